Background: an optimization exercise with open tools, aiming at small area, a short achievable clock period and few clock cycles. Do not read the settings as production practice.
At most, simulation tests tie the RTL to the original design; equivalence was not proved.
Order is by start time. A run may have started before the one above it ended, and the first run may already hold edits.
The series may have gaps, and a smaller design here may also do less where the tests do not look.
No functional check of the RTL was part of runs 4 to 7.
Power figures rest on the tool's default switching activity, not on a simulated workload.

--- design/flow/run.sh ---
#!/bin/bash
# synth_recipe.tcl (not shown) runs the flow's synth.tcl, then flattens the netlist and writes it again
# the make line also repeats each setting of config.mk as NAME=value (left out here)
make -C /OpenROAD-flow-scripts/flow DESIGN_CONFIG=/design/flow/config.mk WORK_HOME=/design/flow/orfs CLKGATE_MAP_FILE= SYNTH_SCRIPT=/design/flow/synth_recipe.tcl finish
--- design/flow/design.v ---
package cachePkg;
    typedef struct packed {
        logic [5-1:0]      tag;
        logic [1-1:0]      setIdx;
        logic [2-1:0] word;
        logic [2-1:0] byteOff;
    } cpuAddr_t;
    typedef struct packed {
        logic                     isWrite;
        cpuAddr_t                 addr;
        logic [8-1:0] wrByte;
    } cpuReq_t;
    typedef struct packed {
        logic                     hit;
        logic [32-1:0] rdWord;
    } cpuResp_t;
    typedef struct packed {
        logic                          isWrite;      
        logic [6-1:0] lineAddr;
        logic [128-1:0]      line;
    } memReq_t;
    typedef struct packed {
        logic [128-1:0] line;
    } memResp_t;
    typedef struct packed {
        logic                     valid;
        logic                     dirty;
        logic [5-1:0]  tag;
        logic [128-1:0] line;
    } wayLookup_t;
    typedef struct packed {
        logic                                          fill;
        logic                                          byteWrite;
        logic [1-1:0]                       setIdx;
        logic [5-1:0]                       tag;
        logic [128-1:0]                      line;
        logic [2+2-1:0] lane;   
        logic [8-1:0]                      byteVal;
    } wayUpdate_t;
endpackage
`timescale 1ns/100ps
module cacheWay
(
    input  logic                    clk,
    input  logic                    rst,
    input  logic [1-1:0] lookupSet,
    input  logic [5-1:0] lookupTag,
    input  cachePkg::wayUpdate_t              update,
    output cachePkg::wayLookup_t              lookup,
    output logic                    tagMatch
);
    localparam int LaneW = 2 + 2;
    logic                     validBits [2];
    logic                     dirtyBits [2];
    logic [5-1:0]  tagMem    [2];
    logic [128-1:0] lineMem   [2];
    logic [LaneW-1:0]         laneShift;
    assign laneShift = ~update.lane;  
    always_ff @(posedge clk) begin
        if (rst) begin
            for (int s = 0; s < 2; s++) begin
                validBits[s] <= 1'b0;
                dirtyBits[s] <= 1'b0;
            end
        end else if (update.fill) begin
            validBits[update.setIdx] <= 1'b1;
            dirtyBits[update.setIdx] <= 1'b0;  
        end else if (update.byteWrite) begin
            dirtyBits[update.setIdx] <= 1'b1;
        end
    end
    always_ff @(posedge clk) begin
        if (update.fill) begin
            tagMem[update.setIdx]  <= update.tag;
            lineMem[update.setIdx] <= update.line;
        end else if (update.byteWrite) begin
            lineMem[update.setIdx][laneShift*8 +: 8] <= update.byteVal;
        end
    end
    always_comb begin
        lookup.valid = validBits[lookupSet];
        lookup.dirty = dirtyBits[lookupSet];
        lookup.tag   = tagMem[lookupSet];
        lookup.line  = lineMem[lookupSet];
    end
    assign tagMatch = lookup.valid && (lookup.tag == lookupTag);
endmodule
`timescale 1ns/100ps
module cacheController
(
    input  logic                    clk,
    input  logic                    rst,
    input  logic                    cpuReqValid,
    input  cachePkg::cpuReq_t                 cpuReq,
    output logic                    cpuRespValid,
    output cachePkg::cpuResp_t                cpuResp,
    output logic                    cpuCredit,
    output logic                    memReqValid,
    output cachePkg::memReq_t                 memReq,
    input  logic                    memRespValid,
    input  cachePkg::memResp_t                memResp,
    input  logic                    memCredit,
    input  cachePkg::wayLookup_t              way0Lookup,
    input  cachePkg::wayLookup_t              way1Lookup,
    input  logic                    way0Match,
    input  logic                    way1Match,
    output logic [1-1:0] lookupSet,
    output logic [5-1:0] lookupTag,
    output cachePkg::wayUpdate_t              way0Update,
    output cachePkg::wayUpdate_t              way1Update
);
    localparam int MemCreditW = $clog2(1 + 1);
    typedef enum logic [2:0] {
        stIdle,
        stLookup,
        stWriteBack,
        stRefill,
        stRespond
    } ctrlState_t;
    ctrlState_t                    state;
    cachePkg::cpuReq_t                       req;         
    logic                          missed;
    logic                          memIssued;   
    logic [2-1:0]    lruVictim;
    logic [MemCreditW-1:0]         memCredits;
    logic                          hit;
    logic                          hitWay;
    logic                          victimWay;
    logic                          memIssue;
    logic                          targetWay;
    cachePkg::wayLookup_t                    hitLookup;
    cachePkg::wayLookup_t                    victimLookup;
    cachePkg::wayUpdate_t                    upd;
    logic [2-1:0]  wordShift;
    logic [32-1:0]      readWord;
    assign lookupSet = req.addr.setIdx;
    assign lookupTag = req.addr.tag;
    assign hit       = way0Match | way1Match;
    assign hitWay    = way1Match;
    assign victimWay = lruVictim[req.addr.setIdx];  
    assign hitLookup    = hitWay ? way1Lookup : way0Lookup;
    assign victimLookup = victimWay ? way1Lookup : way0Lookup;
    assign wordShift = ~req.addr.word;  
    assign readWord  = hitLookup.line[wordShift*32 +: 32];
    assign memIssue = ((state == stWriteBack) || (state == stRefill)) &&
                      !memIssued && (memCredits != '0);
    assign cpuCredit = cpuRespValid;  
    always_comb begin
        upd.fill      = (state == stRefill) && memIssued && memRespValid;
        upd.byteWrite = (state == stLookup) && hit && req.isWrite;
        upd.setIdx    = req.addr.setIdx;
        upd.tag       = req.addr.tag;
        upd.line      = memResp.line;
        upd.lane      = {req.addr.word, req.addr.byteOff};
        upd.byteVal   = req.wrByte;
        targetWay  = upd.fill ? victimWay : hitWay;
        way0Update = upd;
        way1Update = upd;
        if (targetWay) begin
            way0Update.fill      = 1'b0;
            way0Update.byteWrite = 1'b0;
        end else begin
            way1Update.fill      = 1'b0;
            way1Update.byteWrite = 1'b0;
        end
    end
    always_ff @(posedge clk) begin
        if (rst) begin
            state        <= stIdle;
            missed       <= 1'b0;
            memIssued    <= 1'b0;
            lruVictim    <= '0;    
            memCredits   <= MemCreditW'(1);
            cpuRespValid <= 1'b0;
            memReqValid  <= 1'b0;
        end else begin
            cpuRespValid <= 1'b0;
            memReqValid  <= memIssue;
            memCredits   <= memCredits + MemCreditW'(memCredit) - MemCreditW'(memIssue);
            case (state)
                stIdle: begin
                    if (cpuReqValid) begin
                        missed <= 1'b0;
                        state  <= stLookup;
                    end
                end
                stLookup: begin
                    if (hit) begin
                        lruVictim[req.addr.setIdx] <= ~hitWay;
                        cpuRespValid               <= 1'b1;
                        state                      <= stRespond;
                    end else begin
                        missed    <= 1'b1;
                        memIssued <= 1'b0;
                        if (victimLookup.valid && victimLookup.dirty) begin
                            state <= stWriteBack;
                        end else begin
                            state <= stRefill;
                        end
                    end
                end
                stWriteBack: begin
                    if (memIssue) begin
                        memIssued <= 1'b1;
                    end else if (memIssued && memCredit) begin  
                        memIssued <= 1'b0;
                        state     <= stRefill;
                    end
                end
                stRefill: begin
                    if (memIssue) begin
                        memIssued <= 1'b1;
                    end else if (memIssued && memRespValid) begin
                        memIssued <= 1'b0;
                        state     <= stLookup;  
                    end
                end
                stRespond: begin
                    state <= stIdle;
                end
                default: begin
                    state <= stIdle;
                end
            endcase
        end
    end
    always_ff @(posedge clk) begin
        if ((state == stIdle) && cpuReqValid) begin
            req <= cpuReq;
        end
        if ((state == stLookup) && hit) begin
            cpuResp.hit    <= !missed;
            cpuResp.rdWord <= readWord;
        end
        if (memIssue) begin
            memReq.isWrite <= (state == stWriteBack);
            if (state == stWriteBack) begin
                memReq.lineAddr <= {victimLookup.tag, req.addr.setIdx};  
            end else begin
                memReq.lineAddr <= {req.addr.tag, req.addr.setIdx};
            end
            memReq.line <= victimLookup.line;
        end
    end
endmodule
`timescale 1ns/100ps
module cacheTop
(
    input  logic                          clk,
    input  logic                          rst,
    input  logic                          cpuReqValid,
    input  logic                          cpuReqWrite,
    input  logic [10-1:0]      cpuReqAddr,
    input  logic [8-1:0]      cpuReqByte,
    output logic                          cpuRespValid,
    output logic                          cpuRespHit,
    output logic [32-1:0]      cpuRespWord,
    output logic                          cpuCredit,
    output logic                          memReqValid,
    output logic                          memReqWrite,
    output logic [6-1:0] memReqLineAddr,
    output logic [128-1:0]      memReqLine,
    input  logic                          memRespValid,
    input  logic [128-1:0]      memRespLine,
    input  logic                          memCredit
);
    cachePkg::cpuReq_t                 cpuReq;
    cachePkg::cpuResp_t                cpuResp;
    cachePkg::memReq_t                 memReq;
    cachePkg::memResp_t                memResp;
    assign cpuReq.isWrite = cpuReqWrite;
    assign cpuReq.addr    = cachePkg::cpuAddr_t'(cpuReqAddr);
    assign cpuReq.wrByte  = cpuReqByte;
    assign cpuRespHit     = cpuResp.hit;
    assign cpuRespWord    = cpuResp.rdWord;
    assign memReqWrite    = memReq.isWrite;
    assign memReqLineAddr = memReq.lineAddr;
    assign memReqLine     = memReq.line;
    assign memResp.line   = memRespLine;
    cachePkg::wayLookup_t              way0Lookup;
    cachePkg::wayLookup_t              way1Lookup;
    cachePkg::wayUpdate_t              way0Update;
    cachePkg::wayUpdate_t              way1Update;
    logic                    way0Match;
    logic                    way1Match;
    logic [1-1:0] lookupSet;
    logic [5-1:0] lookupTag;
    cacheWay way0_i (
        .clk       (clk),
        .rst       (rst),
        .lookupSet (lookupSet),
        .lookupTag (lookupTag),
        .update    (way0Update),
        .lookup    (way0Lookup),
        .tagMatch  (way0Match)
    );
    cacheWay way1_i (
        .clk       (clk),
        .rst       (rst),
        .lookupSet (lookupSet),
        .lookupTag (lookupTag),
        .update    (way1Update),
        .lookup    (way1Lookup),
        .tagMatch  (way1Match)
    );
    cacheController ctrl_i (
        .clk          (clk),
        .rst          (rst),
        .cpuReqValid  (cpuReqValid),
        .cpuReq       (cpuReq),
        .cpuRespValid (cpuRespValid),
        .cpuResp      (cpuResp),
        .cpuCredit    (cpuCredit),
        .memReqValid  (memReqValid),
        .memReq       (memReq),
        .memRespValid (memRespValid),
        .memResp      (memResp),
        .memCredit    (memCredit),
        .way0Lookup   (way0Lookup),
        .way1Lookup   (way1Lookup),
        .way0Match    (way0Match),
        .way1Match    (way1Match),
        .lookupSet    (lookupSet),
        .lookupTag    (lookupTag),
        .way0Update   (way0Update),
        .way1Update   (way1Update)
    );
endmodule
--- design/flow/constraint.sdc ---
create_clock -name core_clock -period 5.0 [get_ports {clk}]
set_input_delay 1.0000 -clock core_clock [delete_from_list [all_inputs] [get_ports {clk}]]
set_output_delay 1.0000 -clock core_clock [all_outputs]
set_load 0.01 [all_outputs]
--- design/flow/config.mk ---
export PLATFORM = sky130hd
export DESIGN_NAME = cacheTop
export DESIGN_NICKNAME = cacheTop
export VERILOG_FILES = /design/flow/design.v
export SDC_FILE = /design/flow/constraint.sdc
export NUM_CORES = 4
export LEC_CHECK = 0
export CAP_MARGIN = 20
export CORE_MARGIN = 2
export CORE_UTILIZATION = 40
export SLEW_MARGIN = 20
==> results of run 1 <==
## path summary, 6_finish.rpt
| kind | slack (ps) | end | cells past startpoint |
|---|---|---|---|
| worst max-delay path | 830 | ctrl_i.cpuResp[13]$_DFFE_PP_ | 8 |
| worst min-delay path | 460 | ctrl_i.cpuResp[32]$_DFFE_PP_ | 1 |
| worst max register to register | 830 | ctrl_i.cpuResp[13]$_DFFE_PP_ | 8 |
| worst min register to register | 460 | ctrl_i.cpuResp[32]$_DFFE_PP_ | 1 |
## routing by layer
metal,global-route usage (%),up-vias
met5,0,-
met4,6.70,0
met3,5.58,126
met2,39.4,873
met1,31.7,10298
li1,-,7944
## final cells by class
cell class              count  area [um2]
clock buffers              94        2070
inverters                   6        27.5
fillers                  6699       41700
repair buffers            421        3990
multi-input cells         844       10800
well taps                1070        1340
clock inverters            48         425
flip-flops and latches    738       22000
## placed cells by master, fill, tap and decap left out, types with 6 or more instances in the layout
cell type / instances
sky130_fd_sc_hd__edfxtp_1: 723
sky130_fd_sc_hd__clkdlybuf4s50_1: 322
sky130_fd_sc_hd__mux2_2: 262
sky130_fd_sc_hd__mux4_2: 261
sky130_fd_sc_hd__buf_4: 97
sky130_fd_sc_hd__clkbuf_16: 79
sky130_fd_sc_hd__a21oi_1: 72
sky130_fd_sc_hd__a22oi_1: 64
sky130_fd_sc_hd__nand2_1: 60
sky130_fd_sc_hd__nor2_1: 18
sky130_fd_sc_hd__clkinv_1: 18
sky130_fd_sc_hd__dfxtp_1: 14
sky130_fd_sc_hd__nand2_2: 12
sky130_fd_sc_hd__clkbuf_1: 11
sky130_fd_sc_hd__clkinv_2: 11
sky130_fd_sc_hd__o21ai_0: 9
sky130_fd_sc_hd__mux2i_1: 9
sky130_fd_sc_hd__nor3_1: 9
sky130_fd_sc_hd__xnor2_1: 7
sky130_fd_sc_hd__xor2_1: 6
## through the flow
stage | hold slack, ps | std cells | setup slack (ps) | area [um2]
5_1_grt | 485 | 3221 | 536 | 40700
3_5_place_dp | 443 | 3079 | 734 | 38200
6_report | 459 | 3221 | 834 | 40700
4_1_cts | 458 | 3221 | 731 | 40700
2_1_floorplan | 424 | 1719 | 1040 | 33400
3_3_place_gp | 441 | 3079 | 694 | 38200
## cell usage after synthesis, drive strengths merged, types with 2 or more instances
library cell    n
nor4b           4
nor2b           5
a211oi          3
clkbuf         98
a21o            5
xor2            6
and3            2
and4            4
nand4           2
edfxtp        723
or2             2
mux4          261
inv             6
nor3           11
mux2          263
xnor2           7
nand2          73
o21ai           9
nand2b          5
and2            3
mux2i           9
buf            33
dfxtp          15
nor2           19
a21oi          73
nand3           9
a22oi          64
## power groups by stage
stage               sequential (mW)  clock, mW  combinational [mW]
floorplan                      7.77          0                1.96
global placement               7.70          0                3.69
detailed placement             7.70          0                3.71
CTS                            7.58       5.80                3.74
global route                   7.61       6.01                3.88
finish                         7.58       5.70                3.67
## sequential cells by signal (all words and copies together), names as in the netlist, 3 cells and up, named ones only
register        flops
way0_i.lineMem    256
way1_i.lineMem    256
ctrl_i.memReq     135
ctrl_i.cpuResp     33
ctrl_i.req         19
way0_i.tagMem      10
way1_i.tagMem      10
ctrl_i.state        3
## cell families after synthesis
| group | count (synthesis) |
|---|---|
| multiplexers | 533 |
| AND/OR/NAND/NOR | 140 |
| buffers and inverters | 137 |
| flip-flops | 738 |
| XOR/XNOR | 13 |
| AO/OA/AOI/OAI | 158 |
==> run summary, run 1 <==
Hold path
The worst hold path begins at ctrl_i.missed$_SDFFE_PP0P_. The path type of the worst min-delay path is reg2reg.

Critical path
The number of buffers and inverters on the critical path is 1. The critical path data required time is 5370 ps. The slowest stage of the critical path is the sky130_fd_sc_hd__dfxtp_4 cell.

Of all nets on the critical path, the largest fanout is 42. Data on the critical path arrives at its endpoint at 4530 ps. The critical path endpoint category is a flip-flop. For this run, the slowest stage of the critical path takes 760 ps.

The kind of cell with the highest combined delay along the critical path is simple AND/OR/NAND/NOR gates. STA classifies the critical path startpoint as a flip-flop. The critical path goes through mux2i_1, xnor2_1, nor4b_2, nand2_8, buf_4, mux4_2, a22oi_1, nand2_1. The worst setup path is of the reg2reg kind.

Synthesis
The number of synthesized register bits is 738. sky130_fd_sc_hd__edfxtp_1 takes more of the synthesized area than any other cell. The share of cell area taken by muxes after synthesis is 26.7%.

The cell area that synthesis handed to floorplanning was 33400 um2. Counting distinct cell types in the post-synthesis netlist gives 38. A synthesized cell averages 19.4 um2. When the netlist entered floorplanning its net count stood at 1871. Of the post-synthesis cell area, the dominant cell type holds 65.0%. The synthesized-area fraction occupied by xor and xnor cells is 0.341%. The synthesized netlist devotes 2.11% of its cell area to simple gates. In the synthesized netlist the async set-or-reset flop fraction comes to 0%. The fraction of the mapped netlist area in adder cells is 0%.

The synthesized design contains 723 enable-type register cells. By area the synthesized netlist is led by sky130_fd_sc_hd__edfxtp_1, sky130_fd_sc_hd__mux4_2, sky130_fd_sc_hd__mux2_2, sky130_fd_sc_hd__a22oi_1, sky130_fd_sc_hd__clkbuf_1. The complex-gate fraction of the synthesized area is 3.13%. After synthesis, the largest family of logic cells by area is multiplexers. Summing the sequential cell areas from Yosys gives 65.9% of the chip area.

The most used flip-flop cell after synthesis is sky130_fd_sc_hd__edfxtp_1. The post-synthesis cell count is 1719. During synthesis, Yosys emitted a total of 2 warnings.

Route
The via total after detailed routing is 19.2k. The first TritonRoute pass finished after 5 iterations. After detailed routing, the number of remaining DRC violations is 0.

The wire length after detailed routing is 102000 um. The DRC violation total after the first TritonRoute iteration is 2046. The routed length on met3 is 8760 um. Once detail routing completed, the nets flagged for antenna violations numbered 0. After detailed routing, the number of vias per cell comes to 5.97. Summed over all nets, wire length on met2 after detailed routing comes to 50300 um. After detailed routing, the wire length on met1 is 40900 um.

The detailed router used layers up to and including met4. The routed length per placed instance is 31.8 um.

Clock tree
The post-CTS resize count is 0. Clock-pin slew was measured on the worst setup and hold paths at 60 ps. The total CTS buffers is 78. The maximum buffer depth of the clock tree is 3.

CTS saw 738 sinks. The TritonCTS clock tree is done. Once the clock tree was built, the setup fixing pass inserted 0 buffers.

The hold-fix buffer count after cts is 0. CTS built an H-tree with a depth of 3. The later-pin clock latency in the skew report is 650 ps.

The buffer cell driving the clock tree root is sky130_fd_sc_hd__clkbuf_16.

Die
The overall die width is 293 um. The starting utilization of the core area is 40.5%. The die outline area is 85800 um2. Row generation in the floorplan step produced 105 rows. The y dimension of the die is 293 um.

The number of ports placed on the die boundary is 323. In this run the standard cell core region covers 82400 um2.

STA
Derived from the worst setup path, the maximum achievable clock frequency is 0.240 GHz. The share of the clock period used by the worst path is 83.3%. The final setup violation count is 0. The max-slew violation count is 0. The clock arrives with 25.4 ps of skew. Measured against its own limit, the worst slew margin works out to 24.6%. For the pin with the worst max-slew slack, the measured transition is 1130 ps.

The clock period minus final worst setup slack is 4170 ps. The final hold violation count was 0. Setup repair after global routing left no endpoint under its margin. For the final routed database, the setup TNS stands at 0 ps.

Job
The tool flagged a number of max-cap violations equal to 0.

Global route
Summed over all layers, the global routing overflow is 0. The global routing usage summed across all routing layers is 23.9%. The maximum number of pins on one net before global-route repair is 141. The initial antenna violation count is 1.

The first global-routing pass estimated 145000 um of wire. The number of global-route vias before repair was 19.9k.

Place
Summed over all nets, the half-perimeter wirelength after detailed placement is 69600 um. Buffers placed on the I/O ports in this run total 322. The last weighted congestion value of the routability-driven placer is 0.827.

Pwr
The share of total power dissipated in sequential elements is 44.7%. Per report_power, the clock group accounts for 33.6% of the total. The cell-internal power is 12.2 mW. The net switching share of the total power is 28.0%. The static leakage is 13.1 nW. In this run, the combinational gates consume 21.7% of the power. Dividing total power by cell area gives a power density of 416 nW/um2. Total power for the finished layout comes to 16.9 mW.

In this run the power spent charging and discharging nets is 4.75 mW. The worst-case IR drop observed on VDD is 456 uV.

Cells and area
The layout cell share with drive strength beyond 1 is 35.8%. Compared with the post-synthesis result, the final layout area differs by 22.0%. The net count reported at finish is 2241.

0 antenna diodes ended up in the layout. The final core utilization is 49.4%.

Status
The run finished with no timing, DRC or antenna violations.
Testbench counts, summed over its fixed seeds: cycles 90,903.
==> run 2: changes to the inputs <==
==> design/flow/design.v (replaced) <==
`timescale 1ns/100ps
module cacheTop
(
    input  logic                          clk,
    input  logic                          rst,
    input  logic                          cpuReqValid,
    input  logic                          cpuReqWrite,
    input  logic [10-1:0]      cpuReqAddr,
    input  logic [8-1:0]      cpuReqByte,
    output logic                          cpuRespValid,
    output logic                          cpuRespHit,
    output logic [32-1:0]      cpuRespWord,
    output logic                          cpuCredit,
    output logic                          memReqValid,
    output logic                          memReqWrite,
    output logic [6-1:0] memReqLineAddr,
    output logic [128-1:0]      memReqLine,
    input  logic                          memRespValid,
    input  logic [128-1:0]      memRespLine,
    input  logic                          memCredit
);
    logic         valid [2][2];    
    logic         dirty [2][2];
    logic [4:0]   tags  [2][2];
    logic [127:0] lines [2][2];
    logic [1:0]   lruVictim;       
    logic         stWb;            
    logic         stRdIssue;       
    logic         stRd;            
    logic         idle;
    logic         reqWrite;        
    logic [9:0]   reqAddr;
    logic [7:0]   reqByte;
    assign idle = !stWb && !stRdIssue && !stRd;
    logic [4:0] inTag;
    logic       inSet;
    logic [1:0] inWord;
    logic       match [2][2];
    logic       hitWay0, hitWay1, hit;
    logic       victim, victimDirty;
    logic [31:0] setWord [2][2];
    logic [31:0] hitWord;
    assign inTag  = cpuReqAddr[9:5];
    assign inSet  = cpuReqAddr[4];
    assign inWord = cpuReqAddr[3:2];
    always_comb begin
        for (int s = 0; s < 2; s++) begin
            for (int w = 0; w < 2; w++) begin
                match[s][w]   = valid[s][w] && (tags[s][w] == inTag);
                setWord[s][w] = lines[s][w][(3 - inWord) * 32 +: 32];
            end
        end
    end
    assign hitWay0 = inSet ? match[1][0] : match[0][0];
    assign hitWay1 = inSet ? match[1][1] : match[0][1];
    assign hit     = hitWay0 || hitWay1;
    assign hitWord = inSet ? (match[1][0] ? setWord[1][0] : setWord[1][1])
                           : (match[0][0] ? setWord[0][0] : setWord[0][1]);
    assign victim      = lruVictim[inSet];
    assign victimDirty = valid[inSet][victim] && dirty[inSet][victim];
    logic newReq, hitNow, missNow, fillNow;
    assign newReq  = idle && cpuReqValid;
    assign hitNow  = newReq && hit;
    assign missNow = newReq && !hit;
    assign fillNow = stRd && memRespValid;
    assign cpuRespValid = hitNow || fillNow;
    assign cpuCredit    = cpuRespValid;
    assign cpuRespHit   = !stRd;
    assign cpuRespWord  = stRd ? memRespLine[(3 - reqAddr[3:2]) * 32 +: 32] : hitWord;
    assign memReqValid    = missNow || stRdIssue;
    assign memReqWrite    = idle && victimDirty;
    assign memReqLineAddr = !idle       ? reqAddr[9:4] :
                            victimDirty ? {tags[inSet][victim], inSet} : cpuReqAddr[9:4];
    assign memReqLine     = lines[inSet][victim];
    always_ff @(posedge clk) begin
        if (rst) begin
            stWb      <= 1'b0;
            stRdIssue <= 1'b0;
            stRd      <= 1'b0;
        end else begin
            if (missNow) begin
                stWb <= victimDirty;
                stRd <= !victimDirty;
            end
            if (stWb && memCredit) begin
                stWb      <= 1'b0;
                stRdIssue <= 1'b1;
            end
            if (stRdIssue) begin
                stRdIssue <= 1'b0;
                stRd      <= 1'b1;
            end
            if (fillNow) begin
                stRd <= 1'b0;
            end
        end
    end
    always_ff @(posedge clk) begin
        if (idle) begin
            reqWrite <= cpuReqWrite;
            reqAddr  <= cpuReqAddr;
            reqByte  <= cpuReqByte;
        end
    end
    logic reqSet;
    assign reqSet = reqAddr[4];
    always_ff @(posedge clk) begin
        for (int s = 0; s < 2; s++) begin
            if (rst) begin
                lruVictim[s] <= 1'b0;
                valid[s][0]  <= 1'b0;
                valid[s][1]  <= 1'b0;
            end else if (hitNow && inSet == s) begin
                lruVictim[s] <= !hitWay1;
            end else if (fillNow && reqSet == s) begin
                lruVictim[s]              <= !lruVictim[s];
                valid[s][lruVictim[s]]    <= 1'b1;
            end
        end
    end
    always_ff @(posedge clk) begin
        for (int s = 0; s < 2; s++) begin
            for (int w = 0; w < 2; w++) begin
                if (fillNow && reqSet == s && lruVictim[s] == w) begin
                    dirty[s][w] <= reqWrite;
                    tags[s][w]  <= reqAddr[9:5];
                end else if (hitNow && cpuReqWrite && inSet == s && match[s][w]) begin
                    dirty[s][w] <= 1'b1;
                end
            end
        end
    end
    logic [7:0]   byteSrc;
    logic [127:0] newLine;
    logic [15:0]  laneHit;       
    logic [15:0]  laneReq;       
    assign byteSrc = stRd ? reqByte : cpuReqByte;
    always_comb begin
        for (int k = 0; k < 16; k++) begin
            laneHit[k] = (cpuReqAddr[3:0] == k);
            laneReq[k] = reqWrite && (reqAddr[3:0] == k);
            newLine[(15 - k) * 8 +: 8] = (stRd && !laneReq[k]) ? memRespLine[(15 - k) * 8 +: 8]
                                                                : byteSrc;
        end
    end
    always_ff @(posedge clk) begin
        for (int s = 0; s < 2; s++) begin
            for (int w = 0; w < 2; w++) begin
                for (int k = 0; k < 16; k++) begin
                    if ((fillNow && reqSet == s && lruVictim[s] == w) ||
                        (hitNow && cpuReqWrite && inSet == s && match[s][w] && laneHit[k])) begin
                        lines[s][w][(15 - k) * 8 +: 8] <= newLine[(15 - k) * 8 +: 8];
                    end
                end
            end
        end
    end
endmodule
--- a/design/flow/config.mk
+++ b/design/flow/config.mk
@@ -9,3 +9,4 @@
 export CORE_MARGIN = 2
 export CORE_UTILIZATION = 40
+export SETUP_SLACK_MARGIN = 1.5
 export SLEW_MARGIN = 20
==> run 2 against run 1 <==
Effect of this change: first-iteration DRC count increased by 130%; largest power group unchanged; hold slack improved by 89 ps; highest routed layer is now met5; core utilization increased by 6.1 points; clock power decreased by about 20%; clock skew decreased by 8.1 ps; synthesized cell count increased by 43%; die area decreased by 13%; sequential share of layout area decreased by 12 points; maximum frequency decreased by 5.6%; clock-buffer cell count decreased by 18.
==> run summary, run 2 <==
Status
The flow ran to the end and the layout has no timing, DRC or antenna violations.

Synthesis
The proportion of synthesized chip area in sequential cells is 58.2% (-7.8 points). The most instantiated library cell after synthesis is sky130_fd_sc_hd__edfxtp_1. Ranked by total cell area, the synthesized netlist is headed by sky130_fd_sc_hd__edfxtp_1, sky130_fd_sc_hd__mux2i_1, sky130_fd_sc_hd__a21oi_1, sky130_fd_sc_hd__a211oi_1, sky130_fd_sc_hd__nor2b_1. Sorting the synthesized cells by how often they occur yields sky130_fd_sc_hd__edfxtp_1, sky130_fd_sc_hd__mux2i_1, sky130_fd_sc_hd__a21oi_1, sky130_fd_sc_hd__clkbuf_1, sky130_fd_sc_hd__nand2_1. The number of synthesized register bits is 564 (-24%). The number of flops mapped to enable cells by yosys was 559 (-23%). The simple-gate share of the synthesized area is 9.83% (+7.7 points).

The complex-gate fraction of the synthesized area is 15.9% (+13 points). The post-synth design cell area was 29000 um2 (-13%). The async set or reset register ratio after synthesis is 0% (unchanged). The net count after synthesis is 2613 (+40%). The number of warnings issued by yosys was 6 (+4). In the synthesized netlist the dominant register cell turns out to be sky130_fd_sc_hd__edfxtp_1.

The count of distinct cell types in the synthesized netlist was 51 (+34%). The largest area contributor in the synthesized netlist is sky130_fd_sc_hd__edfxtp_1. The share of cell area taken by muxes after synthesis is 12.1% (-15 points).

The synthesized-area fraction occupied by xor and xnor cells is 0.681% (+0.34 points). The fraction of the mapped netlist area in adder cells is 0% (unchanged). The area share of the largest cell type after synthesis came to 57.8% (-7.2 points). The post-synthesis cell count is 2461 (+43%). The mean post-synth cell area was 11.8 um2 (-39%). After synthesis, the largest family of logic cells by area is compound AO/OA/AOI/OAI gates.

Place
The half-perimeter wire length of the detailed placement result is 96600 um (+39%). The setup slack after placement is -251 ps (-984 ps). The last weighted congestion value of the routability-driven placer is 1.03 (+25%). The total placed instance area was 35200 um2 (-8.0%).

The number of cells in the design after placement is 3796 (+23%). The count of input and output buffers was 322 (unchanged).

STA
The final hold violation count was 0 (unchanged). The final setup violation count was 0 (unchanged). The achievable frequency is 0.227 GHz (-5.6%). Setup repair after global routing could not meet its margin everywhere.

The share of the clock period used by the worst path was 88.3% (+4.9 points). The max-slew violation count is 0 (unchanged). The clock period minus final worst setup slack is 4410 ps (+247 ps). The post-route clock skew came to 17.4 ps (-8.07 ps). The worst slack on hold paths is 548 ps (+89.0 ps). The measured slew at the worst slew-check pin came to 892 ps (-240 ps). The final worst slack is 587 ps (-247 ps).

The worst slew slack as a fraction of its limit is 39.4% (+15 points).

Global route
The initial antenna violation count was 22 (+21). The number of global-route vias before repair came to 25.2k (+26%). The global-route congestion overflow total was 0 (unchanged). The global routing usage summed across all routing layers is 37.7% (+14 points). The maximum number of pins on one net before global-route repair is 59 (-58%). The global-route wire length before repair is 195000 um (+35%).

Job
The number of maximum-capacitance violations is 0 (unchanged).

Critical path
The critical path data required time is 4000 ps (-1370 ps). The reg-to-reg startpoint is tags[0][1]$_DFFE_PP_. The kind of critical path is reg2out. The highest net fanout along the worst path is 13 (-69%). The critical path endpoint category is a primary output. The arrival time at the worst endpoint was 3410 ps (-1120 ps). The endpoint identified for the worst register-to-register timing path is lines[0][112]$_DFFE_PP_. The sort of element at the start of the critical path is a flip-flop. The cell depth of the worst flop-to-flop path is 11 (+3). The reg2reg setup slack came to 1720 ps (+890 ps).

Hold path
The worst hold path belongs to the class reg2reg. The cell depth of the worst min-delay path is 1 (unchanged). The beginning of the worst hold path is stWb$_SDFFE_PP0P_. The path with the worst hold slack has its endpoint at stRdIssue$_SDFF_PP0_.

Route
The number of optimization iterations in the first detailed-route pass is 8 (+3). The count of antenna-violating nets left after detailed routing is 0 (unchanged). The wire length after detailed routing was 145000 um (+42%). The via total after detailed routing is 26.7k (+39%). The average via count per standard cell is 6.64 (+11%).

The routed length per placed instance is 36.1 um (+14%). The DRC violations left is 0 (unchanged). The DRC violation total after the first TritonRoute iteration is 4795 (+130%).

Die
The floorplan row count is 98 (-6.7%). The die outline area is 74700 um2 (-13%). The starting utilization of the core area was 40.5% (about the same). The y dimension of the die is 273 um (-6.7%).

The overall die width came to 273 um (-6.7%). The number of ports placed on the die boundary was 323 (unchanged). The floorplan core area came to 71600 um2 (-13%).

Cells and area
More flip-flops sit in one register than any other, and that register is lines. The number of fill cells in the layout was 5953 (-11%). The layout cell share with drive strength beyond 1 is 24.3% (-12 points). The final instance area was 39800 um2 (-2.3%). The commonest non-fill, non-tap cell in the layout is sky130_fd_sc_hd__edfxtp_1. The register with the most flip-flops in the layout has 512 of them.

The net count reported at finish is 3164 (+41%). In the final layout, the registers with the most flip-flops are lines (512), tags (20), reqAddr (10). The sequential cell area came to 16900 um2 (-23%). The library cells used most frequently in the layout, excluding fill and tap cells, are sky130_fd_sc_hd__edfxtp_1, sky130_fd_sc_hd__buf_4, sky130_fd_sc_hd__mux2i_1. Compared with the post-synthesis result, the final layout area differs by 37.1%.

The area of the multi-input gates is 12300 um2 (+13%). The count of non-filler cells in the finished layout is 4017 (+25%).

Pwr
The cell area power density came to 311 nW/um2 (-25%). The net switching share of the total power is 27.6% (-0.49 points). The total design power is 12.4 mW (-27%). The static leakage is 13.3 nW (+0.87%).

The peak ir drop on the vdd network is 286 uV (-37%). The net switching component of the power is 3.41 mW (-28%). The sequential cell fraction of total power is 44.6% (about the same). The share of total power in combinational logic is 18.6% (-3.1 points). The cell-internal power came to 8.95 mW (-27%). The clock share of power is 36.8% (+3.2 points).

Clock tree
The later-pin clock latency in the skew report is 650 ps (about the same). TritonCTS built the clock tree. The total CTS buffers is 61 (-22%).

The number of clock sinks seen by CTS is 564 (-24%). The H-tree depth reported by CTS is 2 (-1). The maximum buffer depth of the clock tree came to 3 (unchanged).

The clock-pin slew on the worst setup and hold paths is 60 ps (about the same). In this run the clock root is driven by a sky130_fd_sc_hd__clkbuf_16.
[run 2: layer usage]
metal | part of all wire [%] | global-route usage [%] | wire (um) | up-vias
met3 | 15 | 14.1 | 21900 | 506
li1 | - | - | - | 10706
met1 | 36 | 48.4 | 52000 | 13038
met4 | 7.5 | 22.5 | 10900 | 30
met5 | 0.13 | 0 | 194 | -
met2 | 41 | 54.1 | 60000 | 2388
[run 2: through the flow]
step | TNS [ps] | util, %
finish | 0 | 55.6
global route | 0 | 55.6
CTS | 0 | 54.8
detailed placement | -3140 | 49.1
global placement | -3100 | 49.1
floorplan | 0 | -
[run 2: worst max-delay path by stage]
stage                    startpoint              end  cells after the start
3_3_place_gp          cpuReqAddr[7]  cpuRespWord[10]                     11
3_5_place_dp          cpuReqAddr[7]  cpuRespWord[10]                     11
6_report       tags[0][1]$_DFFE_PP_  cpuRespWord[14]                     10
5_1_grt               cpuReqAddr[6]  cpuRespWord[20]                     14
4_1_cts               cpuReqAddr[9]  cpuRespWord[14]                     14
2_1_floorplan         cpuReqAddr[6]  cpuRespWord[15]                     10
[run 2: cell families after synthesis]
family / Yosys count
flip-flops: 564
AND/OR/NAND/NOR: 596
buffers and inverters: 231
XOR/XNOR: 20
AO/OA/AOI/OAI: 738
multiplexers: 312
[run 2: power by group through the flow]
| stage | Clock [mW] | Combinational [mW] | Sequential [mW] |
|---|---|---|---|
| final | 4.54 | 2.30 | 5.51 |
| after global routing | 4.73 | 2.34 | 5.52 |
| after CTS | 4.56 | 2.19 | 5.51 |
| after detailed placement | 0 | 2.06 | 5.62 |
| after global placement | 0 | 2.04 | 5.61 |
| after floorplan | 0 | 0.931 | 5.58 |
[run 2: final cells by class]
type | count | area share [%]
clock buffers | 76 | 3.98
inverters | 7 | 0.0755
flip-flops and latches | 564 | 42.5
repair buffers | 712 | 18.5
well taps | 950 | 2.99
multi-input cells | 1666 | 30.9
diodes | 5 | 0.0314
clock inverters | 37 | 0.987
[run 2: critical path: stages (launching register included)]
cell and delay (ps):
sky130_fd_sc_hd__edfxtp_1 450, sky130_fd_sc_hd__xnor2_2 230, sky130_fd_sc_hd__nand4_4 160, sky130_fd_sc_hd__buf_4 170, sky130_fd_sc_hd__or2_4 310, sky130_fd_sc_hd__buf_12 180
sky130_fd_sc_hd__buf_4 190, sky130_fd_sc_hd__a31oi_1 350, sky130_fd_sc_hd__o2111ai_2 190, sky130_fd_sc_hd__o32a_1 370, sky130_fd_sc_hd__buf_2 160
[run 2: what timing repair did]
action                                  CTS  global route
setup buffers                            68            12
gates resized for setup                 439            97
pin swaps                                56            27
cloned                                   22             1
endpoints found under the setup margin  171            80
hold buffers                              0             0
==> run 3: changes to the inputs <==
--- a/design/flow/config.mk
+++ b/design/flow/config.mk
@@ -9,4 +9,4 @@
 export CORE_MARGIN = 2
 export CORE_UTILIZATION = 40
-export SETUP_SLACK_MARGIN = 1.5
+export SETUP_SLACK_MARGIN = 2.0
 export SLEW_MARGIN = 20
==> run 3 against run 2 <==
Effect of this change: clock power hardly changed; worst setup slack better by 18 ps; synthesized area stayed put; maximum frequency is 0.42% higher; clock skew is 14 ps higher; sequential cell count stayed put; synthesized cell count stayed put; non-clock buffer count is 180 higher; power is 2.8% higher.
==> run summary, run 3 <==
Status
The flow ran to the end and the layout has no timing, DRC or antenna violations.

Synthesis
The fraction of the mapped netlist area in adder cells was 0% (unchanged). The number of warnings issued by yosys is 6 (unchanged). The mean post-synth cell area was 11.8 um2 (unchanged). The count of distinct cell types in the synthesized netlist is 51 (unchanged). The share of cell area taken by muxes after synthesis is 12.1% (unchanged). The net count after synthesis is 2613 (unchanged). The async set or reset register ratio after synthesis is 0% (unchanged). The synthesized-area fraction occupied by xor and xnor cells is 0.681% (unchanged). The number of flops mapped to enable cells by yosys was 559 (unchanged). Counting instances in the post-synthesis netlist gives the leading cell types as sky130_fd_sc_hd__edfxtp_1, sky130_fd_sc_hd__mux2i_1, sky130_fd_sc_hd__a21oi_1, sky130_fd_sc_hd__clkbuf_1, sky130_fd_sc_hd__nand2_1. The simple-gate share of the synthesized area is 9.83% (unchanged). The largest total area in the synthesized netlist belongs to sky130_fd_sc_hd__edfxtp_1. Among all cell types in the netlist, the one instantiated most often is sky130_fd_sc_hd__edfxtp_1. The area share of the largest cell type after synthesis was 57.8% (unchanged). The post-synthesis cell count is 2461 (unchanged). The complex-gate fraction of the synthesized area is 15.9% (unchanged). For this run, the leading register cell type out of synthesis is sky130_fd_sc_hd__edfxtp_1. The post-synth design cell area is 29000 um2 (unchanged). The proportion of synthesized chip area in sequential cells was 58.2% (unchanged). The largest family of logic cells by synthesized area is compound AO/OA/AOI/OAI gates. The number of synthesized register bits is 564 (unchanged).

In the post-synthesis netlist, the biggest area contributors are sky130_fd_sc_hd__edfxtp_1, sky130_fd_sc_hd__mux2i_1, sky130_fd_sc_hd__a21oi_1, sky130_fd_sc_hd__a211oi_1, sky130_fd_sc_hd__nor2b_1.

STA
Setup repair after global routing could not meet its margin everywhere. The final hold violation count is 0 (unchanged). The clock period minus final worst setup slack is 4390 ps (-18.4 ps).

The achievable frequency is 0.228 GHz (+0.42%). The post-route clock skew is 31.4 ps (+14.0 ps). The final setup violation count is 0 (unchanged). The max-slew violation count is 0 (unchanged). The final worst slack is 606 ps (+18.4 ps). The worst slack on hold paths was 532 ps (-15.4 ps). The worst slew slack as a fraction of its limit is 27.1% (-12 points).

The measured slew at the worst slew-check pin is 1090 ps (+202 ps). The share of the clock period used by the worst path is 87.9% (-0.37 points). The final sum of negative setup slack is 0 ps (unchanged).

Critical path
The critical path endpoint category is a primary output. The reg-to-reg startpoint is lruVictim[0]$_SDFFE_PP0P_. Tracing the worst setup path back leads to its startpoint at tags[2][4]$_DFFE_PP_. The termination of the worst setup path is cpuRespWord[11]. The reg2reg setup slack is 1880 ps (+160 ps). The arrival time at the worst endpoint came to 3390 ps (-20 ps). The cell depth of the worst flop-to-flop path is 10 (-1).

The critical register-to-register path endpoint is lines[0][23]$_DFFE_PP_. The worst setup path is of the reg2out kind. The highest net fanout along the worst path is 5 (-8). STA classifies the critical path startpoint as a flip-flop.

The critical path data required time came to 4000 ps (about the same).

Route
The DRC violations left is 0 (unchanged). The routed length per placed instance is 37.8 um (+4.8%). The number of optimization iterations in the first detailed-route pass is 6 (-2). The DRC violation total after the first TritonRoute iteration was 3892 (-19%). The count of antenna-violating nets left after detailed routing came to 0 (unchanged).

The wire length after detailed routing is 159000 um (+9.6%). The average via count per standard cell came to 6.66 (+0.30%). The via total after detailed routing is 28.0k (+4.9%).

Hold path
The tightest min-delay check is of the reg2reg type.

Cells and area
Leaving out fill and tap cells, the most frequent cell in the layout is sky130_fd_sc_hd__edfxtp_1. The layout cell share with drive strength beyond 1 is 41.0% (+17 points). Leaving out fill and tap cells, the most frequent cells in the layout are sky130_fd_sc_hd__edfxtp_1, sky130_fd_sc_hd__buf_4, sky130_fd_sc_hd__mux2i_1. The final instance area is 43700 um2 (+9.9%). In the final layout, the registers with the most flip-flops are lines (512), tags (20), reqAddr (10). The register with the most flip-flops is lines.

The area growth from synthesis to final layout is 50.6%. The net count reported at finish was 3349 (+5.8%). The flip-flop count of the largest register after layout is 512 (unchanged).

Global route
The global-route congestion overflow total is 0 (unchanged). The number of global-route vias before repair is 26.4k (+5.0%). The global routing usage summed across all routing layers is 39.4% (+1.7 points). The initial antenna violation count is 7 (-68%). The maximum number of pins on one net before global-route repair is 93 (+58%). The global-route wire length before repair was 203000 um (+4.1%).

Die
The starting utilization of the core area was 40.5% (unchanged). The floorplan row count was 98 (unchanged). The number of ports placed on the die boundary is 323 (unchanged). The floorplan core area came to 71600 um2 (unchanged). The overall die width is 273 um (unchanged). The y dimension of the die was 273 um (unchanged). The die outline area is 74700 um2 (unchanged).

Pwr
The cell area power density is 291 nW/um2 (-6.5%). The static leakage is 15.0 nW (+13%). The total design power is 12.7 mW (+2.8%). The peak ir drop on the vdd network is 336 uV (+17%).

Clock tree
The number of clock sinks seen by CTS is 564 (unchanged). The later-pin clock latency in the skew report is 630 ps (-20 ps). The hold-fix buffer count after cts is 0 (unchanged).

The H-tree depth reported by CTS came to 3 (+1). The total CTS buffers is 66 (+8.2%). The maximum buffer depth of the clock tree is 3 (unchanged). The buffer cell driving the clock tree root is sky130_fd_sc_hd__clkbuf_16. The clock-pin slew on the worst setup and hold paths is 60 ps (about the same).

The TritonCTS clock tree is done.

Place
The total placed instance area is 36100 um2 (+2.6%). The last weighted congestion value of the routability-driven placer came to 0.969 (-6.0%). The setup slack after placement came to -540 ps (-289 ps).

The half-perimeter wire length of the detailed placement result is 101000 um (+4.9%). The count of input and output buffers is 322 (unchanged).

Job
The number of maximum-capacitance violations is 0 (unchanged).
run 3: cell counts after synthesis:
No cell type changed its count.
run 3: worst min path at each step:
stage	slack, ps	to	cells past startpoint	from
2_1_floorplan	470	stRdIssue$_SDFF_PP0_	1	stRdIssue$_SDFF_PP0_
3_3_place_gp	500	tags[1][3]$_DFFE_PP_	0	reqAddr[8]$_DFFE_PN_
6_report	530	tags[0][4]$_DFFE_PP_	0	reqAddr[9]$_DFFE_PN_
4_1_cts	530	tags[0][4]$_DFFE_PP_	0	reqAddr[9]$_DFFE_PN_
5_1_grt	550	tags[0][4]$_DFFE_PP_	0	reqAddr[9]$_DFFE_PN_
3_5_place_dp	520	stRdIssue$_SDFF_PP0_	1	stRdIssue$_SDFF_PP0_
run 3: worst max-delay path: stages (launching register included):
cell and delay [ps]:
sky130_fd_sc_hd__edfxtp_1 470, sky130_fd_sc_hd__xnor2_2 170, sky130_fd_sc_hd__nand4_1 140, sky130_fd_sc_hd__buf_4 170, sky130_fd_sc_hd__nor2_4 120, sky130_fd_sc_hd__buf_12 160, sky130_fd_sc_hd__buf_16 160, sky130_fd_sc_hd__buf_6 120
sky130_fd_sc_hd__buf_16 120, sky130_fd_sc_hd__buf_4 110, sky130_fd_sc_hd__mux2i_2 220, sky130_fd_sc_hd__a221oi_2 90, sky130_fd_sc_hd__buf_4 140, sky130_fd_sc_hd__o32a_1 380, sky130_fd_sc_hd__buf_2 190
run 3: per-layer routing:
layer  vias to the layer above  GRT usage [%]  routed length, um
li1                      11059              -                  -
met1                     13866           48.2              55400
met2                      2402           61.8              70100
met3                       634           8.60              18300
met4                         6           28.1              15000
met5                         -              0                 34
run 3: stage by stage:
step / std cells / utilization, %
after floorplan: 2461 / -
after global placement: 3824 / 50.3
after detailed placement: 3826 / 50.4
after CTS: 4050 / 57.1
after global routing: 4197 / 61.0
final: 4200 / 61.1
run 3: cell families after synthesis:
logic type / count (synthesis)
and+or+nand+nor: 596
muxes: 312
AOI/OAI and AO/OA: 738
DFF: 564
xor gates and xnor gates: 20
buffers and inverters: 231
run 3: final cells by class:
type                            count  area [um2]
Multi-Input combinational cell   1666       14400
Tap cell                          950        1190
Clock inverter                     38         214
Sequential cell                   564       16900
Fill cell                        5658       27900
Antenna cell                        3        7.51
Clock buffer                       80        1730
Inverter                            7        26.3
Timing Repair Buffer              892        9230
run 3: where the power goes:
part	switching [mW]	total, mW	internal (mW)
registers	0.0727	5.53	5.45
logic	1.61	2.65	1.04
clock network	2.02	4.53	2.51
run 3: what timing repair did:
| action | 4_1_cts | 5_1_grt |
|---|---|---|
| pin swaps | 71 | 64 |
| cloned | 24 | 27 |
| gates resized for setup | 558 | 675 |
| setup endpoints to repair | 725 | 358 |
| setup buffers | 82 | 119 |
==> run 4: changes to the inputs <==
==> design/flow/design.v (replaced) <==
`timescale 1ns/100ps
module cacheTop
(
    input  logic                          clk,
    input  logic                          rst,
    input  logic                          cpuReqValid,
    input  logic                          cpuReqWrite,
    input  logic [10-1:0]      cpuReqAddr,
    input  logic [8-1:0]      cpuReqByte,
    output logic                          cpuRespValid,
    output logic                          cpuRespHit,
    output logic [32-1:0]      cpuRespWord,
    output logic                          cpuCredit,
    output logic                          memReqValid,
    output logic                          memReqWrite,
    output logic [6-1:0] memReqLineAddr,
    output logic [128-1:0]      memReqLine,
    input  logic                          memRespValid,
    input  logic [128-1:0]      memRespLine,
    input  logic                          memCredit
);
    logic [3:0]   valid;
    logic [3:0]   dirty;
    logic [4:0]   tags  [4];
    logic [127:0] lines [4];
    logic [1:0]   lruVictim;       
    logic         stLate;          
    logic         stWb;            
    logic         stRdIssue;       
    logic         stRd;            
    logic         idle;
    logic         reqWrite;        
    logic [9:0]   reqAddr;
    logic [7:0]   reqByte;
    assign idle = !stLate && !stWb && !stRdIssue && !stRd;
    logic [4:0]  inTag;
    logic        inSet;
    logic [3:0]  mruSlot;          
    logic [3:0]  match;            
    logic [3:0]  victimSlot;       
    logic        hitMru, hitLru, hitWay1, victimDirty;
    logic [4:0]  victimTag;
    assign inTag  = cpuReqAddr[9:5];
    assign inSet  = cpuReqAddr[4];
    always_comb begin
        victimTag = '0;
        for (int i = 0; i < 4; i++) begin
            mruSlot[i]    = (lruVictim[i / 2] != i[0]);
            match[i]      = valid[i] && (inSet == i[1]) && (tags[i] == inTag);
            victimSlot[i] = (inSet == i[1]) && !mruSlot[i];
            victimTag     = victimTag | ({5{victimSlot[i]}} & tags[i]);
        end
    end
    assign hitMru      = |(match & mruSlot);
    assign hitLru      = |(match & ~mruSlot);
    assign hitWay1     = match[1] || match[3];
    assign victimDirty = |(victimSlot & valid & dirty);
    logic newReq, hitNow, lateNow, missNow, fillNow;
    assign newReq  = idle && cpuReqValid;
    assign hitNow  = newReq && hitMru;
    assign lateNow = newReq && hitLru;
    assign missNow = newReq && !hitMru && !hitLru;
    assign fillNow = stRd && memRespValid;
    logic        rdSet;
    logic [1:0]  rdWord;
    logic [3:0]  rdSlot;
    logic [31:0] slotWord [4];
    logic [31:0] hitWord;
    logic [31:0] missWord;
    assign rdSet  = stLate ? reqAddr[4]   : inSet;
    assign rdWord = stLate ? reqAddr[3:2] : cpuReqAddr[3:2];
    always_comb begin
        hitWord = '0;
        for (int i = 0; i < 4; i++) begin
            rdSlot[i] = (rdSet == i[1]) && mruSlot[i];
            case (rdWord)
                2'd0:    slotWord[i] = lines[i][127:96];
                2'd1:    slotWord[i] = lines[i][95:64];
                2'd2:    slotWord[i] = lines[i][63:32];
                default: slotWord[i] = lines[i][31:0];
            endcase
            hitWord = hitWord | ({32{rdSlot[i]}} & slotWord[i]);
        end
        case (reqAddr[3:2])
            2'd0:    missWord = memRespLine[127:96];
            2'd1:    missWord = memRespLine[95:64];
            2'd2:    missWord = memRespLine[63:32];
            default: missWord = memRespLine[31:0];
        endcase
    end
    assign cpuRespValid = hitNow || stLate || fillNow;
    assign cpuCredit    = cpuRespValid;
    assign cpuRespHit   = !stRd;
    assign cpuRespWord  = stRd ? missWord : hitWord;
    always_comb begin
        memReqLine = '0;
        for (int i = 0; i < 4; i++) begin
            memReqLine = memReqLine | ({128{victimSlot[i]}} & lines[i]);
        end
    end
    assign memReqValid    = missNow || stRdIssue;
    assign memReqWrite    = idle && victimDirty;
    assign memReqLineAddr = !idle       ? reqAddr[9:4] :
                            victimDirty ? {victimTag, inSet} : cpuReqAddr[9:4];
    always_ff @(posedge clk) begin
        if (rst) begin
            stLate    <= 1'b0;
            stWb      <= 1'b0;
            stRdIssue <= 1'b0;
            stRd      <= 1'b0;
        end else begin
            stLate <= lateNow;
            if (missNow) begin
                stWb <= victimDirty;
                stRd <= !victimDirty;
            end
            if (stWb && memCredit) begin
                stWb      <= 1'b0;
                stRdIssue <= 1'b1;
            end
            if (stRdIssue) begin
                stRdIssue <= 1'b0;
                stRd      <= 1'b1;
            end
            if (fillNow) begin
                stRd <= 1'b0;
            end
        end
    end
    always_ff @(posedge clk) begin
        if (idle) begin
            reqWrite <= cpuReqWrite;
            reqAddr  <= cpuReqAddr;
            reqByte  <= cpuReqByte;
        end
    end
    logic [3:0] fillSlot;          
    logic [3:0] hitWrSlot;         
    always_comb begin
        for (int i = 0; i < 4; i++) begin
            fillSlot[i]  = fillNow && (reqAddr[4] == i[1]) && !mruSlot[i];
            hitWrSlot[i] = newReq && cpuReqWrite && match[i];
        end
    end
    always_ff @(posedge clk) begin
        for (int s = 0; s < 2; s++) begin
            if (rst) begin
                lruVictim[s] <= 1'b0;
            end else if ((lateNow && inSet == s) || (fillNow && reqAddr[4] == s)) begin
                lruVictim[s] <= !lruVictim[s];
            end
        end
    end
    always_ff @(posedge clk) begin
        for (int i = 0; i < 4; i++) begin
            if (rst) begin
                valid[i] <= 1'b0;
            end else if (fillSlot[i]) begin
                valid[i] <= 1'b1;
            end
            if (fillSlot[i]) begin
                dirty[i] <= reqWrite;
                tags[i]  <= reqAddr[9:5];
            end else if (hitWrSlot[i]) begin
                dirty[i] <= 1'b1;
            end
        end
    end
    logic [7:0]   byteSrc;
    logic [127:0] newLine;
    logic [15:0]  laneHit;       
    logic [15:0]  laneMem;       
    assign byteSrc = stRd ? reqByte : cpuReqByte;
    always_comb begin
        for (int k = 0; k < 16; k++) begin
            laneHit[k] = (cpuReqAddr[3:0] == k);
            laneMem[k] = stRd && !(reqWrite && (reqAddr[3:0] == k));
            newLine[(15 - k) * 8 +: 8] = laneMem[k] ? memRespLine[(15 - k) * 8 +: 8] : byteSrc;
        end
    end
    always_ff @(posedge clk) begin
        for (int i = 0; i < 4; i++) begin
            for (int k = 0; k < 16; k++) begin
                if (fillSlot[i] || (hitWrSlot[i] && laneHit[k])) begin
                    lines[i][(15 - k) * 8 +: 8] <= newLine[(15 - k) * 8 +: 8];
                end
            end
        end
    end
endmodule
--- a/design/flow/config.mk
+++ b/design/flow/config.mk
@@ -8,5 +8,5 @@
 export CAP_MARGIN = 20
 export CORE_MARGIN = 2
-export CORE_UTILIZATION = 40
-export SETUP_SLACK_MARGIN = 2.0
+export CORE_UTILIZATION = 60
+export SETUP_SLACK_MARGIN = 1.5
 export SLEW_MARGIN = 20
==> run 4 against run 3 <==
Effect of this change: die area down 35%; combinational power fell by 5%; cell count is 20% lower; synthesized area decreased by 3.1%; sequential share of layout area is 7.3 points higher; critical endpoint is now cpuRespWord[7]; largest cell class unchanged.
==> run summary, run 4 <==
Clock tree
The later-pin clock latency in the skew report is 640 ps (about the same). The total CTS buffers came to 58 (-12%). The clock-pin slew on the worst setup and hold paths was 60 ps (about the same). The hold-fix buffer count after cts was 0 (unchanged). The number of clock sinks seen by CTS was 565 (+0.18%).

The H-tree depth reported by CTS is 2 (-1). The maximum buffer depth of the clock tree is 3 (unchanged). The root buffer cell chosen for the clock tree is sky130_fd_sc_hd__clkbuf_16. TritonCTS built the clock tree.

Die
The floorplan core area is 46500 um2 (-35%). The y dimension of the die is 221 um (-19%). The die outline area is 48600 um2 (-35%). The floorplan row count was 79 (-19%). The number of ports placed on the die boundary is 323 (unchanged).

The starting utilization of the core area is 60.6% (+20 points). The overall die width is 221 um (-19%).

Cells and area
In the layout the commonest cells are sky130_fd_sc_hd__edfxtp_1, sky130_fd_sc_hd__a21oi_1, sky130_fd_sc_hd__clkdlybuf4s50_1. Leaving out fill and tap cells, the most frequent cell in the layout is sky130_fd_sc_hd__edfxtp_1. The layout cell share with drive strength beyond 1 was 20.0% (-21 points). lines holds more flip-flops than any other register. The final core utilization is 79.0% (+18 points). From synthesis to final layout, the design area changed by 30.5%. The largest registers in the layout are lines (512), tags (20), reqAddr (10).

The flip-flop count of the largest register after layout came to 512 (unchanged). The net count reported at finish is 2843 (-15%). The number of fill cells in the layout is 2735 (-52%).

STA
The final worst slack is 911 ps (+305 ps). The worst slew slack as a fraction of its limit is 19.3% (-7.8 points). The clock period minus final worst setup slack is 4090 ps (-305 ps). The share of the clock period used by the worst path was 81.8% (-6.1 points). The max-slew violation count is 0 (unchanged). The final hold violation count is 0 (unchanged). Setup repair after global routing could not meet its margin everywhere. The final sum of negative setup slack is 0 ps (unchanged). The achievable frequency is 0.245 GHz (+7.5%). The measured slew at the worst slew-check pin is 1190 ps (+93.4 ps). The post-route clock skew came to 25.1 ps (-6.26 ps).

The final setup violation count is 0 (unchanged).

Route
The DRC violations left is 0 (unchanged). The count of antenna-violating nets left after detailed routing is 0 (unchanged). The routed length per placed instance came to 34.3 um (-9.4%). The average via count per standard cell was 7.40 (+11%). The via total after detailed routing is 24.8k (-11%). The number of optimization iterations in the first detailed-route pass is 8 (+2). The DRC violation total after the first TritonRoute iteration is 4183 (+7.5%).

The wire length after detailed routing is 115000 um (-28%).

Global route
The maximum number of pins on one net before global-route repair was 95 (+2.2%). The global-route congestion overflow total was 0 (unchanged). The global routing usage summed across all routing layers is 44.7% (+5.4 points). The number of global-route vias before repair is 23.4k (-11%). The initial antenna violation count came to 7 (unchanged). The global-route wire length before repair is 154000 um (-24%).

Pwr
The peak ir drop on the vdd network is 379 uV (+13%). The static leakage is 12.9 nW (-14%). The cell area power density is 338 nW/um2 (+16%).

Place
The count of input and output buffers came to 322 (unchanged). The last weighted congestion value of the routability-driven placer was 0.953 (-1.6%). The half-perimeter wire length of the detailed placement result came to 66200 um (-35%).

The setup slack after placement is 263 ps (+803 ps).

Status
The flow ran to the end and the layout has no timing, DRC or antenna violations.

Critical path
The critical path in this run is classified as reg2out. The critical path data required time was 4000 ps (about the same). The reg2reg setup slack is 1510 ps (-370 ps). The arrival time at the worst endpoint is 3090 ps (-300 ps). STA classifies the critical path endpoint as a primary output.

The sort of element at the start of the critical path is a flip-flop. The highest net fanout along the worst path is 4 (-1).

Synthesis
The post-synth design cell area is 28100 um2 (-3.1%). The number of warnings issued by yosys is 4 (-2). The area share of the largest cell type after synthesis is 59.2% (+1.4 points). Ranked by instance count, the synthesized netlist is headed by sky130_fd_sc_hd__edfxtp_1, sky130_fd_sc_hd__a21oi_1, sky130_fd_sc_hd__mux2i_1, sky130_fd_sc_hd__nand2_1, sky130_fd_sc_hd__clkbuf_1. The largest area contributor in the synthesized netlist is sky130_fd_sc_hd__edfxtp_1. The most used flip-flop cell after synthesis is sky130_fd_sc_hd__edfxtp_1. The async set or reset register ratio after synthesis came to 0% (unchanged). The mean post-synth cell area is 12.6 um2 (+7.0%). The proportion of synthesized chip area in sequential cells is 59.9% (+1.8 points).

The number of synthesized register bits is 565 (+0.18%). The post-synthesis cell count is 2229 (-9.4%). In the post-synthesis netlist, the cell with the most instances is sky130_fd_sc_hd__edfxtp_1. The number of flops mapped to enable cells by yosys is 555 (-0.72%). After synthesis, the cell types taking the most area are sky130_fd_sc_hd__edfxtp_1, sky130_fd_sc_hd__mux2i_1, sky130_fd_sc_hd__a21oi_1, sky130_fd_sc_hd__mux4_2, sky130_fd_sc_hd__a211oi_1. The count of distinct cell types in the synthesized netlist is 52 (+2.0%). The net count after synthesis is 2381 (-8.9%).

Job
The number of maximum-capacitance violations is 0 (unchanged).

Hold path
The path class of the tightest hold or removal check is reg2reg.
run 4: changes by cell type in the layout (fill, tap and decap cells not counted), sizes merged, moves of 38 or more:
cell / change
buf: -381
mux2i: -106
nor3: -97
clkdlybuf4s50: +73
o221ai: +64
o21ai: -62
clkbuf: -38
run 4: cells by family (layout without fill, tap and decap cells):
family          count (synthesis)  count (layout)  share of synthesized area [%]
xor+xnor                       20              20                          0.623
compound gates                738             738                           17.4
other cells                     0               2                              0
buf+inv                       211             716                           3.17
flops                         565             565                           59.9
mux                           240             241                           11.5
simple gates                  455             456                           7.38
run 4: path summary, 6_finish.rpt:
kind                                            from                   endpoint  depth (start not counted)
worst min register to register  stRdIssue$_SDFF_PP0_       stRdIssue$_SDFF_PP0_                          1
worst max-delay path            reqAddr[3]$_DFFE_PN_             cpuRespWord[7]                          9
worst min-delay path            stRdIssue$_SDFF_PP0_       stRdIssue$_SDFF_PP0_                          1
worst max register to register  tags[1][4]$_DFFE_PP_  lruVictim[0]$_SDFFE_PP0P_                         21
run 4: through the flow:
step | hold WS (ps) | std cells | cell area, um2 | power, mW
floorplan | 423 | 2229 | 28200 | 6.77
global placement | 439 | 3102 | 32700 | 7.75
detailed placement | 460 | 3102 | 32700 | 7.80
CTS | 477 | 3303 | 35900 | 12.2
global route | 519 | 3344 | 36700 | 12.6
finish | 500 | 3345 | 36700 | 12.4
run 4: power by group:
part	internal [mW]	leakage (nW)	switching (mW)
Sequential	5.49	5.09	0.0380
Combinational	0.989	6.92	1.53
Clock	2.52	0.911	1.86
Total	9.00	12.9	3.42
run 4: critical path, cell delays in order (launching register included):
cell                       delay [ps]
sky130_fd_sc_hd__edfxtp_1         450
sky130_fd_sc_hd__buf_12           160
sky130_fd_sc_hd__mux2_4           300
sky130_fd_sc_hd__buf_12           150
sky130_fd_sc_hd__buf_12           130
sky130_fd_sc_hd__buf_16           140
sky130_fd_sc_hd__mux4_2           290
sky130_fd_sc_hd__a211o_1          260
sky130_fd_sc_hd__o32a_1           380
sky130_fd_sc_hd__buf_2            180
run 4: layer usage:
metal	GRT usage [%]	up-vias	share of wire [%]
li1	-	9781	-
met1	57.2	11763	32
met2	67.2	2597	44
met3	11.8	607	16
met4	30.9	8	8.3
met5	0	-	0.038
run 4: timing repair:
item,in CTS,in global routing
pin swaps,45,38
setup buffers,76,31
gates resized for setup,314,99
gates cloned,20,8
endpoints found under the setup margin,171,99
run 4: layout make-up:
class | instances | area [um2] | share of cell area, %
Clock inverter | 39 | 395 | 1.08
Multi-Input combinational cell | 1455 | 10800 | 29.4
Inverter | 13 | 48.8 | 0.133
Tap cell | 607 | 759 | 2.07
Timing Repair Buffer | 598 | 6350 | 17.3
Clock buffer | 66 | 1480 | 4.03
Sequential cell | 565 | 16900 | 46.0
Antenna cell | 2 | 5.00 | 0.0136
==> run 5: changes to the inputs <==
--- a/design/flow/config.mk
+++ b/design/flow/config.mk
@@ -8,5 +8,5 @@
 export CAP_MARGIN = 20
 export CORE_MARGIN = 2
-export CORE_UTILIZATION = 60
+export CORE_UTILIZATION = 40
 export SETUP_SLACK_MARGIN = 1.5
 export SLEW_MARGIN = 20
==> run 5 against run 4 <==
Effect of this change: still clean; critical endpoint is now cpuRespWord[10]; critical path depth grew 1; sequential power is essentially flat; core utilization shrank 26 points.
==> run summary, run 5 <==
Synthesis
The proportion of synthesized chip area in sequential cells was 59.9% (unchanged). The async set or reset register ratio after synthesis is 0% (unchanged). By area the synthesized netlist is led by sky130_fd_sc_hd__edfxtp_1, sky130_fd_sc_hd__mux2i_1, sky130_fd_sc_hd__a21oi_1, sky130_fd_sc_hd__mux4_2, sky130_fd_sc_hd__a211oi_1. The number of synthesized register bits is 565 (unchanged).

The net count after synthesis is 2381 (unchanged). The number of warnings issued by yosys is 4 (unchanged). The most instantiated library cell after synthesis is sky130_fd_sc_hd__edfxtp_1. The post-synth design cell area is 28100 um2 (unchanged). The largest area contributor in the synthesized netlist is sky130_fd_sc_hd__edfxtp_1. The most used flip-flop cell after synthesis is sky130_fd_sc_hd__edfxtp_1. The number of flops mapped to enable cells by yosys is 555 (unchanged).

The area share of the largest cell type after synthesis is 59.2% (unchanged). The count of distinct cell types in the synthesized netlist is 52 (unchanged). By count the netlist is led by sky130_fd_sc_hd__edfxtp_1, sky130_fd_sc_hd__a21oi_1, sky130_fd_sc_hd__mux2i_1, sky130_fd_sc_hd__nand2_1, sky130_fd_sc_hd__clkbuf_1.

The post-synthesis cell count is 2229 (unchanged). The mean post-synth cell area was 12.6 um2 (unchanged).

Job
The number of maximum-capacitance violations is 0 (unchanged).

Cells and area
The flip-flop count of the largest register after layout is 512 (unchanged). The library cells used most frequently in the layout, excluding fill and tap cells, are sky130_fd_sc_hd__edfxtp_1, sky130_fd_sc_hd__a21oi_1, sky130_fd_sc_hd__clkdlybuf4s50_1. The number of fill cells in the layout was 5782 (+110%). The net count reported at finish is 2843 (unchanged). The area of the multi-input gates came to 10800 um2 (-0.41%). The area growth from synthesis to final layout is 31.8%. The commonest non-fill, non-tap cell in the layout is sky130_fd_sc_hd__edfxtp_1. The register with the most flip-flops is lines. The layout cell share with drive strength beyond 1 was 20.4% (+0.45 points). The largest registers in the layout are lines (512), tags (20), reqAddr (10). The number of inserted diodes is 0 (-2). The sequential cell area is 16900 um2 (about the same).

Route
The wire length after detailed routing is 119000 um (+4.0%). The via total after detailed routing is 23.7k (-4.2%). The DRC violation total after the first TritonRoute iteration was 3296 (-21%).

The routed length per placed instance is 32.4 um (-5.4%). The count of antenna-violating nets left after detailed routing is 0 (unchanged). The DRC violations left is 0 (unchanged).

The average via count per standard cell is 6.45 (-13%). The number of optimization iterations in the first detailed-route pass was 8 (unchanged).

Critical path
Traced cell by cell, the critical path runs through buf_8, mux2_4, buf_12, buf_12, buf_12, buf_8, mux4_2, a211o_1, o32a_1, buf_2. The cell depth of the worst flop-to-flop path is 8 (-62%). The slowest stage of the critical path is the sky130_fd_sc_hd__o32a_1 cell.

The maximum single-stage delay on the critical path is 360 ps (-90 ps). The most numerous cell type found on the critical path is sky130_fd_sc_hd__buf_12. The highest net fanout along the worst path is 8 (+4). The critical path endpoint category is a primary output. The number of buffers and inverters on the critical path came to 6 (+1). The worst setup path is launched from an input pin.

The kind of cell with the highest combined delay on the critical path is buffers and inverters. The reg2reg setup slack is 1640 ps (+130 ps). The critical path data required time is 4000 ps (about the same).

The reg-to-reg startpoint is stRd$_SDFFE_PP0P_. The arrival time at the worst endpoint is 3040 ps (-50 ps). The kind of critical path is in2out. The critical register-to-register path endpoint is lines[3][66]$_DFFE_PP_.

Die
The die outline area was 72500 um2 (+49%). The floorplan row count was 97 (+23%). The starting utilization of the core area is 40.3% (-20 points). The y dimension of the die is 269 um (+22%). The overall die width is 269 um (+22%). The floorplan core area came to 69800 um2 (+50%).

The number of ports placed on the die boundary is 323 (unchanged).

Global route
The maximum number of pins on one net before global-route repair came to 67 (-29%). The global-route congestion overflow total is 0 (unchanged). The global routing usage summed across all routing layers is 31.6% (-13 points). The global-route wire length before repair was 165000 um (+7.2%). The number of global-route vias before repair came to 23.5k (+0.26%). The initial antenna violation count is 5 (-2).

STA
The final hold violation count was 0 (unchanged). The worst slew slack as a fraction of its limit was 25.2% (+5.9 points). Setup repair after global routing could not meet its margin everywhere.

The worst slack on hold paths is 486 ps (-14.5 ps). The share of the clock period used by the worst path is 80.9% (-0.89 points). The max-slew violation count was 0 (unchanged). The final setup violation count was 0 (unchanged). The clock period minus final worst setup slack is 4040 ps (-44.3 ps). The final sum of negative setup slack came to 0 ps (unchanged). The achievable frequency is 0.247 GHz (+1.1%). The post-route clock skew was 25.7 ps (+0.588 ps). The measured slew at the worst slew-check pin is 1120 ps (-68.0 ps).

Clock tree
The later-pin clock latency in the skew report came to 640 ps (about the same). The total CTS buffers is 59 (+1.7%). TritonCTS built the clock tree.

The number of clock sinks seen by CTS was 565 (unchanged). The maximum buffer depth of the clock tree is 3 (unchanged). The clock-pin slew on the worst setup and hold paths is 60 ps (about the same). Clock tree synthesis selected as its root buffer the cell sky130_fd_sc_hd__clkbuf_16. The H-tree depth reported by CTS was 2 (unchanged).

Hold path
In this run the worst hold path is classified as reg2reg. The cell depth of the worst min-delay path is 1 (unchanged). The beginning of the worst hold path is stRdIssue$_SDFF_PP0_. The path with the worst hold slack has its endpoint at stRdIssue$_SDFF_PP0_.

Place
The count of input and output buffers is 322 (unchanged). The last weighted congestion value of the routability-driven placer is 0.921 (-3.3%). The half-perimeter wire length of the detailed placement result is 70200 um (+6.1%).

Pwr
The cell area power density came to 338 nW/um2 (-0.12%). The static leakage is 12.9 nW (-0.37%). The peak ir drop on the vdd network came to 290 uV (-23%).

Status
The run finished with no timing, DRC or antenna violations.
==> run 5: cell counts after synthesis <==
Identical to the previous run, type by type.
==> run 5: cells by family after synthesis <==
group           after synthesis  synth area share, %
xor+xnor                     20                0.623
compound gates              738                 17.4
flops                       565                 59.9
mux                         240                 11.5
buf+inv                     211                 3.17
simple gates                455                 7.38
==> run 5: worst max-delay path by stage <==
stage	startpoint	endpoint	slack (ps)	cells after the start
2_1_floorplan	cpuReqAddr[3]	cpuRespWord[11]	1410	9
3_3_place_gp	cpuReqAddr[2]	cpuRespWord[23]	210	7
3_5_place_dp	cpuReqAddr[2]	cpuRespWord[23]	180	7
4_1_cts	reqAddr[2]$_DFFE_PN_	cpuRespWord[5]	930	8
5_1_grt	reqAddr[2]$_DFFE_PN_	cpuRespWord[3]	900	8
6_report	cpuReqAddr[3]	cpuRespWord[10]	960	10
==> run 5: through the flow <==
stage	std cells	setup WS, ps	util [%]	area, um2	power (mW)
floorplan	2229	1410	-	28200	6.77
global placement	3440	205	47.5	33200	7.83
detailed placement	3440	175	47.5	33200	7.87
CTS	3654	927	52.6	36700	12.4
global route	3679	898	53.1	37100	12.8
finish	3679	955	53.1	37100	12.5
==> run 5: per-layer routing <==
metal | global-route usage, % | part of all wire [%] | wire length, um | up-vias
li1 | - | - | - | 9777
met1 | 39.9 | 36 | 43500 | 11683
met2 | 50.5 | 46 | 54600 | 1835
met3 | 7.28 | 12 | 13800 | 423
met4 | 16.9 | 6.1 | 7260 | 10
met5 | 0 | 0.060 | 71 | -
==> run 5: layout make-up <==
type / count / area share [%]
Inverter: 13 / 0.152
Tap cell: 940 / 3.17
Clock buffer: 80 / 4.42
Sequential cell: 565 / 45.5
Clock inverter: 29 / 0.847
Multi-Input combinational cell: 1454 / 29.0
Timing Repair Buffer: 598 / 16.9
==> run 5: repair_timing <==
action / CTS / global route
setup buffers: 82 / 21
resized for setup: 347 / 86
hold buffers: 0 / 0
gates cloned: 23 / 3
pin swaps: 47 / 32
endpoints found under the setup margin: 171 / 226
==> run 5: power by group <==
part           switching, mW  internal, mW
Clock                   1.85          2.64
Sequential            0.0476          5.49
Combinational           1.51         0.991
==> run 6: changes to the inputs <==
--- a/design/flow/design.v
+++ b/design/flow/design.v
@@ -25,4 +25,5 @@
     logic [127:0] lines [4];
     logic [1:0]   lruVictim;       
+    logic         stIdle;          
     logic         stLate;          
     logic         stWb;            
@@ -33,5 +34,5 @@
     logic [9:0]   reqAddr;
     logic [7:0]   reqByte;
-    assign idle = !stLate && !stWb && !stRdIssue && !stRd;
+    assign idle = stIdle;
     logic [4:0]  inTag;
     logic        inSet;
@@ -62,23 +63,21 @@
     assign missNow = newReq && !hitMru && !hitLru;
     assign fillNow = stRd && memRespValid;
-    logic        rdSet;
-    logic [1:0]  rdWord;
     logic [3:0]  rdSlot;
-    logic [31:0] slotWord [4];
-    logic [31:0] hitWord;
+    logic [31:0] victimWord;
+    logic [31:0] lateWord;
     logic [31:0] missWord;
-    assign rdSet  = stLate ? reqAddr[4]   : inSet;
-    assign rdWord = stLate ? reqAddr[3:2] : cpuReqAddr[3:2];
-    always_comb begin
-        hitWord = '0;
-        for (int i = 0; i < 4; i++) begin
-            rdSlot[i] = (rdSet == i[1]) && mruSlot[i];
-            case (rdWord)
-                2'd0:    slotWord[i] = lines[i][127:96];
-                2'd1:    slotWord[i] = lines[i][95:64];
-                2'd2:    slotWord[i] = lines[i][63:32];
-                default: slotWord[i] = lines[i][31:0];
-            endcase
-            hitWord = hitWord | ({32{rdSlot[i]}} & slotWord[i]);
+    logic [3:0]  wordDec;
+    logic [15:0] rdSel;
+    always_comb begin
+        cpuRespWord = '0;
+        for (int w = 0; w < 4; w++) begin
+            wordDec[w] = (cpuReqAddr[3:2] == w);
+        end
+        for (int i = 0; i < 4; i++) begin
+            rdSlot[i] = idle && (inSet == i[1]) && mruSlot[i];
+            for (int w = 0; w < 4; w++) begin
+                rdSel[i * 4 + w] = rdSlot[i] && wordDec[w];
+                cpuRespWord = cpuRespWord | ({32{rdSel[i * 4 + w]}} & lines[i][(3 - w) * 32 +: 32]);
+            end
         end
         case (reqAddr[3:2])
@@ -88,9 +87,18 @@
             default: missWord = memRespLine[31:0];
         endcase
+        case (cpuReqAddr[3:2])
+            2'd0:    victimWord = memReqLine[127:96];
+            2'd1:    victimWord = memReqLine[95:64];
+            2'd2:    victimWord = memReqLine[63:32];
+            default: victimWord = memReqLine[31:0];
+        endcase
+        cpuRespWord = cpuRespWord | ({32{stRd}} & missWord) | ({32{stLate}} & lateWord);
+    end
+    always_ff @(posedge clk) begin
+        lateWord <= victimWord;
     end
     assign cpuRespValid = hitNow || stLate || fillNow;
     assign cpuCredit    = cpuRespValid;
     assign cpuRespHit   = !stRd;
-    assign cpuRespWord  = stRd ? missWord : hitWord;
     always_comb begin
         memReqLine = '0;
@@ -105,4 +113,5 @@
     always_ff @(posedge clk) begin
         if (rst) begin
+            stIdle    <= 1'b1;
             stLate    <= 1'b0;
             stWb      <= 1'b0;
@@ -111,4 +120,10 @@
         end else begin
             stLate <= lateNow;
+            if (lateNow || missNow) begin
+                stIdle <= 1'b0;
+            end
+            if (stLate || fillNow) begin
+                stIdle <= 1'b1;
+            end
             if (missNow) begin
                 stWb <= victimDirty;
==> run 6 against run 5 <==
Effect of this change: sequential cell count up 33; largest power group unchanged; critical path depth up 1; critical path type unchanged; via count up 7.9%; still clean; highest routed layer unchanged; clock power up 14%.
==> run summary, run 6 <==
Cells and area
The largest registers in the layout are lines (512), lateWord (32), tags (20). lines holds more flip-flops than any other register. The net count reported at finish came to 2908 (+2.3%). The area growth from synthesis to final layout is 33.6%. The final instance area is 38400 um2 (+3.6%). The commonest non-fill, non-tap cell in the layout is sky130_fd_sc_hd__edfxtp_1. The count of non-filler cells in the finished layout was 3759 (+2.2%). The layout cell share with drive strength beyond 1 is 23.1% (+2.7 points). The flip-flop count of the largest register after layout is 512 (unchanged). In the layout the commonest cells are sky130_fd_sc_hd__edfxtp_1, sky130_fd_sc_hd__a22oi_1, sky130_fd_sc_hd__a21oi_1.

Clock tree
The buffer cell driving the clock tree root is sky130_fd_sc_hd__clkbuf_16. The maximum buffer depth of the clock tree is 3 (unchanged). TritonCTS built the clock tree.

The later-pin clock latency in the skew report is 640 ps (about the same). The total CTS buffers is 67 (+14%). The clock-pin slew on the worst setup and hold paths is 70 ps (about the same). The H-tree depth reported by CTS is 3 (+1). The number of clock sinks seen by CTS is 598 (+5.8%).

Global route
The maximum number of pins on one net before global-route repair is 79 (+18%). The number of global-route vias before repair came to 24.6k (+4.8%). The global-route wire length before repair is 180000 um (+8.9%). The global routing usage summed across all routing layers is 34.3% (+2.8 points). The initial antenna violation count came to 6 (+1). The global-route congestion overflow total came to 0 (unchanged).

STA
The worst slack on hold paths is 473 ps (-12.5 ps). The achievable frequency was 0.261 GHz (+5.4%). The clock period minus final worst setup slack is 3840 ps (-208 ps). The final setup violation count was 0 (unchanged).

The final sum of negative setup slack was 0 ps (unchanged). The share of the clock period used by the worst path is 76.7% (-4.2 points). The final hold violation count was 0 (unchanged). The post-route clock skew is 22.2 ps (-3.47 ps).

The worst slew slack as a fraction of its limit is 22.7% (-2.4 points). Setup repair after global routing could not meet its margin everywhere. The max-slew violation count came to 0 (unchanged).

The measured slew at the worst slew-check pin was 1160 ps (+40.1 ps).

Synthesis
The post-synthesis cell count is 2268 (+1.7%). The count of distinct cell types in the synthesized netlist came to 52 (unchanged). In the post-synthesis netlist, the biggest area contributors are sky130_fd_sc_hd__edfxtp_1, sky130_fd_sc_hd__a22oi_1, sky130_fd_sc_hd__mux4_2, sky130_fd_sc_hd__a21oi_1, sky130_fd_sc_hd__mux2i_1. The number of warnings issued by yosys was 3 (-1). The area share of the largest cell type after synthesis is 58.0% (-1.3 points). The async set or reset register ratio after synthesis came to 0% (unchanged).

By count the netlist is led by sky130_fd_sc_hd__edfxtp_1, sky130_fd_sc_hd__a21oi_1, sky130_fd_sc_hd__a22oi_1, sky130_fd_sc_hd__nor2_1. The number of flops mapped to enable cells by yosys is 555 (unchanged). The proportion of synthesized chip area in sequential cells is 61.0% (+1.0 points).

The largest area contributor in the synthesized netlist is sky130_fd_sc_hd__edfxtp_1. The most used flip-flop cell after synthesis is sky130_fd_sc_hd__edfxtp_1. The mean post-synth cell area is 12.7 um2 (+0.44%). The post-synth design cell area is 28800 um2 (+2.2%). The number of synthesized register bits is 598 (+5.8%). By instance count, the leading cell after synthesis is sky130_fd_sc_hd__edfxtp_1. The net count after synthesis is 2420 (+1.6%).

Die
The floorplan core area is 71400 um2 (+2.3%). The floorplan row count is 98 (+1.0%). The number of ports placed on the die boundary is 323 (unchanged). The y dimension of the die is 272 um (+1.1%). The starting utilization of the core area is 40.3% (about the same).

The die outline area is 74000 um2 (+2.2%). The overall die width is 272 um (+1.1%).

Status
The run finished with no timing, DRC or antenna violations.

Critical path
The cell depth of the worst flop-to-flop path is 17 (+9). The worst setup path is of the in2out kind. The arrival time at the worst endpoint is 2840 ps (-200 ps). In this run the critical register-to-register path is launched from tags[2][4]$_DFFE_PP_. The maximum single-stage delay on the critical path came to 280 ps (-80 ps). The sort of element at the start of the critical path is an input pin. The dominant cell type by count on the critical path is sky130_fd_sc_hd__buf_4. STA classifies the critical path endpoint as a primary output. The reg2reg setup slack is 1560 ps (-80 ps).

The critical path data required time is 4000 ps (about the same). Traced cell by cell, the critical path runs through buf_16, nand3b_1, buf_6, nor3_4, buf_4, buf_4, a22oi_1, nand4_1, nor2_1, nand3_2, clkdlybuf4s15_1. The highest net fanout along the worst path is 7 (-1).

The critical register-to-register path endpoint is lines[2][27]$_DFFE_PP_. The slowest stage cell on the critical path is sky130_fd_sc_hd__clkdlybuf4s15_1.

Place
The half-perimeter wire length of the detailed placement result is 76400 um (+8.8%). The number of cells in the design after placement is 3489 (+1.4%). The count of input and output buffers is 322 (unchanged). The last weighted congestion value of the routability-driven placer is 0.927 (+0.66%).

The total placed instance area is 33700 um2 (+1.6%).

Route
The wire length after detailed routing is 136000 um (+14%). The routed length per placed instance came to 36.2 um (+12%). The DRC violation total after the first TritonRoute iteration is 4598 (+40%). The via total after detailed routing was 25.6k (+7.9%). The number of optimization iterations in the first detailed-route pass is 10 (+2).

The average via count per standard cell was 6.81 (+5.6%). The DRC violations left came to 0 (unchanged). The count of antenna-violating nets left after detailed routing was 0 (unchanged).

Pwr
The static leakage is 13.3 nW (+3.3%). The cell area power density is 334 nW/um2 (-1.2%). The peak ir drop on the vdd network is 198 uV (-32%).

Hold path
The beginning of the worst hold path is stWb$_SDFFE_PP0P_. The cell depth of the worst min-delay path is 2 (+1). For hold timing, the worst endpoint is stRdIssue$_SDFF_PP0_.

The min-delay analysis places its worst path in the category reg2reg.

Job
The number of maximum-capacitance violations is 0 (unchanged).
-- run 6: changes by cell type after synthesis, moves of 53 or more --
cell / change
sky130_fd_sc_hd__a31oi_1: -66
sky130_fd_sc_hd__a22oi_1: +264
sky130_fd_sc_hd__mux2i_1: -67
sky130_fd_sc_hd__clkbuf_1: -58
sky130_fd_sc_hd__nand2_1: -53
sky130_fd_sc_hd__a222oi_1: +62
sky130_fd_sc_hd__o221ai_1: -65
sky130_fd_sc_hd__buf_2: +55
-- run 6: critical path, delay by kind of cell --
kind / cells / cell delay, ps
AND/OR/NAND/NOR: 5 / 670
buffers and inverters: 5 / 910
AO/OA/AOI/OAI: 1 / 240
-- run 6: cells by family (layout without fill, tap and decap cells) --
kind of cell           after synthesis  count (layout)  synth area share (%)
AO/OA/AOI/OAI                      753             753                  17.6
flip-flops                         598             598                  61.0
AND/OR/NAND/NOR                    517             520                  8.59
buffers and inverters              206             742                  3.27
multiplexers                       173             173                  8.82
XOR/XNOR                            21              21                 0.744
other                                0               2                     0
-- run 6: layout make-up --
cell class	count	area, um2
fill	5901	33000
sequential	598	17500
multi-input combinational	1467	10900
timing repair buffer	610	6450
clock buffer	84	1780
tap	950	1190
clock inverter	36	444
inverter	12	45.0
antenna	2	5.00
-- run 6: worst max path at each step --
stage / start / end / slack [ps]
floorplan: cpuReqAddr[9] / cpuRespValid / 1580
global placement: cpuReqAddr[2] / cpuRespWord[10] / 240
detailed placement: cpuReqAddr[2] / cpuRespWord[10] / 250
CTS: memRespLine[10] / cpuRespWord[10] / 1230
global route: reqAddr[2]$_DFFE_PP_ / cpuRespWord[30] / 1100
finish: cpuReqAddr[4] / cpuRespWord[16] / 1160
-- run 6: metal layers --
metal	GRT usage (%)	share of wire, %	vias to the layer above
met5	0	0.032	-
met4	19.8	7.3	8
met3	10.8	15	614
met2	52.0	43	2521
met1	43.5	34	12422
li1	-	-	10030
-- run 6: report_power, final --
part	internal, mW	leakage (nW)	total [mW]	switching, mW
Combinational	0.769	6.85	2.00	1.23
Sequential	5.67	5.37	5.72	0.0475
Clock	3.01	1.08	5.11	2.10
Total	9.45	13.3	12.8	3.38
-- run 6: timing repair --
action,CTS,global route
setup buffers,82,34
setup endpoints to repair,168,240
resized for setup,467,98
cloned,18,14
pin swaps,96,37
hold buffers,0,0
-- run 6: per-stage QoR --
stage          utilization [%]  setup slack [ps]  power (mW)
6_report                  53.8              1160        12.8
5_1_grt                   53.8              1100        13.1
4_1_cts                   52.5              1230        12.7
3_5_place_dp              47.2               249        7.54
3_3_place_gp              47.2               245        7.51
2_1_floorplan                -              1580        6.66
==> run 7: changes to the inputs <==
--- a/design/flow/design.v
+++ b/design/flow/design.v
@@ -53,5 +53,14 @@
         end
     end
-    assign hitMru      = |(match & mruSlot);
+    logic [4:0] mruTag [2];
+    logic [1:0] mruValid, mruEq;
+    always_comb begin
+        for (int t = 0; t < 2; t++) begin
+            mruTag[t]   = lruVictim[t] ? tags[2 * t]  : tags[2 * t + 1];
+            mruValid[t] = lruVictim[t] ? valid[2 * t] : valid[2 * t + 1];
+            mruEq[t]    = mruValid[t] && (mruTag[t] == inTag);
+        end
+    end
+    assign hitMru      = inSet ? mruEq[1] : mruEq[0];
     assign hitLru      = |(match & ~mruSlot);
     assign hitWay1     = match[1] || match[3];
@@ -63,38 +72,29 @@
     assign missNow = newReq && !hitMru && !hitLru;
     assign fillNow = stRd && memRespValid;
-    logic [3:0]  rdSlot;
-    logic [31:0] victimWord;
-    logic [31:0] lateWord;
-    logic [31:0] missWord;
-    logic [3:0]  wordDec;
+    logic [3:0]  wordDec;          
+    logic [3:0]  lateSlot;         
+    logic [3:0]  lateWordDec;      
+    logic [3:0]  missWordDec;      
     logic [15:0] rdSel;
+    logic [3:0]  missSel;
     always_comb begin
         cpuRespWord = '0;
         for (int w = 0; w < 4; w++) begin
-            wordDec[w] = (cpuReqAddr[3:2] == w);
-        end
-        for (int i = 0; i < 4; i++) begin
-            rdSlot[i] = idle && (inSet == i[1]) && mruSlot[i];
+            wordDec[w]     = (cpuReqAddr[3:2] == w);
+            missWordDec[w] = (reqAddr[3:2] == w);
+            missSel[w]     = stRd && missWordDec[w];
+            cpuRespWord    = cpuRespWord | ({32{missSel[w]}} & memRespLine[(3 - w) * 32 +: 32]);
+        end
+        for (int i = 0; i < 4; i++) begin
             for (int w = 0; w < 4; w++) begin
-                rdSel[i * 4 + w] = rdSlot[i] && wordDec[w];
+                rdSel[i * 4 + w] = (idle && mruSlot[i] && (inSet == i[1]) && wordDec[w]) ||
+                                   (lateSlot[i] && lateWordDec[w]);
                 cpuRespWord = cpuRespWord | ({32{rdSel[i * 4 + w]}} & lines[i][(3 - w) * 32 +: 32]);
             end
         end
-        case (reqAddr[3:2])
-            2'd0:    missWord = memRespLine[127:96];
-            2'd1:    missWord = memRespLine[95:64];
-            2'd2:    missWord = memRespLine[63:32];
-            default: missWord = memRespLine[31:0];
-        endcase
-        case (cpuReqAddr[3:2])
-            2'd0:    victimWord = memReqLine[127:96];
-            2'd1:    victimWord = memReqLine[95:64];
-            2'd2:    victimWord = memReqLine[63:32];
-            default: victimWord = memReqLine[31:0];
-        endcase
-        cpuRespWord = cpuRespWord | ({32{stRd}} & missWord) | ({32{stLate}} & lateWord);
-    end
-    always_ff @(posedge clk) begin
-        lateWord <= victimWord;
+    end
+    always_ff @(posedge clk) begin
+        lateSlot    <= {4{lateNow}} & match;
+        lateWordDec <= wordDec;
     end
     assign cpuRespValid = hitNow || stLate || fillNow;
==> run 7 against run 6 <==
Effect of this change: non-clock buffer count rose by 97; combinational power rose by 6%; global-route usage fell by 0.41 points; sequential power fell by 3.7%; power fell by 4.3%; core utilization rose by 3.9 points.
==> run summary, run 7 <==
Status
The run finished with no timing, DRC or antenna violations.

Route
The number of optimization iterations in the first detailed-route pass was 9 (-1). The DRC violation total after the first TritonRoute iteration is 4016 (-13%). The routed length per placed instance is 34.3 um (-5.2%). The average via count per standard cell is 6.62 (-2.7%).

The via total after detailed routing is 24.8k (-3.0%). The count of antenna-violating nets left after detailed routing is 0 (unchanged). The wire length after detailed routing came to 129000 um (-5.4%).

The DRC violations left is 0 (unchanged).

Critical path
The critical path endpoint category is a primary output. The maximum single-stage delay on the critical path came to 380 ps (+100 ps). For this design, the slowest cell found on the critical path is sky130_fd_sc_hd__o21ai_4.

The highest net fanout along the worst path is 5 (-2). The startpoint identified for the worst register-to-register timing path is tags[3][1]$_DFFE_PP_. The worst setup path is launched from an input pin.

The reg2reg setup slack is 1510 ps (-50 ps). The arrival time at the worst endpoint is 2840 ps (about the same). The critical path data required time is 4000 ps (about the same). The cell depth of the worst flop-to-flop path was 22 (+5).

The dominant cell type by count on the critical path is sky130_fd_sc_hd__buf_6. By startpoint and endpoint, the worst setup path is classified as in2out. Traced cell by cell, the critical path runs through clkbuf_16, nand3b_1, buf_6, o21ai_4, buf_12, buf_16, buf_4, buf_6, a22oi_1, and3_1, nand4_1, buf_2. The critical register-to-register path endpoint is lines[3][36]$_DFFE_PP_.

Synthesis
The area share of the largest cell type after synthesis is 59.8% (+1.8 points). The synthesized design spends more area on one cell type than any other, namely sky130_fd_sc_hd__edfxtp_1. By instance count, the leading cell after synthesis is sky130_fd_sc_hd__edfxtp_1. The count of distinct cell types in the synthesized netlist was 56 (+7.7%). The post-synthesis cell count came to 2181 (-3.8%). The proportion of synthesized chip area in sequential cells came to 61.1% (+0.18 points).

The commonest cells after synthesis are sky130_fd_sc_hd__edfxtp_1, sky130_fd_sc_hd__a21oi_1, sky130_fd_sc_hd__nor2_1, sky130_fd_sc_hd__mux2i_1, sky130_fd_sc_hd__nor2b_1. In the synthesized netlist the dominant register cell turns out to be sky130_fd_sc_hd__edfxtp_1. The number of warnings issued by yosys is 4 (+1). The post-synth design cell area is 27900 um2 (-3.0%).

The number of flops mapped to enable cells by yosys is 555 (unchanged). The async set or reset register ratio after synthesis is 0% (unchanged). The number of synthesized register bits is 574 (-4.0%). The mean post-synth cell area is 12.8 um2 (+0.85%). Sorting the synthesized cells by area gives the leading types as sky130_fd_sc_hd__edfxtp_1, sky130_fd_sc_hd__a21oi_1, sky130_fd_sc_hd__mux2i_1, sky130_fd_sc_hd__a211oi_1, sky130_fd_sc_hd__nor2b_1.

The net count after synthesis is 2333 (-3.6%).

Global route
The global-route wire length before repair came to 172000 um (-4.7%). The maximum number of pins on one net before global-route repair came to 61 (-23%). The global-route congestion overflow total is 0 (unchanged). The number of global-route vias before repair came to 24.1k (-2.2%). The initial antenna violation count is 8 (+2). The global routing usage summed across all routing layers is 33.9% (-0.41 points).

STA
The final sum of negative setup slack is 0 ps (unchanged). The achievable frequency is 0.260 GHz (about the same). The post-route clock skew came to 24.8 ps (+2.56 ps). The worst slack on hold paths was 463 ps (-10.4 ps).

The final setup violation count is 0 (unchanged). The max-slew violation count is 0 (unchanged). The final hold violation count came to 0 (unchanged). The final worst slack is 1160 ps (-3.79 ps). Setup repair after global routing could not meet its margin everywhere. The worst slew slack as a fraction of its limit came to 18.8% (-3.9 points). The measured slew at the worst slew-check pin is 1190 ps (+33.4 ps). The share of the clock period used by the worst path was 76.8% (about the same). The clock period minus final worst setup slack came to 3840 ps (+3.79 ps).

Pwr
The peak ir drop on the vdd network came to 270 uV (+37%). The cell area power density was 309 nW/um2 (-7.6%). The cell-internal power came to 8.99 mW (-4.8%). The total design power is 12.3 mW (-4.3%). The net switching component of the power is 3.28 mW (-2.9%). The clock share of power is 37.8% (-2.1 points). The sequential cell fraction of total power is 44.9% (+0.3 points).

The share of total power in combinational logic is 17.3% (+1.7 points). The static leakage came to 13.7 nW (+3.1%). The net switching share of the total power came to 26.7% (+0.39 points).

Die
The floorplan core area is 68800 um2 (-3.6%). The y dimension of the die is 268 um (-1.5%). The starting utilization of the core area is 40.5% (+0.22 points).

The overall die width is 268 um (-1.5%). The die outline area came to 71800 um2 (-3.0%). The number of ports placed on the die boundary is 323 (unchanged). The floorplan row count came to 96 (-2.0%).

Clock tree
The buffer cell driving the clock tree root is sky130_fd_sc_hd__clkbuf_16. The clock-pin slew on the worst setup and hold paths is 60 ps (about the same). The TritonCTS clock tree is done.

The hold-fix buffer count after cts came to 0 (unchanged). The later-pin clock latency in the skew report came to 650 ps (about the same). The number of clock sinks seen by CTS is 574 (-4.0%). The total CTS buffers is 61 (-9.0%). The maximum buffer depth of the clock tree came to 3 (unchanged). The H-tree depth reported by CTS is 2 (-1).

Place
The half-perimeter wire length of the detailed placement result was 73800 um (-3.4%). The last weighted congestion value of the routability-driven placer was 0.943 (+1.7%). The count of input and output buffers is 322 (unchanged). The setup slack after placement is 233 ps (-16.4 ps).

Cells and area
The flip-flop count of the largest register after layout is 512 (unchanged). The largest registers in the layout are lines (512), tags (20), reqAddr (10). In the layout the commonest cells are sky130_fd_sc_hd__edfxtp_1, sky130_fd_sc_hd__a21oi_1, sky130_fd_sc_hd__buf_4.

The layout cell share with drive strength beyond 1 was 30.1% (+6.9 points). The sequential cell area is 17100 um2 (-2.7%). The net count reported at finish came to 2920 (+0.41%). The area growth from synthesis to final layout is 42.5%. The area of the multi-input gates is 11600 um2 (+6.1%). More flip-flops sit in one register than any other, and that register is lines. The number of fill cells in the layout was 5317 (-9.9%).

The final core utilization is 57.7% (+3.9 points). The library cell used most frequently in the layout, excluding fill and tap cells, is sky130_fd_sc_hd__edfxtp_1. The number of inserted diodes is 0 (-2).

Hold path
The cell depth of the worst min-delay path was 1 (-1). In this run the most critical hold path is launched from stRdIssue$_SDFF_PP0_. The path type of the worst min-delay path is reg2reg. The end point of the worst hold path is stRdIssue$_SDFF_PP0_.

Job
The number of maximum-capacitance violations came to 0 (unchanged).
[run 7: metrics by stage]
| stage | std cells | cell area (um2) |
|---|---|---|
| floorplan | 2181 | 27900 |
| global placement | 3401 | 32900 |
| detailed placement | 3401 | 32900 |
| CTS | 3671 | 38000 |
| global route | 3749 | 39700 |
| finish | 3749 | 39700 |
[run 7: area by class of cell]
type / count / area share [%]
timing repair buffer: 707 / 19.6
inverter: 18 / 0.189
clock inverter: 47 / 1.17
clock buffer: 66 / 3.94
tap: 931 / 2.93
sequential: 574 / 42.9
multi-input combinational: 1406 / 29.2
[run 7: power by group through the flow]
stage	logic, mW	clock network, mW	registers (mW)
floorplan	0.866	0	5.59
global placement	1.71	0	5.62
detailed placement	1.74	0	5.62
CTS	1.97	4.63	5.51
global route	2.19	4.81	5.51
finish	2.13	4.64	5.51
[run 7: worst max-delay path by stage]
stage	from	to	slack, ps	depth (start not counted)
final	cpuReqAddr[4]	cpuRespWord[24]	1160	12
after global routing	cpuReqAddr[4]	cpuRespWord[1]	1130	10
after CTS	cpuReqAddr[4]	cpuRespWord[1]	1200	10
after detailed placement	cpuReqAddr[3]	cpuRespWord[13]	230	10
after global placement	cpuReqAddr[3]	cpuRespWord[27]	260	10
after floorplan	cpuReqAddr[4]	cpuRespWord[1]	1630	8
[run 7: layer usage]
metal	vias to the layer above	routed length, um	GRT usage, %	share of wire, %
met3	504	17400	9.81	13
met1	12206	45200	42.3	35
met4	8	8230	19.2	6.4
met5	-	47	0	0.037
li1	9913	-	-	-
met2	2198	57800	53.0	45
[run 7: cell families (layout without fill, tap and decap cells)]
group	Yosys count	count (layout)	share of synthesized area [%]
buf+inv	201	838	3.38
xor+xnor	30	30	0.969
mux	166	166	7.42
flops	574	574	61.1
simple gates	434	434	8.02
compound gates	776	776	19.1
[run 7: worst max-delay path, delay by kind of cell]
family          cells  cell delay (ps)
compound gates      2              450
buf+inv             7              950
simple gates        3              420
[run 7: repair_timing]
item | 4_1_cts | 5_1_grt
endpoints found under the setup margin | 167 | 244
resized for setup | 644 | 253
setup buffers | 130 | 66
pin swaps | 71 | 94
gates cloned | 27 | 11
==> run 8: changes to the inputs <==
--- a/design/flow/design.v
+++ b/design/flow/design.v
@@ -33,5 +33,4 @@
     logic         reqWrite;        
     logic [9:0]   reqAddr;
-    logic [7:0]   reqByte;
     assign idle = stIdle;
     logic [4:0]  inTag;
@@ -147,13 +146,12 @@
             reqWrite <= cpuReqWrite;
             reqAddr  <= cpuReqAddr;
-            reqByte  <= cpuReqByte;
         end
     end
     logic [3:0] fillSlot;          
-    logic [3:0] hitWrSlot;         
-    always_comb begin
-        for (int i = 0; i < 4; i++) begin
-            fillSlot[i]  = fillNow && (reqAddr[4] == i[1]) && !mruSlot[i];
-            hitWrSlot[i] = newReq && cpuReqWrite && match[i];
+    logic [3:0] wrSlot;            
+    always_comb begin
+        for (int i = 0; i < 4; i++) begin
+            fillSlot[i] = fillNow && (reqAddr[4] == i[1]) && !mruSlot[i];
+            wrSlot[i]   = newReq && cpuReqWrite && (match[i] || (missNow && victimSlot[i]));
         end
     end
@@ -177,19 +175,17 @@
                 dirty[i] <= reqWrite;
                 tags[i]  <= reqAddr[9:5];
-            end else if (hitWrSlot[i]) begin
+            end else if (newReq && cpuReqWrite && match[i]) begin
                 dirty[i] <= 1'b1;
             end
         end
     end
-    logic [7:0]   byteSrc;
     logic [127:0] newLine;
     logic [15:0]  laneHit;       
     logic [15:0]  laneMem;       
-    assign byteSrc = stRd ? reqByte : cpuReqByte;
     always_comb begin
         for (int k = 0; k < 16; k++) begin
             laneHit[k] = (cpuReqAddr[3:0] == k);
-            laneMem[k] = stRd && !(reqWrite && (reqAddr[3:0] == k));
-            newLine[(15 - k) * 8 +: 8] = laneMem[k] ? memRespLine[(15 - k) * 8 +: 8] : byteSrc;
+            laneMem[k] = !(reqWrite && (reqAddr[3:0] == k));
+            newLine[(15 - k) * 8 +: 8] = stRd ? memRespLine[(15 - k) * 8 +: 8] : cpuReqByte;
         end
     end
@@ -197,5 +193,5 @@
         for (int i = 0; i < 4; i++) begin
             for (int k = 0; k < 16; k++) begin
-                if (fillSlot[i] || (hitWrSlot[i] && laneHit[k])) begin
+                if ((fillSlot[i] && laneMem[k]) || (wrSlot[i] && laneHit[k])) begin
                     lines[i][(15 - k) * 8 +: 8] <= newLine[(15 - k) * 8 +: 8];
                 end
==> run 8 against run 7 <==
Effect of this change: still clean; non-clock buffer count decreased by 113; die area decreased by 2.1%; routed wire length decreased by 5.0%; first-iteration DRC count increased by 3.1%; clock skew decreased by 8.2 ps; sequential power about the same; cell area decreased by 7.0%; critical path type unchanged; largest cell class unchanged; highest routed layer unchanged.
==> run summary, run 8 <==
Status
The run finished with no timing, DRC or antenna violations.

Critical path
The worst setup path is of the in2out kind. Walking the worst path, the cells encountered are buf_8, nor2b_4, buf_6, buf_6, a32o_2, buf_8, a22oi_1, nand4_1, nor2_1, nand4_1, buf_2. The critical path endpoint category is a primary output. The slowest stage cell on the critical path is sky130_fd_sc_hd__a32o_2. The highest net fanout along the worst path is 20 (+15). The critical path data required time came to 4000 ps (about the same). STA classifies the critical path startpoint as an input pin.

The maximum single-stage delay on the critical path is 300 ps (-80 ps). The arrival time at the worst endpoint is 2930 ps (+90 ps).

STA
The share of the clock period used by the worst path was 78.6% (+1.7 points). The final worst slack is 1070 ps (-87.3 ps). The clock period minus final worst setup slack is 3930 ps (+87.3 ps). The final sum of negative setup slack is 0 ps (unchanged). The post-route clock skew is 16.6 ps (-8.16 ps).

The max-slew violation count was 0 (unchanged). The worst slack on hold paths is 466 ps (+3.13 ps). The achievable frequency is 0.255 GHz (-2.2%). The final setup violation count is 0 (unchanged). The worst slew slack as a fraction of its limit is 22.6% (+3.8 points). The final hold violation count is 0 (unchanged). The measured slew at the worst slew-check pin came to 1160 ps (-34.1 ps). Setup repair after global routing could not meet its margin everywhere.

Route
The DRC violation total after the first TritonRoute iteration was 4142 (+3.1%). The DRC violations left is 0 (unchanged). The number of optimization iterations in the first detailed-route pass is 6 (-3). The via total after detailed routing came to 23.7k (-4.6%). The average via count per standard cell is 6.64 (+0.20%).

The wire length after detailed routing is 122000 um (-5.0%). The count of antenna-violating nets left after detailed routing is 0 (unchanged). The routed length per placed instance is 34.2 um (-0.22%).

Synthesis
The post-synthesis cell count is 2171 (-0.46%). The count of distinct cell types in the synthesized netlist is 57 (+1.8%). The most used flip-flop cell after synthesis is sky130_fd_sc_hd__edfxtp_1. The number of warnings issued by yosys is 4 (unchanged).

The net count after synthesis is 2323 (-0.43%). The complex-gate fraction of the synthesized area is 18.0% (-1.1 points). By count the netlist is led by sky130_fd_sc_hd__edfxtp_1, sky130_fd_sc_hd__nand2_1, sky130_fd_sc_hd__a22oi_1, sky130_fd_sc_hd__clkbuf_1. The largest total area in the synthesized netlist belongs to sky130_fd_sc_hd__edfxtp_1. The fraction of the mapped netlist area in adder cells is 0% (unchanged). The async set or reset register ratio after synthesis is 0% (unchanged). The mean post-synth cell area was 12.6 um2 (-1.7%). The post-synth design cell area is 27300 um2 (-2.1%). The area share of the largest cell type after synthesis is 60.2% (+0.42 points). The synthesized-area fraction occupied by xor and xnor cells came to 1.06% (+0.094 points).

The most instantiated library cell after synthesis is sky130_fd_sc_hd__edfxtp_1. The proportion of synthesized chip area in sequential cells is 61.6% (+0.45 points). The simple-gate share of the synthesized area is 10.3% (+2.2 points). In the post-synthesis netlist, the biggest area contributors are sky130_fd_sc_hd__edfxtp_1, sky130_fd_sc_hd__a22oi_1, sky130_fd_sc_hd__nand2_1, sky130_fd_sc_hd__mux2i_1, sky130_fd_sc_hd__mux4_2. The number of flops mapped to enable cells by yosys is 547 (-1.4%). The share of cell area taken by muxes after synthesis is 5.81% (-1.6 points).

The number of synthesized register bits is 566 (-1.4%). The largest family of logic cells by synthesized area is compound AO/OA/AOI/OAI gates.

Clock tree
The total CTS buffers is 58 (-4.9%). TritonCTS built the clock tree. The H-tree depth reported by CTS came to 2 (unchanged).

The maximum buffer depth of the clock tree came to 3 (unchanged). The number of clock sinks seen by CTS is 566 (-1.4%). The clock-pin slew on the worst setup and hold paths came to 60 ps (about the same).

The root buffer cell chosen for the clock tree is sky130_fd_sc_hd__clkbuf_16. The later-pin clock latency in the skew report is 630 ps (-20 ps).

Place
The last weighted congestion value of the routability-driven placer came to 0.949 (+0.61%). The total placed instance area came to 32100 um2 (-2.6%). The setup slack after placement is 250 ps (+16.9 ps). The number of cells in the design after placement is 3323 (-2.3%). The half-perimeter wire length of the detailed placement result came to 73900 um (+0.20%).

The count of input and output buffers is 322 (unchanged).

Cells and area
The net count reported at finish is 2795 (-4.3%). The count of non-filler cells in the finished layout is 3568 (-4.8%). The layout cell share with drive strength beyond 1 came to 24.0% (-6.0 points). The area growth from synthesis to final layout is 35.4%.

The largest registers in the layout are lines (512), tags (20), reqAddr (10). The library cell used most frequently in the layout, excluding fill and tap cells, is sky130_fd_sc_hd__edfxtp_1. The flip-flop count of the largest register after layout is 512 (unchanged). The top cell types in the final layout, fill and taps aside, are sky130_fd_sc_hd__edfxtp_1, sky130_fd_sc_hd__nand2_1, sky130_fd_sc_hd__a22oi_1. The register with the most flip-flops is lines.

The final core utilization is 54.8% (-2.9 points). The final instance area was 37000 um2 (-7.0%).

Pwr
The static leakage is 13.4 nW (-1.9%). The cell area power density is 326 nW/um2 (+5.4%). The peak ir drop on the vdd network is 234 uV (-13%). The total design power is 12.0 mW (-2.0%).

Global route
The global-route wire length before repair was 162000 um (-5.4%). The initial antenna violation count came to 5 (-3). The maximum number of pins on one net before global-route repair came to 164 (+170%). The number of global-route vias before repair is 22.7k (-5.9%).

The global-route congestion overflow total is 0 (unchanged). The global routing usage summed across all routing layers was 32.2% (-1.7 points).

Die
The starting utilization of the core area was 40.5% (about the same). The floorplan core area was 67400 um2 (-2.1%). The overall die width came to 265 um (-1.1%). The y dimension of the die came to 265 um (-1.1%).

The floorplan row count was 95 (-1.0%). The number of ports placed on the die boundary is 323 (unchanged). The die outline area is 70300 um2 (-2.1%).

Hold path
The path type of the worst min-delay path is reg2reg.

Job
The number of maximum-capacitance violations is 0 (unchanged).
-- run 8: cell count changes in the layout (fill, tap and decap cells not counted), sizes merged, moves of 84 or more --
cell	change
a21oi	-225
buf	-121
a22oi	+149
dlygate4sd2	-84
nand2	+304
nor2	-110
-- run 8: where the power goes --
group | internal, mW | switching, mW | leakage (nW)
logic | 0.789 | 1.20 | 7.34
registers | 5.42 | 0.0757 | 5.13
clock network | 2.66 | 1.89 | 0.972
-- run 8: cell type report --
type / count / area [um2]
Antenna cell: 3 / 7.51
Clock buffer: 61 / 1480
Inverter: 11 / 41.3
Clock inverter: 48 / 489
Fill cell: 5527 / 30400
Multi-Input combinational cell: 1412 / 10500
Tap cell: 873 / 1090
Sequential cell: 566 / 16800
Timing Repair Buffer: 594 / 6540
-- run 8: final timing paths --
kind / depth (start not counted) / slack, ps / end / from
min: 2 / 470 / stRdIssue$_SDFF_PP0_ / stWb$_SDFFE_PP0P_
min reg2reg: 2 / 470 / stRdIssue$_SDFF_PP0_ / stWb$_SDFFE_PP0P_
max reg2reg: 11 / 1890 / lines[0][3]$_DFFE_PP_ / lruVictim[1]$_SDFFE_PP0P_
max: 11 / 1070 / cpuRespWord[18] / cpuReqAddr[3]
-- run 8: cells by family after synthesis --
kind of cell / after synthesis
flip-flops: 566
buffers and inverters: 195
AND/OR/NAND/NOR: 609
multiplexers: 123
XOR/XNOR: 28
AO/OA/AOI/OAI: 650
-- run 8: what timing repair did --
action / CTS / global route
gates resized for setup: 415 / 187
pin swaps: 75 / 55
setup endpoints to repair: 246 / 133
cloned: 11 / 17
setup buffers: 72 / 33
hold buffers: 0 / 0
-- run 8: metal layers --
layer / up-vias / part of all wire [%] / track usage, %
met1: 11649 / 36 / 41.7
met2: 2029 / 45 / 51.2
met4: 4 / 6.0 / 15.6
met5: - / 0.028 / 0
met3: 406 / 13 / 7.59
li1: 9590 / - / -
-- run 8: worst max-delay path, delay by kind of cell --
| kind | cells | cell delay [ps] |
|---|---|---|
| buf+inv | 5 | 770 |
| compound gates | 2 | 480 |
| simple gates | 4 | 650 |
Testbench counts for the RTL of run 8, summed over its fixed seeds: cycles 43,346.
==> run 9: changes to the inputs <==
==> design/flow/flow/run.sh (new file) <==
#!/bin/bash
# The standard layout, with each port buffered by the smallest buffer
# (the resizer upsizes the ones that timing needs) instead of ORFS's default
# choice of buffer cell.
set -euo pipefail
export BUFFER_PORTS_ARGS="-buffer_cell sky130_fd_sc_hd__buf_1"
bash standard.sh > standard.log 2>&1
==> design/flow/standard.sh (new file) <==
#!/bin/bash
# synth_recipe.tcl (not shown) runs the flow's synth.tcl, then flattens the netlist and writes it again
# the make line also repeats each setting of config.mk as NAME=value (left out here)
make -C /OpenROAD-flow-scripts/flow DESIGN_CONFIG=/design/flow/config.mk WORK_HOME=/design/flow/orfs CLKGATE_MAP_FILE= SYNTH_SCRIPT=/design/flow/synth_recipe.tcl "${@:-finish}"
--- a/design/flow/config.mk
+++ b/design/flow/config.mk
@@ -11,2 +11,3 @@
 export SETUP_SLACK_MARGIN = 1.5
 export SLEW_MARGIN = 20
+export TNS_END_PERCENT = 10
removed: design/flow/run.sh
==> run 9 against run 8 <==
Effect of this change: cell count fell by 1.3%; cell area fell by 8.0%; maximum frequency rose by 0.20%; synthesized area did not move; synthesized cell count did not move; critical path depth fell by 1; worst setup slack improved by 7.8 ps; clock skew rose by 15 ps; non-clock buffer count fell by 46; sequential cell count did not move; clock-buffer cell count rose by 8.
==> run summary, run 9 <==
Status
The run finished with no timing, DRC or antenna violations.

Clock tree
The buffer cell driving the clock tree root is sky130_fd_sc_hd__clkbuf_16. The H-tree depth reported by CTS was 2 (unchanged). The total CTS buffers came to 57 (-1.7%). The maximum buffer depth of the clock tree is 3 (unchanged).

TritonCTS built the clock tree. The clock-pin slew on the worst setup and hold paths is 70 ps (about the same). The number of clock sinks seen by CTS is 566 (unchanged). The later-pin clock latency in the skew report is 660 ps (+30 ps).

Die
The overall die width is 265 um (unchanged). The y dimension of the die is 265 um (unchanged). The floorplan core area came to 67400 um2 (unchanged). The floorplan row count is 95 (unchanged).

The starting utilization of the core area is 40.5% (unchanged). The number of ports placed on the die boundary came to 323 (unchanged). The die outline area is 70300 um2 (unchanged).

Route
The routed length per placed instance is 33.0 um (-3.6%). The wire length after detailed routing came to 116000 um (-4.8%). The average via count per standard cell is 6.63 (about the same). The count of antenna-violating nets left after detailed routing is 0 (unchanged). The via total after detailed routing is 23.4k (-1.3%). The DRC violations left is 0 (unchanged). The number of optimization iterations in the first detailed-route pass is 7 (+1). The DRC violation total after the first TritonRoute iteration is 4055 (-2.1%).

Place
The number of cells in the design after placement is 3293 (-0.90%). The last weighted congestion value of the routability-driven placer is 0.962 (+1.3%). The setup slack after placement came to 573 ps (+323 ps). The count of input and output buffers was 322 (unchanged). The half-perimeter wire length of the detailed placement result is 72600 um (-1.8%).

Synthesis
The most common cell in the synthesized netlist is sky130_fd_sc_hd__edfxtp_1. The count of distinct cell types in the synthesized netlist was 57 (unchanged). The number of flops mapped to enable cells by yosys is 547 (unchanged).

The most used flip-flop cell after synthesis is sky130_fd_sc_hd__edfxtp_1. The number of synthesized register bits is 566 (unchanged). The net count after synthesis was 2323 (unchanged).

The proportion of synthesized chip area in sequential cells is 61.6% (unchanged). The biggest area contributor in the post-synthesis netlist is sky130_fd_sc_hd__edfxtp_1. The mean post-synth cell area is 12.6 um2 (unchanged). The number of warnings issued by yosys is 4 (unchanged). The post-synthesis cell count came to 2171 (unchanged). The area share of the largest cell type after synthesis is 60.2% (unchanged). The post-synth design cell area came to 27300 um2 (unchanged). By area the synthesized netlist is led by sky130_fd_sc_hd__edfxtp_1, sky130_fd_sc_hd__a22oi_1, sky130_fd_sc_hd__nand2_1, sky130_fd_sc_hd__mux2i_1, sky130_fd_sc_hd__mux4_2. The async set or reset register ratio after synthesis is 0% (unchanged). In the synthesized netlist, the cells that appear most often are sky130_fd_sc_hd__edfxtp_1, sky130_fd_sc_hd__nand2_1, sky130_fd_sc_hd__a22oi_1, sky130_fd_sc_hd__clkbuf_1.

Cells and area
The layout cell share with drive strength beyond 1 is 19.2% (-4.9 points). The commonest non-fill, non-tap cell in the layout is sky130_fd_sc_hd__edfxtp_1. In the layout the commonest cells are sky130_fd_sc_hd__edfxtp_1, sky130_fd_sc_hd__nand2_1, sky130_fd_sc_hd__buf_1.

The flip-flop count of the largest register after layout is 512 (unchanged). The count of non-filler cells in the finished layout is 3523 (-1.3%). The net count reported at finish is 2749 (-1.6%).

The largest registers in the layout are lines (512), tags (20), reqAddr (10). The area growth from synthesis to final layout is 24.5%. lines holds more flip-flops than any other register.

Pwr
The static leakage is 11.5 nW (-14%). The cell area power density is 340 nW/um2 (+4.3%). The total design power is 11.5 mW (-4.0%).

The peak ir drop on the vdd network is 256 uV (+9.6%).

STA
The final hold violation count is 0 (unchanged). The final worst slack is 1080 ps (+7.84 ps). The max-slew violation count is 0 (unchanged). The clock period minus final worst setup slack was 3920 ps (-7.84 ps). The achievable frequency is 0.255 GHz (+0.20%). The post-route clock skew was 31.6 ps (+14.9 ps).

Setup repair after global routing could not meet its margin everywhere. The final setup violation count is 0 (unchanged). The share of the clock period used by the worst path is 78.4% (-0.16 points). The worst slew slack as a fraction of its limit came to 18.3% (-4.2 points). The final sum of negative setup slack is 0 ps (unchanged). The worst slack on hold paths came to 468 ps (+2.35 ps). The measured slew at the worst slew-check pin was 1220 ps (+63.5 ps).

Global route
The maximum number of pins on one net before global-route repair is 164 (unchanged). The global routing usage summed across all routing layers was 31.9% (-0.39 points). The initial antenna violation count is 5 (unchanged). The global-route wire length before repair is 161000 um (-0.99%). The number of global-route vias before repair is 22.5k (-0.75%). The global-route congestion overflow total is 0 (unchanged).

Hold path
The cell depth of the worst min-delay path is 2 (unchanged). The worst hold path begins at stWb$_SDFFE_PP0P_. The path with the worst hold slack has its endpoint at stRdIssue$_SDFF_PP0_. The worst hold path belongs to the class reg2reg.

Critical path
The reg2reg setup slack is 1580 ps (-310 ps). The arrival time at the worst endpoint was 2920 ps (about the same). The worst setup path is launched from an input pin.

The reg-to-reg startpoint is lruVictim[1]$_SDFFE_PP0P_. The highest net fanout along the worst path is 6 (-70%). The kind of critical path is in2out. The critical path endpoint category is a primary output.

The critical path data required time is 4000 ps (about the same). The cell depth of the worst flop-to-flop path was 6 (-5). The endpoint identified for the worst register-to-register timing path is lines[0][93]$_DFFE_PP_.

Job
The number of maximum-capacitance violations was 0 (unchanged).
## run 9: cell count changes in the layout (fill, tap and decap cells not counted), sizes merged
cell           previous run  this run
clkinv                   33        23
diode                     3         6
clkdlybuf4s50           174         0
dlymetal6s2s             63         0
nor2b                    87        86
buf                     296       539
a32o                     18        20
clkbuf                   83        74
bufinv                   10         7
bufbuf                    2         4
dlygate4sd2              37         0
clkinvlp                  3         4
inv                      13        14
## run 9: worst max-delay path by stage
stage                              start  cells past startpoint              end  slack, ps
3_3_place_gp               cpuReqAddr[2]                      9  cpuRespWord[12]        630
4_1_cts                    cpuReqAddr[4]                     11  cpuRespWord[20]       1140
6_report                   cpuReqAddr[4]                     10  cpuRespWord[21]       1080
5_1_grt        lruVictim[0]$_SDFFE_PP0P_                     10  cpuRespWord[10]       1060
3_5_place_dp               cpuReqAddr[2]                      8   cpuRespWord[9]        570
2_1_floorplan              cpuReqAddr[4]                      9  cpuRespWord[13]       1500
## run 9: what timing repair did
item                                    4_1_cts  5_1_grt
gates cloned                                 11        2
gates resized for setup                     192       58
pin swaps                                    58       28
setup buffers                                85       20
endpoints found under the setup margin      307      129
hold buffers                                  0        0
hold endpoints to repair                      0        0
## run 9: final cells by class
type | instances | area (um2)
Clock buffer | 69 | 1470
Sequential cell | 566 | 16800
Timing Repair Buffer | 548 | 3940
Clock inverter | 37 | 404
Multi-Input combinational cell | 1413 | 10200
Antenna cell | 6 | 15.0
Fill cell | 5875 | 33400
Tap cell | 873 | 1090
Inverter | 11 | 41.3
## run 9: per-stage QoR
step | instance area [um2] | util (%)
after floorplan | 27300 | -
after global placement | 29700 | 44.1
final | 34000 | 50.4
after detailed placement | 29700 | 44.1
after global routing | 34000 | 50.4
after CTS | 33500 | 49.7
## run 9: cells by family (layout without fill, tap and decap cells)
family,Yosys count,after routing,share of synthesized area [%]
and+or+nand+nor,609,609,10.3
muxes,123,123,5.81
DFF,566,566,61.6
xor gates and xnor gates,28,28,1.06
AOI/OAI and AO/OA,650,653,18.0
buffers and inverters,195,665,3.27
other,0,6,0
## run 9: power by group
group | leakage [nW] | total [mW] | internal, mW | switching [mW]
logic | 5.46 | 1.69 | 0.550 | 1.14
clock network | 0.907 | 4.36 | 2.47 | 1.89
registers | 5.13 | 5.50 | 5.42 | 0.0812
total | 11.5 | 11.5 | 8.43 | 3.11
## run 9: worst max-delay path, cell delays in order
cell and delay (ps):
sky130_fd_sc_hd__clkbuf_16 140, sky130_fd_sc_hd__and2_4 190, sky130_fd_sc_hd__a32o_2 360, sky130_fd_sc_hd__buf_12 170, sky130_fd_sc_hd__buf_16 140, sky130_fd_sc_hd__a22oi_1 180, sky130_fd_sc_hd__nand2_1 110, sky130_fd_sc_hd__a221oi_2 230
sky130_fd_sc_hd__nand3_2 200, sky130_fd_sc_hd__buf_6 190
## run 9: metal layers
layer,vias to the layer above,track usage [%],wire length [um]
met4,2,16.1,6630
met1,11452,40.3,41100
met3,388,8.82,15500
met2,2001,50.3,53000
met5,-,0,14
li1,9517,-,-
==> run 10: changes to the inputs <==
--- a/design/flow/config.mk
+++ b/design/flow/config.mk
@@ -11,3 +11,2 @@
 export SETUP_SLACK_MARGIN = 1.5
 export SLEW_MARGIN = 20
-export TNS_END_PERCENT = 10
==> run 10 against run 9 <==
Effect of this change: still clean; routed wire length up 3.5%; hold slack better by 8.2 ps; synthesized cell count unchanged; cell area up 2.4%; synthesized area unchanged; power up 2.3%; critical path depth down 1; register-to-register slack better by 20 ps; clock-buffer cell count unchanged; clock power up 4%; first-iteration DRC count down 5.5%; maximum frequency down 1.3%; critical endpoint is now cpuRespWord[16].
==> run summary, run 10 <==
Route
The DRC violation total after the first TritonRoute iteration came to 3833 (-5.5%). The average via count per standard cell is 6.67 (+0.56%). The number of optimization iterations in the first detailed-route pass is 10 (+3). The wire length after detailed routing came to 120000 um (+3.5%).

The via total after detailed routing came to 23.8k (+1.7%). The count of antenna-violating nets left after detailed routing came to 0 (unchanged). The routed length per placed instance came to 33.8 um (+2.3%). The DRC violations left is 0 (unchanged).

Synthesis
The number of warnings issued by yosys is 4 (unchanged). The number of synthesized register bits is 566 (unchanged). The mean post-synth cell area is 12.6 um2 (unchanged). The biggest area contributor in the post-synthesis netlist is sky130_fd_sc_hd__edfxtp_1. sky130_fd_sc_hd__edfxtp_1 is the most common cell in the netlist. The number of flops mapped to enable cells by yosys came to 547 (unchanged). The area share of the largest cell type after synthesis was 60.2% (unchanged). Ranked by total cell area, the synthesized netlist is headed by sky130_fd_sc_hd__edfxtp_1, sky130_fd_sc_hd__a22oi_1, sky130_fd_sc_hd__nand2_1, sky130_fd_sc_hd__mux2i_1, sky130_fd_sc_hd__mux4_2. The most used flip-flop cell after synthesis is sky130_fd_sc_hd__edfxtp_1.

The post-synthesis cell count is 2171 (unchanged). The async set or reset register ratio after synthesis is 0% (unchanged). The net count after synthesis is 2323 (unchanged). By count the netlist is led by sky130_fd_sc_hd__edfxtp_1, sky130_fd_sc_hd__nand2_1, sky130_fd_sc_hd__a22oi_1, sky130_fd_sc_hd__clkbuf_1. The count of distinct cell types in the synthesized netlist came to 57 (unchanged).

The proportion of synthesized chip area in sequential cells is 61.6% (unchanged). The post-synth design cell area is 27300 um2 (unchanged).

Cells and area
The layout cell share with drive strength beyond 1 is 21.6% (+2.4 points). The count of non-filler cells in the finished layout was 3563 (+1.1%). The largest registers in the layout are lines (512), tags (20), reqAddr (10). In the layout the commonest cells are sky130_fd_sc_hd__edfxtp_1, sky130_fd_sc_hd__nand2_1, sky130_fd_sc_hd__buf_1.

The area growth from synthesis to final layout is 27.5%. The library cell used most frequently in the layout, excluding fill and tap cells, is sky130_fd_sc_hd__edfxtp_1. The net count reported at finish was 2790 (+1.5%). The register with the most flip-flops is lines. The flip-flop count of the largest register after layout is 512 (unchanged).

Global route
The routing usage on met3 is 9.29% (+0.46 points). The maximum number of pins on one net before global-route repair is 162 (-1.2%). The global routing met2 resource utilization is 51.7% (+1.4 points).

The global-route wire length before repair is 164000 um (+2.1%). The routing usage on met1 is 41.2% (+0.91 points). The initial antenna violation count is 6 (+1). The global routing usage summed across all routing layers was 32.6% (+0.72 points). The most used routing layer in global routing is met2. The number of global-route vias before repair was 22.8k (+1.1%). The global-route congestion overflow total came to 0 (unchanged).

Pwr
The peak ir drop on the vdd network is 272 uV (+6.3%). The cell area power density came to 339 nW/um2 (-0.13%). The static leakage is 11.9 nW (+3.5%). The total design power is 11.8 mW (+2.3%).

STA
Setup repair after global routing could not meet its margin everywhere. The clock period minus final worst setup slack came to 3970 ps (+53.5 ps). The final setup violation count is 0 (unchanged). The final hold violation count is 0 (unchanged).

The worst slew slack as a fraction of its limit is 24.4% (+6.1 points). The final sum of negative setup slack was 0 ps (unchanged). The measured slew at the worst slew-check pin came to 1130 ps (-87.8 ps). The max-slew violation count came to 0 (unchanged). The achievable frequency is 0.252 GHz (-1.3%).

The post-route clock skew is 15.9 ps (-15.6 ps). The share of the clock period used by the worst path is 79.5% (+1.1 points).

Critical path
The critical path ends at cpuRespWord[16]. The highest net fanout along the worst path came to 8 (+2). The logic depth of the worst path, buffers included came to 9 (-1). The critical path endpoint category is a primary output. The arrival time at the worst endpoint came to 2970 ps (+50 ps). The reg2reg setup slack was 1600 ps (+20 ps).

The worst setup path is launched from an input pin. The critical path data required time was 4000 ps (about the same). The maximum single-stage delay on the critical path was 400 ps (+40 ps).

The number of buffers and inverters on the critical path is 4 (unchanged). The cell depth of the worst flop-to-flop path came to 7 (+1). The signal on the critical path passes through buf_8, nor2b_4, buf_6, a32o_4, buf_12, a222oi_1, and3_1, nand4_1, buf_2.

The startpoint identified for the worst register-to-register timing path is lruVictim[1]$_SDFFE_PP0P_. Tracing the worst setup path back leads to its startpoint at cpuReqAddr[2]. The kind of critical path is in2out.

The critical register-to-register path endpoint is lines[0][87]$_DFFE_PP_. The slowest stage cell on the critical path is sky130_fd_sc_hd__a222oi_1. The kind of cell with the highest combined delay on the critical path is compound AO/OA/AOI/OAI gates.

Hold path
In this run the worst hold path is classified as reg2reg.

Place
The count of input and output buffers is 322 (unchanged). The half-perimeter wire length of the detailed placement result was 73400 um (+1.1%). The last weighted congestion value of the routability-driven placer is 0.939 (-2.4%). The number of cells in the design after placement came to 3301 (+0.24%).

Die
The floorplan core area came to 67400 um2 (unchanged). The floorplan row count was 95 (unchanged). The y dimension of the die is 265 um (unchanged). The starting utilization of the core area is 40.5% (unchanged). The die outline area was 70300 um2 (unchanged). The overall die width is 265 um (unchanged). The number of ports placed on the die boundary is 323 (unchanged).

Job
The number of maximum-capacitance violations is 0 (unchanged).

Clock tree
The later-pin clock latency in the skew report came to 670 ps (about the same). The TritonCTS clock tree is done. The total CTS buffers is 59 (+3.5%).

CTS placed an instance of sky130_fd_sc_hd__clkbuf_16 at the clock tree root. The number of clock sinks seen by CTS came to 566 (unchanged). The maximum buffer depth of the clock tree is 3 (unchanged). The H-tree depth reported by CTS was 2 (unchanged). The clock-pin slew on the worst setup and hold paths came to 60 ps (about the same).

Status
The run finished with no timing, DRC or antenna violations.
[run 10: cell counts after synthesis]
Identical to the previous run, type by type.
[run 10: timing repair]
| action | in CTS | in global routing |
|---|---|---|
| setup buffers | 67 | 56 |
| pin swaps | 70 | 58 |
| hold endpoints to repair | 0 | 0 |
| endpoints found under the setup margin | 254 | 101 |
| gates cloned | 19 | 7 |
| hold buffers | 0 | 0 |
| gates resized for setup | 215 | 98 |
[run 10: how the worst min path moves through the flow]
| stage | startpoint | cells after the start | slack (ps) | endpoint |
|---|---|---|---|---|
| after floorplan | stWb$_SDFFE_PP0P_ | 2 | 430 | stRdIssue$_SDFF_PP0_ |
| final | stWb$_SDFFE_PP0P_ | 2 | 480 | stRdIssue$_SDFF_PP0_ |
| after CTS | stWb$_SDFFE_PP0P_ | 2 | 470 | stRdIssue$_SDFF_PP0_ |
| after global routing | stWb$_SDFFE_PP0P_ | 2 | 500 | stRdIssue$_SDFF_PP0_ |
| after global placement | stWb$_SDFFE_PP0P_ | 2 | 450 | stRdIssue$_SDFF_PP0_ |
| after detailed placement | stWb$_SDFFE_PP0P_ | 2 | 460 | stRdIssue$_SDFF_PP0_ |
[run 10: area by class of cell]
| class | instances | area [um2] |
|---|---|---|
| Fill cell | 5816 | 32600 |
| Inverter | 11 | 41.3 |
| Tap cell | 873 | 1090 |
| Multi-Input combinational cell | 1415 | 10400 |
| Timing Repair Buffer | 585 | 4520 |
| Sequential cell | 566 | 16800 |
| Antenna cell | 4 | 10.0 |
| Clock buffer | 69 | 1510 |
| Clock inverter | 40 | 445 |
[run 10: cell families after synthesis]
| family | after synthesis | synth area share, % |
|---|---|---|
| AND/OR/NAND/NOR | 609 | 10.3 |
| buffers and inverters | 195 | 3.27 |
| multiplexers | 123 | 5.81 |
| AO/OA/AOI/OAI | 650 | 18.0 |
| XOR/XNOR | 28 | 1.06 |
| flip-flops | 566 | 61.6 |
[run 10: worst register-to-register path: cells and delay by family, from the launching register on]
kind	cells	cell delay, ps
buffers and inverters	2	340
AND/OR/NAND/NOR	3	870
flip-flops	1	380
AO/OA/AOI/OAI	2	1430
[run 10: per-layer routing]
layer | vias to the layer above | part of all wire [%]
li1 | 9603 | -
met1 | 11619 | 35
met2 | 2079 | 45
met3 | 453 | 14
met4 | 4 | 6.3
met5 | - | 0.019
[run 10: per-stage QoR]
stage | area, um2 | hold WS, ps | setup WS [ps] | utilization, %
after floorplan | 27300 | 430 | 1500 | -
after global placement | 29800 | 449 | 659 | 44.2
after detailed placement | 29800 | 464 | 606 | 44.2
after CTS | 33700 | 473 | 1130 | 50.0
after global routing | 34800 | 498 | 1040 | 51.6
final | 34800 | 477 | 1030 | 51.6
[run 10: power by group]
| part | switching, mW | total [mW] | internal, mW | leakage [nW] |
|---|---|---|---|---|
| logic | 1.18 | 1.79 | 0.609 | 5.84 |
| clock network | 1.94 | 4.52 | 2.59 | 0.921 |
| registers | 0.0786 | 5.50 | 5.42 | 5.13 |
==> run 11: changes to the inputs <==
--- a/design/flow/config.mk
+++ b/design/flow/config.mk
@@ -6,4 +6,5 @@
 export NUM_CORES = 4
 export LEC_CHECK = 0
+export ABC_AREA = 1
 export CAP_MARGIN = 20
 export CORE_MARGIN = 2
@@ -11,2 +12,3 @@
 export SETUP_SLACK_MARGIN = 1.5
 export SLEW_MARGIN = 20
+export TNS_END_PERCENT = 10
==> run 11 against run 10 <==
Effect of this change: sequential cell count unchanged; first-iteration DRC count fell by 0.86%; clock-buffer cell count down 1; power up 6.5%; sequential power rose by 2%; combinational power up 28%; via count up 9.5%; cell area decreased by 1.7%; worst setup slack better by 340 ps.
==> run summary, run 11 <==
Place
The count of input and output buffers is 322 (unchanged). The half-perimeter wire length of the detailed placement result was 77700 um (+5.8%). The number of cells in the design after placement was 4167 (+26%).

The last weighted congestion value of the routability-driven placer is 0.915 (-2.5%).

Route
The number of optimization iterations in the first detailed-route pass was 7 (-3). The DRC violation total after the first TritonRoute iteration is 3800 (-0.86%). The count of antenna-violating nets left after detailed routing is 0 (unchanged).

The wire length after detailed routing is 125000 um (+3.7%). The routed length per placed instance was 28.5 um (-16%). The DRC violations left is 0 (unchanged).

The via total after detailed routing came to 26.0k (+9.5%). The average via count per standard cell was 5.94 (-11%).

Synthesis
The async set or reset register ratio after synthesis was 0% (unchanged). The area share of the largest cell type after synthesis came to 58.9% (-1.3 points). Yosys instantiated no cell more often than sky130_fd_sc_hd__nand2_1. The number of synthesized register bits is 566 (unchanged). The net count after synthesis was 3144 (+35%). The proportion of synthesized chip area in sequential cells is 60.3% (-1.3 points).

The largest area contributor in the synthesized netlist is sky130_fd_sc_hd__edfxtp_1. The post-synthesis cell count is 2992 (+38%). The count of distinct cell types in the synthesized netlist is 42 (-26%). By area the synthesized netlist is led by sky130_fd_sc_hd__edfxtp_1, sky130_fd_sc_hd__nand2_1, sky130_fd_sc_hd__inv_1, sky130_fd_sc_hd__o2111ai_1, sky130_fd_sc_hd__nand3_1.

The post-synth design cell area is 27900 um2 (+2.2%). The mean post-synth cell area is 9.32 um2 (-26%). Among all flip-flop cells after synthesis, the most frequent one is sky130_fd_sc_hd__edfxtp_1. By count the netlist is led by sky130_fd_sc_hd__nand2_1, sky130_fd_sc_hd__edfxtp_1, sky130_fd_sc_hd__inv_1, sky130_fd_sc_hd__nor2_1, sky130_fd_sc_hd__nand3_1. The number of warnings issued by yosys is 4 (unchanged). The number of flops mapped to enable cells by yosys is 547 (unchanged).

Clock tree
The later-pin clock latency in the skew report was 650 ps (-20 ps). The maximum buffer depth of the clock tree came to 3 (unchanged). The number of clock sinks seen by CTS came to 566 (unchanged). The total CTS buffers came to 59 (unchanged).

The H-tree depth reported by CTS is 2 (unchanged). The TritonCTS clock tree is done. The clock-pin slew on the worst setup and hold paths is 60 ps (about the same).

The tree is rooted in a sky130_fd_sc_hd__clkbuf_16.

Critical path
The critical path in this run is classified as in2out. The sort of element at the start of the critical path is an input pin. The critical path data required time is 4000 ps (about the same). The arrival time at the worst endpoint is 2640 ps (-330 ps). The highest net fanout along the worst path is 51 (+43). STA classifies the critical path endpoint as a primary output.

STA
The share of the clock period used by the worst path came to 72.8% (-6.7 points). The final sum of negative setup slack is 0 ps (unchanged). The final setup violation count is 0 (unchanged). The final hold violation count is 0 (unchanged). The clock period minus final worst setup slack is 3640 ps (-335 ps).

The achievable frequency came to 0.275 GHz (+9.2%). The measured slew at the worst slew-check pin is 1020 ps (-114 ps). Setup repair after global routing could not meet its margin everywhere. The max-slew violation count is 0 (unchanged). The worst slew slack as a fraction of its limit is 31.9% (+7.5 points). The post-route clock skew is 28.1 ps (+12.2 ps).

Pwr
The sequential cell fraction of total power is 44.7% (-1.8 points). The static leakage is 13.0 nW (+9.2%). The net switching component of the power is 3.73 mW (+17%). The cell area power density came to 367 nW/um2 (+8.3%). The total design power came to 12.6 mW (+6.5%). The cell-internal power is 8.84 mW (+2.6%).

The net switching share of the total power came to 29.7% (+2.6 points). The peak ir drop on the vdd network is 331 uV (+21%). The share of total power in combinational logic is 18.2% (+3.1 points). The clock share of power came to 37.1% (-1.2 points).

Die
The die outline area was 71800 um2 (+2.1%). The floorplan row count is 96 (+1.1%). The overall die width is 268 um (+1.1%). The starting utilization of the core area came to 40.5% (about the same). The floorplan core area came to 68800 um2 (+2.1%). The y dimension of the die is 268 um (+1.1%). The number of ports placed on the die boundary is 323 (unchanged).

Cells and area
The layout cell share with drive strength beyond 1 is 12.3% (-9.3 points). Leaving out fill and tap cells, the most frequent cell in the layout is sky130_fd_sc_hd__nand2_1. The largest registers in the layout are lines (512), tags (20), reqAddr (10). The library cells used most frequently in the layout, excluding fill and tap cells, are sky130_fd_sc_hd__nand2_1, sky130_fd_sc_hd__edfxtp_1, sky130_fd_sc_hd__buf_1. The flip-flop count of the largest register after layout came to 512 (unchanged). The count of non-filler cells in the finished layout is 4375 (+23%).

The area growth from synthesis to final layout is 22.7%. The net count reported at finish is 3546 (+27%). More flip-flops sit in one register than any other, and that register is lines.

Global route
The number of global-route vias before repair is 23.9k (+5.2%). The maximum number of pins on one net before global-route repair is 104 (-36%). The global-route wire length before repair is 169000 um (+3.1%).

The global routing usage summed across all routing layers is 33.4% (+0.86 points). The initial antenna violation count is 6 (unchanged). The global-route congestion overflow total is 0 (unchanged).

Hold path
The path type of the worst min-delay path is reg2reg.

Status
The run finished with no timing, DRC or antenna violations.

Job
The number of maximum-capacitance violations is 0 (unchanged).
run 11: power groups by stage:
stage / Combinational (mW) / Clock [mW] / Sequential (mW)
2_1_floorplan: 1.05 / 0 / 5.67
3_3_place_gp: 1.97 / 0 / 5.71
3_5_place_dp: 1.97 / 0 / 5.72
4_1_cts: 2.14 / 4.65 / 5.62
5_1_grt: 2.38 / 4.82 / 5.63
6_report: 2.29 / 4.66 / 5.62
run 11: per-stage QoR:
stage	hold WS (ps)	utilization (%)	instance area (um2)	setup WS (ps)
after detailed placement	443	44.1	30300	543
final	453	49.7	34200	1360
after floorplan	419	-	27900	1840
after global routing	468	49.7	34200	1370
after CTS	454	49.0	33700	1450
after global placement	433	44.1	30300	567
run 11: worst paths after layout:
kind | from | to | slack, ps | cells past startpoint
hold reg to reg | stLate$_SDFF_PP0_ | stIdle$_SDFFE_PP1P_ | 450 | 2
setup reg to reg | stRd$_SDFFE_PP0P_ | lines[2][7]$_DFFE_PP_ | 1730 | 7
hold / removal | stLate$_SDFF_PP0_ | stIdle$_SDFFE_PP1P_ | 450 | 2
setup / recovery | cpuReqAddr[4] | memReqLine[56] | 1360 | 7
run 11: routing by layer:
metal / vias to the layer above / wire (um) / part of all wire (%) / global-route usage, %
met5: - / 65 / 0.052 / 0
met4: 10 / 9010 / 7.2 / 20.1
met1: 12414 / 44800 / 36 / 42.1
met2: 1952 / 53900 / 43 / 50.5
li1: 11142 / - / - / -
met3: 488 / 16900 / 14 / 10.5
run 11: area by class of cell:
cell class                 instances  area [um2]
antenna                            1        2.50
clock buffer                      68        1510
clock inverter                    42         508
fill                            6362       34600
inverter                         269        1150
multi-input combinational       2013        9930
sequential                       566       16800
tap                              931        1160
timing repair buffer             483        3120
timing repair inverter             2        17.5
run 11: worst max-delay path: stages:
cell                        delay [ps]
sky130_fd_sc_hd__buf_12            130
sky130_fd_sc_hd__nor2_4            160
sky130_fd_sc_hd__buf_4             180
sky130_fd_sc_hd__buf_6             530
sky130_fd_sc_hd__nand2_1           100
sky130_fd_sc_hd__o2111ai_1         260
sky130_fd_sc_hd__buf_1             200
run 11: cell families (layout without fill, tap and decap cells):
group	count (synthesis)	in the layout	synth area share, %
compound gates	413	413	10.2
xor+xnor	1	1	0.0314
buf+inv	414	864	6.05
flops	566	566	60.3
other cells	0	1	0
simple gates	1598	1599	23.5
run 11: what timing repair did:
item | 4_1_cts | 5_1_grt
setup endpoints to repair | 170 | 63
resized for setup | 161 | 65
pin swaps | 33 | 23
setup buffers | 67 | 19
gates cloned | 7 | 4
hold buffers | 0 | 0
==> run 12: changes to the inputs <==
--- a/design/flow/config.mk
+++ b/design/flow/config.mk
@@ -6,8 +6,9 @@
 export NUM_CORES = 4
 export LEC_CHECK = 0
-export ABC_AREA = 1
 export CAP_MARGIN = 20
 export CORE_MARGIN = 2
 export CORE_UTILIZATION = 40
+export CTS_CLUSTER_DIAMETER = 70
+export CTS_CLUSTER_SIZE = 30
 export SETUP_SLACK_MARGIN = 1.5
 export SLEW_MARGIN = 20
==> run 12 against run 11 <==
Effect of this change: still clean; cell area is 3.5% lower; worst setup slack worse by 250 ps; sequential cell count stayed put; synthesized area is 2.1% lower; routed wire length is 8.7% lower; clock power is 32% lower; critical path depth is 1 higher; clock-buffer cell count is 27 lower; power is 18% lower; critical endpoint is now cpuRespWord[23]; largest cell class unchanged; largest power group unchanged; highest routed layer is now met4.
==> run summary, run 12 <==
Pwr
The peak ir drop on the vdd network is 181 uV (-45%). The cell area power density is 313 nW/um2 (-15%). The total design power came to 10.3 mW (-18%). The static leakage was 11.0 nW (-15%).

Clock tree
The total CTS buffers is 34 (-42%). The H-tree depth reported by CTS is 2 (unchanged). The TritonCTS clock tree is done. The later-pin clock latency in the skew report is 600 ps (-50 ps). The number of clock sinks seen by CTS is 566 (unchanged).

The hold-fix buffer count after cts was 0 (unchanged). Clock tree synthesis selected as its root buffer the cell sky130_fd_sc_hd__clkbuf_16. The maximum buffer depth of the clock tree was 3 (unchanged).

The clock-pin slew on the worst setup and hold paths was 80 ps (+20 ps).

Critical path
The kind of critical path is reg2out. In this design, the largest share of critical-path delay is due to buffers and inverters. The number of buffers and inverters on the critical path came to 4 (unchanged).

STA classifies the critical path startpoint as a flip-flop. The critical path data required time is 4000 ps (about the same). The maximum single-stage delay on the critical path is 500 ps (-30 ps). The slowest stage cell on the critical path is sky130_fd_sc_hd__edfxtp_1. The critical path endpoint category is a primary output.

Traced cell by cell, the critical path runs through buf_4, buf_6, bufbuf_16, mux4_2, a222oi_1, and3_1, nand4_1, buf_2. The highest net fanout along the worst path is 13 (-75%). The arrival time at the worst endpoint is 2890 ps (+250 ps).

Synthesis
By area the synthesized netlist is led by sky130_fd_sc_hd__edfxtp_1, sky130_fd_sc_hd__a22oi_1, sky130_fd_sc_hd__nand2_1, sky130_fd_sc_hd__mux2i_1, sky130_fd_sc_hd__mux4_2. The proportion of synthesized chip area in sequential cells is 61.6% (+1.3 points). The async set or reset register ratio after synthesis is 0% (unchanged).

The number of warnings issued by yosys is 4 (unchanged). The net count after synthesis is 2323 (-26%). The most instantiated library cell after synthesis is sky130_fd_sc_hd__edfxtp_1.

The mean post-synth cell area is 12.6 um2 (+35%). For this run, the leading register cell type out of synthesis is sky130_fd_sc_hd__edfxtp_1. The post-synth design cell area is 27300 um2 (-2.1%).

The number of flops mapped to enable cells by yosys is 547 (unchanged). The largest area contributor in the synthesized netlist is sky130_fd_sc_hd__edfxtp_1. The area share of the largest cell type after synthesis is 60.2% (+1.3 points). The number of synthesized register bits is 566 (unchanged).

The count of distinct cell types in the synthesized netlist was 57 (+36%). The post-synthesis cell count is 2171 (-27%). The commonest cells after synthesis are sky130_fd_sc_hd__edfxtp_1, sky130_fd_sc_hd__nand2_1, sky130_fd_sc_hd__a22oi_1, sky130_fd_sc_hd__clkbuf_1.

Global route
The routing usage on met3 is 7.88% (-2.6 points). The global-route congestion overflow total was 0 (unchanged). The global routing usage summed across all routing layers was 31.5% (-1.9 points). The global-route wire length before repair was 159000 um (-6.0%). The initial antenna violation count came to 3 (-3). The global routing met2 resource utilization is 50.1% (-0.48 points). The most used routing layer in global routing is met2. The maximum number of pins on one net before global-route repair is 164 (+58%).

The routing usage on met1 is 40.5% (-1.6 points). The number of global-route vias before repair is 22.1k (-7.6%).

STA
The worst slack on hold paths came to 471 ps (+17.8 ps). The measured slew at the worst slew-check pin is 1170 ps (+154 ps). The final sum of negative setup slack came to 0 ps (unchanged). The max-slew violation count is 0 (unchanged). The worst slew slack as a fraction of its limit is 21.6% (-10 points). The clock period minus final worst setup slack is 3890 ps (+253 ps). Setup repair after global routing could not meet its margin everywhere. The final setup violation count is 0 (unchanged). The achievable frequency was 0.257 GHz (-6.5%). The post-route clock skew is 21.3 ps (-6.84 ps). The final worst slack was 1110 ps (-253 ps).

The share of the clock period used by the worst path is 77.8% (+5.1 points). The final hold violation count came to 0 (unchanged).

Place
The count of input and output buffers is 322 (unchanged). The half-perimeter wire length of the detailed placement result came to 72600 um (-6.5%). The total placed instance area is 29700 um2 (-2.0%).

The last weighted congestion value of the routability-driven placer is 0.962 (+5.1%). The setup slack after placement is 573 ps (+30.0 ps). The number of cells in the design after placement came to 3293 (-21%).

Cells and area
The commonest non-fill, non-tap cell in the layout is sky130_fd_sc_hd__edfxtp_1. The final core utilization was 49.0% (-0.70 points). The final instance area was 33000 um2 (-3.5%). The register with the most flip-flops is lines. The layout cell share with drive strength beyond 1 is 17.5% (+5.2 points).

The area growth from synthesis to final layout is 21.1%. The flip-flop count of the largest register after layout came to 512 (unchanged). In the layout the commonest cells are sky130_fd_sc_hd__edfxtp_1, sky130_fd_sc_hd__nand2_1, sky130_fd_sc_hd__buf_1. The count of non-filler cells in the finished layout is 3458 (-21%). The net count reported at finish is 2709 (-24%).

In the final layout, the registers with the most flip-flops are lines (512), tags (20), reqAddr (10).

Die
The starting utilization of the core area is 40.5% (about the same). The y dimension of the die is 265 um (-1.0%). The floorplan core area came to 67400 um2 (-2.1%). The overall die width came to 265 um (-1.0%). The number of ports placed on the die boundary is 323 (unchanged).

The die outline area is 70300 um2 (-2.1%). The floorplan row count is 95 (-1.0%).

Route
The average via count per standard cell is 6.63 (+12%). The routed length per placed instance is 32.9 um (+15%). The via total after detailed routing is 22.9k (-12%).

The DRC violations left was 0 (unchanged). The wire length after detailed routing is 114000 um (-8.7%). The count of antenna-violating nets left after detailed routing was 0 (unchanged).

The DRC violation total after the first TritonRoute iteration is 3488 (-8.2%). The number of optimization iterations in the first detailed-route pass was 7 (unchanged).

Status
The run finished with no timing, DRC or antenna violations.

Job
The number of maximum-capacitance violations is 0 (unchanged).

Hold path
The path class of the tightest hold or removal check is reg2reg.
## run 12: logic make-up after synthesis
kind of cell              count (synthesis)  share of synthesized area, %
and+or+nand+nor                         609                          10.3
xor gates and xnor gates                 28                          1.06
buffers and inverters                   195                          3.27
muxes                                   123                          5.81
DFF                                     566                          61.6
AOI/OAI and AO/OA                       650                          18.0
## run 12: layout make-up
class / count / area, um2
Tap cell: 873 / 1090
Multi-Input combinational cell: 1413 / 10200
Antenna cell: 3 / 7.51
Clock buffer: 41 / 941
Sequential cell: 566 / 16800
Fill cell: 5947 / 34400
Clock inverter: 20 / 224
Timing Repair Buffer: 531 / 3750
Inverter: 11 / 41.3
## run 12: path summary, 6_finish.rpt
kind	endpoint	cells past startpoint	slack (ps)	from
worst min register to register	stRdIssue$_SDFF_PP0_	2	470	stWb$_SDFFE_PP0P_
worst min-delay path	stRdIssue$_SDFF_PP0_	2	470	stWb$_SDFFE_PP0P_
worst max register to register	lines[0][93]$_DFFE_PP_	6	1680	lruVictim[1]$_SDFFE_PP0P_
worst max-delay path	cpuRespWord[23]	8	1110	reqAddr[3]$_DFFE_PP_
## run 12: timing repair
action                                  4_1_cts  5_1_grt
resized for setup                           205       37
endpoints found under the setup margin      306       84
setup buffers                                79        9
gates cloned                                 13        0
pin swaps                                    59       17
hold endpoints to repair                      0        0
## run 12: layer usage
metal  share of wire, %  routed length [um]
met5                  0                   0
met4                5.7                6500
met3                 13               14500
met2                 46               52000
met1                 36               40800
## run 12: worst min-delay path, cell delays in order, from the launching register on
cell,delay [ps]
sky130_fd_sc_hd__dfxtp_1,320
sky130_fd_sc_hd__nand2_1,70
sky130_fd_sc_hd__nor3_1,40
## run 12: report_power, final
group | switching (mW) | total [mW] | internal [mW]
clock | 1.67 | 3.18 | 1.51
sequential | 0.0801 | 5.49 | 5.41
combinational | 1.13 | 1.67 | 0.544
==> run 13: changes to the inputs <==
--- a/design/flow/config.mk
+++ b/design/flow/config.mk
@@ -6,4 +6,5 @@
 export NUM_CORES = 4
 export LEC_CHECK = 0
+export ABC_AREA = 1
 export CAP_MARGIN = 20
 export CORE_MARGIN = 2
@@ -11,5 +12,5 @@
 export CTS_CLUSTER_DIAMETER = 70
 export CTS_CLUSTER_SIZE = 30
-export SETUP_SLACK_MARGIN = 1.5
+export SETUP_SLACK_MARGIN = 2.0
 export SLEW_MARGIN = 20
 export TNS_END_PERCENT = 10
==> run 13 against run 12 <==
Effect of this change: clock-buffer cell count decreased by 4; core utilization rose by 2.6 points; via count increased by 18%.
==> run summary, run 13 <==
Status
The run finished with no timing, DRC or antenna violations.

Clock tree
The H-tree depth reported by CTS is 2 (unchanged). The hold-fix buffer count after cts was 0 (unchanged). The number of clock sinks seen by CTS was 566 (unchanged). The maximum buffer depth of the clock tree came to 3 (unchanged). TritonCTS built the clock tree. The total CTS buffers is 36 (+5.9%). The later-pin clock latency in the skew report is 630 ps (+30 ps).

The clock-pin slew on the worst setup and hold paths is 80 ps (about the same). The tree is rooted in a sky130_fd_sc_hd__clkbuf_16.

Die
The starting utilization of the core area came to 40.5% (about the same). The die outline area is 71800 um2 (+2.1%). The floorplan row count is 96 (+1.1%). The y dimension of the die is 268 um (+1.1%). The floorplan core area was 68800 um2 (+2.1%). The overall die width came to 268 um (+1.1%). The number of ports placed on the die boundary is 323 (unchanged).

Synthesis
The post-synth design cell area is 27900 um2 (+2.2%). The number of flops mapped to enable cells by yosys is 547 (unchanged). The largest area contributor in the synthesized netlist is sky130_fd_sc_hd__edfxtp_1. The post-synthesis cell count is 2992 (+38%). The proportion of synthesized chip area in sequential cells is 60.3% (-1.3 points). The number of warnings issued by yosys is 4 (unchanged). The mean post-synth cell area was 9.32 um2 (-26%). The async set or reset register ratio after synthesis was 0% (unchanged). The most instantiated library cell after synthesis is sky130_fd_sc_hd__nand2_1. The number of synthesized register bits came to 566 (unchanged). The net count after synthesis is 3144 (+35%). The area share of the largest cell type after synthesis was 58.9% (-1.3 points). In the post-synthesis netlist, the biggest area contributors are sky130_fd_sc_hd__edfxtp_1, sky130_fd_sc_hd__nand2_1, sky130_fd_sc_hd__inv_1, sky130_fd_sc_hd__o2111ai_1, sky130_fd_sc_hd__nand3_1. The count of distinct cell types in the synthesized netlist is 42 (-26%). The most used flip-flop cell after synthesis is sky130_fd_sc_hd__edfxtp_1. Ranked by instance count, the synthesized netlist is headed by sky130_fd_sc_hd__nand2_1, sky130_fd_sc_hd__edfxtp_1, sky130_fd_sc_hd__inv_1, sky130_fd_sc_hd__nor2_1, sky130_fd_sc_hd__nand3_1.

Route
The average via count per standard cell was 6.17 (-6.8%). The wire length after detailed routing came to 134000 um (+18%). The DRC violations left is 0 (unchanged). The routed length per placed instance is 30.6 um (-7.0%). The number of optimization iterations in the first detailed-route pass is 10 (+3). The via total after detailed routing is 27.1k (+18%). The DRC violation total after the first TritonRoute iteration is 4113 (+18%). The count of antenna-violating nets left after detailed routing is 0 (unchanged).

Cells and area
In the layout the commonest cells are sky130_fd_sc_hd__nand2_1, sky130_fd_sc_hd__edfxtp_1, sky130_fd_sc_hd__buf_1. The area of the multi-input gates is 10700 um2 (+5.4%). From synthesis to final layout, the design area changed by 27.3%.

The net count reported at finish is 3571 (+32%). The largest registers in the layout are lines (512), tags (20), reqAddr (10). The flip-flop count of the largest register after layout is 512 (unchanged). The layout cell share with drive strength beyond 1 is 17.8% (+0.29 points). The register with the most flip-flops in the final layout is lines. The number of fill cells in the layout came to 6239 (+4.9%). The sequential cell area is 16800 um2 (about the same). The commonest non-fill, non-tap cell in the layout is sky130_fd_sc_hd__nand2_1.

STA
The worst slew slack as a fraction of its limit came to 24.1% (+2.5 points). The final sum of negative setup slack was 0 ps (unchanged). The share of the clock period used by the worst path is 74.2% (-3.6 points). The clock period minus final worst setup slack is 3710 ps (-182 ps). The measured slew at the worst slew-check pin came to 1140 ps (-36.4 ps). The final hold violation count is 0 (unchanged). Setup repair after global routing could not meet its margin everywhere. The max-slew violation count was 0 (unchanged).

The final worst slack is 1290 ps (+182 ps). The worst slack on hold paths is 460 ps (-10.9 ps). The post-route clock skew was 45.3 ps (+24.0 ps).

The final setup violation count is 0 (unchanged). The achievable frequency is 0.270 GHz (+4.9%).

Pwr
The share of total power in combinational logic is 22.2% (+6.0 points). The cell-internal power is 7.80 mW (+4.6%). The peak ir drop on the vdd network is 216 uV (+19%). The net switching share of the total power is 33.2% (+5.4 points).

The sequential cell fraction of total power is 47.9% (-5.2 points). The clock share of power is 29.8% (-1.0 points). The net switching component of the power was 3.88 mW (+35%).

The static leakage came to 13.8 nW (+25%). The cell area power density is 329 nW/um2 (+5.1%).

Hold path
The worst hold path belongs to the class reg2reg.

Global route
The number of global-route vias before repair is 24.9k (+12%). The global routing usage summed across all routing layers was 34.9% (+3.3 points). The initial antenna violation count is 10 (+7). The global-route congestion overflow total is 0 (unchanged). The global-route wire length before repair was 176000 um (+11%). The maximum number of pins on one net before global-route repair is 60 (-63%).

Critical path
The signal on the critical path passes through buf_8, buf_12, nor2_4, nand2_4, buf_6, o22ai_4, inv_2, o211ai_1, nor3_2, nand2_2, buf_6. Following the worst setup path forward leads to its endpoint at cpuRespWord[4]. The maximum single-stage delay on the critical path was 270 ps (-230 ps).

The worst setup path is captured at a primary output. In this run the critical register-to-register path is captured at lines[3][7]$_DFFE_PP_. The critical path data required time is 4000 ps (about the same).

Broken down by cell family, the worst path's largest delay share belongs to buffers and inverters. The reg2reg setup slack is 1980 ps (+300 ps). The cell depth of the worst flop-to-flop path is 7 (+1). Among the stages of the critical path, the cell type that occurs most often is sky130_fd_sc_hd__buf_6.

The sort of element at the start of the critical path is an input pin. The logic depth of the worst path, buffers included came to 11 (+3). The arrival time at the worst endpoint is 2710 ps (-180 ps). The slowest stage cell on the critical path is sky130_fd_sc_hd__o211ai_1. The highest net fanout along the worst path was 7 (-6). The worst setup path is of the in2out kind. The launch point of the critical path is cpuReqAddr[4]. The number of buffers and inverters on the critical path is 5 (+1). The reg-to-reg startpoint is stRd$_SDFFE_PP0P_.

Place
The half-perimeter wire length of the detailed placement result is 80900 um (+11%). The last weighted congestion value of the routability-driven placer is 0.934 (-2.8%). The setup slack after placement is 644 ps (+70.5 ps). The count of input and output buffers is 322 (unchanged).

Job
The number of maximum-capacitance violations is 0 (unchanged).
[run 13: through the flow]
step,total power [mW],utilization (%),cell area [um2],std cells
after floorplan,6.73,-,28000,2992
after global placement,7.68,44.1,30300,4165
after detailed placement,7.69,44.1,30400,4167
after CTS,11.4,49.6,34100,4335
after global routing,11.9,51.6,35500,4378
final,11.7,51.6,35500,4381
[run 13: timing repair]
action | 4_1_cts | 5_1_grt
cloned | 18 | 10
setup endpoints to repair | 534 | 326
pin swaps | 72 | 54
gates resized for setup | 332 | 184
setup buffers | 84 | 33
[run 13: worst min-delay path by stage]
stage                          from                   end  slack, ps  cells after the start
3_3_place_gp      stLate$_SDFF_PP0_   stIdle$_SDFFE_PP1P_        430                      2
6_report          stLate$_SDFF_PP0_   stIdle$_SDFFE_PP1P_        460                      2
2_1_floorplan     stLate$_SDFF_PP0_   stIdle$_SDFFE_PP1P_        420                      2
5_1_grt        stRdIssue$_SDFF_PP0_  stRdIssue$_SDFF_PP0_        480                      1
3_5_place_dp      stLate$_SDFF_PP0_   stIdle$_SDFFE_PP1P_        430                      2
4_1_cts        stRdIssue$_SDFF_PP0_  stRdIssue$_SDFF_PP0_        450                      1
[run 13: cells by family (layout without fill, tap and decap cells)]
group / Yosys count / in the layout / share of synthesized area, %
AOI/OAI and AO/OA: 413 / 413 / 10.2
xor gates and xnor gates: 1 / 1 / 0.0314
buffers and inverters: 414 / 868 / 6.05
DFF: 566 / 566 / 60.3
other: 0 / 3 / 0
and+or+nand+nor: 1598 / 1599 / 23.5
[run 13: area by class of cell]
class	count	share of cell area, %
sequential	566	47.4
clock inverter	29	1.13
antenna	3	0.0211
timing repair inverter	2	0.0811
clock buffer	37	2.61
multi-input combinational	2013	30.2
timing repair buffer	531	12.1
inverter	269	3.27
tap	931	3.28
[run 13: tightest hold or removal path, stage by stage (launching register included)]
cell                      delay (ps)
sky130_fd_sc_hd__dfxtp_1         340
sky130_fd_sc_hd__nor2_1           50
sky130_fd_sc_hd__nand2_1          50
[run 13: power groups by stage]
stage	sequential [mW]	clock (mW)	combinational, mW
final	5.60	3.49	2.59
after detailed placement	5.72	0	1.97
after global placement	5.72	0	1.97
after CTS	5.60	3.46	2.32
after global routing	5.61	3.63	2.66
after floorplan	5.67	0	1.06
[run 13: metal layers]
layer	share of wire [%]	GRT usage [%]	up-vias
met3	15	11.6	628
met1	35	43.8	12890
met4	7.6	20.5	14
met5	0.060	0	-
met2	42	52.5	2363
li1	-	-	11157
==> run 14: changes to the inputs <==
--- a/design/flow/config.mk
+++ b/design/flow/config.mk
@@ -12,5 +12,5 @@
 export CTS_CLUSTER_DIAMETER = 70
 export CTS_CLUSTER_SIZE = 30
-export SETUP_SLACK_MARGIN = 2.0
+export SETUP_SLACK_MARGIN = 1.5
 export SLEW_MARGIN = 20
 export TNS_END_PERCENT = 10
==> run 14 against run 13 <==
Effect of this change: clock power is 8.3% lower; synthesized cell count unchanged; maximum frequency grew 1.7%; synthesized area stayed put; critical endpoint is now memReqLine[42]; largest cell class unchanged.
==> run summary, run 14 <==
Route
The wire length after detailed routing was 122000 um (-9.3%). The routed length per placed instance came to 28.2 um (-7.9%). The count of antenna-violating nets left after detailed routing was 0 (unchanged). The DRC violation total after the first TritonRoute iteration came to 3701 (-10%). The number of optimization iterations in the first detailed-route pass is 6 (-4). The via total after detailed routing is 25.7k (-4.8%). The DRC violations left is 0 (unchanged). The average via count per standard cell is 5.97 (-3.4%).

Critical path
The cell depth of the worst flop-to-flop path is 5 (-2). The termination of the worst setup path is memReqLine[42]. Walking the worst path, the cells encountered are buf_12, buf_8, clkinvlp_4, nand2_4, buf_6, o2111ai_1, buf_1. The highest net fanout along the worst path is 46 (+39). The critical path starts at cpuReqAddr[4].

STA classifies the critical path startpoint as an input pin. The kind of critical path is in2out. The critical path data required time is 4000 ps (about the same). The worst setup path is captured at a primary output. Among all stages on the critical path, the largest delay is contributed by sky130_fd_sc_hd__buf_6. The arrival time at the worst endpoint is 2650 ps (-60 ps).

The reg2reg setup slack is 1790 ps (-190 ps). The reg-to-reg startpoint is stRd$_SDFFE_PP0P_. The critical register-to-register path endpoint is lines[2][66]$_DFFE_PP_. The maximum single-stage delay on the critical path is 460 ps (+190 ps).

Synthesis
The area share of the largest cell type after synthesis is 58.9% (unchanged). The post-synth design cell area is 27900 um2 (unchanged). The number of synthesized register bits came to 566 (unchanged). The async set or reset register ratio after synthesis was 0% (unchanged).

The proportion of synthesized chip area in sequential cells is 60.3% (unchanged). Sorting the synthesized cells by area gives the leading types as sky130_fd_sc_hd__edfxtp_1, sky130_fd_sc_hd__nand2_1, sky130_fd_sc_hd__inv_1, sky130_fd_sc_hd__o2111ai_1, sky130_fd_sc_hd__nand3_1. The commonest cells after synthesis are sky130_fd_sc_hd__nand2_1, sky130_fd_sc_hd__edfxtp_1, sky130_fd_sc_hd__inv_1, sky130_fd_sc_hd__nor2_1, sky130_fd_sc_hd__nand3_1.

The post-synthesis cell count is 2992 (unchanged). The count of distinct cell types in the synthesized netlist is 42 (unchanged). The net count after synthesis is 3144 (unchanged). The number of warnings issued by yosys is 4 (unchanged). Of all cell types, the one taking the most synthesized area is sky130_fd_sc_hd__edfxtp_1. The most instantiated library cell after synthesis is sky130_fd_sc_hd__nand2_1. The most used flip-flop cell after synthesis is sky130_fd_sc_hd__edfxtp_1. The mean post-synth cell area is 9.32 um2 (unchanged). The number of flops mapped to enable cells by yosys was 547 (unchanged).

Cells and area
The area growth from synthesis to final layout is 18.7%. The register with the most flip-flops is lines. The commonest non-fill, non-tap cell in the layout is sky130_fd_sc_hd__nand2_1. The number of fill cells in the layout is 6484 (+3.9%). The largest registers in the layout are lines (512), tags (20), reqAddr (10).

The net count reported at finish was 3508 (-1.8%). The area of the multi-input gates came to 9870 um2 (-7.8%). In the layout the commonest cells are sky130_fd_sc_hd__nand2_1, sky130_fd_sc_hd__edfxtp_1, sky130_fd_sc_hd__buf_1. The final instance area is 33100 um2 (-6.7%).

The flip-flop count of the largest register after layout is 512 (unchanged). The layout cell share with drive strength beyond 1 is 10.7% (-7.1 points). The sequential cell area came to 16800 um2 (about the same).

Global route
The number of global-route vias before repair was 23.6k (-5.1%). The global-route congestion overflow total is 0 (unchanged). The global-route wire length before repair came to 165000 um (-6.1%). The initial antenna violation count is 12 (+2). The maximum number of pins on one net before global-route repair came to 104 (+73%). The global routing usage summed across all routing layers is 32.6% (-2.2 points).

Pwr
The peak ir drop on the vdd network is 244 uV (+13%). The static leakage is 12.4 nW (-9.9%). The cell area power density is 333 nW/um2 (+1.3%).

STA
The clock period minus final worst setup slack is 3650 ps (-63.4 ps). The measured slew at the worst slew-check pin is 1020 ps (-117 ps). The final sum of negative setup slack came to 0 ps (unchanged). The final worst slack is 1350 ps (+63.4 ps). The achievable frequency is 0.274 GHz (+1.7%). The max-slew violation count is 0 (unchanged). The worst slew slack as a fraction of its limit is 31.9% (+7.8 points).

The final setup violation count was 0 (unchanged). The share of the clock period used by the worst path came to 72.9% (-1.3 points). Setup repair after global routing could not meet its margin everywhere. The worst slack on hold paths was 455 ps (-4.81 ps). The post-route clock skew came to 62.6 ps (+17.3 ps).

The final hold violation count came to 0 (unchanged).

Clock tree
The root buffer cell chosen for the clock tree is sky130_fd_sc_hd__clkbuf_16. The number of clock sinks seen by CTS is 566 (unchanged). The later-pin clock latency in the skew report was 630 ps (about the same). The maximum buffer depth of the clock tree is 3 (unchanged). The total CTS buffers is 35 (-2.8%). The clock-pin slew on the worst setup and hold paths came to 70 ps (about the same). The H-tree depth reported by CTS is 2 (unchanged). TritonCTS built the clock tree.

Die
The y dimension of the die is 268 um (unchanged). The floorplan core area is 68800 um2 (unchanged). The starting utilization of the core area is 40.5% (unchanged). The overall die width is 268 um (unchanged). The die outline area is 71800 um2 (unchanged). The number of ports placed on the die boundary came to 323 (unchanged).

The floorplan row count was 96 (unchanged).

Place
The setup slack after placement was 543 ps (-101 ps). The last weighted congestion value of the routability-driven placer is 0.915 (-2.1%). The total placed instance area is 30300 um2 (-0.14%). The count of input and output buffers was 322 (unchanged). The half-perimeter wire length of the detailed placement result is 77700 um (-4.0%).

Hold path
The path type of the worst min-delay path is reg2reg.

Status
The run finished with no timing, DRC or antenna violations.

Job
The number of maximum-capacitance violations is 0 (unchanged).
-- run 14: area by class of cell --
class / count / area share [%]
diodes: 4 / 0.0302
clock buffers: 39 / 2.69
clock inverters: 22 / 0.832
inverters: 269 / 3.35
multi-input cells: 2013 / 29.8
flip-flops and latches: 566 / 50.8
well taps: 931 / 3.52
repair buffers: 470 / 8.93
repair inverters: 1 / 0.0265
-- run 14: through the flow --
step / instances / util (%) / total power [mW]
after floorplan: 2992 / - / 6.72
after global placement: 4167 / 44.1 / 7.68
after detailed placement: 4167 / 44.1 / 7.69
after CTS: 4282 / 47.2 / 10.9
after global routing: 4314 / 48.1 / 11.3
final: 4315 / 48.1 / 11.0
-- run 14: repair_timing --
item / in CTS / in global routing
setup buffers: 51 / 24
setup endpoints to repair: 170 / 81
gates cloned: 3 / 5
hold buffers: 0 / 0
resized for setup: 120 / 65
pin swaps: 23 / 19
-- run 14: where the power goes --
group,internal (mW),switching (mW)
registers,5.51,0.106
logic,0.589,1.63
clock network,1.40,1.80
total,7.50,3.54
-- run 14: critical path: cells and delay by family --
kind,cells,cell delay [ps]
AOI/OAI and AO/OA,1,390
and+or+nand+nor,1,110
buffers and inverters,5,1060
-- run 14: cell families after synthesis --
| logic type | share of synthesized area [%] |
|---|---|
| xor gates and xnor gates | 0.0314 |
| and+or+nand+nor | 23.5 |
| buffers and inverters | 6.05 |
| AOI/OAI and AO/OA | 10.2 |
| DFF | 60.3 |
-- run 14: worst min path at each step --
stage | start | end | slack, ps | depth (start not counted)
finish | stLate$_SDFF_PP0_ | stIdle$_SDFFE_PP1P_ | 460 | 2
floorplan | stLate$_SDFF_PP0_ | stIdle$_SDFFE_PP1P_ | 420 | 2
CTS | stRdIssue$_SDFF_PP0_ | stRdIssue$_SDFF_PP0_ | 450 | 1
global route | stRdIssue$_SDFF_PP0_ | stRdIssue$_SDFF_PP0_ | 470 | 1
global placement | stRdIssue$_SDFF_PP0_ | stRdIssue$_SDFF_PP0_ | 430 | 1
detailed placement | stRdIssue$_SDFF_PP0_ | stRdIssue$_SDFF_PP0_ | 440 | 1
-- run 14: per-layer routing --
metal  vias to the layer above  wire length, um  share of wire (%)  global-route usage (%)
li1                      11039                -                  -                       -
met1                     12275            43600                 36                    42.0
met2                      1957            52800                 43                    49.7
met3                       456            16400                 13                    9.10
met4                        18             8770                7.2                    18.3
met5                         -              126               0.10                       0
==> run 15: changes to the inputs <==
--- a/design/flow/config.mk
+++ b/design/flow/config.mk
@@ -12,5 +12,5 @@
 export CTS_CLUSTER_DIAMETER = 70
 export CTS_CLUSTER_SIZE = 30
-export SETUP_SLACK_MARGIN = 1.5
+export SETUP_SLACK_MARGIN = 1.2
 export SLEW_MARGIN = 20
 export TNS_END_PERCENT = 10
==> run 15 against run 14 <==
Effect of this change: still clean; combinational power decreased by 6%; cell area decreased by 3.5%; sequential power about the same; non-clock buffer count decreased by 54; maximum frequency decreased by 5.3%; routed wire length decreased by 2.2%; sequential cell count unchanged; synthesized cell count unchanged; cell count decreased by 1.3%; core utilization decreased by 1.7 points.
==> run summary, run 15 <==
Synthesis
The number of flops mapped to enable cells by yosys is 547 (unchanged). The async set or reset register ratio after synthesis is 0% (unchanged). The post-synth design cell area is 27900 um2 (unchanged). The net count after synthesis is 3144 (unchanged). The synthesized-area fraction occupied by xor and xnor cells is 0.0314% (unchanged). The number of warnings issued by yosys is 4 (unchanged). The fraction of the mapped netlist area in adder cells is 0% (unchanged).

The largest family of logic cells by synthesized area is simple AND/OR/NAND/NOR gates. The complex-gate fraction of the synthesized area is 10.2% (unchanged). The commonest cells after synthesis are sky130_fd_sc_hd__nand2_1, sky130_fd_sc_hd__edfxtp_1, sky130_fd_sc_hd__inv_1, sky130_fd_sc_hd__nor2_1, sky130_fd_sc_hd__nand3_1.

The post-synthesis cell count is 2992 (unchanged). The mean post-synth cell area is 9.32 um2 (unchanged). The most used flip-flop cell after synthesis is sky130_fd_sc_hd__edfxtp_1. The share of cell area taken by muxes after synthesis was 0% (unchanged). The count of distinct cell types in the synthesized netlist is 42 (unchanged). The area share of the largest cell type after synthesis came to 58.9% (unchanged). The simple-gate share of the synthesized area is 23.5% (unchanged). The largest area contributor in the synthesized netlist is sky130_fd_sc_hd__edfxtp_1. Ranked by total cell area, the synthesized netlist is headed by sky130_fd_sc_hd__edfxtp_1, sky130_fd_sc_hd__nand2_1, sky130_fd_sc_hd__inv_1, sky130_fd_sc_hd__o2111ai_1, sky130_fd_sc_hd__nand3_1. The proportion of synthesized chip area in sequential cells is 60.3% (unchanged).

Yosys instantiated no cell more often than sky130_fd_sc_hd__nand2_1. The number of synthesized register bits is 566 (unchanged).

Status
The flow ran to the end and the layout has no timing, DRC or antenna violations.

Cells and area
The final instance area is 32000 um2 (-3.5%). The number of fill cells in the layout is 6633 (+2.3%). The register with the most flip-flops is lines.

The largest registers in the layout are lines (512), tags (20), reqAddr (10). The library cells used most frequently in the layout, excluding fill and tap cells, are sky130_fd_sc_hd__nand2_1, sky130_fd_sc_hd__edfxtp_1, sky130_fd_sc_hd__buf_1. The area growth from synthesis to final layout is 14.6%. The layout cell share with drive strength beyond 1 is 7.37% (-3.3 points).

The net count reported at finish is 3453 (-1.6%). The commonest non-fill, non-tap cell in the layout is sky130_fd_sc_hd__nand2_1. The flip-flop count of the largest register after layout is 512 (unchanged).

Clock tree
The TritonCTS clock tree is done. The buffer cell driving the clock tree root is sky130_fd_sc_hd__clkbuf_16. The number of clock sinks seen by CTS came to 566 (unchanged). The maximum buffer depth of the clock tree is 3 (unchanged).

The H-tree depth reported by CTS is 2 (unchanged). The clock-pin slew on the worst setup and hold paths is 70 ps (about the same). The hold-fix buffer count after cts is 0 (unchanged).

The total CTS buffers is 35 (unchanged). The later-pin clock latency in the skew report is 630 ps (about the same).

STA
The share of the clock period used by the worst path came to 77.0% (+4.1 points). The post-route clock skew is 58.6 ps (-3.99 ps). Setup repair after global routing could not meet its margin everywhere.

The final sum of negative setup slack is 0 ps (unchanged). The clock period minus final worst setup slack is 3850 ps (+203 ps). The worst slew slack as a fraction of its limit was 31.1% (-0.84 points). The final setup violation count is 0 (unchanged).

The final hold violation count was 0 (unchanged). The max-slew violation count is 0 (unchanged). The achievable frequency is 0.260 GHz (-5.3%). The measured slew at the worst slew-check pin is 1030 ps (+12.7 ps).

Global route
The global routing usage summed across all routing layers was 32.4% (-0.20 points). The number of global-route vias before repair is 23.4k (-0.70%). The global-route wire length before repair is 164000 um (-0.63%). The maximum number of pins on one net before global-route repair was 104 (unchanged).

The initial antenna violation count is 9 (-3). The global-route congestion overflow total is 0 (unchanged).

Die
The floorplan core area came to 68800 um2 (unchanged). The die outline area is 71800 um2 (unchanged). The overall die width came to 268 um (unchanged). The starting utilization of the core area was 40.5% (unchanged). The number of ports placed on the die boundary is 323 (unchanged).

The floorplan row count was 96 (unchanged). The y dimension of the die is 268 um (unchanged).

Pwr
The share of total power in combinational logic is 19.1% (-1.0 points). The static leakage is 11.9 nW (-4.1%). The net switching component of the power was 3.49 mW (-1.2%). The sequential cell fraction of total power is 51.5% (+0.6 points).

The cell-internal power is 7.42 mW (-1.2%). The peak ir drop on the vdd network is 241 uV (-0.99%). The clock share of power is 29.4% (+0.4 points). The cell area power density is 341 nW/um2 (+2.4%). The net switching share of the total power is 32.0% (about the same).

Critical path
The arrival time at the worst endpoint came to 2850 ps (+200 ps). The critical path endpoint category is a primary output. The worst setup path is launched from a flip-flop. The highest net fanout along the worst path is 23 (-50%). The critical path is of the reg2out type. The critical path data required time is 4000 ps (about the same).

Job
The number of maximum-capacitance violations is 0 (unchanged).

Route
The DRC violations left is 0 (unchanged). The number of optimization iterations in the first detailed-route pass was 6 (unchanged). The wire length after detailed routing is 119000 um (-2.2%). The DRC violation total after the first TritonRoute iteration is 3723 (+0.59%). The via total after detailed routing is 25.1k (-2.4%). The routed length per placed instance came to 28.0 um (-0.85%).

The count of antenna-violating nets left after detailed routing is 0 (unchanged). The average via count per standard cell is 5.90 (-1.1%).

Hold path
The min-delay analysis places its worst path in the category reg2reg.

Place
The half-perimeter wire length of the detailed placement result came to 77700 um (unchanged). The total placed instance area is 30300 um2 (unchanged). The count of input and output buffers is 322 (unchanged). The last weighted congestion value of the routability-driven placer is 0.915 (unchanged).
-- run 15: cell counts after synthesis --
Identical to the previous run, type by type.
-- run 15: layer usage --
metal  GRT usage (%)  vias to the layer above  part of all wire [%]
met5               0                        -                 0.092
met4            18.0                       16                   6.3
met2            49.5                     1820                    44
met3            9.24                      417                    13
li1                -                    10917                     -
met1            41.6                    11959                    37
-- run 15: area by class of cell --
cell class,instances,area [um2],share of cell area [%]
Sequential cell,566,16800,52.6
Inverter,269,1060,3.32
Timing Repair Buffer,416,2150,6.74
Multi-Input combinational cell,2013,9600,30.0
Tap cell,931,1160,3.64
Clock inverter,22,275,0.861
Clock buffer,39,891,2.79
Antenna cell,1,2.50,0.00783
-- run 15: logic make-up after synthesis --
kind of cell,Yosys count
simple gates,1598
xor+xnor,1
compound gates,413
buf+inv,414
flops,566
-- run 15: power groups by stage --
stage               clock network (mW)  registers (mW)  logic (mW)
finish                            3.21            5.62        2.09
global route                      3.37            5.63        2.18
CTS                               3.20            5.61        2.02
detailed placement                   0            5.72        1.97
global placement                     0            5.71        1.97
floorplan                            0            5.67        1.05
-- run 15: repair_timing --
action | in CTS | in global routing
setup buffers | 21 | 5
gates resized for setup | 45 | 12
pin swaps | 8 | 1
gates cloned | 2 | 0
endpoints found under the setup margin | 163 | 38
-- run 15: critical path, stage by stage (launching register included) --
cell,delay (ps)
sky130_fd_sc_hd__dfxtp_4,700
sky130_fd_sc_hd__nand3_2,130
sky130_fd_sc_hd__inv_1,700
sky130_fd_sc_hd__nand2_1,110
sky130_fd_sc_hd__o2111ai_1,170
sky130_fd_sc_hd__nor4_1,90
sky130_fd_sc_hd__nand3_1,160
sky130_fd_sc_hd__buf_1,180
-- run 15: path summary, 6_finish.rpt --
check,end,slack [ps],startpoint,depth (start not counted)
max,cpuRespWord[10],1150,stRd$_SDFFE_PP0P_,7
min reg2reg,stIdle$_SDFFE_PP1P_,460,stLate$_SDFF_PP0_,2
min,stIdle$_SDFFE_PP1P_,460,stLate$_SDFF_PP0_,2
max reg2reg,lines[3][66]$_DFFE_PP_,1860,stRd$_SDFFE_PP0P_,5
-- run 15: stage by stage --
stage	utilization (%)	power [mW]	instances	setup slack (ps)	hold slack [ps]
floorplan	-	6.72	2992	1840	419
global placement	44.1	7.68	4167	567	433
detailed placement	44.1	7.69	4167	543	443
CTS	46.3	10.8	4251	1180	455
global route	46.4	11.2	4256	1120	470
finish	46.4	10.9	4257	1150	455
==> run 16: changes to the inputs <==
--- a/design/flow/config.mk
+++ b/design/flow/config.mk
@@ -9,8 +9,8 @@
 export CAP_MARGIN = 20
 export CORE_MARGIN = 2
-export CORE_UTILIZATION = 40
+export CORE_UTILIZATION = 55
 export CTS_CLUSTER_DIAMETER = 70
 export CTS_CLUSTER_SIZE = 30
-export SETUP_SLACK_MARGIN = 1.2
+export SETUP_SLACK_MARGIN = 1.5
 export SLEW_MARGIN = 20
 export TNS_END_PERCENT = 10
==> run 16 against run 15 <==
Effect of this change: still clean; synthesized cell count is the same; non-clock buffer count grew 69; synthesized area unchanged; maximum frequency increased by 5.2%; critical endpoint is now cpuRespWord[23]; largest power group unchanged; highest routed layer unchanged.
==> run summary, run 16 <==
Status
The run finished with no timing, DRC or antenna violations.

Pwr
The clock share of power is 30.0% (+0.6 points). The peak ir drop on the vdd network came to 339 uV (+41%). The cell area power density is 339 nW/um2 (-0.56%). The share of total power in combinational logic is 20.7% (+1.6 points). The cell-internal power is 7.73 mW (+4.2%). The sequential cell fraction of total power is 49.3% (-2.2 points). The net switching component of the power came to 3.65 mW (+4.3%). The static leakage is 12.8 nW (+7.5%). The net switching share of the total power was 32.0% (about the same).

Clock tree
The clock-pin slew on the worst setup and hold paths was 80 ps (about the same). The total CTS buffers is 37 (+5.7%). The number of clock sinks seen by CTS came to 566 (unchanged). The maximum buffer depth of the clock tree is 3 (unchanged).

The later-pin clock latency in the skew report is 610 ps (-20 ps). The TritonCTS clock tree is done. The hold-fix buffer count after cts is 0 (unchanged). The tree is rooted in a sky130_fd_sc_hd__clkbuf_16.

The H-tree depth reported by CTS is 2 (unchanged).

Global route
The initial antenna violation count came to 5 (-4). The number of global-route vias before repair was 24.9k (+6.2%). The global routing usage summed across all routing layers is 44.4% (+12 points). The global-route wire length before repair is 167000 um (+1.4%). The global-route congestion overflow total is 0 (unchanged).

The maximum number of pins on one net before global-route repair is 120 (+15%).

Route
The DRC violation total after the first TritonRoute iteration is 4925 (+32%). The count of antenna-violating nets left after detailed routing is 0 (unchanged). The number of optimization iterations in the first detailed-route pass was 6 (unchanged). The wire length after detailed routing is 123000 um (+3.2%).

The routed length per placed instance is 30.1 um (+7.7%). The via total after detailed routing is 26.7k (+6.4%). The DRC violations left is 0 (unchanged). The average via count per standard cell is 6.56 (+11%).

Critical path
The critical path data required time is 4000 ps (about the same). The sort of element at the start of the critical path is an input pin. The worst setup path is of the in2out kind. The critical path endpoint category is a primary output. The highest net fanout along the worst path came to 6 (-74%).

The arrival time at the worst endpoint is 2660 ps (-190 ps).

Synthesis
The async set or reset register ratio after synthesis is 0% (unchanged). The proportion of synthesized chip area in sequential cells came to 60.3% (unchanged). The most instantiated library cell after synthesis is sky130_fd_sc_hd__nand2_1.

The post-synth design cell area was 27900 um2 (unchanged). The post-synthesis cell count came to 2992 (unchanged). The commonest cells after synthesis are sky130_fd_sc_hd__nand2_1, sky130_fd_sc_hd__edfxtp_1, sky130_fd_sc_hd__inv_1, sky130_fd_sc_hd__nor2_1, sky130_fd_sc_hd__nand3_1.

The largest area contributor in the synthesized netlist is sky130_fd_sc_hd__edfxtp_1. The most used flip-flop cell after synthesis is sky130_fd_sc_hd__edfxtp_1. The count of distinct cell types in the synthesized netlist is 42 (unchanged). The mean post-synth cell area was 9.32 um2 (unchanged).

The net count after synthesis was 3144 (unchanged). Ranked by total cell area, the synthesized netlist is headed by sky130_fd_sc_hd__edfxtp_1, sky130_fd_sc_hd__nand2_1, sky130_fd_sc_hd__inv_1, sky130_fd_sc_hd__o2111ai_1, sky130_fd_sc_hd__nand3_1. The area share of the largest cell type after synthesis came to 58.9% (unchanged). The number of synthesized register bits came to 566 (unchanged). The number of flops mapped to enable cells by yosys is 547 (unchanged). The number of warnings issued by yosys is 4 (unchanged).

STA
The final sum of negative setup slack is 0 ps (unchanged). The clock period minus final worst setup slack is 3660 ps (-190 ps). The measured slew at the worst slew-check pin was 1170 ps (+141 ps). The worst slew slack as a fraction of its limit is 21.6% (-9.5 points). The max-slew violation count is 0 (unchanged). The share of the clock period used by the worst path came to 73.2% (-3.8 points). Setup repair after global routing could not meet its margin everywhere.

The post-route clock skew was 37.5 ps (-21.1 ps). The final hold violation count came to 0 (unchanged). The achievable frequency is 0.273 GHz (+5.2%).

The final setup violation count is 0 (unchanged).

Die
The die outline area is 52500 um2 (-27%). The floorplan row count is 82 (-15%). The overall die width is 229 um (-14%). The y dimension of the die came to 229 um (-14%).

The starting utilization of the core area is 55.7% (+15 points). The number of ports placed on the die boundary came to 323 (unchanged). The floorplan core area is 50100 um2 (-27%).

Cells and area
More flip-flops sit in one register than any other, and that register is lines. The count of non-filler cells in the finished layout is 4077 (-4.2%). The commonest non-fill, non-tap cell in the layout is sky130_fd_sc_hd__nand2_1. The number of fill cells in the layout was 4040 (-39%). From synthesis to final layout, the design area changed by 20.2%. The layout cell share with drive strength beyond 1 is 12.0% (+4.7 points). The flip-flop count of the largest register after layout was 512 (unchanged). The net count reported at finish is 3524 (+2.1%). The largest registers in the layout are lines (512), tags (20), reqAddr (10).

In the layout the commonest cells are sky130_fd_sc_hd__nand2_1, sky130_fd_sc_hd__edfxtp_1, sky130_fd_sc_hd__buf_1.

Place
The count of input and output buffers is 322 (unchanged). The number of cells in the design after placement is 3905 (-6.3%). The last weighted congestion value of the routability-driven placer was 0.971 (+6.1%).

The half-perimeter wire length of the detailed placement result was 76700 um (-1.2%).

Hold path
The path class of the tightest hold or removal check is reg2reg.

Job
The number of maximum-capacitance violations is 0 (unchanged).
-- run 16: cell count changes in the layout (fill, tap and decap cells not counted), moves of 7 or more --
cell	before	now
sky130_fd_sc_hd__buf_2	2	9
sky130_fd_sc_hd__buf_12	10	40
sky130_fd_sc_hd__buf_4	68	83
sky130_fd_sc_hd__nor2_1	125	116
sky130_fd_sc_hd__clkbuf_2	0	13
sky130_fd_sc_hd__buf_8	2	9
sky130_fd_sc_hd__nand3_1	123	115
sky130_fd_sc_hd__clkbuf_16	35	44
sky130_fd_sc_hd__nand2_1	1204	1196
sky130_fd_sc_hd__buf_1	319	294
sky130_fd_sc_hd__buf_6	13	23
-- run 16: final timing paths --
path,from,endpoint,slack (ps),cells after the start
setup / recovery,cpuReqAddr[4],cpuRespWord[23],1340,11
hold / removal,stWb$_SDFFE_PP0P_,stWb$_SDFFE_PP0P_,460,2
setup reg to reg,stRd$_SDFFE_PP0P_,lines[0][45]$_DFFE_PP_,1960,5
hold reg to reg,stWb$_SDFFE_PP0P_,stWb$_SDFFE_PP0P_,460,2
-- run 16: logic make-up (layout without fill, tap and decap cells) --
| family | count (synthesis) | count (layout) | synth area share (%) |
|---|---|---|---|
| AND/OR/NAND/NOR | 1598 | 1599 | 23.5 |
| flip-flops | 566 | 566 | 60.3 |
| buffers and inverters | 414 | 822 | 6.05 |
| AO/OA/AOI/OAI | 413 | 413 | 10.2 |
| XOR/XNOR | 1 | 1 | 0.0314 |
| other | 0 | 4 | 0 |
-- run 16: final cells by class --
type	instances	area, um2	area share [%]
Inverter	269	1120	3.33
Tap cell	672	841	2.51
Antenna cell	4	10.0	0.0299
Sequential cell	566	16800	50.2
Multi-Input combinational cell	2013	9990	29.8
Timing Repair Buffer	485	3430	10.2
Clock inverter	29	337	1.00
Clock buffer	39	976	2.91
-- run 16: routing by layer --
| layer | vias to the layer above | routed length (um) | GRT usage, % |
|---|---|---|---|
| li1 | 11078 | - | - |
| met1 | 12522 | 41900 | 57.6 |
| met2 | 2551 | 51700 | 65.2 |
| met3 | 587 | 20100 | 14.1 |
| met4 | 6 | 9040 | 26.9 |
| met5 | - | 31 | 0 |
-- run 16: power by group through the flow --
stage | registers, mW | clock network (mW) | logic (mW)
6_report | 5.61 | 3.41 | 2.35
5_1_grt | 5.62 | 3.54 | 2.41
4_1_cts | 5.60 | 3.39 | 2.09
3_5_place_dp | 5.70 | 0 | 1.93
3_3_place_gp | 5.70 | 0 | 1.91
2_1_floorplan | 5.67 | 0 | 1.05
-- run 16: what timing repair did --
item,CTS,global route
setup buffers,55,32
gates resized for setup,146,107
pin swaps,29,25
gates cloned,7,6
endpoints found under the setup margin,168,92
-- run 16: critical path, cell delays in order --
cell and delay [ps]:
sky130_fd_sc_hd__buf_12 130, sky130_fd_sc_hd__nor2_4 240, sky130_fd_sc_hd__nand2_4 170, sky130_fd_sc_hd__o22ai_4 290, sky130_fd_sc_hd__buf_8 190, sky130_fd_sc_hd__buf_4 140
sky130_fd_sc_hd__nand2_1 50, sky130_fd_sc_hd__nand4_1 80, sky130_fd_sc_hd__nor3_1 50, sky130_fd_sc_hd__nand2_1 140, sky130_fd_sc_hd__buf_2 160
-- run 16: metrics by stage --
| step | util, % | power, mW | setup slack (ps) | hold slack (ps) | area [um2] |
|---|---|---|---|---|---|
| 6_report | 66.9 | 11.4 | 1340 | 458 | 33500 |
| 4_1_cts | 65.1 | 11.1 | 1380 | 463 | 32600 |
| 3_3_place_gp | 59.9 | 7.61 | 763 | 431 | 30000 |
| 2_1_floorplan | - | 6.72 | 1840 | 419 | 27900 |
| 3_5_place_dp | 59.9 | 7.63 | 740 | 451 | 30000 |
| 5_1_grt | 66.9 | 11.6 | 1330 | 488 | 33500 |
==> run 17: changes to the inputs <==
--- a/design/flow/config.mk
+++ b/design/flow/config.mk
@@ -9,8 +9,8 @@
 export CAP_MARGIN = 20
 export CORE_MARGIN = 2
-export CORE_UTILIZATION = 55
+export CORE_UTILIZATION = 40
 export CTS_CLUSTER_DIAMETER = 70
 export CTS_CLUSTER_SIZE = 30
 export SETUP_SLACK_MARGIN = 1.5
 export SLEW_MARGIN = 20
-export TNS_END_PERCENT = 10
+export TNS_END_PERCENT = 25
==> run 17 against run 16 <==
Effect of this change: cell area decreased by 0.19%; core utilization fell by 18 points; largest cell class unchanged; combinational power down 2%; synthesized area stayed put; sequential power about the same; die area up 37%; largest power group unchanged; global-route usage is 12 points lower; non-clock buffer count unchanged; critical path depth decreased by 1.
==> run summary, run 17 <==
Cells and area
The layout cell share with drive strength beyond 1 is 12.0% (+0.018 points). The final instance area is 33500 um2 (-0.19%). The library cells used most frequently in the layout, excluding fill and tap cells, are sky130_fd_sc_hd__nand2_1, sky130_fd_sc_hd__edfxtp_1, sky130_fd_sc_hd__buf_1. From synthesis to final layout, the design area changed by 20.0%.

The number of fill cells in the layout is 6472 (+60%). The final core utilization was 48.6% (-18 points). The flip-flop count of the largest register after layout came to 512 (unchanged).

The net count reported at finish is 3524 (unchanged). The count of non-filler cells in the finished layout is 4332 (+6.3%). The register with the most flip-flops is lines.

The largest registers in the layout are lines (512), tags (20), reqAddr (10). The commonest non-fill, non-tap cell in the layout is sky130_fd_sc_hd__nand2_1.

Route
The wire length after detailed routing is 124000 um (+1.1%). The average via count per standard cell was 5.97 (-9.0%). The DRC violations left is 0 (unchanged). The number of optimization iterations in the first detailed-route pass is 8 (+2). The met2 layer wire length in the routed design is 53700 um (+3.8%). The wire length on met1 is 44500 um (+6.1%). The count of antenna-violating nets left after detailed routing is 0 (unchanged). The via total after detailed routing is 25.8k (-3.4%).

The routed length on met3 was 17100 um (-15%). The DRC violation total after the first TritonRoute iteration was 3852 (-22%). The routed length per placed instance is 28.6 um (-4.9%). The highest metal layer with signal wires is met5.

Die
The floorplan core area came to 68800 um2 (+37%). The y dimension of the die is 268 um (+17%). The number of ports placed on the die boundary was 323 (unchanged). The die outline area is 71800 um2 (+37%). The floorplan row count is 96 (+17%). The starting utilization of the core area is 40.5% (-15 points). The overall die width is 268 um (+17%).

Synthesis
The number of flops mapped to enable cells by yosys is 547 (unchanged). The async set or reset register ratio after synthesis is 0% (unchanged). The most used flip-flop cell after synthesis is sky130_fd_sc_hd__edfxtp_1. The area share of the largest cell type after synthesis is 58.9% (unchanged). The most instantiated library cell after synthesis is sky130_fd_sc_hd__nand2_1.

The largest area contributor in the synthesized netlist is sky130_fd_sc_hd__edfxtp_1. Sorting the synthesized cells by area gives the leading types as sky130_fd_sc_hd__edfxtp_1, sky130_fd_sc_hd__nand2_1, sky130_fd_sc_hd__inv_1, sky130_fd_sc_hd__o2111ai_1, sky130_fd_sc_hd__nand3_1. The mean post-synth cell area is 9.32 um2 (unchanged). The count of distinct cell types in the synthesized netlist is 42 (unchanged). Counting instances in the post-synthesis netlist gives the leading cell types as sky130_fd_sc_hd__nand2_1, sky130_fd_sc_hd__edfxtp_1, sky130_fd_sc_hd__inv_1, sky130_fd_sc_hd__nor2_1, sky130_fd_sc_hd__nand3_1. The proportion of synthesized chip area in sequential cells is 60.3% (unchanged). The post-synth design cell area is 27900 um2 (unchanged). The number of warnings issued by yosys is 4 (unchanged).

The post-synthesis cell count is 2992 (unchanged). The net count after synthesis was 3144 (unchanged). The number of synthesized register bits came to 566 (unchanged).

Place
The number of cells in the design after placement is 4167 (+6.7%). The half-perimeter wire length of the detailed placement result is 77700 um (+1.2%). The total placed instance area came to 30300 um2 (+1.2%).

The setup slack after placement is 543 ps (-197 ps). The last weighted congestion value of the routability-driven placer is 0.915 (-5.7%). The count of input and output buffers is 322 (unchanged).

STA
The final sum of negative setup slack is 0 ps (unchanged). The worst slack on hold paths is 454 ps (-3.97 ps). The final worst slack is 1340 ps (-0.840 ps). The final hold violation count was 0 (unchanged). The clock period minus final worst setup slack is 3660 ps (+0.840 ps). The post-route clock skew was 57.8 ps (+20.3 ps). The worst slew slack as a fraction of its limit came to 30.8% (+9.2 points). The share of the clock period used by the worst path was 73.2% (about the same).

The max-slew violation count is 0 (unchanged). Setup repair after global routing could not meet its margin everywhere. The final setup violation count is 0 (unchanged). The measured slew at the worst slew-check pin is 1040 ps (-137 ps).

The achievable frequency is 0.273 GHz (about the same).

Critical path
The kind of critical path is in2out. STA classifies the critical path endpoint as a primary output. The number of buffers and inverters on the critical path is 4 (unchanged). The maximum single-stage delay on the critical path is 240 ps (-50 ps). The kind of cell with the highest combined delay on the critical path is buffers and inverters. The slowest stage cell on the critical path is sky130_fd_sc_hd__nor2_4.

The arrival time at the worst endpoint is 2660 ps (about the same). The critical path data required time is 4000 ps (about the same). The signal on the critical path passes through buf_12, nor2_4, nand2_4, o22ai_4, bufinv_16, buf_12, o22ai_2, nor3_1, nand3_1, buf_2.

The highest net fanout along the worst path was 8 (+2). The dominant cell type by count on the critical path is sky130_fd_sc_hd__buf_12. STA classifies the critical path startpoint as an input pin.

Global route
The global-route wire length before repair was 167000 um (about the same). The number of global-route vias before repair was 23.7k (-4.7%). The maximum number of pins on one net before global-route repair came to 104 (-13%). The initial antenna violation count was 12 (+7). The global-route congestion overflow total is 0 (unchanged). The global routing usage summed across all routing layers is 32.8% (-12 points).

Pwr
The cell area power density was 332 nW/um2 (-2.1%). The peak ir drop on the vdd network is 243 uV (-28%). The static leakage is 12.6 nW (-1.6%).

The total design power is 11.1 mW (-2.3%).

Clock tree
The total CTS buffers came to 35 (-5.4%). The hold-fix buffer count after cts is 0 (unchanged). The H-tree depth reported by CTS came to 2 (unchanged).

The later-pin clock latency in the skew report came to 630 ps (+20 ps). The clock-pin slew on the worst setup and hold paths was 70 ps (about the same). The number of clock sinks seen by CTS is 566 (unchanged). The maximum buffer depth of the clock tree came to 3 (unchanged). The TritonCTS clock tree is done. The buffer cell driving the clock tree root is sky130_fd_sc_hd__clkbuf_16.

Hold path
The path type of the worst min-delay path is reg2reg.

Status
The flow ran to the end and the layout has no timing, DRC or antenna violations.

Job
The number of maximum-capacitance violations was 0 (unchanged).
## run 17: cell counts after synthesis
No cell type changed its count.
## run 17: power breakdown
group | total (mW) | switching (mW) | internal, mW
clock network | 3.21 | 1.81 | 1.40
logic | 2.30 | 1.67 | 0.624
registers | 5.62 | 0.101 | 5.51
## run 17: worst paths after layout
kind | startpoint | end | slack [ps] | depth (start not counted)
worst min register to register | stRdIssue$_SDFF_PP0_ | stRdIssue$_SDFF_PP0_ | 450 | 1
worst max-delay path | cpuReqAddr[4] | cpuRespWord[22] | 1340 | 10
worst min-delay path | stRdIssue$_SDFF_PP0_ | stRdIssue$_SDFF_PP0_ | 450 | 1
worst max register to register | stRd$_SDFFE_PP0P_ | lines[3][5]$_DFFE_PP_ | 1860 | 7
## run 17: timing repair
action,CTS,global route
setup buffers,64,23
setup endpoints to repair,170,67
hold endpoints to repair,0,0
resized for setup,147,93
gates cloned,4,8
pin swaps,26,22
## run 17: cell type report
cell class	instances	area, um2	area share [%]
Sequential cell	566	16800	50.3
Clock inverter	22	275	0.823
Antenna cell	5	12.5	0.0374
Timing Repair inverter	2	17.5	0.0524
Inverter	269	1130	3.38
Tap cell	931	1160	3.48
Timing Repair Buffer	485	3160	9.45
Clock buffer	39	891	2.66
Multi-Input combinational cell	2013	9990	29.9
## run 17: worst register-to-register path: stages (launching register included)
cell                      delay [ps]
sky130_fd_sc_hd__dfxtp_4         630
sky130_fd_sc_hd__buf_16          230
sky130_fd_sc_hd__nand2_1         120
sky130_fd_sc_hd__nor2_1          100
sky130_fd_sc_hd__inv_1           120
sky130_fd_sc_hd__nor2_2          800
sky130_fd_sc_hd__nand2_1         130
sky130_fd_sc_hd__nand2_1         640
## run 17: per-layer routing
layer | track usage [%] | vias to the layer above
met5 | 0 | -
met3 | 9.59 | 464
met4 | 18.6 | 18
met2 | 49.7 | 2063
met1 | 42.2 | 12232
li1 | - | 11069
## run 17: kinds of logic after synthesis
family	count (synthesis)	share of synthesized area [%]
simple gates	1598	23.5
flops	566	60.3
buf+inv	414	6.05
compound gates	413	10.2
xor+xnor	1	0.0314
==> run 18: changes to the inputs <==
--- a/design/flow/config.mk
+++ b/design/flow/config.mk
@@ -14,3 +14,3 @@
 export SETUP_SLACK_MARGIN = 1.5
 export SLEW_MARGIN = 20
-export TNS_END_PERCENT = 25
+export TNS_END_PERCENT = 5
==> run 18 against run 17 <==
Effect of this change: still clean; worst setup slack improved by 0.95 ps; register-to-register slack got worse by 110 ps; power decreased by 0.76%; clock-buffer cell count unchanged; synthesized area unchanged; synthesized cell count unchanged; die area unchanged; cell count decreased by 0.42%; sequential cell count unchanged; sequential power about the same; critical path type unchanged; critical endpoint is now memReqLine[78].
==> run summary, run 18 <==
Synthesis
After synthesis, the largest family of logic cells by area is simple AND/OR/NAND/NOR gates. Sorting the synthesized cells by how often they occur yields sky130_fd_sc_hd__nand2_1, sky130_fd_sc_hd__edfxtp_1, sky130_fd_sc_hd__inv_1, sky130_fd_sc_hd__nor2_1, sky130_fd_sc_hd__nand3_1. The complex-gate fraction of the synthesized area is 10.2% (unchanged). The number of flops mapped to enable cells by yosys is 547 (unchanged).

The number of warnings issued by yosys came to 4 (unchanged). The net count after synthesis is 3144 (unchanged). The share of cell area taken by muxes after synthesis came to 0% (unchanged).

The post-synthesis cell count is 2992 (unchanged). Sorting the synthesized cells by area gives the leading types as sky130_fd_sc_hd__edfxtp_1, sky130_fd_sc_hd__nand2_1, sky130_fd_sc_hd__inv_1, sky130_fd_sc_hd__o2111ai_1, sky130_fd_sc_hd__nand3_1. The most instantiated library cell after synthesis is sky130_fd_sc_hd__nand2_1. The most used flip-flop cell after synthesis is sky130_fd_sc_hd__edfxtp_1. The area share of the largest cell type after synthesis is 58.9% (unchanged). The post-synth design cell area is 27900 um2 (unchanged).

Summed over all instances, the cell type with the most area after synthesis is sky130_fd_sc_hd__edfxtp_1. The simple-gate share of the synthesized area is 23.5% (unchanged). The mean post-synth cell area is 9.32 um2 (unchanged). The count of distinct cell types in the synthesized netlist is 42 (unchanged). The number of synthesized register bits is 566 (unchanged). The proportion of synthesized chip area in sequential cells came to 60.3% (unchanged). The async set or reset register ratio after synthesis was 0% (unchanged). The fraction of the mapped netlist area in adder cells came to 0% (unchanged). The synthesized-area fraction occupied by xor and xnor cells was 0.0314% (unchanged).

Critical path
The critical path data required time is 4000 ps (about the same). STA classifies the critical path startpoint as an input pin. The worst setup path is captured at a primary output. The arrival time at the worst endpoint is 2660 ps (about the same). The kind of critical path is in2out. The highest net fanout along the worst path is 18 (+10).

STA
The clock period minus final worst setup slack came to 3660 ps (-0.950 ps). The share of the clock period used by the worst path is 73.2% (about the same). The achievable frequency came to 0.273 GHz (about the same). The final setup violation count is 0 (unchanged). Setup repair after global routing could not meet its margin everywhere. The final sum of negative setup slack was 0 ps (unchanged). The final hold violation count is 0 (unchanged). The max-slew violation count came to 0 (unchanged). The post-route clock skew is 62.7 ps (+4.84 ps). The worst slew slack as a fraction of its limit came to 30.0% (-0.84 points). The measured slew at the worst slew-check pin is 1050 ps (+12.6 ps).

Clock tree
The number of clock sinks seen by CTS came to 566 (unchanged). The hold-fix buffer count after cts is 0 (unchanged). TritonCTS built the clock tree. The later-pin clock latency in the skew report came to 630 ps (about the same). The root buffer cell chosen for the clock tree is sky130_fd_sc_hd__clkbuf_16. The total CTS buffers is 35 (unchanged). The maximum buffer depth of the clock tree is 3 (unchanged). The clock-pin slew on the worst setup and hold paths is 70 ps (about the same). The H-tree depth reported by CTS came to 2 (unchanged).

Cells and area
The net count reported at finish is 3510 (-0.40%). From synthesis to final layout, the design area changed by 18.3%. The register with the most flip-flops is lines. The area of the multi-input gates is 9820 um2 (-1.7%).

The layout cell share with drive strength beyond 1 came to 10.3% (-1.8 points). The number of fill cells in the layout is 6510 (+0.59%). The largest registers in the layout are lines (512), tags (20), reqAddr (10).

The final core utilization was 47.9% (-0.68 points). The library cells used most frequently in the layout, excluding fill and tap cells, are sky130_fd_sc_hd__nand2_1, sky130_fd_sc_hd__edfxtp_1, sky130_fd_sc_hd__buf_1. The commonest non-fill, non-tap cell in the layout is sky130_fd_sc_hd__nand2_1.

The flip-flop count of the largest register after layout is 512 (unchanged). The sequential cell area is 16800 um2 (unchanged). The count of non-filler cells in the finished layout came to 4314 (-0.42%).

Place
The half-perimeter wire length of the detailed placement result came to 77700 um (unchanged). The number of cells in the design after placement is 4167 (unchanged). The last weighted congestion value of the routability-driven placer is 0.915 (unchanged).

The count of input and output buffers is 322 (unchanged).

Global route
The number of global-route vias before repair is 23.6k (-0.61%). The global-route wire length before repair came to 166000 um (-0.61%). The initial antenna violation count came to 8 (-4). The global routing usage summed across all routing layers was 32.6% (-0.20 points). The maximum number of pins on one net before global-route repair was 104 (unchanged). The global-route congestion overflow total came to 0 (unchanged).

Route
The number of optimization iterations in the first detailed-route pass is 6 (-2). The DRC violation total after the first TritonRoute iteration came to 3556 (-7.7%). The DRC violations left is 0 (unchanged). The via total after detailed routing is 25.5k (-1.3%). The count of antenna-violating nets left after detailed routing is 0 (unchanged). The routed length per placed instance is 28.1 um (-1.8%).

The average via count per standard cell is 5.92 (-0.85%). The wire length after detailed routing is 121000 um (-2.2%).

Pwr
The cell area power density is 335 nW/um2 (+0.64%). The peak ir drop on the vdd network is 246 uV (+1.1%). The static leakage was 12.4 nW (-1.9%).

Die
The starting utilization of the core area is 40.5% (unchanged). The die outline area was 71800 um2 (unchanged). The y dimension of the die came to 268 um (unchanged). The overall die width came to 268 um (unchanged).

The floorplan core area is 68800 um2 (unchanged). The number of ports placed on the die boundary is 323 (unchanged). The floorplan row count is 96 (unchanged).

Status
The flow ran to the end and the layout has no timing, DRC or antenna violations.

Job
The number of maximum-capacitance violations came to 0 (unchanged).

Hold path
The worst hold path belongs to the class reg2reg.
==> run 18: cell counts after synthesis <==
Identical to the previous run, type by type.
==> run 18: report_power, final <==
group          total [mW]  leakage, nW  switching (mW)  internal, mW
Sequential           5.62         5.12           0.104          5.51
Clock                3.21        0.567            1.81          1.40
Combinational        2.20         6.69            1.62         0.581
==> run 18: area by class of cell <==
type | count | area share (%)
well taps | 931 | 3.53
clock buffers | 39 | 2.70
diodes | 1 | 0.00759
clock inverters | 22 | 0.834
repair buffers | 472 | 8.80
repair inverters | 1 | 0.0266
flip-flops and latches | 566 | 51.0
inverters | 269 | 3.36
multi-input cells | 2013 | 29.8
==> run 18: worst max-delay path: stages <==
cell and delay (ps):
sky130_fd_sc_hd__buf_12 130, sky130_fd_sc_hd__nor2_4 190, sky130_fd_sc_hd__clkinv_2 350, sky130_fd_sc_hd__buf_4 360, sky130_fd_sc_hd__o2111ai_1 400, sky130_fd_sc_hd__buf_1 190
==> run 18: metrics by stage <==
step | area [um2] | setup slack, ps | hold slack, ps | power, mW
floorplan | 27900 | 1840 | 419 | 6.72
global placement | 30300 | 567 | 433 | 7.68
detailed placement | 30300 | 543 | 443 | 7.69
CTS | 32400 | 1380 | 455 | 10.9
global route | 33000 | 1350 | 470 | 11.3
finish | 33000 | 1340 | 457 | 11.0
==> run 18: cells by family (layout without fill, tap and decap cells) <==
logic type,Yosys count,count (layout)
AND/OR/NAND/NOR,1598,1599
other,0,1
XOR/XNOR,1,1
flip-flops,566,566
buffers and inverters,414,803
AO/OA/AOI/OAI,413,413
==> run 18: worst paths after layout <==
kind | end | cells past startpoint | from | slack (ps)
hold reg to reg | stIdle$_SDFFE_PP1P_ | 2 | stLate$_SDFF_PP0_ | 460
setup / recovery | memReqLine[78] | 6 | cpuReqAddr[4] | 1340
setup reg to reg | lines[2][66]$_DFFE_PP_ | 5 | stRd$_SDFFE_PP0P_ | 1750
hold / removal | stIdle$_SDFFE_PP1P_ | 2 | stLate$_SDFF_PP0_ | 460
==> run 18: timing repair <==
action / 4_1_cts / 5_1_grt
pin swaps: 21 / 20
setup buffers: 49 / 30
gates cloned: 3 / 3
hold endpoints to repair: 0 / 0
resized for setup: 107 / 68
endpoints found under the setup margin: 170 / 91
==> run 18: routing by layer <==
metal	global-route usage [%]	up-vias	routed length, um
li1	-	11036	-
met1	41.9	12140	44400
met2	49.5	1903	52900
met3	9.73	424	15600
met4	18.1	18	8420
met5	0	-	121
==> run 19: changes to the inputs <==
--- a/design/flow/config.mk
+++ b/design/flow/config.mk
@@ -12,5 +12,5 @@
 export CTS_CLUSTER_DIAMETER = 70
 export CTS_CLUSTER_SIZE = 30
-export SETUP_SLACK_MARGIN = 1.5
+export SETUP_SLACK_MARGIN = 1.4
 export SLEW_MARGIN = 20
-export TNS_END_PERCENT = 5
+export TNS_END_PERCENT = 10
==> run 19 against run 18 <==
Effect of this change: still clean; register-to-register slack gained 60 ps; critical path depth grew 3; hold slack gained 2.7 ps; die area is the same; clock power is essentially flat; cell count shrank 0.49%; clock-buffer cell count is the same; critical endpoint is now cpuRespWord[10]; largest power group unchanged.
==> run summary, run 19 <==
STA
The post-route clock skew is 61.3 ps (-1.38 ps). Setup repair after global routing could not meet its margin everywhere. The measured slew at the worst slew-check pin is 995 ps (-54.5 ps). The max-slew violation count is 0 (unchanged).

The final worst slack was 1290 ps (-55.2 ps). The final hold violation count is 0 (unchanged). The final setup violation count was 0 (unchanged).

The clock period minus final worst setup slack is 3710 ps (+55.2 ps). The worst slew slack as a fraction of its limit is 33.6% (+3.6 points). The share of the clock period used by the worst path is 74.3% (+1.1 points). The final sum of negative setup slack is 0 ps (unchanged). The achievable frequency is 0.269 GHz (-1.5%). The worst slack on hold paths is 459 ps (+2.71 ps).

Die
The number of ports placed on the die boundary is 323 (unchanged). The floorplan core area is 68800 um2 (unchanged). The floorplan row count is 96 (unchanged). The overall die width was 268 um (unchanged). The y dimension of the die is 268 um (unchanged). The starting utilization of the core area came to 40.5% (unchanged). The die outline area is 71800 um2 (unchanged).

Cells and area
The area growth from synthesis to final layout is 17.5%. The layout cell share with drive strength beyond 1 is 9.47% (-0.79 points). The flip-flop count of the largest register after layout came to 512 (unchanged). The register with the most flip-flops is lines. The largest registers in the layout are lines (512), tags (20), reqAddr (10). The top cell types in the final layout, fill and taps aside, are sky130_fd_sc_hd__nand2_1, sky130_fd_sc_hd__edfxtp_1, sky130_fd_sc_hd__buf_1. The final core utilization is 47.6% (-0.32 points).

The net count reported at finish is 3487 (-0.66%). The number of fill cells in the layout came to 6554 (+0.68%). The commonest non-fill, non-tap cell in the layout is sky130_fd_sc_hd__nand2_1.

Route
The via total after detailed routing came to 25.6k (+0.24%). The number of optimization iterations in the first detailed-route pass came to 8 (+2). The DRC violations left is 0 (unchanged). The routed length per placed instance was 28.2 um (+0.30%). The wire length after detailed routing is 121000 um (-0.19%). The DRC violation total after the first TritonRoute iteration is 3715 (+4.5%). The count of antenna-violating nets left after detailed routing is 0 (unchanged).

The average via count per standard cell is 5.96 (+0.73%).

Clock tree
The TritonCTS clock tree is done. The maximum buffer depth of the clock tree is 3 (unchanged). The hold-fix buffer count after cts is 0 (unchanged).

The total CTS buffers was 35 (unchanged). The clock-pin slew on the worst setup and hold paths is 70 ps (about the same). The later-pin clock latency in the skew report is 630 ps (about the same).

The H-tree depth reported by CTS is 2 (unchanged). The buffer cell driving the clock tree root is sky130_fd_sc_hd__clkbuf_16. The number of clock sinks seen by CTS is 566 (unchanged).

Critical path
On the critical path the largest part of the delay comes from buffers and inverters. The sort of element at the start of the critical path is an input pin. The critical path in this run is classified as in2out. The number of buffers and inverters on the critical path was 5 (+1). The signal on the critical path passes through clkbuf_4, nand2_1, buf_8, o22ai_4, buf_12, clkbuf_16, a221oi_1, nand3_1, clkbuf_2. The maximum single-stage delay on the critical path is 350 ps (-50 ps).

The worst setup path is captured at a primary output. The arrival time at the worst endpoint is 2710 ps (+50 ps). The slowest stage cell on the critical path is sky130_fd_sc_hd__a221oi_1. The highest net fanout along the worst path is 7 (-11).

The critical path data required time was 4000 ps (about the same).

Synthesis
The commonest cells after synthesis are sky130_fd_sc_hd__nand2_1, sky130_fd_sc_hd__edfxtp_1, sky130_fd_sc_hd__inv_1, sky130_fd_sc_hd__nor2_1, sky130_fd_sc_hd__nand3_1. The post-synth design cell area came to 27900 um2 (unchanged). The post-synthesis cell count came to 2992 (unchanged). The number of warnings issued by yosys came to 4 (unchanged). Yosys attributes the largest share of cell area to sky130_fd_sc_hd__edfxtp_1, sky130_fd_sc_hd__nand2_1, sky130_fd_sc_hd__inv_1, sky130_fd_sc_hd__o2111ai_1, sky130_fd_sc_hd__nand3_1. The proportion of synthesized chip area in sequential cells is 60.3% (unchanged). The number of flops mapped to enable cells by yosys was 547 (unchanged).

The net count after synthesis is 3144 (unchanged). The most used flip-flop cell after synthesis is sky130_fd_sc_hd__edfxtp_1. The mean post-synth cell area is 9.32 um2 (unchanged). The count of distinct cell types in the synthesized netlist is 42 (unchanged). The async set or reset register ratio after synthesis is 0% (unchanged). By instance count, the leading cell after synthesis is sky130_fd_sc_hd__nand2_1. The number of synthesized register bits was 566 (unchanged). The area share of the largest cell type after synthesis is 58.9% (unchanged).

The largest area contributor in the synthesized netlist is sky130_fd_sc_hd__edfxtp_1.

Pwr
The share of total power in combinational logic is 19.9% (about the same). The clock share of power is 29.1% (about the same). The sequential cell fraction of total power was 51.0% (about the same).

The peak ir drop on the vdd network is 246 uV (about the same). The cell-internal power is 7.48 mW (-0.20%). The net switching share of the total power came to 32.0% (-0.040 points). The net switching component of the power is 3.53 mW (-0.38%).

The cell area power density is 336 nW/um2 (+0.41%). The static leakage was 12.3 nW (-0.83%).

Global route
The global-route wire length before repair is 165000 um (-0.12%). The initial antenna violation count is 9 (+1). The global routing usage summed across all routing layers came to 32.6% (about the same).

The maximum number of pins on one net before global-route repair came to 104 (unchanged). The global-route congestion overflow total is 0 (unchanged). The number of global-route vias before repair came to 23.5k (-0.17%).

Place
The last weighted congestion value of the routability-driven placer is 0.915 (unchanged). The setup slack after placement is 543 ps (unchanged). The count of input and output buffers is 322 (unchanged). The half-perimeter wire length of the detailed placement result is 77700 um (unchanged).

Status
The flow ran to the end and the layout has no timing, DRC or antenna violations.

Job
The number of maximum-capacitance violations came to 0 (unchanged).

Hold path
The tightest min-delay check is of the reg2reg type.
==> run 19: changes by cell type in the layout (fill, tap and decap cells not counted), moves of 3 or more <==
cell / previous run / this run
sky130_fd_sc_hd__buf_4: 99 / 82
sky130_fd_sc_hd__buf_12: 26 / 23
sky130_fd_sc_hd__inv_2: 17 / 14
sky130_fd_sc_hd__buf_6: 18 / 13
==> run 19: path summary, 6_finish.rpt <==
check / start / to / slack, ps / depth (start not counted)
worst max-delay path: cpuReqAddr[2] / cpuRespWord[10] / 1290 / 9
worst min-delay path: stLate$_SDFF_PP0_ / stIdle$_SDFFE_PP1P_ / 460 / 2
worst max register to register: stRd$_SDFFE_PP0P_ / lines[3][66]$_DFFE_PP_ / 1810 / 5
worst min register to register: stLate$_SDFF_PP0_ / stIdle$_SDFFE_PP1P_ / 460 / 2
==> run 19: timing repair <==
| item | in CTS | in global routing |
|---|---|---|
| setup endpoints to repair | 169 | 49 |
| setup buffers | 48 | 9 |
| pin swaps | 21 | 14 |
| gates cloned | 3 | 2 |
| gates resized for setup | 94 | 63 |
==> run 19: area by class of cell <==
class                           count  area [um2]  share of cell area (%)
Tap cell                          931        1160                    3.55
Clock buffer                       39         891                    2.72
Multi-Input combinational cell   2013        9780                    29.8
Antenna cell                        3        7.51                  0.0229
Inverter                          269        1130                    3.45
Clock inverter                     22         275                   0.840
Timing Repair Buffer              450        2710                    8.26
Sequential cell                   566       16800                    51.3
==> run 19: worst reg2reg max path, stage by stage, from the launching register on <==
cell	delay [ps]
sky130_fd_sc_hd__dfxtp_4	480
sky130_fd_sc_hd__inv_2	150
sky130_fd_sc_hd__buf_4	570
sky130_fd_sc_hd__buf_4	520
sky130_fd_sc_hd__nand2_1	700
sky130_fd_sc_hd__o21ai_0	520
==> run 19: cells by family after synthesis <==
family,after synthesis,share of synthesized area [%]
AO/OA/AOI/OAI,413,10.2
flip-flops,566,60.3
AND/OR/NAND/NOR,1598,23.5
buffers and inverters,414,6.05
XOR/XNOR,1,0.0314
==> run 19: metrics by stage <==
| step | cell area [um2] | std cells | total power, mW |
|---|---|---|---|
| after floorplan | 27900 | 2992 | 6.72 |
| after global routing | 32800 | 4290 | 11.3 |
| after global placement | 30300 | 4167 | 7.68 |
| final | 32800 | 4293 | 11.0 |
| after CTS | 32400 | 4279 | 10.9 |
| after detailed placement | 30300 | 4167 | 7.69 |
==> run 19: layer usage <==
metal	global-route usage [%]	part of all wire [%]	vias to the layer above
met5	0	0.066	-
met4	18.1	6.5	14
met3	9.71	13	396
met2	49.6	44	1971
met1	41.8	36	12204
li1	-	-	10998
==> run 19: power groups by stage <==
stage / Sequential, mW / Combinational [mW] / Clock (mW)
5_1_grt: 5.63 / 2.29 / 3.36
2_1_floorplan: 5.67 / 1.05 / 0
3_3_place_gp: 5.71 / 1.97 / 0
3_5_place_dp: 5.72 / 1.97 / 0
4_1_cts: 5.61 / 2.06 / 3.20
6_report: 5.61 / 2.19 / 3.20

## afterwards: timing with drivers on the ports
Ports are ideal in the flow. The routed layouts listed here were re-timed in OpenROAD.
Step 1 (the two cells are an assumption about what drives the block):
set clk [get_ports {clk}]
set_driving_cell -lib_cell sky130_fd_sc_hd__clkbuf_16 $clk
set_driving_cell -lib_cell sky130_fd_sc_hd__buf_2 [delete_from_list [all_inputs] $clk]
Step 2 adds t to the input delays and takes it off the output delays; t is the mean of the earliest and latest rising clock arrival at the registers after step 1. Input paths then give back, and output paths get back, about the clock's delay inside the block.
a / b / c = no drivers / after step 1 / after step 2; a / b = the first two.
run	shift t [ns]	setup WS [ns]	clock arrival spread, ns	slew at the worst register clock pin (ns)	worst data-port slew with drivers (ns)
run 1	0.696	0.834 / 0.834 / 0.714	0.027 / 0.027	0.07 / 0.07	0.06
run 2	0.709	0.587 / 0.517 / 0.573	0.026 / 0.026	0.06 / 0.06	0.14
run 3	0.679	0.606 / 0.503 / 0.503	0.035 / 0.035	0.06 / 0.06	0.21
run 4	0.686	0.911 / 0.851 / 0.868	0.026 / 0.026	0.07 / 0.07	0.13
run 5	0.686	0.955 / 0.835 / 0.835	0.027 / 0.027	0.07 / 0.07	0.30
run 6	0.686	1.163 / 1.003 / 0.796	0.023 / 0.023	0.07 / 0.07	0.16
run 7	0.707	1.159 / 1.010 / 0.829	0.025 / 0.024	0.07 / 0.07	0.14
run 8	0.693	1.072 / 1.006 / 1.006	0.017 / 0.017	0.07 / 0.07	0.14
run 9	0.706	1.079 / 1.017 / 0.697	0.032 / 0.031	0.07 / 0.07	0.11
run 10	0.734	1.026 / 0.956 / 0.736	0.023 / 0.023	0.07 / 0.07	0.11
run 11	0.708	1.361 / 1.305 / 1.305	0.031 / 0.031	0.07 / 0.07	0.15
run 12	0.641	1.108 / 1.022 / 0.897	0.023 / 0.023	0.10 / 0.10	0.11
run 13	0.663	1.290 / 1.215 / 1.215	0.046 / 0.046	0.11 / 0.11	0.14
run 14	0.663	1.353 / 1.291 / 1.291	0.063 / 0.063	0.11 / 0.11	0.13
run 15	0.665	1.151 / 1.077 / 1.077	0.059 / 0.059	0.11 / 0.11	0.13
run 16	0.657	1.341 / 1.293 / 1.293	0.037 / 0.037	0.10 / 0.10	0.10
run 17	0.660	1.340 / 1.293 / 1.293	0.058 / 0.058	0.11 / 0.11	0.14
run 18	0.661	1.341 / 1.294 / 1.294	0.063 / 0.063	0.11 / 0.11	0.15
run 19	0.667	1.286 / 1.221 / 1.221	0.061 / 0.061	0.11 / 0.11	0.15
After both steps setup and hold are still met in every run listed. For run 9, which loses most, drivers alone change the setup slack by -0.062 ns; drivers and shift together by -0.382 ns.
